From an optimization exercise on the open Yosys and OpenROAD flow, aimed at small area, a short achievable clock period and few clock cycles per item; shortcuts taken in it are not production practice.
At most, simulation tests tie the RTL to the original design; equivalence was not proved.
Runs are listed by start time; runs that overlapped did not see each other's results, and the first one shown may already differ from the original design.
Not every run is shown, and edits may drop behaviour that the tests do not exercise.
The RTL of runs 3, 8 to 12 and 15 to 17 was laid out without a check of its function.
Power is estimated from default activity; no workload was simulated.

==> flow/design.v <==
module ifft8_seq #(
  parameter int unsigned W  = 12,
  parameter int unsigned IW = 16
) (
  input  logic                clk,
  input  logic                rst,
  input  logic                in_valid,
  output logic                in_ready,
  input  logic signed [W-1:0] in_re,
  input  logic signed [W-1:0] in_im,
  output logic                out_valid,
  input  logic                out_ready,
  output logic signed [W-1:0] out_re,
  output logic signed [W-1:0] out_im,
  output logic                out_last,
  output logic                busy
);
  localparam int unsigned PW = IW + 6;
  localparam logic signed [PW-1:0] TW_SCALE = PW'(10);
  localparam logic signed [IW-1:0] SAT_MAX  = IW'((2 ** (W - 1)) - 1);
  localparam logic signed [IW-1:0] SAT_MIN  = IW'(-(2 ** (W - 1)));
  localparam logic [3:0]           BF_LAST  = 4'd11;
  typedef enum logic [1:0] {
    ST_LOAD    = 2'd0,
    ST_COMPUTE = 2'd1,
    ST_UNLOAD  = 2'd2
  } state_t;
  state_t               r_state;
  logic [2:0]           r_in_cnt;
  logic [2:0]           r_out_cnt;
  logic [3:0]           r_bf_cnt;
  logic signed [IW-1:0] r_re [8];
  logic signed [IW-1:0] r_im [8];
  logic                 w_in_fire;
  logic [2:0]           w_ld_addr;
  logic [2:0]           w_next_idx;
  logic [1:0]           w_m;
  logic [2:0]           w_p;
  logic [2:0]           w_q;
  logic [1:0]           w_k;
  logic signed [4:0]    w_wr;
  logic signed [4:0]    w_wi;
  logic signed [IW-1:0] w_ar;
  logic signed [IW-1:0] w_ai;
  logic signed [IW-1:0] w_br;
  logic signed [IW-1:0] w_bi;
  logic signed [PW-1:0] w_pr;
  logic signed [PW-1:0] w_pi;
  logic signed [IW-1:0] w_tr;
  logic signed [IW-1:0] w_ti;
  logic signed [IW-1:0] w_a_re_n;
  logic signed [IW-1:0] w_a_im_n;
  logic signed [IW-1:0] w_b_re_n;
  logic signed [IW-1:0] w_b_im_n;
  function automatic logic signed [W-1:0] scale_sat(input logic signed [IW-1:0] v);
    logic signed [IW-1:0] sh;
    sh = v >>> 3;
    if (sh > SAT_MAX) begin
      sh = SAT_MAX;
    end else if (sh < SAT_MIN) begin
      sh = SAT_MIN;
    end
    scale_sat = sh[W-1:0];
  endfunction
  assign w_in_fire  = in_valid & in_ready;
  assign w_ld_addr  = {r_in_cnt[0], r_in_cnt[1], r_in_cnt[2]};
  assign w_next_idx = r_out_cnt + 3'd1;
  assign w_m        = r_bf_cnt[1:0];
  always_comb begin
    w_p = 3'd0;
    w_q = 3'd0;
    w_k = 2'd0;
    case (r_bf_cnt[3:2])
      2'd0: begin
        w_p = {w_m, 1'b0};
        w_q = {w_m, 1'b1};
        w_k = 2'd0;
      end
      2'd1: begin
        w_p = {w_m[1], 1'b0, w_m[0]};
        w_q = {w_m[1], 1'b1, w_m[0]};
        w_k = {w_m[0], 1'b0};
      end
      default: begin
        w_p = {1'b0, w_m};
        w_q = {1'b1, w_m};
        w_k = w_m;
      end
    endcase
  end
  always_comb begin
    w_wr = 5'sd10;
    w_wi = 5'sd0;
    case (w_k)
      2'd0: begin w_wr = 5'sd10;  w_wi = 5'sd0;  end
      2'd1: begin w_wr = 5'sd7;   w_wi = 5'sd7;  end
      2'd2: begin w_wr = 5'sd0;   w_wi = 5'sd10; end
      default: begin w_wr = -5'sd7; w_wi = 5'sd7; end
    endcase
  end
  assign w_ar = r_re[w_p];
  assign w_ai = r_im[w_p];
  assign w_br = r_re[w_q];
  assign w_bi = r_im[w_q];
  assign w_pr = PW'(w_br) * PW'(w_wr) - PW'(w_bi) * PW'(w_wi);
  assign w_pi = PW'(w_br) * PW'(w_wi) + PW'(w_bi) * PW'(w_wr);
  assign w_tr = IW'(w_pr / TW_SCALE);
  assign w_ti = IW'(w_pi / TW_SCALE);
  assign w_a_re_n = w_ar + w_tr;
  assign w_a_im_n = w_ai + w_ti;
  assign w_b_re_n = w_ar - w_tr;
  assign w_b_im_n = w_ai - w_ti;
  always_ff @(posedge clk) begin
    if (r_state == ST_LOAD && w_in_fire) begin
      r_re[w_ld_addr] <= IW'(in_re);
      r_im[w_ld_addr] <= IW'(in_im);
    end else if (r_state == ST_COMPUTE) begin
      r_re[w_p] <= w_a_re_n;
      r_im[w_p] <= w_a_im_n;
      r_re[w_q] <= w_b_re_n;
      r_im[w_q] <= w_b_im_n;
    end
  end
  always_ff @(posedge clk) begin
    if (rst) begin
      r_state   <= ST_LOAD;
      r_in_cnt  <= 3'd0;
      r_out_cnt <= 3'd0;
      r_bf_cnt  <= 4'd0;
      in_ready  <= 1'b1;
      out_valid <= 1'b0;
      out_last  <= 1'b0;
      busy      <= 1'b0;
      out_re    <= '0;
      out_im    <= '0;
    end else begin
      case (r_state)
        ST_LOAD: begin
          if (w_in_fire) begin
            r_in_cnt <= r_in_cnt + 3'd1;
            if (r_in_cnt == 3'd7) begin
              r_state  <= ST_COMPUTE;
              r_bf_cnt <= 4'd0;
              in_ready <= 1'b0;
              busy     <= 1'b1;
            end
          end
        end
        ST_COMPUTE: begin
          r_bf_cnt <= r_bf_cnt + 4'd1;
          if (r_bf_cnt == BF_LAST) begin
            r_state   <= ST_UNLOAD;
            r_out_cnt <= 3'd0;
            out_valid <= 1'b1;
            out_last  <= 1'b0;
            out_re    <= scale_sat(r_re[0]);
            out_im    <= scale_sat(r_im[0]);
          end
        end
        ST_UNLOAD: begin
          if (out_ready) begin
            if (r_out_cnt == 3'd7) begin
              r_state   <= ST_LOAD;
              r_in_cnt  <= 3'd0;
              r_out_cnt <= 3'd0;
              in_ready  <= 1'b1;
              out_valid <= 1'b0;
              out_last  <= 1'b0;
              busy      <= 1'b0;
              out_re    <= '0;
              out_im    <= '0;
            end else begin
              r_out_cnt <= w_next_idx;
              out_re    <= scale_sat(r_re[w_next_idx]);
              out_im    <= scale_sat(r_im[w_next_idx]);
              out_last  <= (w_next_idx == 3'd7);
            end
          end
        end
        default: begin
          r_state <= ST_LOAD;
        end
      endcase
    end
  end
endmodule
==> flow/run.sh <==
#!/bin/bash
# synth_recipe.tcl (not shown) runs the flow's synth.tcl, then flattens the netlist and writes it again
# the make line also repeats each setting of config.mk as NAME=value (left out here)
make -C /OpenROAD-flow-scripts/flow DESIGN_CONFIG=/design/flow/config.mk WORK_HOME=/design/flow/orfs CLKGATE_MAP_FILE= SYNTH_SCRIPT=/design/flow/synth_recipe.tcl finish
==> flow/config.mk <==
export PLATFORM = sky130hd
export DESIGN_NAME = ifft8_seq
export DESIGN_NICKNAME = ifft8_seq
export VERILOG_FILES = /design/flow/design.v
export SDC_FILE = /design/flow/constraint.sdc
export NUM_CORES = 4
export LEC_CHECK = 0
export CAP_MARGIN = 20
export CORE_MARGIN = 2
export CORE_UTILIZATION = 40
export SLEW_MARGIN = 20
==> flow/constraint.sdc <==
create_clock -name core_clock -period 22.0 [get_ports {clk}]
set_input_delay 4.4000 -clock core_clock [delete_from_list [all_inputs] [get_ports {clk}]]
set_output_delay 4.4000 -clock core_clock [all_outputs]
set_load 0.01 [all_outputs]
==> impl_metrics.csv, run 1 <==
group,metric,value,unit
route,ant_nets,0,
setup_path,crit_required,22.42,ns
floorplan,start_util,40.2,%
floorplan,die_w,315,um
timing,tightest_slew,1.18,ns
timing,hold_viol,0,
yosys,synth_cell_type_count,118,
setup_path,ff2ff_setup_slack,1.41,ns
timing,setup_viol,0,
power,pwr_density_cell,69.6,nW/um2
timing,post-route-period-util,93.6,%
clock_tree,postCtsHoldBufs,0,
clock_tree,clk_path_buf_depth,3,
yosys,synth_top_cell_by_area,"edfxtp_1",
yosys,syn_avg_cell_area,8.65,um2
clock_tree,clkLatencyLatePin,0.59,ns
power,pwr-share-seq,21.5,%
power,leakage,16.4,nW
floorplan,die_h,315,um
setup_path,ff2ff_path_depth,69,
floorplan,rows,114,
clock_tree,cts_made_buffers,29,
final_layout,n_antenna_cell,0,
yosys,yosysWarnings,1,
outcome,status,"no timing/DRC/antenna violations",
setup_path,critPathKind,"reg2reg",
route,drc,0,
global_route,grtUsageMet1,37.8,%
timing,slew_headroom,20.2,%
setup_path,slowest_stage,"a2111oi_2",
setup_path,end_kind,"flop",
setup_path,arrival,21.01,ns
power,p_total,2.93,mW
setup_path,slowest_delay,0.62,ns
global_route,grt_pass1_vias,33157,
flow_run,maxCapViolCount,0,
placement,io_buffers,55,
power,comb_power_share,60.1,%
global_route,grt_pass1_wl,203000,um
route,drtIter0Drc,4770,
timing,fmax,48.6,MHz
yosys,synth_top_area_share,19.9,%
timing,setup_tns,0,ns
route,finalWirelength,132000,um
placement,dp.final_hpwl,98400,um
global_route,antenna_found_initial,0,
yosys,ys_ff_latch,296,
clock_tree,htreeDepth,1,
route,dr_total_vias,34996,
setup_path,start_kind,"flop",
yosys,async_reset_ff_share,0,%
yosys,synth.most_common_cell,"nor2_1",
global_route,grt-busiest-layer,"met2",
yosys,synth_area_leaders,"edfxtp_1, fa_1, mux4_2, ha_1, nor2_1",
power,switching_power,1.42,mW
setup_path,r2r-end,"r_re[6][15]",
final_layout,layout-drive-gt1-share,10.9,%
global_route,grtUsageMet2,40.7,%
setup_path,startpoint,"r_bf_cnt[3]",
floorplan,core_area,96300,um2
final_layout,seqCellArea,8500,um2
timing,drv_slew,0,
final_layout,multi_input_area,27900,um2
route,viasPerCell,6.11,
floorplan,num_io_pins,56,
timing,holdWs,0.464,ns
route,dr.pass1.iters,7,
final_layout,num-fill-cells,9479,
setup_path,critPathMostFrequentCell,"a21oi_1",
global_route,grt_usage,26.3,%
final_layout,nets,4899,
clock_tree,cts_tree,"done",
clock_tree,clock_sinks,296,
clock_tree,cts_root_buf,"clkbuf_16",
route,wire_per_inst,23.1,um
yosys,syn_nets,4950,
power,ir_drop,240,uV
yosys,synth-main-ff-cell,"edfxtp_1",
final_layout,syn2layout_area_growth,8.62,%
placement,place.gp.congestion,0.924,
power,power_frac_clock,18.4,%
timing,skew,0.0189,ns
yosys,syn_inst,4475,
power,swShare,48.6,%
setup_path,worstReg2RegStart,"r_bf_cnt[3]",
clock_tree,clk_pin_slew,0.07,ns
global_route,grt_start_max_net_pins,53,
global_route,grt-ovfl-total,0,
setup_path,crit_end,"r_re[6][15]",
power,intPower,1.50,mW
yosys,synth-edff-count,256,
yosys,synth_common_cells,"nor2_1, inv_1, a21oi_1",
yosys,synth_area,38700,um2
worst_hold_path,worstHoldPathType,"reg2reg",
setup_path,worstPathMaxFanout,25,
global_route,grtUsageMet3,3.77,%
yosys,ys_seq_area_share,21.9,%
timing,period_needed,20.59,ns
floorplan,die-area,99300,um2
==> cell families (layout without fill, tap and decap cells) <==
| logic type | count (synthesis) | count (layout) | synth area share [%] |
|---|---|---|---|
| simple gates | 1477 | 1477 | 17.4 |
| compound gates | 1143 | 1143 | 20.1 |
| buf+inv | 676 | 648 | 6.79 |
| fa+ha+maj | 450 | 450 | 19.2 |
| flops | 296 | 296 | 21.9 |
| mux | 221 | 221 | 9.69 |
| xor+xnor | 212 | 212 | 4.93 |
==> power groups by stage <==
stage / sequential (mW) / combinational, mW / clock [mW]
2_1_floorplan: 0.637 / 1.20 / 0
3_3_place_gp: 0.641 / 1.71 / 0
3_5_place_dp: 0.641 / 1.70 / 0
4_1_cts: 0.629 / 1.71 / 0.538
5_1_grt: 0.629 / 1.90 / 0.563
6_report: 0.629 / 1.76 / 0.538
==> sequential cells by signal, summed over array words and instances, names as in the netlist <==
name	flops
r_im	128
r_re	128
out_im	12
out_re	12
r_bf_cnt	4
r_in_cnt	3
r_out_cnt	3
r_state	2
busy	1
in_ready	1
out_last	1
out_valid	1
==> placed cells by master, fill, tap and decap left out, types with 116 or more instances in the layout <==
| cell type | instances |
|---|---|
| nor2_1 | 617 |
| inv_1 | 404 |
| a21oi_1 | 381 |
| nand2_1 | 363 |
| edfxtp_1 | 256 |
| fa_1 | 242 |
| ha_1 | 204 |
| o21ai_0 | 152 |
| xnor2_1 | 134 |
| buf_4 | 133 |
| mux4_2 | 116 |
==> worst min-delay path by stage <==
stage                       startpoint           end  depth (start not counted)
after floorplan           r_out_cnt[2]  r_out_cnt[2]                          2
after global placement    r_out_cnt[2]  r_out_cnt[2]                          2
after detailed placement  r_out_cnt[2]  r_out_cnt[2]                          2
after CTS                 r_out_cnt[2]  r_out_cnt[2]                          2
after global routing      r_out_cnt[2]  r_out_cnt[2]                          2
final                     r_out_cnt[2]  r_out_cnt[2]                          2
==> worst max-delay path: cells and delay by family (launching register included) <==
family	cells	cell delay, ns
xor gates and xnor gates	2	0.69
AOI/OAI and AO/OA	37	9.39
adders and majority gates	8	3.58
and+or+nand+nor	14	4.46
buffers and inverters	6	0.98
muxes	2	0.78
DFF	1	0.48
==> what timing repair did <==
item                                   4_1_cts  5_1_grt
setup buffers                                0        4
setup endpoints to repair                    0       30
endpoints found under the hold margin        0        0
resized for setup                            0       18
==> metal layers <==
metal	part of all wire (%)	wire length [um]
met1	42	55700
met2	44	58400
met5	0	0
met3	10	13200
met4	3.7	4850
==> metrics by stage <==
stage               std cells  util, %  worst slack [ns]  area [um2]
finish                   5723     43.7              1.41       42100
global placement         5665     42.5              1.21       40900
floorplan                4475        -              3.87       38700
CTS                      5719     43.5              1.10       41900
global route             5723     43.7           -0.0201       42100
detailed placement       5665     42.5              1.14       40900
==> area by class of cell <==
cell class / instances / area share [%]
inverter: 405 / 3.61
clock inverter: 19 / 0.539
timing repair buffer: 189 / 3.71
multi-input combinational: 3503 / 66.3
clock buffer: 35 / 1.80
tap: 1276 / 3.80
sequential: 296 / 20.2
Testbench counts, summed over its fixed seeds: cycles 10,752, frames 384.
==> run 2, diff against run 1 <==
==> flow/design.v (replaced) <==
module ifft8_seq #(
  parameter int unsigned W  = 12,
  parameter int unsigned IW = 16
) (
  input  logic                clk,
  input  logic                rst,
  input  logic                in_valid,
  output logic                in_ready,
  input  logic signed [W-1:0] in_re,
  input  logic signed [W-1:0] in_im,
  output logic                out_valid,
  input  logic                out_ready,
  output logic signed [W-1:0] out_re,
  output logic signed [W-1:0] out_im,
  output logic                out_last,
  output logic                busy
);
  localparam int unsigned SW = W + 1;    
  localparam int unsigned UW = W + 4;    
  localparam int unsigned AW = IW;       
  logic signed [W-1:0]  r_ir_re, r_ir_im;
  logic                 r_ir_v;
  logic [2:0]           r_in_cnt;    
  logic [2:0]           r_ld_cnt;    
  logic signed [SW-1:0] r_sr [4];
  logic signed [SW-1:0] r_si [4];
  logic signed [SW-1:0] r_dr [4];
  logic signed [SW-1:0] r_di [4];
  logic w_in_fire;
  assign w_in_fire = in_valid & in_ready;
  always_ff @(posedge clk) begin
    r_ir_re <= in_re;
    r_ir_im <= in_im;
  end
  logic signed [SW-1:0] w_ir_re_x, w_ir_im_x;
  assign w_ir_re_x = SW'(r_ir_re);
  assign w_ir_im_x = SW'(r_ir_im);
  always_ff @(posedge clk) begin
    if (r_ir_v) begin
      for (int i = 0; i < 3; i++) begin
        r_sr[i] <= r_sr[i+1];
        r_si[i] <= r_si[i+1];
        r_dr[i] <= r_dr[i+1];
        r_di[i] <= r_di[i+1];
      end
      if (!r_ld_cnt[2]) begin
        r_sr[3] <= w_ir_re_x;
        r_si[3] <= w_ir_im_x;
      end else begin
        r_sr[3] <= r_sr[0] + w_ir_re_x;
        r_si[3] <= r_si[0] + w_ir_im_x;
      end
      r_dr[3] <= r_sr[0] - w_ir_re_x;
      r_di[3] <= r_si[0] - w_ir_im_x;
    end
  end
  function automatic logic [IW-1:0] add4(input logic [IW-1:0] a, input logic [IW-1:0] b,
                                         input logic [IW-1:0] c, input logic [IW-1:0] d,
                                         input logic ci0, input logic ci1, input logic ci2);
    logic [IW-1:0] s1, k1, s2, k2;
    s1 = a ^ b ^ c;
    k1 = {((a & b) | (a & c) | (b & c)) , ci0};
    s2 = s1 ^ k1 ^ d;
    k2 = {((s1 & k1) | (s1 & d) | (k1 & d)), ci1};
    add4 = s2 + k2 + IW'(ci2);
  endfunction
  logic       r_pre;       
  logic [1:0] r_pre_cnt;
  logic [2:0] r_k;         
  logic       r_k_done;    
  logic       w_adv;
  logic       w_step;
  assign w_adv  = ~out_valid | out_ready;
  assign w_step = busy & ~r_pre & ~r_k_done & w_adv;
  logic                 w_y_load, w_y_v, w_y_neg;
  logic                 w_tr_load, w_ti_load;
  logic signed [UW-1:0] r_y;
  logic signed [UW-1:0] w_y;
  logic signed [UW-1:0] d1r, d1i, d3r, d3i;
  logic signed [UW-1:0] r_tr, r_ti;
  logic                 n1r, n1i, n3r, n3i;
  assign d1r = UW'(r_dr[1]);
  assign d1i = UW'(r_di[1]);
  assign d3r = UW'(r_dr[3]);
  assign d3i = UW'(r_di[3]);
  always_comb begin
    case ({w_y_v, w_y_neg})
      2'b00:   begin n1r = 1'b0; n1i = 1'b1; n3r = 1'b1; n3i = 1'b1; end
      2'b01:   begin n1r = 1'b1; n1i = 1'b1; n3r = 1'b0; n3i = 1'b1; end
      2'b10:   begin n1r = 1'b0; n1i = 1'b0; n3r = 1'b0; n3i = 1'b1; end
      default: begin n1r = 1'b0; n1i = 1'b1; n3r = 1'b0; n3i = 1'b0; end
    endcase
    w_y = add4(d1r ^ {UW{n1r}}, d1i ^ {UW{n1i}}, d3r ^ {UW{n3r}}, d3i ^ {UW{n3i}},
               1'b1, ~w_y_v, ~w_y_v);
  end
  function automatic logic signed [UW-1:0] tw10(input logic signed [UW-1:0] y);
    logic signed [UW+6:0] e;
    logic signed [UW+6:0] p;
    e = (UW+7)'(y);
    p = (e <<< 6) + (e <<< 4) + (e <<< 3) + e + (e >>> 1) + (e >>> 4) + (e >>> 5)
      + (e >>> 8) + (e >>> 9) + (y[UW-1] ? (UW+7)'(121) : (UW+7)'(12));
    tw10 = p[UW+6:7];
  endfunction
  always_ff @(posedge clk) begin
    if (w_y_load) begin
      r_y <= w_y;
    end
    if (w_tr_load) begin
      r_tr <= tw10(r_y);
    end
    if (w_ti_load) begin
      r_ti <= tw10(r_y);
    end
  end
  logic signed [AW-1:0] w_xr, w_xi;
  logic signed [AW-1:0] s0r, s0i, s1r, s1i, s2r, s2i, s3r, s3i;
  logic signed [AW-1:0] d0r, d0i, d2r, d2i, tr, ti;
  assign s0r = AW'(r_sr[0]);  assign s0i = AW'(r_si[0]);
  assign s1r = AW'(r_sr[1]);  assign s1i = AW'(r_si[1]);
  assign s2r = AW'(r_sr[2]);  assign s2i = AW'(r_si[2]);
  assign s3r = AW'(r_sr[3]);  assign s3i = AW'(r_si[3]);
  assign d0r = AW'(r_dr[0]);  assign d0i = AW'(r_di[0]);
  assign d2r = AW'(r_dr[2]);  assign d2i = AW'(r_di[2]);
  assign tr  = AW'(r_tr);     assign ti  = AW'(r_ti);
  logic signed [AW-1:0] w_ra, w_rb, w_rc, w_rd, w_ia, w_ib, w_ic, w_id;
  logic                 w_nrb, w_nrc, w_nrd, w_nib, w_nic, w_nid;
  logic                 w_odd, w_swp;
  assign w_odd = r_k[0];
  assign w_swp = r_k[1];             
  always_comb begin
    w_ra = w_odd ? d0r : s0r;
    w_ia = w_odd ? d0i : s0i;
    if (w_odd) begin
      w_rb = d2i;  w_nrb = ~r_k[1];
      w_rc = tr;   w_nrc = r_k[2];
      w_rd = '0;   w_nrd = 1'b0;
      w_ib = d2r;  w_nib = r_k[1];
      w_ic = ti;   w_nic = r_k[2];
      w_id = '0;   w_nid = 1'b0;
    end else begin
      w_rb = w_swp ? s1i : s1r;
      w_rc = s2r;
      w_rd = w_swp ? s3i : s3r;
      w_ib = w_swp ? s1r : s1i;
      w_ic = s2i;
      w_id = w_swp ? s3r : s3i;
      case (r_k[2:1])
        2'd0: begin w_nrb = 1'b0; w_nrc = 1'b0; w_nrd = 1'b0; w_nib = 1'b0; w_nic = 1'b0; w_nid = 1'b0; end
        2'd1: begin w_nrb = 1'b1; w_nrc = 1'b1; w_nrd = 1'b0; w_nib = 1'b0; w_nic = 1'b1; w_nid = 1'b1; end
        2'd2: begin w_nrb = 1'b1; w_nrc = 1'b0; w_nrd = 1'b1; w_nib = 1'b1; w_nic = 1'b0; w_nid = 1'b1; end
        default: begin w_nrb = 1'b0; w_nrc = 1'b1; w_nrd = 1'b1; w_nib = 1'b1; w_nic = 1'b1; w_nid = 1'b0; end
      endcase
    end
    w_xr = add4(w_ra, w_rb ^ {AW{w_nrb}}, w_rc ^ {AW{w_nrc}}, w_rd ^ {AW{w_nrd}},
                w_nrb, w_nrc, w_nrd);
    w_xi = add4(w_ia, w_ib ^ {AW{w_nib}}, w_ic ^ {AW{w_nic}}, w_id ^ {AW{w_nid}},
                w_nib, w_nic, w_nid);
  end
  function automatic logic signed [W-1:0] scale_sat(input logic signed [AW-1:0] v);
    if (v[AW-1] != v[AW-2]) begin
      scale_sat = {v[AW-1], {(W-1){~v[AW-1]}}};
    end else begin
      scale_sat = v[W+2:3];
    end
  endfunction
  assign w_y_v     = r_pre ? r_pre_cnt[1] : r_k[0];
  assign w_y_neg   = ~r_pre & ~r_k[1];
  assign w_y_load  = (busy & r_pre & (r_pre_cnt != 2'd0)) | (w_step & (r_k < 3'd6));
  assign w_tr_load = (busy & r_pre & r_pre_cnt[1]) | (w_step & r_k[0] & (r_k != 3'd7));
  assign w_ti_load = w_step & ~r_k[0];
  always_ff @(posedge clk) begin
    if (rst) begin
      r_ir_v    <= 1'b0;
      r_in_cnt  <= 3'd0;
      r_ld_cnt  <= 3'd0;
      r_pre     <= 1'b0;
      r_pre_cnt <= 2'd0;
      r_k       <= 3'd0;
      r_k_done  <= 1'b0;
      in_ready  <= 1'b1;
      busy      <= 1'b0;
      out_valid <= 1'b0;
      out_last  <= 1'b0;
    end else begin
      r_ir_v <= w_in_fire;
      if (r_ir_v) begin
        r_ld_cnt <= r_ld_cnt + 3'd1;
      end
      if (w_in_fire) begin
        r_in_cnt <= r_in_cnt + 3'd1;
        if (r_in_cnt == 3'd7) begin
          in_ready  <= 1'b0;
          busy      <= 1'b1;
          r_pre     <= 1'b1;
          r_pre_cnt <= 2'd0;
          r_k       <= 3'd0;
          r_k_done  <= 1'b0;
        end
      end
      if (busy & r_pre) begin
        r_pre_cnt <= r_pre_cnt + 2'd1;
        if (r_pre_cnt[1]) begin
          r_pre <= 1'b0;
        end
      end
      if (w_step) begin
        out_valid <= 1'b1;
        out_last  <= (r_k == 3'd7);
        out_re    <= scale_sat(w_xr);
        out_im    <= scale_sat(w_xi);
        r_k       <= r_k + 3'd1;
        if (r_k == 3'd7) begin
          r_k_done <= 1'b1;
        end
      end else if (out_valid & out_ready) begin
        out_valid <= 1'b0;
      end
      if (out_valid & out_ready & out_last) begin
        in_ready  <= 1'b1;
        busy      <= 1'b0;
        out_valid <= 1'b0;
        out_last  <= 1'b0;
      end
    end
  end
endmodule
==> run 2 against run 1 <==
Against the previous run:
- still clean on timing, DRC and antenna
- global-route usage down 6.9 points
- synthesized cell count is 58% lower
- core utilization up 1.8 points
- sequential share of layout area grew 17 points
- area after synthesis fell by 42%
- combinational power is 77% lower
- clock-buffer cell count increased by 10
- critical path depth decreased by 68
- cell area down 40%
- highest routed layer unchanged
==> impl_metrics.csv, run 2 <==
group,metric,value,unit
clock_tree,cts_tree,"done",
flow_run,maxCapViolCount,0,
floorplan,start_util,40.5,%
setup_path,slowest_stage,"clkdlybuf4s50_1",
clock_tree,cts_root_buf,"clkbuf_16",
outcome,status,"no timing/DRC/antenna violations",
yosys,synth-edff-count,280,
final_layout,mostFrequentLayoutCell,"edfxtp_1",
setup_path,path_buf_inv,1,
clock_tree,clk_path_buf_depth,3,
yosys,synth_area_leaders,"edfxtp_1, fa_1, ha_1, xnor2_1, mux2i_1",
timing,hold_viol,0,
floorplan,num_io_pins,56,
yosys,ys_seq_area_share,41.5,%
global_route,grt_start_max_net_pins,84,
floorplan,die_w,240,um
clock_tree,clk_pin_slew,0.06,ns
setup_path,slowest_delay,0.59,ns
placement,place_area,23700,um2
yosys,syn_nets,2257,
placement,dp.final_hpwl,41000,um
global_route,grt_pass1_wl,83000,um
final_layout,fin_cells,2724,
setup_path,crit_required,17.60,ns
clock_tree,post-cts-setup-buffer-count,0,
placement,io_buffers,55,
route,viasPerCell,5.11,
yosys,synth_common_cells,"edfxtp_1, inv_1, ha_1",
power,ir_drop,47.2,uV
setup_path,end_kind,"output pin",
global_route,grt_usage,19.3,%
global_route,grt_pass1_vias,14151,
yosys,syn_avg_cell_area,11.8,um2
setup_path,worstPathMaxFanout,9,
placement,place.gp.congestion,0.872,
setup_path,cp_cell_sequence,"clkdlybuf4s50_1",
timing,fmax,166,MHz
final_layout,final_util,45.5,%
yosys,syn_inst,1894,
timing,tightest_slew,1.07,ns
timing,setup_tns,0,ns
final_layout,nets,2311,
clock_tree,clock_sinks,322,
timing,setup_viol,0,
yosys,synth-main-ff-cell,"edfxtp_1",
route,dr_total_vias,13916,
setup_path,start_kind,"flop",
setup_path,cp_top_family,"buffers and inverters",
clock_tree,cts_made_buffers,38,
timing,drv_slew,0,
clock_tree,postCtsHoldBufs,0,
route,dr.pass1.iters,5,
final_layout,final_cell_mix,"edfxtp_1, inv_1, ha_1",
clock_tree,htreeDepth,2,
final_layout,syn2layout_area_growth,12.3,%
power,leakage,9.89,nW
clock_tree,post_cts_resized,0,
power,pwr_density_cell,72.7,nW/um2
floorplan,core_area,55100,um2
yosys,synth_cell_type_count,77,
timing,slew_headroom,28.6,%
yosys,synth_top_area_share,37.7,%
yosys,synth_area,22300,um2
timing,skew,0.0161,ns
timing,grt_setup_unrepaired,"no",
final_layout,num-fill-cells,5100,
floorplan,die-area,57700,um2
worst_hold_path,worstHoldPathType,"reg2reg",
yosys,ys_ff_latch,322,
global_route,antenna_found_initial,0,
floorplan,die_h,240,um
yosys,yosysWarnings,5,
placement,dp.cells,2656,
route,finalWirelength,53800,um
power,p_total,1.82,mW
setup_path,critPathKind,"reg2out",
final_layout,finish.instance_area,25100,um2
route,drtIter0Drc,1179,
yosys,async_reset_ff_share,0,%
yosys,synth_top_cell_by_area,"edfxtp_1",
yosys,synth.most_common_cell,"edfxtp_1",
global_route,grt-ovfl-total,0,
final_layout,n_antenna_cell,0,
timing,period_needed,6.02,ns
timing,post-route-period-util,27.4,%
route,drc,0,
setup_path,arrival,1.62,ns
final_layout,layout-drive-gt1-share,5.72,%
clock_tree,clkLatencyLatePin,0.55,ns
route,wire_per_inst,19.7,um
floorplan,rows,86,
route,ant_nets,0,
[run 2: worst paths after layout]
| path | start | end | slack [ns] | cells after the start |
|---|---|---|---|---|
| setup / recovery | busy | busy | 15.98 | 1 |
| hold / removal | r_dr[2][5] | r_dr[1][5] | 0.45 | 0 |
| setup reg to reg | r_k[1] | out_re[8] | 16.05 | 17 |
| hold reg to reg | r_dr[2][5] | r_dr[1][5] | 0.45 | 0 |
[run 2: power breakdown]
part / internal, mW / switching (mW)
clock: 0.418 / 0.263
sequential: 0.710 / 0.0209
combinational: 0.170 / 0.239
[run 2: kinds of logic (layout without fill, tap and decap cells)]
| group | after synthesis | count (layout) | share of synthesized area (%) |
|---|---|---|---|
| flip-flops | 322 | 322 | 41.5 |
| AO/OA/AOI/OAI | 283 | 283 | 7.80 |
| multiplexers | 108 | 108 | 4.86 |
| AND/OR/NAND/NOR | 313 | 313 | 6.65 |
| XOR/XNOR | 247 | 247 | 9.77 |
| adder cells (fa/ha/maj) | 336 | 336 | 24.5 |
| buffers and inverters | 285 | 367 | 4.97 |
[run 2: final cells by class]
class | instances | area (um2) | share of cell area (%)
sequential | 322 | 9260 | 37.0
multi-input combinational | 1287 | 12000 | 47.8
timing repair buffer | 70 | 663 | 2.65
tap | 748 | 936 | 3.74
inverter | 229 | 865 | 3.45
clock inverter | 23 | 310 | 1.24
clock buffer | 45 | 1030 | 4.11
[run 2: metal layers]
metal / part of all wire, % / vias to the layer above / track usage [%]
li1: - / 6561 / -
met1: 46 / 6907 / 27.5
met2: 45 / 383 / 30.5
met3: 6.3 / 65 / 3.23
met4: 2.2 / 0 / 5.35
met5: 0 / - / 0
[run 2: through the flow]
stage | hold slack (ns) | setup slack [ns]
global placement | 0.428 | 15.43
finish | 0.450 | 15.98
global route | 0.465 | 15.69
detailed placement | 0.438 | 15.38
CTS | 0.452 | 15.93
floorplan | 0.418 | 15.54
Testbench counts for the RTL of run 2, summed over its fixed seeds: cycles 7,680, frames 384.
==> run 3, diff against run 2 <==
--- a/flow/design.v
+++ b/flow/design.v
@@ -28,5 +28,7 @@
   logic signed [SW-1:0] r_di [4];
   logic w_in_fire;
-  assign w_in_fire = in_valid & in_ready;
+  logic r_idle;        
+  logic r_outph;       
+  assign w_in_fire = in_valid & r_idle;
   always_ff @(posedge clk) begin
     r_ir_re <= in_re;
@@ -72,5 +74,5 @@
   logic       w_step;
   assign w_adv  = ~out_valid | out_ready;
-  assign w_step = busy & ~r_pre & ~r_k_done & w_adv;
+  assign w_step = r_outph & ~r_k_done & w_adv;
   logic                 w_y_load, w_y_v, w_y_neg;
   logic                 w_tr_load, w_ti_load;
@@ -124,36 +126,32 @@
   assign tr  = AW'(r_tr);     assign ti  = AW'(r_ti);
   logic signed [AW-1:0] w_ra, w_rb, w_rc, w_rd, w_ia, w_ib, w_ic, w_id;
-  logic                 w_nrb, w_nrc, w_nrd, w_nib, w_nic, w_nid;
-  logic                 w_odd, w_swp;
-  assign w_odd = r_k[0];
-  assign w_swp = r_k[1];             
+  logic [8:0]           r_ctl;
+  logic                 c_od, c_sn, c_sw, c_nrb, c_nrc, c_nrd, c_nib, c_nic, c_nid;
+  assign {c_od, c_sn, c_sw, c_nrb, c_nrc, c_nrd, c_nib, c_nic, c_nid} = r_ctl;
+  function automatic logic [8:0] ctl_of(input logic [2:0] k);
+    case (k)
+      3'd0: ctl_of = 9'b010_000_000;
+      3'd2: ctl_of = 9'b001_110_011;
+      3'd4: ctl_of = 9'b010_101_101;
+      3'd6: ctl_of = 9'b001_011_110;
+      3'd1: ctl_of = 9'b100_100_000;
+      3'd3: ctl_of = 9'b100_000_100;
+      3'd5: ctl_of = 9'b100_110_010;
+      default: ctl_of = 9'b100_010_110;
+    endcase
+  endfunction
   always_comb begin
-    w_ra = w_odd ? d0r : s0r;
-    w_ia = w_odd ? d0i : s0i;
-    if (w_odd) begin
-      w_rb = d2i;  w_nrb = ~r_k[1];
-      w_rc = tr;   w_nrc = r_k[2];
-      w_rd = '0;   w_nrd = 1'b0;
-      w_ib = d2r;  w_nib = r_k[1];
-      w_ic = ti;   w_nic = r_k[2];
-      w_id = '0;   w_nid = 1'b0;
-    end else begin
-      w_rb = w_swp ? s1i : s1r;
-      w_rc = s2r;
-      w_rd = w_swp ? s3i : s3r;
-      w_ib = w_swp ? s1r : s1i;
-      w_ic = s2i;
-      w_id = w_swp ? s3r : s3i;
-      case (r_k[2:1])
-        2'd0: begin w_nrb = 1'b0; w_nrc = 1'b0; w_nrd = 1'b0; w_nib = 1'b0; w_nic = 1'b0; w_nid = 1'b0; end
-        2'd1: begin w_nrb = 1'b1; w_nrc = 1'b1; w_nrd = 1'b0; w_nib = 1'b0; w_nic = 1'b1; w_nid = 1'b1; end
-        2'd2: begin w_nrb = 1'b1; w_nrc = 1'b0; w_nrd = 1'b1; w_nib = 1'b1; w_nic = 1'b0; w_nid = 1'b1; end
-        default: begin w_nrb = 1'b0; w_nrc = 1'b1; w_nrd = 1'b1; w_nib = 1'b1; w_nic = 1'b1; w_nid = 1'b0; end
-      endcase
-    end
-    w_xr = add4(w_ra, w_rb ^ {AW{w_nrb}}, w_rc ^ {AW{w_nrc}}, w_rd ^ {AW{w_nrd}},
-                w_nrb, w_nrc, w_nrd);
-    w_xi = add4(w_ia, w_ib ^ {AW{w_nib}}, w_ic ^ {AW{w_nic}}, w_id ^ {AW{w_nid}},
-                w_nib, w_nic, w_nid);
+    w_ra = c_od ? d0r : s0r;
+    w_ia = c_od ? d0i : s0i;
+    w_rb = ({AW{c_od}} & d2i) | ({AW{c_sn}} & s1r) | ({AW{c_sw}} & s1i);
+    w_ib = ({AW{c_od}} & d2r) | ({AW{c_sn}} & s1i) | ({AW{c_sw}} & s1r);
+    w_rc = c_od ? tr : s2r;
+    w_ic = c_od ? ti : s2i;
+    w_rd = ({AW{c_sn}} & s3r) | ({AW{c_sw}} & s3i);
+    w_id = ({AW{c_sn}} & s3i) | ({AW{c_sw}} & s3r);
+    w_xr = add4(w_ra, w_rb ^ {AW{c_nrb}}, w_rc ^ {AW{c_nrc}}, w_rd ^ {AW{c_nrd}},
+                c_nrb, c_nrc, c_nrd);
+    w_xi = add4(w_ia, w_ib ^ {AW{c_nib}}, w_ic ^ {AW{c_nic}}, w_id ^ {AW{c_nid}},
+                c_nib, c_nic, c_nid);
   end
   function automatic logic signed [W-1:0] scale_sat(input logic signed [AW-1:0] v);
@@ -166,6 +164,6 @@
   assign w_y_v     = r_pre ? r_pre_cnt[1] : r_k[0];
   assign w_y_neg   = ~r_pre & ~r_k[1];
-  assign w_y_load  = (busy & r_pre & (r_pre_cnt != 2'd0)) | (w_step & (r_k < 3'd6));
-  assign w_tr_load = (busy & r_pre & r_pre_cnt[1]) | (w_step & r_k[0] & (r_k != 3'd7));
+  assign w_y_load  = (r_pre & (r_pre_cnt != 2'd0)) | (w_step & (r_k < 3'd6));
+  assign w_tr_load = (r_pre & r_pre_cnt[1]) | (w_step & r_k[0] & (r_k != 3'd7));
   assign w_ti_load = w_step & ~r_k[0];
   always_ff @(posedge clk) begin
@@ -177,6 +175,9 @@
       r_pre_cnt <= 2'd0;
       r_k       <= 3'd0;
+      r_ctl     <= ctl_of(3'd0);
       r_k_done  <= 1'b0;
       in_ready  <= 1'b1;
+      r_idle    <= 1'b1;
+      r_outph   <= 1'b0;
       busy      <= 1'b0;
       out_valid <= 1'b0;
@@ -191,15 +192,18 @@
         if (r_in_cnt == 3'd7) begin
           in_ready  <= 1'b0;
+          r_idle    <= 1'b0;
           busy      <= 1'b1;
           r_pre     <= 1'b1;
           r_pre_cnt <= 2'd0;
           r_k       <= 3'd0;
+          r_ctl     <= ctl_of(3'd0);
           r_k_done  <= 1'b0;
         end
       end
-      if (busy & r_pre) begin
+      if (r_pre) begin
         r_pre_cnt <= r_pre_cnt + 2'd1;
         if (r_pre_cnt[1]) begin
-          r_pre <= 1'b0;
+          r_pre   <= 1'b0;
+          r_outph <= 1'b1;
         end
       end
@@ -210,4 +214,5 @@
         out_im    <= scale_sat(w_xi);
         r_k       <= r_k + 3'd1;
+        r_ctl     <= ctl_of(r_k + 3'd1);
         if (r_k == 3'd7) begin
           r_k_done <= 1'b1;
@@ -218,4 +223,6 @@
       if (out_valid & out_ready & out_last) begin
         in_ready  <= 1'b1;
+        r_idle    <= 1'b1;
+        r_outph   <= 1'b0;
         busy      <= 1'b0;
         out_valid <= 1'b0;
==> run 3 against run 2 <==
Against the previous run:
- still clean on timing, DRC and antenna
- clock power decreased by about 10%
- register-to-register slack got worse by 0.05 ns
- non-clock buffer count rose by 6
- synthesized cell count down 4.2%
- worst hold slack worse by 0.0016 ns
- first-iteration DRC count shrank 3.0%
- clock-buffer cell count up 4
- combinational power is essentially flat
- sequential power rose by 2%
- via count shrank 1.1%
- worst setup slack improved by 0.023 ns
- critical endpoint is now out_im[9]
==> impl_metrics.csv, run 3 <==
group,metric,value,unit
outcome,status,"no timing/DRC/antenna violations",
timing,setup_tns,0,ns
yosys,synth_cell_type_count,76,
floorplan,die-area,56900,um2
yosys,ys_ff_latch,330,
setup_path,critPathKind,"reg2reg",
global_route,grt_start_max_net_pins,63,
setup_path,arrival,6.42,ns
route,finalWirelength,53000,um
setup_path,crit_required,22.42,ns
setup_path,worstPathMaxFanout,62,
power,p_total,1.76,mW
timing,post-route-period-util,27.3,%
floorplan,die_h,238,um
power,switching_power,513,uW
yosys,synth-main-ff-cell,"edfxtp_1",
floorplan,num_io_pins,56,
global_route,antenna_found_initial,1,
clock_tree,postCtsHoldBufs,0,
power,comb_power_share,23.1,%
route,ant_nets,0,
final_layout,layout-drive-gt1-share,5.91,%
timing,setup_viol,0,
global_route,grt-ovfl-total,0,
timing,hold_viol,0,
power,pwr-share-seq,42.2,%
clock_tree,clk_path_buf_depth,3,
floorplan,die_w,238,um
placement,io_buffers,55,
yosys,synth_top_area_share,38.2,%
final_layout,n_antenna_cell,0,
final_layout,num-fill-cells,4923,
yosys,syn_avg_cell_area,12.1,um2
timing,period_needed,6.00,ns
power,swShare,29.1,%
global_route,grt_usage,19.0,%
route,drtIter0Drc,1144,
route,dr_total_vias,13761,
yosys,syn_nets,2180,
final_layout,final_cell_mix,"edfxtp_1, inv_1, ha_1",
setup_path,ff2ff_setup_slack,16.00,ns
clock_tree,clk_pin_slew,0.07,ns
global_route,grt_pass1_wl,81000,um
yosys,synth.most_common_cell,"edfxtp_1",
yosys,synth-edff-count,280,
setup_path,start_kind,"flop",
power,intPower,1.25,mW
floorplan,start_util,40.6,%
placement,dp.cells,2523,
timing,skew,0.0175,ns
yosys,syn_inst,1815,
final_layout,nets,2232,
yosys,synth_area_leaders,"edfxtp_1, fa_1, ha_1, xnor2_1, dfxtp_1",
clock_tree,post-cts-setup-buffer-count,0,
timing,slew_headroom,37.1,%
power,ir_drop,44.8,uV
flow_run,maxCapViolCount,0,
placement,place.gp.congestion,0.855,
final_layout,syn2layout_area_growth,11.5,%
yosys,yosysWarnings,5,
clock_tree,htreeDepth,2,
global_route,grt_pass1_vias,13935,
worst_hold_path,worstHoldPathType,"reg2reg",
timing,drv_slew,0,
placement,place_area,23300,um2
yosys,async_reset_ff_share,0,%
timing,grt_setup_unrepaired,"no",
timing,fmax,167,MHz
final_layout,fin_cells,2592,
floorplan,rows,85,
final_layout,mostFrequentLayoutCell,"edfxtp_1",
power,power_frac_clock,34.7,%
setup_path,end_kind,"flop",
floorplan,core_area,54100,um2
clock_tree,clkLatencyLatePin,0.55,ns
power,pwr_density_cell,71.8,nW/um2
route,dr.pass1.iters,8,
route,drc,0,
route,wire_per_inst,20.5,um
clock_tree,cts_root_buf,"clkbuf_16",
final_layout,finish.instance_area,24500,um2
clock_tree,post_cts_resized,0,
yosys,synth_common_cells,"edfxtp_1, inv_1, ha_1",
placement,dp.final_hpwl,40600,um
power,leakage,9.74,nW
yosys,synth_area,22000,um2
timing,tightest_slew,0.944,ns
yosys,ys_seq_area_share,42.8,%
yosys,synth_top_cell_by_area,"edfxtp_1",
route,viasPerCell,5.31,
timing,holdWs,0.448,ns
clock_tree,cts_tree,"done",
clock_tree,clock_sinks,330,
clock_tree,cts_made_buffers,38,
## run 3: power groups by stage
stage          registers, mW  logic (mW)  clock network, mW
2_1_floorplan          0.753       0.293                  0
3_3_place_gp           0.754       0.395                  0
3_5_place_dp           0.755       0.402                  0
4_1_cts                0.742       0.406              0.624
5_1_grt                0.744       0.450              0.648
6_report               0.742       0.407              0.611
## run 3: kinds of logic after synthesis
logic type | after synthesis | share of synthesized area (%)
buffers and inverters | 280 | 4.92
and+or+nand+nor | 281 | 6.06
xor gates and xnor gates | 236 | 9.47
AOI/OAI and AO/OA | 296 | 9.37
adders and majority gates | 337 | 24.9
muxes | 55 | 2.53
DFF | 330 | 42.8
## run 3: final timing paths
| kind | endpoint | from | cells past startpoint |
|---|---|---|---|
| worst max-delay path | out_im[9] | r_k[0] | 15 |
| worst min-delay path | r_k_done | r_k_done | 2 |
| worst max register to register | out_im[9] | r_k[0] | 15 |
| worst min register to register | r_k_done | r_k_done | 2 |
## run 3: through the flow
step                utilization [%]  setup WS (ns)
global route                   45.3          15.70
floorplan                         -          15.53
global placement               43.1          15.29
detailed placement             43.1          15.22
CTS                            45.3          15.79
finish                         45.3          16.00
## run 3: worst max-delay path, stage by stage, from the launching register on
cell and delay (ns):
dfxtp_4 0.69, buf_4 0.80, a222oi_1 0.22, xor2_1 0.21, fa_1 0.52, inv_1 0.05
fa_1 0.48, ha_1 0.40, a21o_1 0.19, a21oi_1 0.31, nor3b_2 0.42, a21oi_2 0.14
a211o_1 0.36, a21oi_4 0.27, mux2i_2 0.52, a31o_1 0.22
## run 3: layout make-up
cell class                      instances  area, um2  area share [%]
Tap cell                              696        871            3.55
Multi-Input combinational cell       1205      11500            47.0
Sequential cell                       330       9420            38.4
Clock buffer                           49       1020            4.17
Inverter                              216        811            3.31
Timing Repair Buffer                   76        708            2.89
Clock inverter                         20        159           0.648
## run 3: routing by layer
layer / vias to the layer above / track usage (%) / part of all wire (%)
met3: 65 / 3.03 / 7.0
li1: 6382 / - / -
met1: 6864 / 27.8 / 46
met4: 0 / 5.28 / 2.2
met2: 450 / 29.4 / 44
met5: - / 0 / 0
==> run 4, diff against run 3 <==
--- a/flow/design.v
+++ b/flow/design.v
@@ -17,5 +17,5 @@
 );
   localparam int unsigned SW = W + 1;    
-  localparam int unsigned UW = W + 4;    
+  localparam int unsigned UW = W + 3;    
   localparam int unsigned AW = IW;       
   logic signed [W-1:0]  r_ir_re, r_ir_im;
@@ -46,11 +46,6 @@
         r_di[i] <= r_di[i+1];
       end
-      if (!r_ld_cnt[2]) begin
-        r_sr[3] <= w_ir_re_x;
-        r_si[3] <= w_ir_im_x;
-      end else begin
-        r_sr[3] <= r_sr[0] + w_ir_re_x;
-        r_si[3] <= r_si[0] + w_ir_im_x;
-      end
+      r_sr[3] <= (r_sr[0] & {SW{r_ld_cnt[2]}}) + w_ir_re_x;
+      r_si[3] <= (r_si[0] & {SW{r_ld_cnt[2]}}) + w_ir_im_x;
       r_dr[3] <= r_sr[0] - w_ir_re_x;
       r_di[3] <= r_si[0] - w_ir_im_x;
@@ -127,6 +122,9 @@
   logic signed [AW-1:0] w_ra, w_rb, w_rc, w_rd, w_ia, w_ib, w_ic, w_id;
   logic [8:0]           r_ctl;
+  logic [2:0]           r_ctl_in;    
   logic                 c_od, c_sn, c_sw, c_nrb, c_nrc, c_nrd, c_nib, c_nic, c_nid;
+  logic                 ci_od, ci_sn, ci_sw;
   assign {c_od, c_sn, c_sw, c_nrb, c_nrc, c_nrd, c_nib, c_nic, c_nid} = r_ctl;
+  assign {ci_od, ci_sn, ci_sw} = ~r_ctl_in;
   function automatic logic [8:0] ctl_of(input logic [2:0] k);
     case (k)
@@ -141,13 +139,18 @@
     endcase
   endfunction
+  function automatic logic [2:0] ctli_of(input logic [2:0] k);
+    logic [8:0] c;
+    c = ctl_of(k);
+    ctli_of = ~c[8:6];
+  endfunction
   always_comb begin
     w_ra = c_od ? d0r : s0r;
-    w_ia = c_od ? d0i : s0i;
+    w_ia = ci_od ? d0i : s0i;
     w_rb = ({AW{c_od}} & d2i) | ({AW{c_sn}} & s1r) | ({AW{c_sw}} & s1i);
-    w_ib = ({AW{c_od}} & d2r) | ({AW{c_sn}} & s1i) | ({AW{c_sw}} & s1r);
+    w_ib = ({AW{ci_od}} & d2r) | ({AW{ci_sn}} & s1i) | ({AW{ci_sw}} & s1r);
     w_rc = c_od ? tr : s2r;
-    w_ic = c_od ? ti : s2i;
+    w_ic = ci_od ? ti : s2i;
     w_rd = ({AW{c_sn}} & s3r) | ({AW{c_sw}} & s3i);
-    w_id = ({AW{c_sn}} & s3i) | ({AW{c_sw}} & s3r);
+    w_id = ({AW{ci_sn}} & s3i) | ({AW{ci_sw}} & s3r);
     w_xr = add4(w_ra, w_rb ^ {AW{c_nrb}}, w_rc ^ {AW{c_nrc}}, w_rd ^ {AW{c_nrd}},
                 c_nrb, c_nrc, c_nrd);
@@ -176,4 +179,5 @@
       r_k       <= 3'd0;
       r_ctl     <= ctl_of(3'd0);
+      r_ctl_in  <= ctli_of(3'd0);
       r_k_done  <= 1'b0;
       in_ready  <= 1'b1;
@@ -198,4 +202,6 @@
           r_k       <= 3'd0;
           r_ctl     <= ctl_of(3'd0);
+          r_ctl_in  <= ctli_of(3'd0);
+      r_ctl_in  <= ctli_of(3'd0);
           r_k_done  <= 1'b0;
         end
@@ -215,4 +221,5 @@
         r_k       <= r_k + 3'd1;
         r_ctl     <= ctl_of(r_k + 3'd1);
+        r_ctl_in  <= ctli_of(r_k + 3'd1);
         if (r_k == 3'd7) begin
           r_k_done <= 1'b1;
==> flow/flow/run.sh (new file) <==
#!/bin/bash
# The standard layout (standard.sh), with buf_4 cells as the port
# buffers instead of the default pick. ORFS writes its per-step logs under
# orfs/logs; the make output goes to standard.log here.
export BUFFER_PORTS_ARGS="-buffer_cell sky130_fd_sc_hd__buf_4"
export SETUP_SLACK_MARGIN=16
bash standard.sh > standard.log 2>&1
==> flow/standard.sh (new file) <==
#!/bin/bash
# synth_recipe.tcl (not shown) runs the flow's synth.tcl, then flattens the netlist and writes it again
# the make line also repeats each setting of config.mk as NAME=value (left out here)
make -C /OpenROAD-flow-scripts/flow DESIGN_CONFIG=/design/flow/config.mk WORK_HOME=/design/flow/orfs CLKGATE_MAP_FILE= SYNTH_SCRIPT=/design/flow/synth_recipe.tcl "${@:-finish}"
removed: flow/run.sh
==> run 4 against run 3 <==
Against the previous run:
- worst setup slack gained 0.38 ns
- maximum frequency grew 6.8%
- critical path type unchanged
- cell area shrank 3.6%
- power shrank 1.5%
- wire length shrank 3.2%
- critical endpoint is now r_tr[14]
- sequential power is essentially flat
- highest routed layer unchanged
- non-clock buffer count shrank 4
- register-to-register slack gained 0.38 ns
- combinational power shrank 8.1%
- sequential share of layout area grew 1.3 points
- via count shrank 4.0%
- area after synthesis shrank 3.5%
==> impl_metrics.csv, run 4 <==
group,metric,value,unit
outcome,status,"no timing/DRC/antenna violations",
route,dr.pass1.iters,8,
clock_tree,postCtsHoldBufs,0,
timing,holdWs,0.455,ns
final_layout,num-fill-cells,4820,
yosys,ys_ff_latch,330,
yosys,syn_nets,2042,
power,ir_drop,53.1,uV
timing,period_needed,5.62,ns
setup_path,critPathMostFrequentCell,"fa_1",
timing,setup_viol,0,
route,ant_nets,0,
setup_path,arrival,5.91,ns
placement,dp.cells,2413,
setup_path,worstPathMaxFanout,10,
floorplan,num_io_pins,56,
clock_tree,clkLatencyLatePin,0.56,ns
final_layout,layout-drive-gt1-share,9.60,%
final_layout,syn2layout_area_growth,11.5,%
global_route,grt-ovfl-total,0,
placement,place_area,22400,um2
floorplan,start_util,40.4,%
global_route,grt_usage,19.3,%
global_route,grt_pass1_vias,13584,
route,wire_per_inst,20.7,um
floorplan,die_h,234,um
setup_path,cp_top_family,"adder cells",
clock_tree,cts_tree,"done",
power,comb_power_share,21.5,%
timing,drv_slew,0,
route,finalWirelength,51300,um
setup_path,slowest_delay,0.71,ns
clock_tree,htreeDepth,2,
floorplan,core_area,52600,um2
route,drc,0,
worst_hold_path,worstHoldPathType,"reg2reg",
clock_tree,post-cts-setup-buffer-count,0,
setup_path,ff2ff_path_depth,15,
global_route,grt_start_max_net_pins,80,
setup_path,path_buf_inv,1,
clock_tree,clk_pin_slew,0.06,ns
yosys,synth_cell_type_count,74,
setup_path,slowest_stage,"edfxtp_1",
clock_tree,post_cts_resized,0,
final_layout,nets,2104,
yosys,synth_common_cells,"edfxtp_1, xnor2_1, inv_1",
clock_tree,clock_sinks,330,
power,pwr-share-seq,42.8,%
global_route,antenna_found_initial,0,
yosys,synth.most_common_cell,"edfxtp_1",
yosys,yosysWarnings,5,
final_layout,seqCellArea,9390,um2
yosys,synth_area,21200,um2
timing,tightest_slew,1.13,ns
power,swShare,28.3,%
route,viasPerCell,5.33,
final_layout,multi_input_area,11000,um2
floorplan,rows,84,
worst_hold_path,holdPathStages,0,
yosys,syn_avg_cell_area,12.5,um2
yosys,async_reset_ff_share,0,%
global_route,grtUsageMet3,3.26,%
timing,post-route-period-util,25.5,%
power,leakage,9.41,nW
setup_path,end_kind,"flop",
floorplan,die_w,234,um
yosys,synth-main-ff-cell,"edfxtp_1",
setup_path,cp_cell_sequence,"inv_1 -> fa_1 -> xnor2_1 -> ha_1 -> fa_1 -> fa_1 -> ha_1 -> nand4_1 -> o32a_1 -> and3b_1 -> o31ai_1 -> a2111oi_1 -> a21oi_1 -> a21oi_1 -> xnor2_1",
floorplan,die-area,54900,um2
setup_path,critPathKind,"reg2reg",
route,drtIter0Drc,1208,
placement,io_buffers,55,
timing,skew,0.0190,ns
clock_tree,cts_root_buf,"clkbuf_16",
clock_tree,cts_made_buffers,39,
placement,place.gp.congestion,0.859,
setup_path,start_kind,"flop",
final_layout,final_cell_mix,"edfxtp_1, inv_1, xnor2_1",
global_route,grt-busiest-layer,"met2",
route,dr_total_vias,13209,
yosys,syn_inst,1704,
setup_path,crit_required,22.29,ns
global_route,grt_pass1_wl,79200,um
final_layout,final_util,45.0,%
yosys,synth-edff-count,277,
placement,dp.final_hpwl,38900,um
timing,hold_viol,0,
yosys,synth_area_leaders,"edfxtp_1, fa_1, ha_1, xnor2_1, dfxtp_1",
power,power_frac_clock,35.7,%
flow_run,maxCapViolCount,0,
timing,setup_tns,0,ns
global_route,grtUsageMet2,29.7,%
timing,grt_setup_unrepaired,"no",
timing,slew_headroom,24.5,%
power,switching_power,491,uW
yosys,synth_top_cell_by_area,"edfxtp_1",
final_layout,mostFrequentLayoutCell,"edfxtp_1",
timing,fmax,178,MHz
final_layout,fin_cells,2480,
final_layout,n_antenna_cell,0,
final_layout,finish.instance_area,23600,um2
global_route,grtUsageMet1,28.2,%
clock_tree,clk_path_buf_depth,3,
yosys,synth_top_area_share,39.2,%
power,pwr_density_cell,73.4,nW/um2
yosys,ys_seq_area_share,44.2,%
setup_path,path_depth,15,
power,intPower,1.24,mW
-- run 4: cell count changes in the layout (fill, tap and decap cells not counted), sizes merged, moves of 11 or more --
cell           previous run  this run
and2                      4        25
maj3                      0        11
clkdlybuf4s50            55         0
xnor2                   145       176
mux2i                    54        35
a21oi                   102        70
mux2                      1        21
nor2                    123        96
inv                     218       184
xor2                     91        59
buf                      21        72
ha                      170       151
-- run 4: logic make-up (layout without fill, tap and decap cells) --
family / count (synthesis) / in the layout / synth area share [%]
flip-flops: 330 / 330 / 44.2
adder cells (fa/ha/maj): 321 / 321 / 24.5
AND/OR/NAND/NOR: 271 / 271 / 6.12
AO/OA/AOI/OAI: 260 / 260 / 8.59
XOR/XNOR: 235 / 235 / 9.70
buffers and inverters: 231 / 319 / 4.15
multiplexers: 56 / 56 / 2.77
-- run 4: path summary, 6_finish.rpt --
path | startpoint | endpoint | slack, ns
min reg2reg | r_sr[2][6] | r_sr[1][6] | 0.46
max | r_y[14] | r_tr[14] | 16.38
max reg2reg | r_y[14] | r_tr[14] | 16.38
min | r_sr[2][6] | r_sr[1][6] | 0.46
-- run 4: power groups by stage --
stage	clock [mW]	combinational (mW)	sequential, mW
floorplan	0	0.275	0.752
global placement	0	0.361	0.754
detailed placement	0	0.370	0.755
CTS	0.635	0.373	0.741
global route	0.661	0.417	0.744
finish	0.619	0.374	0.742
-- run 4: stage by stage --
step | power, mW | setup slack, ns
after global routing | 1.82 | 16.03
after floorplan | 1.03 | 16.10
final | 1.74 | 16.38
after global placement | 1.12 | 15.94
after CTS | 1.75 | 16.34
after detailed placement | 1.12 | 15.99
-- run 4: area by class of cell --
cell class | count | area share [%]
Multi-Input combinational cell | 1143 | 46.5
Sequential cell | 330 | 39.7
Clock buffer | 47 | 4.38
Tap cell | 688 | 3.64
Inverter | 180 | 2.86
Timing Repair Buffer | 72 | 2.29
Clock inverter | 20 | 0.683
-- run 4: worst register-to-register path, cell delays in order (launching register included) --
cell and delay, ns:
edfxtp_1 0.71, inv_1 0.28, fa_1 0.53, xnor2_1 0.16, ha_1 0.32, fa_1 0.51
fa_1 0.42, ha_1 0.31, nand4_1 0.10, o32a_1 0.37, and3b_1 0.21, o31ai_1 0.61
a2111oi_1 0.29, a21oi_1 0.30, a21oi_1 0.12, xnor2_1 0.14
-- run 4: per-layer routing --
metal | wire (um) | vias up
li1 | - | 6077
met1 | 23500 | 6630
met2 | 23100 | 428
met3 | 3500 | 74
met4 | 1210 | 0
met5 | 0 | -
Testbench counts for the RTL of run 4, summed over its fixed seeds: cycles 7,680, frames 384.
==> run 5, diff against run 4 <==
--- a/flow/flow/run.sh
+++ b/flow/flow/run.sh
@@ -4,4 +4,3 @@
 # orfs/logs; the make output goes to standard.log here.
 export BUFFER_PORTS_ARGS="-buffer_cell sky130_fd_sc_hd__buf_4"
-export SETUP_SLACK_MARGIN=16
 bash standard.sh > standard.log 2>&1
==> run 5 against run 4 <==
Against the previous run:
- still clean on timing, DRC and antenna
- combinational power about the same
- power is 1.0% higher
- area after synthesis is the same
==> impl_metrics.csv, run 5 <==
group,metric,value,unit
outcome,status,"no timing/DRC/antenna violations",
global_route,grtUsageMet3,3.54,%
placement,place.gp.congestion,0.875,
final_layout,mostFrequentLayoutCell,"edfxtp_1",
floorplan,core_area,52600,um2
yosys,syn_nets,2042,
yosys,synth.most_common_cell,"edfxtp_1",
global_route,grt_usage,18.9,%
final_layout,n_antenna_cell,0,
yosys,synth_cell_type_count,74,
timing,post-route-period-util,26.1,%
clock_tree,cts_tree,"done",
final_layout,nets,2105,
floorplan,die-area,54900,um2
route,ant_nets,0,
placement,dp.final_hpwl,38700,um
clock_tree,clkLatencyLatePin,0.57,ns
final_layout,final_cell_mix,"edfxtp_1, inv_1, xnor2_1",
floorplan,die_h,234,um
timing,grt_setup_unrepaired,"no",
final_layout,finish.instance_area,23700,um2
yosys,async_reset_ff_share,0,%
route,viasPerCell,5.26,
timing,setup_viol,0,
yosys,synth_area_leaders,"edfxtp_1, fa_1, ha_1, xnor2_1, dfxtp_1",
global_route,grt-busiest-layer,"met2",
timing,setup_tns,0,ns
route,dr_total_vias,13087,
setup_path,arrival,6.16,ns
power,ir_drop,59.9,uV
timing,fmax,174,MHz
setup_path,crit_required,22.42,ns
floorplan,die_w,234,um
yosys,synth_common_cells,"edfxtp_1, xnor2_1, inv_1",
placement,place_area,22400,um2
setup_path,ff2ff_path_depth,17,
yosys,synth_top_area_share,39.2,%
yosys,synth_area,21200,um2
timing,tightest_slew,1.11,ns
global_route,grt_start_max_net_pins,84,
timing,timing.final.ws_setup,16.27,ns
worst_hold_path,min_to,"r_sr[1][12]",
clock_tree,postCtsHoldBufs,0,
worst_hold_path,worstHoldPathType,"reg2reg",
clock_tree,post-cts-setup-buffer-count,0,
worst_hold_path,holdPathStages,0,
worst_hold_path,hp-start,"r_sr[2][12]",
setup_path,critPathKind,"reg2reg",
route,finalWirelength,50900,um
clock_tree,clk_path_buf_depth,3,
setup_path,start_kind,"flop",
global_route,grtUsageMet1,27.3,%
power,pwr_density_cell,73.9,nW/um2
global_route,grt_pass1_wl,77600,um
power,leakage,9.44,nW
route,wire_per_inst,20.5,um
yosys,synth-main-ff-cell,"edfxtp_1",
setup_path,worstPathMaxFanout,29,
timing,drv_slew,0,
setup_path,worstReg2RegStart,"r_ctl_in[2]",
setup_path,end_kind,"flop",
yosys,syn_avg_cell_area,12.5,um2
clock_tree,post_cts_resized,0,
setup_path,r2r-end,"out_im[6]",
route,dr.pass1.iters,10,
timing,slew_headroom,26.2,%
yosys,synth_top_cell_by_area,"edfxtp_1",
clock_tree,htreeDepth,2,
clock_tree,cts_made_buffers,39,
setup_path,ff2ff_setup_slack,16.27,ns
yosys,yosysWarnings,5,
final_layout,final_util,45.2,%
yosys,synth-edff-count,277,
clock_tree,cts_root_buf,"clkbuf_16",
flow_run,maxCapViolCount,0,
yosys,ys_seq_area_share,44.2,%
yosys,ys_ff_latch,330,
timing,skew,0.0234,ns
global_route,grtUsageMet2,29.8,%
global_route,grt_pass1_vias,13238,
final_layout,syn2layout_area_growth,11.8,%
placement,io_buffers,55,
timing,period_needed,5.73,ns
placement,dp_worst_setup_slack,16.00,ns
floorplan,start_util,40.4,%
clock_tree,clk_pin_slew,0.06,ns
timing,hold_viol,0,
route,drc,0,
timing,holdWs,0.451,ns
final_layout,layout-drive-gt1-share,9.62,%
global_route,grt-ovfl-total,0,
floorplan,rows,84,
floorplan,num_io_pins,56,
global_route,antenna_found_initial,0,
yosys,syn_inst,1704,
route,drtIter0Drc,1212,
clock_tree,clock_sinks,330,
==> run 5: cell types whose count changed in the layout (fill, tap and decap cells not counted), sizes merged <==
cell	delta
clkbuf	+2
clkinv	+4
inv	-2
bufinv	+1
buf	+1
==> run 5: worst max-delay path, cell delays in order, from the launching register on <==
cell	delay, ns
dfxtp_1	0.31
buf_4	0.46
inv_2	0.36
a222oi_1	0.41
xnor2_1	0.14
fa_1	0.55
inv_1	0.05
fa_1	0.52
inv_1	0.04
ha_1	0.27
and3_1	0.15
a221o_1	0.40
o221a_4	0.32
a221oi_2	0.28
and2b_2	0.22
a21oi_1	0.08
xor2_1	0.68
maj3_2	0.34
==> run 5: where the power goes <==
group / switching, mW / total [mW] / internal (mW)
Clock: 0.265 / 0.638 / 0.374
Sequential: 0.0179 / 0.740 / 0.722
Combinational: 0.212 / 0.374 / 0.163
==> run 5: cell type report <==
class	count	area, um2
clock buffers	49	1040
clock inverters	23	206
fillers	4718	28800
inverters	180	676
multi-input cells	1143	11000
flip-flops and latches	330	9390
well taps	688	861
repair buffers	73	568
==> run 5: kinds of logic after synthesis <==
kind of cell | after synthesis | synth area share, %
buffers and inverters | 231 | 4.15
and+or+nand+nor | 271 | 6.12
adders and majority gates | 321 | 24.5
muxes | 56 | 2.77
DFF | 330 | 44.2
AOI/OAI and AO/OA | 260 | 8.59
xor gates and xnor gates | 235 | 9.70
==> run 5: per-stage QoR <==
| step | cells | total power [mW] |
|---|---|---|
| floorplan | 1704 | 1.03 |
| global placement | 2413 | 1.12 |
| detailed placement | 2413 | 1.12 |
| CTS | 2485 | 1.77 |
| global route | 2486 | 1.83 |
| finish | 2486 | 1.75 |
==> run 5: worst max-delay path by stage <==
stage / cells past startpoint / slack [ns] / startpoint / end
global route: 17 / 16.01 / r_y[14] / r_ti[14]
CTS: 16 / 16.15 / r_ctl_in[2] / out_im[5]
floorplan: 4 / 15.59 / out_ready / r_tr[0]
global placement: 6 / 15.99 / out_ready / r_ctl_in[2]
detailed placement: 6 / 16.00 / out_ready / r_ctl_in[2]
finish: 17 / 16.27 / r_ctl_in[2] / out_im[6]
==> run 5: per-layer routing <==
metal	routed length (um)	share of wire, %	vias to the layer above
met5	0	0	-
met4	738	1.4	0
met3	3210	6.3	59
met2	23200	46	390
met1	23700	47	6547
li1	-	-	6091
==> run 6, diff against run 5 <==
--- a/flow/flow/run.sh
+++ b/flow/flow/run.sh
@@ -4,3 +4,4 @@
 # orfs/logs; the make output goes to standard.log here.
 export BUFFER_PORTS_ARGS="-buffer_cell sky130_fd_sc_hd__buf_4"
+export SETUP_SLACK_MARGIN=16
 bash standard.sh > standard.log 2>&1
--- a/flow/config.mk
+++ b/flow/config.mk
@@ -9,3 +9,5 @@
 export CORE_MARGIN = 2
 export CORE_UTILIZATION = 40
+export CTS_BUF_LIST = sky130_fd_sc_hd__clkbuf_4 sky130_fd_sc_hd__clkbuf_8
+export CTS_CLUSTER_SIZE = 20
 export SLEW_MARGIN = 20
==> run 6 against run 5 <==
Against the previous run:
- area after synthesis stayed put
- highest routed layer unchanged
- largest cell class unchanged
- combinational power about the same
- clock skew up 0.011 ns
- register-to-register slack improved by 0.13 ns
==> impl_metrics.csv, run 6 <==
group,metric,value,unit
timing,drv_slew,0,
yosys,syn_inst,1704,
route,dr.pass1.iters,8,
final_layout,layout-drive-gt1-share,11.5,%
timing,post-route-period-util,25.7,%
yosys,synth_top_cell_by_area,"edfxtp_1",
floorplan,num_io_pins,56,
setup_path,cp_cell_sequence,"buf_4",
setup_path,critPathKind,"reg2out",
timing,fmax,177,MHz
global_route,grt_start_max_net_pins,80,
clock_tree,cts_tree,"done",
setup_path,ff2ff_path_depth,15,
floorplan,core_area,52600,um2
flow_run,maxCapViolCount,0,
yosys,synth-main-ff-cell,"edfxtp_1",
timing,hold_viol,0,
floorplan,die_h,234,um
final_layout,final_cell_mix,"edfxtp_1, inv_1, xnor2_1",
yosys,synth_area_leaders,"edfxtp_1, fa_1, ha_1, xnor2_1, dfxtp_1",
clock_tree,post_cts_resized,0,
yosys,async_reset_ff_share,0,%
placement,place.gp.congestion,0.859,
timing,skew,0.0347,ns
worst_hold_path,min_to,"r_sr[1][12]",
yosys,synth_area,21200,um2
clock_tree,post-cts-setup-buffer-count,0,
final_layout,syn2layout_area_growth,11.9,%
worst_hold_path,holdPathStages,0,
yosys,syn_avg_cell_area,12.5,um2
setup_path,worstReg2RegStart,"r_y[14]",
floorplan,start_util,40.4,%
global_route,antenna_found_initial,1,
setup_path,crit_required,17.60,ns
timing,tightest_slew,1.13,ns
setup_path,worstPathMaxFanout,7,
clock_tree,cts_made_buffers,56,
timing,grt_setup_unrepaired,"no",
final_layout,nets,2121,
timing,slew_headroom,24.6,%
setup_path,cp_top_family,"flip-flops",
route,finalWirelength,51300,um
clock_tree,postCtsHoldBufs,0,
timing,setup_tns,0,ns
route,dr_total_vias,13276,
route,ant_nets,0,
yosys,syn_nets,2042,
yosys,ys_seq_area_share,44.2,%
floorplan,die-area,54900,um2
timing,setup_viol,0,
setup_path,start_kind,"flop",
placement,dp.final_hpwl,38900,um
worst_hold_path,hp-start,"r_sr[2][12]",
yosys,synth_top_area_share,39.2,%
clock_tree,clk_path_buf_depth,3,
timing,period_needed,5.66,ns
yosys,synth_cell_type_count,74,
global_route,grt_pass1_vias,13740,
yosys,synth.most_common_cell,"edfxtp_1",
setup_path,path_buf_inv,1,
worst_hold_path,worstHoldPathType,"reg2reg",
power,p_total,1.75,mW
setup_path,end_kind,"output pin",
clock_tree,cts_root_buf,"clkbuf_8",
global_route,grt_pass1_wl,79400,um
global_route,grt-ovfl-total,0,
clock_tree,clkLatencyLatePin,0.68,ns
power,ir_drop,42.8,uV
setup_path,ff2ff_setup_slack,16.40,ns
route,wire_per_inst,20.4,um
yosys,synth_common_cells,"edfxtp_1, xnor2_1, inv_1",
setup_path,slowest_stage,"dfxtp_1",
route,viasPerCell,5.27,
route,drc,0,
clock_tree,htreeDepth,2,
yosys,ys_ff_latch,330,
power,leakage,9.49,nW
yosys,yosysWarnings,5,
global_route,grt_usage,19.3,%
floorplan,rows,84,
route,drtIter0Drc,1103,
clock_tree,clock_sinks,330,
final_layout,mostFrequentLayoutCell,"edfxtp_1",
setup_path,arrival,1.26,ns
floorplan,die_w,234,um
clock_tree,clk_pin_slew,0.06,ns
setup_path,slowest_delay,0.44,ns
yosys,synth-edff-count,277,
setup_path,r2r-end,"r_tr[14]",
placement,io_buffers,55,
power,pwr_density_cell,73.8,nW/um2
outcome,status,"no timing/DRC/antenna violations",
-- run 6: how the worst max path moves through the flow --
stage          startpoint           to  slack [ns]  cells past startpoint
2_1_floorplan   out_ready  r_ctl_in[2]       16.10                      6
3_3_place_gp    out_ready  r_ctl_in[2]       15.94                      6
3_5_place_dp    out_ready  r_ctl_in[2]       15.99                      6
4_1_cts          in_ready     in_ready       16.27                      1
5_1_grt           r_y[14]     r_tr[14]       16.03                     16
6_report         in_ready     in_ready       16.34                      1
-- run 6: cell type report --
| class | instances | area [um2] |
|---|---|---|
| clock buffer | 75 | 945 |
| tap | 688 | 861 |
| fill | 4825 | 28800 |
| antenna | 1 | 2.50 |
| multi-input combinational | 1143 | 11000 |
| timing repair buffer | 72 | 541 |
| sequential | 330 | 9390 |
| inverter | 180 | 676 |
| clock inverter | 29 | 353 |
-- run 6: report_power, final --
group,switching (mW),internal (mW),total (mW)
Sequential,0.0194,0.723,0.742
Clock,0.265,0.374,0.640
Combinational,0.210,0.163,0.372
-- run 6: logic make-up after synthesis --
logic type | count (synthesis) | synth area share [%]
AOI/OAI and AO/OA | 260 | 8.59
xor gates and xnor gates | 235 | 9.70
adders and majority gates | 321 | 24.5
buffers and inverters | 231 | 4.15
DFF | 330 | 44.2
muxes | 56 | 2.77
and+or+nand+nor | 271 | 6.12
-- run 6: stage by stage --
step	instance area (um2)	setup slack (ns)	cells	hold WS, ns	util, %
finish	23800	16.34	2518	0.447	45.2
detailed placement	22400	15.99	2413	0.431	42.7
global route	23800	16.03	2518	0.452	45.2
floorplan	21200	16.10	1704	0.418	-
global placement	22400	15.94	2413	0.427	42.7
CTS	23700	16.27	2517	0.446	45.2
-- run 6: metal layers --
metal | vias to the layer above | global-route usage [%] | wire length (um)
met5 | - | 0 | 0
met2 | 418 | 29.7 | 23200
met4 | 0 | 4.97 | 907
met3 | 68 | 3.56 | 3410
met1 | 6667 | 28.0 | 23800
li1 | 6123 | - | -
==> run 7, diff against run 6 <==
==> flow/flow/run.sh (replaced) <==
#!/bin/bash
# The standard layout (standard.sh), with buf_4 cells as the port
# buffers instead of the default pick. ORFS writes its per-step logs under
# orfs/logs; the make output goes to standard.log here.
export BUFFER_PORTS_ARGS="-buffer_cell sky130_fd_sc_hd__buf_2"
export SETUP_SLACK_MARGIN=16
bash standard.sh > standard.log 2>&1
--- a/flow/config.mk
+++ b/flow/config.mk
@@ -9,5 +9,5 @@
 export CORE_MARGIN = 2
 export CORE_UTILIZATION = 40
-export CTS_BUF_LIST = sky130_fd_sc_hd__clkbuf_4 sky130_fd_sc_hd__clkbuf_8
-export CTS_CLUSTER_SIZE = 20
+export CTS_BUF_LIST = sky130_fd_sc_hd__clkbuf_8
+export CTS_CLUSTER_SIZE = 30
 export SLEW_MARGIN = 20
==> run 7 against run 6 <==
Against the previous run:
- critical path depth did not move
- clock-buffer cell count fell by 16
- worst hold slack got worse by 0.0099 ns
- die area did not move
- sequential cell count did not move
- still clean
- non-clock buffer count did not move
==> impl_metrics.csv, run 7 <==
group,metric,value,unit
clock_tree,post-cts-setup-buffer-count,0,
clock_tree,clkLatencyLatePin,0.65,ns
floorplan,num_io_pins,56,
yosys,async_reset_ff_share,0,%
yosys,synthSimpleGateAreaFrac,6.12,%
floorplan,die_w,234,um
timing,period_needed,5.67,ns
timing,skew,0.0369,ns
timing,slew_headroom,27.8,%
route,wire_per_inst,20.3,um
yosys,synth-main-ff-cell,"edfxtp_1",
route,dr.pass1.iters,6,
clock_tree,clk_pin_slew,0.07,ns
yosys,synth_area,21200,um2
floorplan,die-area,54900,um2
floorplan,die_h,234,um
yosys,synth-compound-area-share,8.59,%
final_layout,num-fill-cells,4816,
setup_path,cp_cell_sequence,"buf_2",
final_layout,final_cell_mix,"edfxtp_1, inv_1, xnor2_1",
route,dr_total_vias,13175,
final_layout,nets,2121,
timing,hold_viol,0,
global_route,grt_usage,19.2,%
yosys,ys_seq_area_share,44.2,%
route,viasPerCell,5.23,
worst_hold_path,worstHoldPathType,"reg2reg",
final_layout,multi_input_area,11000,um2
floorplan,start_util,40.4,%
floorplan,rows,84,
final_layout,syn2layout_area_growth,10.6,%
final_layout,final_util,44.6,%
global_route,grt_pass1_wl,78500,um
yosys,synth.most_common_cell,"edfxtp_1",
clock_tree,cts_root_buf,"clkbuf_8",
timing,timing.final.ws_setup,16.33,ns
power,ir_drop,35.5,uV
timing,grt_setup_unrepaired,"no",
route,ant_nets,0,
setup_path,path_buf_inv,1,
clock_tree,clk_path_buf_depth,3,
yosys,ys_ff_latch,330,
yosys,synth_top_area_share,39.2,%
yosys,syn_inst,1704,
yosys,syn_avg_cell_area,12.5,um2
route,drtIter0Drc,1113,
placement,place.gp.congestion,0.868,
yosys,yosysWarnings,5,
setup_path,ff2ff_path_depth,15,
route,drc,0,
setup_path,arrival,1.27,ns
outcome,status,"no timing/DRC/antenna violations",
yosys,yosys.area_share.xor_xnor,9.70,%
setup_path,slowest_stage,"dfxtp_1",
worst_hold_path,holdPathStages,0,
clock_tree,cts_made_buffers,56,
clock_tree,htreeDepth,2,
timing,setup_tns,0,ns
flow_run,maxCapViolCount,0,
power,pwr_density_cell,71.5,nW/um2
setup_path,worstPathMaxFanout,7,
placement,dp_worst_setup_slack,16.00,ns
yosys,synth-edff-count,277,
setup_path,end_kind,"output pin",
timing,drv_slew,0,
yosys,synth_common_cells,"edfxtp_1, xnor2_1, inv_1",
setup_path,cp_top_family,"flip-flops",
setup_path,crit_required,17.60,ns
global_route,antenna_found_initial,1,
final_layout,mostFrequentLayoutCell,"edfxtp_1",
timing,holdWs,0.437,ns
final_layout,layout-drive-gt1-share,11.0,%
timing,fmax,176,MHz
timing,post-route-period-util,25.8,%
setup_path,start_kind,"flop",
yosys,synth_comb_area_leader,"adder cells",
floorplan,core_area,52600,um2
yosys,synth_top_cell_by_area,"edfxtp_1",
placement,io_buffers,55,
setup_path,slowest_delay,0.43,ns
setup_path,path_depth,1,
global_route,grt_pass1_vias,13622,
power,p_total,1.68,mW
timing,setup_viol,0,
setup_path,critPathKind,"reg2out",
clock_tree,clock_sinks,330,
yosys,syn_nets,2042,
timing,tightest_slew,1.08,ns
clock_tree,cts_tree,"done",
final_layout,seqCellArea,9390,um2
yosys,synth_cell_type_count,74,
global_route,grt-ovfl-total,0,
yosys,synth.area.mux_share,2.77,%
yosys,synthAdderAreaFrac,24.5,%
global_route,grt_start_max_net_pins,83,
power,leakage,9.36,nW
placement,dp.final_hpwl,38800,um
yosys,synth_area_leaders,"edfxtp_1, fa_1, ha_1, xnor2_1, dfxtp_1",
route,finalWirelength,51100,um
[run 7: final timing paths]
kind	to	start	slack, ns
setup / recovery	in_ready	in_ready	16.33
hold / removal	r_di[0][0]	r_di[1][0]	0.44
setup reg to reg	r_tr[14]	r_y[14]	16.41
hold reg to reg	r_di[0][0]	r_di[1][0]	0.44
[run 7: what timing repair did]
| action | CTS | global route |
|---|---|---|
| hold buffers | 0 | 0 |
| endpoints found under the setup margin | 0 | 11 |
| gates resized for setup | 0 | 1 |
| endpoints found under the hold margin | 0 | 0 |
[run 7: logic make-up after synthesis]
kind of cell    after synthesis
simple gates                271
fa+ha+maj                   321
xor+xnor                    235
compound gates              260
mux                          56
flops                       330
buf+inv                     231
[run 7: cell type report]
type,instances,share of cell area [%]
clock inverter,44,1.38
multi-input combinational,1143,46.9
antenna,1,0.0107
timing repair buffer,72,1.72
inverter,180,2.88
sequential,330,40.0
clock buffer,59,3.46
tap,688,3.67
[run 7: layer usage]
layer,global-route usage (%),share of wire [%]
met5,0,0
met4,5.58,2.6
met1,26.6,45
met2,30.0,45
met3,4.57,7.7
[run 7: stage by stage]
stage,area (um2),std cells
6_report,23500,2517
5_1_grt,23500,2517
4_1_cts,23400,2516
3_5_place_dp,22300,2413
3_3_place_gp,22300,2413
2_1_floorplan,21200,1704
[run 7: report_power, final]
part	switching [mW]	internal (mW)	total, mW
combinational	0.211	0.162	0.372
clock	0.264	0.299	0.563
sequential	0.0192	0.722	0.742
total	0.494	1.18	1.68
==> run 8, diff against run 7 <==
--- a/flow/design.v
+++ b/flow/design.v
@@ -38,4 +38,13 @@
   assign w_ir_re_x = SW'(r_ir_re);
   assign w_ir_im_x = SW'(r_ir_im);
+  logic [SW-1:0] w_ld_sr, w_ld_si, w_ld_dr, w_ld_di;
+  ifft8_csel_add #(.N(SW), .L(7)) u_ld_sr (
+    .a(r_sr[0] & {SW{r_ld_cnt[2]}}), .b(w_ir_re_x), .ci(1'b0), .s(w_ld_sr));
+  ifft8_csel_add #(.N(SW), .L(7)) u_ld_si (
+    .a(r_si[0] & {SW{r_ld_cnt[2]}}), .b(w_ir_im_x), .ci(1'b0), .s(w_ld_si));
+  ifft8_csel_add #(.N(SW), .L(7)) u_ld_dr (
+    .a(r_sr[0]), .b(~w_ir_re_x), .ci(1'b1), .s(w_ld_dr));
+  ifft8_csel_add #(.N(SW), .L(7)) u_ld_di (
+    .a(r_si[0]), .b(~w_ir_im_x), .ci(1'b1), .s(w_ld_di));
   always_ff @(posedge clk) begin
     if (r_ir_v) begin
@@ -46,8 +55,8 @@
         r_di[i] <= r_di[i+1];
       end
-      r_sr[3] <= (r_sr[0] & {SW{r_ld_cnt[2]}}) + w_ir_re_x;
-      r_si[3] <= (r_si[0] & {SW{r_ld_cnt[2]}}) + w_ir_im_x;
-      r_dr[3] <= r_sr[0] - w_ir_re_x;
-      r_di[3] <= r_si[0] - w_ir_im_x;
+      r_sr[3] <= w_ld_sr;
+      r_si[3] <= w_ld_si;
+      r_dr[3] <= w_ld_dr;
+      r_di[3] <= w_ld_di;
     end
   end
@@ -239,2 +248,28 @@
   end
 endmodule
+module ifft8_csel_add #(
+  parameter int N = 13,
+  parameter int L = 7
+) (
+  input  logic [N-1:0] a,
+  input  logic [N-1:0] b,
+  input  logic         ci,
+  output logic [N-1:0] s
+);
+  logic [N:0]   c0, c1, cl;
+  logic [N-1:0] s0, s1;
+  assign cl[0] = ci;
+  for (genvar i = 0; i < L; i++) begin : g_lo
+    assign s[i]    = a[i] ^ b[i] ^ cl[i];
+    assign cl[i+1] = (a[i] & b[i]) | (a[i] & cl[i]) | (b[i] & cl[i]);
+  end
+  assign c0[L] = 1'b0;
+  assign c1[L] = 1'b1;
+  for (genvar i = L; i < N; i++) begin : g_hi
+    assign s0[i]   = a[i] ^ b[i] ^ c0[i];
+    assign c0[i+1] = (a[i] & b[i]) | (a[i] & c0[i]) | (b[i] & c0[i]);
+    assign s1[i]   = a[i] ^ b[i] ^ c1[i];
+    assign c1[i+1] = (a[i] & b[i]) | (a[i] & c1[i]) | (b[i] & c1[i]);
+    assign s[i]    = cl[L] ? s1[i] : s0[i];
+  end
+endmodule
--- a/flow/config.mk
+++ b/flow/config.mk
@@ -8,6 +8,5 @@
 export CAP_MARGIN = 20
 export CORE_MARGIN = 2
-export CORE_UTILIZATION = 40
+export CORE_UTILIZATION = 65
 export CTS_BUF_LIST = sky130_fd_sc_hd__clkbuf_8
-export CTS_CLUSTER_SIZE = 30
 export SLEW_MARGIN = 20
==> run 8 against run 7 <==
Against the previous run:
- area after synthesis shrank 1.8%
- clock-buffer cell count grew 4
- sequential share of layout area grew 0.98 points
- sequential power is essentially flat
- sequential cell count is the same
- worst hold slack gained 0.00072 ns
- die area shrank 39%
- first-iteration DRC count grew 12%
- cell count shrank 15%
- critical endpoint is now r_tr[14]
- largest power group unchanged
- highest routed layer unchanged
==> impl_metrics.csv, run 8 <==
group,metric,value,unit
power,swShare,28.6,%
route,wire_per_inst,22.2,um
power,intPower,1.22,mW
global_route,grt_pass1_wl,73700,um
timing,post-route-period-util,26.0,%
timing,setup_tns,0,ns
yosys,synth_comb_area_leader,"adder cells",
setup_path,slowest_delay,0.61,ns
floorplan,core_area,31600,um2
yosys,synth_area_leaders,"edfxtp_1, fa_1, ha_1, xnor2_1, dfxtp_1",
power,pwr-share-seq,43.6,%
final_layout,nets,2042,
clock_tree,postCtsHoldBufs,0,
yosys,synth-edff-count,277,
yosys,synth_cell_type_count,69,
route,ant_nets,0,
route,dr.pass1.iters,6,
floorplan,start_util,66.0,%
final_layout,n_antenna_cell,0,
final_layout,layout-drive-gt1-share,12.7,%
route,finalWirelength,47800,um
timing,drv_slew,0,
yosys,synth_common_cells,"edfxtp_1, inv_1, fa_1",
outcome,status,"no timing/DRC/antenna violations",
timing,skew,0.0390,ns
final_layout,finish.instance_area,22900,um2
placement,place_area,21600,um2
final_layout,syn2layout_area_growth,9.87,%
timing,tightest_slew,1.13,ns
global_route,grt_start_max_net_pins,81,
yosys,synthSimpleGateAreaFrac,5.10,%
yosys,syn_nets,1953,
clock_tree,clk_pin_slew,0.06,ns
power,leakage,9.31,nW
flow_run,maxCapViolCount,0,
worst_hold_path,min_to,"r_si[1][5]",
setup_path,r2r-end,"r_tr[14]",
setup_path,crit_required,22.34,ns
clock_tree,clkLatencyLatePin,0.65,ns
clock_tree,cts_made_buffers,55,
setup_path,worstReg2RegStart,"r_y[12]",
setup_path,path_depth,16,
setup_path,path_buf_inv,4,
power,p_total,1.70,mW
clock_tree,clk_path_buf_depth,3,
route,drc,0,
setup_path,worstPathMaxFanout,8,
power,comb_power_share,21.1,%
floorplan,die_w,183,um
yosys,syn_inst,1615,
clock_tree,cts_tree,"done",
floorplan,num_io_pins,56,
global_route,grt_usage,29.6,%
clock_tree,cts_root_buf,"clkbuf_8",
yosys,async_reset_ff_share,0,%
worst_hold_path,hp-start,"r_si[2][5]",
yosys,synth-compound-area-share,8.27,%
setup_path,slowest_stage,"edfxtp_1",
placement,place.gp.congestion,0.869,
route,dr_total_vias,12776,
setup_path,startpoint,"r_y[12]",
timing,setup_viol,0,
yosys,syn_avg_cell_area,12.9,um2
yosys,yosysWarnings,9,
setup_path,ff2ff_setup_slack,16.28,ns
clock_tree,clock_sinks,330,
yosys,synthAdderAreaFrac,25.7,%
floorplan,rows,65,
final_layout,final_cell_mix,"edfxtp_1, inv_1, fa_1",
setup_path,cp_top_family,"adder cells",
final_layout,mostFrequentLayoutCell,"edfxtp_1",
yosys,synth.most_common_cell,"edfxtp_1",
yosys,synth-main-ff-cell,"edfxtp_1",
setup_path,critPathKind,"reg2reg",
clock_tree,htreeDepth,2,
route,drtIter0Drc,1243,
timing,hold_viol,0,
setup_path,ff2ff_path_depth,16,
yosys,ys_seq_area_share,45.0,%
setup_path,cp_cell_sequence,"fa_1 -> inv_1 -> fa_1 -> inv_1 -> fa_1 -> inv_1 -> fa_1 -> inv_1 -> ha_1 -> nand4_1 -> o22ai_1 -> o211ai_1 -> a32oi_1 -> nand3_1 -> mux2_2 -> a211oi_1",
timing,period_needed,5.72,ns
power,switching_power,486,uW
worst_hold_path,holdPathStages,0,
timing,grt_setup_unrepaired,"no",
setup_path,start_kind,"flop",
yosys,synth_top_cell_by_area,"edfxtp_1",
power,pwr_density_cell,74.3,nW/um2
placement,dp.final_hpwl,34600,um
worst_hold_path,worstHoldPathType,"reg2reg",
route,viasPerCell,5.94,
yosys,synth.area.mux_share,2.65,%
placement,io_buffers,55,
final_layout,multi_input_area,10600,um2
final_layout,seqCellArea,9390,um2
yosys,yosys.area_share.xor_xnor,9.08,%
timing,fmax,175,MHz
timing,slew_headroom,24.5,%
yosys,synth_top_area_share,39.9,%
global_route,grt-ovfl-total,0,
global_route,antenna_found_initial,0,
power,power_frac_clock,35.3,%
yosys,ys_ff_latch,330,
floorplan,die-area,33500,um2
power,ir_drop,56.3,uV
final_layout,num-fill-cells,2197,
yosys,synth_area,20800,um2
setup_path,arrival,6.07,ns
global_route,grt_pass1_vias,12968,
floorplan,die_h,183,um
setup_path,end_kind,"flop",
==> run 8: how the worst max path moves through the flow <==
stage,to
after floorplan,out_im[0]
after global placement,out_re[0]
after detailed placement,out_im[2]
after CTS,out_im[4]
after global routing,r_ti[14]
final,r_tr[14]
==> run 8: per-stage QoR <==
step	hold WS [ns]	std cells	worst slack (ns)	utilization (%)
final	0.438	2152	16.28	72.5
after global routing	0.452	2152	16.04	72.5
after CTS	0.440	2146	16.17	72.3
after detailed placement	0.433	2043	15.56	68.4
after global placement	0.427	2043	15.62	68.4
after floorplan	0.418	1615	16.01	-
==> run 8: cell families (layout without fill, tap and decap cells) <==
kind of cell / count (synthesis) / in the layout
flops: 330 / 330
fa+ha+maj: 321 / 321
xor+xnor: 216 / 216
compound gates: 247 / 247
simple gates: 218 / 218
buf+inv: 230 / 365
mux: 53 / 53
==> run 8: power groups by stage <==
| stage | logic [mW] | clock network, mW | registers (mW) |
|---|---|---|---|
| 6_report | 0.359 | 0.601 | 0.742 |
| 5_1_grt | 0.397 | 0.638 | 0.743 |
| 4_1_cts | 0.354 | 0.609 | 0.741 |
| 3_5_place_dp | 0.351 | 0 | 0.754 |
| 3_3_place_gp | 0.344 | 0 | 0.753 |
| 2_1_floorplan | 0.270 | 0 | 0.753 |
==> run 8: timing repair <==
action | CTS | global route
setup buffers | 0 | 6
setup endpoints to repair | 0 | 40
gates resized for setup | 0 | 3
==> run 8: area by class of cell <==
class / count / share of cell area (%)
clock buffers: 63 / 3.79
clock inverters: 40 / 1.59
inverters: 182 / 3.00
multi-input cells: 1055 / 46.4
flip-flops and latches: 330 / 41.0
well taps: 402 / 2.20
repair buffers: 80 / 2.02
==> run 8: layer usage <==
| metal | GRT usage [%] | vias up | part of all wire (%) |
|---|---|---|---|
| li1 | - | 5829 | - |
| met1 | 42.5 | 6389 | 43 |
| met3 | 5.44 | 55 | 8.1 |
| met5 | 0 | - | 0 |
| met2 | 47.0 | 503 | 47 |
| met4 | 8.19 | 0 | 2.1 |
==> run 9, diff against run 8 <==
--- a/flow/design.v
+++ b/flow/design.v
@@ -79,5 +79,16 @@
   assign w_adv  = ~out_valid | out_ready;
   assign w_step = r_outph & ~r_k_done & w_adv;
-  logic                 w_y_load, w_y_v, w_y_neg;
+  logic                 w_y_load;
+  logic [1:0]           r_yop;
+  logic [3:0]           r_yn;
+  logic                 r_yu;
+  function automatic logic [3:0] yn_of(input logic [1:0] op);
+    case (op)
+      2'd0:    yn_of = 4'b0111;
+      2'd1:    yn_of = 4'b0001;
+      2'd2:    yn_of = 4'b1101;
+      default: yn_of = 4'b0100;
+    endcase
+  endfunction
   logic                 w_tr_load, w_ti_load;
   logic signed [UW-1:0] r_y;
@@ -91,12 +102,7 @@
   assign d3i = UW'(r_di[3]);
   always_comb begin
-    case ({w_y_v, w_y_neg})
-      2'b00:   begin n1r = 1'b0; n1i = 1'b1; n3r = 1'b1; n3i = 1'b1; end
-      2'b01:   begin n1r = 1'b1; n1i = 1'b1; n3r = 1'b0; n3i = 1'b1; end
-      2'b10:   begin n1r = 1'b0; n1i = 1'b0; n3r = 1'b0; n3i = 1'b1; end
-      default: begin n1r = 1'b0; n1i = 1'b1; n3r = 1'b0; n3i = 1'b0; end
-    endcase
+    {n1r, n1i, n3r, n3i} = r_yn;
     w_y = add4(d1r ^ {UW{n1r}}, d1i ^ {UW{n1i}}, d3r ^ {UW{n3r}}, d3i ^ {UW{n3i}},
-               1'b1, ~w_y_v, ~w_y_v);
+               1'b1, r_yu, r_yu);
   end
   function automatic logic signed [UW-1:0] tw10(input logic signed [UW-1:0] y);
@@ -174,6 +180,4 @@
     end
   endfunction
-  assign w_y_v     = r_pre ? r_pre_cnt[1] : r_k[0];
-  assign w_y_neg   = ~r_pre & ~r_k[1];
   assign w_y_load  = (r_pre & (r_pre_cnt != 2'd0)) | (w_step & (r_k < 3'd6));
   assign w_tr_load = (r_pre & r_pre_cnt[1]) | (w_step & r_k[0] & (r_k != 3'd7));
@@ -186,4 +190,7 @@
       r_pre     <= 1'b0;
       r_pre_cnt <= 2'd0;
+      r_yop     <= 2'd0;
+      r_yn      <= yn_of(2'd0);
+      r_yu      <= 1'b1;
       r_k       <= 3'd0;
       r_ctl     <= ctl_of(3'd0);
@@ -198,4 +205,9 @@
     end else begin
       r_ir_v <= w_in_fire;
+      if (w_y_load) begin
+        r_yop <= r_yop + 2'd1;
+        r_yn  <= yn_of(r_yop + 2'd1);
+        r_yu  <= r_yop[0];
+      end
       if (r_ir_v) begin
         r_ld_cnt <= r_ld_cnt + 3'd1;
@@ -209,4 +221,7 @@
           r_pre     <= 1'b1;
           r_pre_cnt <= 2'd0;
+          r_yop     <= 2'd0;
+          r_yn      <= yn_of(2'd0);
+          r_yu      <= 1'b1;
           r_k       <= 3'd0;
           r_ctl     <= ctl_of(3'd0);
==> flow/flow/run.sh (replaced) <==
#!/bin/bash
# The standard layout (standard.sh) with two changes passed to ORFS:
# buf_2 cells as the port buffers instead of the default pick, and a setup
# margin for the repair steps. ORFS writes its per-step logs under orfs/logs;
# the make output goes to standard.log here.
export BUFFER_PORTS_ARGS="-buffer_cell sky130_fd_sc_hd__buf_2"
export SETUP_SLACK_MARGIN=16
bash standard.sh > standard.log 2>&1
--- a/flow/config.mk
+++ b/flow/config.mk
@@ -8,5 +8,6 @@
 export CAP_MARGIN = 20
 export CORE_MARGIN = 2
-export CORE_UTILIZATION = 65
+export CORE_UTILIZATION = 40
 export CTS_BUF_LIST = sky130_fd_sc_hd__clkbuf_8
+export CTS_CLUSTER_SIZE = 30
 export SLEW_MARGIN = 20
==> run 9 against run 8 <==
Against the previous run:
- still clean on timing, DRC and antenna
- sequential share of layout area decreased by 0.61 points
- register-to-register slack improved by 0.13 ns
- combinational power increased by 3%
- maximum frequency increased by 1.7%
- power increased by 4.4%
- cell count increased by 15%
- clock power increased by 8.5%
- worst setup slack improved by 0.093 ns
- sequential cell count increased by 7
- first-iteration DRC count increased by 17%
- core utilization decreased by 28 points
- clock skew decreased by 0.022 ns
==> impl_metrics.csv, run 9 <==
group,metric,value,unit
final_layout,finish.instance_area,23600,um2
final_layout,syn2layout_area_growth,11.4,%
worst_hold_path,hp-start,"r_sr[2][5]",
global_route,grt_pass1_wl,79000,um
setup_path,crit_required,17.60,ns
clock_tree,clk_pin_slew,0.07,ns
setup_path,crit_end,"in_ready",
route,dr_total_vias,12880,
timing,slew_headroom,29.6,%
clock_tree,htreeDepth,2,
yosys,synth_area,21200,um2
final_layout,num-fill-cells,4739,
route,drc,0,
timing,tightest_slew,1.06,ns
floorplan,start_util,40.4,%
yosys,synth_common_cells,"edfxtp_1, fa_1, inv_1",
setup_path,worstPathMaxFanout,7,
setup_path,ff2ff_path_depth,16,
setup_path,r2r-end,"r_si[3][12]",
final_layout,multi_input_area,10800,um2
placement,place.gp.congestion,0.867,
timing,timing.final.ws_setup,16.37,ns
power,comb_power_share,20.8,%
floorplan,core_area,52400,um2
yosys,synth-main-ff-cell,"edfxtp_1",
yosys,async_reset_ff_share,0,%
setup_path,start_kind,"flop",
clock_tree,post_cts_resized,0,
yosys,syn_nets,1997,
setup_path,worstReg2RegStart,"r_ld_cnt[2]",
yosys,synth-edff-count,277,
route,ant_nets,0,
route,viasPerCell,5.21,
setup_path,slowest_delay,0.41,ns
timing,period_needed,5.63,ns
power,leakage,9.41,nW
floorplan,num_io_pins,56,
setup_path,path_depth,1,
yosys,ys_seq_area_share,45.0,%
global_route,grt_start_max_net_pins,89,
clock_tree,clkLatencyLatePin,0.67,ns
yosys,ys_ff_latch,337,
worst_hold_path,worstHoldPathType,"reg2reg",
final_layout,seqCellArea,9530,um2
clock_tree,post-cts-setup-buffer-count,0,
global_route,grt_pass1_vias,13186,
clock_tree,postCtsHoldBufs,0,
power,swShare,28.9,%
setup_path,critPathKind,"reg2out",
yosys,syn_avg_cell_area,12.8,um2
route,drtIter0Drc,1455,
final_layout,final_cell_mix,"edfxtp_1, inv_1, fa_1",
setup_path,cp_top_family,"flip-flops",
yosys,yosysWarnings,9,
yosys,synth_top_area_share,39.3,%
route,dr.pass1.iters,6,
power,pwr-share-seq,42.5,%
clock_tree,cts_root_buf,"clkbuf_8",
floorplan,die-area,54800,um2
final_layout,mostFrequentLayoutCell,"edfxtp_1",
yosys,synth_cell_type_count,67,
flow_run,maxCapViolCount,0,
setup_path,ff2ff_setup_slack,16.41,ns
yosys,synth_area_leaders,"edfxtp_1, fa_1, ha_1, dfxtp_1, xnor2_1",
timing,setup_tns,0,ns
setup_path,path_buf_inv,1,
yosys,synth_top_cell_by_area,"edfxtp_1",
timing,hold_viol,0,
power,ir_drop,40.5,uV
placement,place_area,22300,um2
clock_tree,cts_tree,"done",
clock_tree,cts_made_buffers,59,
floorplan,die_w,234,um
placement,io_buffers,55,
setup_path,startpoint,"r_idle",
global_route,antenna_found_initial,1,
timing,post-route-period-util,25.6,%
clock_tree,clk_path_buf_depth,3,
power,power_frac_clock,36.7,%
setup_path,slowest_stage,"dfxtp_1",
timing,grt_setup_unrepaired,"no",
power,intPower,1.26,mW
final_layout,layout-drive-gt1-share,12.3,%
power,pwr_density_cell,75.3,nW/um2
timing,drv_slew,0,
global_route,grt_usage,19.6,%
route,wire_per_inst,21.0,um
floorplan,die_h,234,um
setup_path,end_kind,"output pin",
global_route,grt-ovfl-total,0,
outcome,status,"no timing/DRC/antenna violations",
floorplan,rows,84,
setup_path,cp_cell_sequence,"buf_2",
placement,dp_worst_setup_slack,15.91,ns
clock_tree,clock_sinks,337,
timing,setup_viol,0,
placement,dp.final_hpwl,38200,um
timing,skew,0.0174,ns
route,finalWirelength,52000,um
yosys,syn_inst,1653,
yosys,synth.most_common_cell,"edfxtp_1",
setup_path,arrival,1.23,ns
timing,fmax,178,MHz
final_layout,nets,2078,
power,switching_power,513,uW
-- run 9: changes by cell type after synthesis, moves of 6 or more --
cell,delta
xor2_1,+16
o21ai_1,+9
maj3_2,-8
dfxtp_1,+7
and2_1,-12
xnor2_1,-16
ha_1,+6
inv_1,-9
nor2_1,+19
a21oi_1,+20
nand3_1,-7
or3_1,-7
-- run 9: how the worst min path moves through the flow --
stage	endpoint	cells after the start
finish	r_sr[1][5]	0
global route	r_sr[1][2]	0
CTS	r_si[1][1]	0
detailed placement	r_sr[1][1]	0
global placement	r_sr[1][4]	0
floorplan	r_sr[1][12]	0
-- run 9: layer usage --
metal	up-vias	routed length (um)	track usage, %
met5	-	0	0
met4	0	1420	6.27
met3	81	4470	5.29
met2	468	23400	30.5
met1	6395	22700	26.6
li1	5936	-	-
-- run 9: layout make-up --
class | count | share of cell area (%)
multi-input cells | 1090 | 45.8
repair buffers | 72 | 1.72
clock buffers | 64 | 3.73
well taps | 688 | 3.65
clock inverters | 48 | 1.89
inverters | 174 | 2.77
flip-flops and latches | 337 | 40.4
diodes | 1 | 0.0106
-- run 9: cells by family after synthesis --
kind of cell,after synthesis,synth area share (%)
buf+inv,226,4.05
simple gates,217,4.83
fa+ha+maj,320,25.2
xor+xnor,218,9.14
compound gates,282,9.23
mux,53,2.59
flops,337,45.0
-- run 9: metrics by stage --
| step | std cells | hold WS (ns) | power, mW | utilization [%] |
|---|---|---|---|---|
| final | 2474 | 0.447 | 1.78 | 45.0 |
| after global routing | 2474 | 0.461 | 1.87 | 45.0 |
| after CTS | 2473 | 0.433 | 1.79 | 45.0 |
| after detailed placement | 2361 | 0.433 | 1.14 | 42.4 |
| after global placement | 2361 | 0.429 | 1.13 | 42.4 |
| after floorplan | 1653 | 0.418 | 1.04 | - |
-- run 9: power by group through the flow --
stage	Sequential (mW)	Clock (mW)	Combinational (mW)
5_1_grt	0.757	0.696	0.413
6_report	0.755	0.652	0.369
3_3_place_gp	0.768	0	0.364
2_1_floorplan	0.767	0	0.275
3_5_place_dp	0.768	0	0.367
4_1_cts	0.755	0.668	0.371
==> run 10, diff against run 9 <==
==> flow/flow/run.sh (replaced) <==
#!/bin/bash
# The standard layout (standard.sh) with two changes passed to ORFS:
# buf_4 cells as the port buffers instead of the default pick, and a setup
# margin for the repair steps. ORFS writes its per-step logs under orfs/logs;
# the make output goes to standard.log here.
export BUFFER_PORTS_ARGS="-buffer_cell sky130_fd_sc_hd__buf_4"
export SETUP_SLACK_MARGIN=16
bash standard.sh > standard.log 2>&1
==> run 10 against run 9 <==
Against the previous run:
- still clean
- via count about the same
- clock power shrank 15%
- synthesized cell count is the same
- largest cell class unchanged
==> impl_metrics.csv, run 10 <==
group,metric,value,unit
placement,dp_worst_setup_slack,15.93,ns
final_layout,nets,2080,
floorplan,die-area,54800,um2
setup_path,start_kind,"flop",
floorplan,die_w,234,um
yosys,synth_comb_area_leader,"adder cells",
setup_path,cp_cell_sequence,"clkinv_2 -> nor2_1 -> ha_1 -> fa_1 -> fa_1 -> fa_1 -> fa_1 -> fa_1 -> fa_1 -> or2_2 -> a31oi_1 -> o21bai_1 -> a21oi_1 -> nand2b_1 -> o21ai_0 -> a221oi_1",
final_layout,multi_input_area,10800,um2
timing,setup_tns,0,ns
setup_path,cp_top_family,"adder cells",
timing,fmax,177,MHz
timing,period_needed,5.64,ns
yosys,synthAdderAreaFrac,25.2,%
yosys,synth-edff-count,277,
global_route,grt_pass1_vias,13272,
yosys,synthSimpleGateAreaFrac,4.83,%
timing,hold_viol,0,
yosys,synth_area_leaders,"edfxtp_1, fa_1, ha_1, dfxtp_1, xnor2_1",
yosys,syn_avg_cell_area,12.8,um2
route,finalWirelength,52200,um
yosys,synth_common_cells,"edfxtp_1, fa_1, inv_1",
power,pwr_density_cell,71.2,nW/um2
setup_path,worstPathMaxFanout,19,
final_layout,fin_cells,2475,
route,drc,0,
final_layout,num-fill-cells,4708,
power,leakage,9.42,nW
yosys,yosys.area_share.xor_xnor,9.14,%
power,ir_drop,42.5,uV
timing,post-route-period-util,25.7,%
setup_path,crit_required,22.46,ns
final_layout,finish.instance_area,23600,um2
timing,timing.final.ws_setup,16.36,ns
route,dr.pass1.iters,8,
clock_tree,cts_made_buffers,58,
yosys,synth.most_common_cell,"edfxtp_1",
floorplan,die_h,234,um
global_route,grt_start_max_net_pins,84,
route,drtIter0Drc,1421,
timing,grt_setup_unrepaired,"no",
global_route,grt_usage,19.6,%
timing,skew,0.0243,ns
clock_tree,clock_sinks,337,
clock_tree,cts_root_buf,"clkbuf_8",
floorplan,start_util,40.4,%
route,dr_total_vias,12876,
route,wire_per_inst,21.1,um
final_layout,seqCellArea,9530,um2
setup_path,end_kind,"flop",
timing,tightest_slew,0.989,ns
yosys,syn_inst,1653,
final_layout,syn2layout_area_growth,11.2,%
placement,dp.cells,2363,
yosys,synth-compound-area-share,9.23,%
yosys,synth.area.mux_share,2.59,%
worst_hold_path,worstHoldPathType,"reg2reg",
floorplan,rows,84,
final_layout,layout-drive-gt1-share,10.9,%
final_layout,mostFrequentLayoutCell,"edfxtp_1",
clock_tree,clk_pin_slew,0.07,ns
route,viasPerCell,5.20,
yosys,yosysWarnings,9,
setup_path,path_buf_inv,1,
flow_run,maxCapViolCount,0,
final_layout,final_cell_mix,"edfxtp_1, inv_1, fa_1",
setup_path,slowest_stage,"dfxtp_1",
timing,setup_viol,0,
yosys,async_reset_ff_share,0,%
setup_path,critPathKind,"reg2reg",
yosys,synth_cell_type_count,67,
yosys,synth_top_cell_by_area,"edfxtp_1",
yosys,ys_seq_area_share,45.0,%
global_route,grt-ovfl-total,0,
clock_tree,clkLatencyLatePin,0.66,ns
global_route,antenna_found_initial,0,
floorplan,num_io_pins,56,
yosys,synth_area,21200,um2
yosys,syn_nets,1997,
route,ant_nets,0,
yosys,synth_top_area_share,39.3,%
placement,place_area,22400,um2
yosys,synth-main-ff-cell,"edfxtp_1",
clock_tree,clk_path_buf_depth,3,
setup_path,critPathMostFrequentCell,"fa_1",
placement,dp.final_hpwl,38200,um
setup_path,slowest_delay,0.51,ns
timing,slew_headroom,34.1,%
floorplan,core_area,52400,um2
yosys,ys_ff_latch,337,
outcome,status,"no timing/DRC/antenna violations",
clock_tree,htreeDepth,2,
setup_path,arrival,6.10,ns
timing,drv_slew,0,
clock_tree,cts_tree,"done",
clock_tree,postCtsHoldBufs,0,
placement,place.gp.congestion,0.867,
global_route,grt_pass1_wl,79300,um
placement,io_buffers,55,
run 10: layout make-up:
cell class,count,area share (%)
Antenna cell,1,0.0106
Clock buffer,60,3.51
Clock inverter,50,1.21
Inverter,174,2.78
Multi-Input combinational cell,1090,45.9
Sequential cell,337,40.5
Tap cell,688,3.66
Timing Repair Buffer,75,2.48
run 10: kinds of logic (layout without fill, tap and decap cells):
logic type      after synthesis  after routing
simple gates                217            217
mux                          53             53
buf+inv                     226            359
xor+xnor                    218            218
flops                       337            337
other cells                   0              1
compound gates              282            282
fa+ha+maj                   320            320
run 10: power by group:
| part | internal (mW) | switching [mW] | total, mW |
|---|---|---|---|
| clock | 0.287 | 0.265 | 0.552 |
| combinational | 0.161 | 0.209 | 0.370 |
| sequential | 0.736 | 0.0186 | 0.755 |
run 10: routing by layer:
| layer | track usage, % | part of all wire, % | routed length [um] | vias to the layer above |
|---|---|---|---|---|
| met4 | 7.91 | 3.7 | 1910 | 0 |
| met5 | 0 | 0 | 0 | - |
| met3 | 5.33 | 8.8 | 4620 | 92 |
| met2 | 29.9 | 45 | 23300 | 461 |
| met1 | 26.5 | 43 | 22400 | 6389 |
| li1 | - | - | - | 5934 |
run 10: final timing paths:
check	cells after the start	endpoint	slack, ns	start
worst max-delay path	16	r_si[3][12]	16.36	r_ld_cnt[2]
worst min-delay path	0	r_dr[1][7]	0.44	r_dr[2][7]
worst max register to register	16	r_si[3][12]	16.36	r_ld_cnt[2]
worst min register to register	0	r_dr[1][7]	0.44	r_dr[2][7]
run 10: metrics by stage:
stage | hold slack [ns] | util (%) | power, mW
2_1_floorplan | 0.418 | - | 1.04
4_1_cts | 0.444 | 44.8 | 1.70
3_5_place_dp | 0.432 | 42.7 | 1.14
5_1_grt | 0.453 | 44.9 | 1.77
6_report | 0.439 | 44.9 | 1.68
3_3_place_gp | 0.426 | 42.7 | 1.13
run 10: repair_timing:
| action | in CTS | in global routing |
|---|---|---|
| setup endpoints to repair | 0 | 1 |
| setup buffers | 0 | 0 |
| resized for setup | 0 | 1 |
run 10: worst reg2reg max path, cell delays in order, from the launching register on:
cell and delay [ns]:
dfxtp_1 0.51, clkinv_2 0.40, nor2_1 0.13, ha_1 0.21, fa_1 0.38, fa_1 0.43, fa_1 0.41, fa_1 0.42
fa_1 0.44, fa_1 0.48, or2_2 0.32, a31oi_1 0.31, o21bai_1 0.25, a21oi_1 0.26, nand2b_1 0.16, o21ai_0 0.08
a221oi_1 0.26
==> run 11, diff against run 10 <==
--- a/flow/design.v
+++ b/flow/design.v
@@ -38,13 +38,4 @@
   assign w_ir_re_x = SW'(r_ir_re);
   assign w_ir_im_x = SW'(r_ir_im);
-  logic [SW-1:0] w_ld_sr, w_ld_si, w_ld_dr, w_ld_di;
-  ifft8_csel_add #(.N(SW), .L(7)) u_ld_sr (
-    .a(r_sr[0] & {SW{r_ld_cnt[2]}}), .b(w_ir_re_x), .ci(1'b0), .s(w_ld_sr));
-  ifft8_csel_add #(.N(SW), .L(7)) u_ld_si (
-    .a(r_si[0] & {SW{r_ld_cnt[2]}}), .b(w_ir_im_x), .ci(1'b0), .s(w_ld_si));
-  ifft8_csel_add #(.N(SW), .L(7)) u_ld_dr (
-    .a(r_sr[0]), .b(~w_ir_re_x), .ci(1'b1), .s(w_ld_dr));
-  ifft8_csel_add #(.N(SW), .L(7)) u_ld_di (
-    .a(r_si[0]), .b(~w_ir_im_x), .ci(1'b1), .s(w_ld_di));
   always_ff @(posedge clk) begin
     if (r_ir_v) begin
@@ -55,8 +46,8 @@
         r_di[i] <= r_di[i+1];
       end
-      r_sr[3] <= w_ld_sr;
-      r_si[3] <= w_ld_si;
-      r_dr[3] <= w_ld_dr;
-      r_di[3] <= w_ld_di;
+      r_sr[3] <= (r_sr[0] & {SW{r_ld_cnt[2]}}) + w_ir_re_x;
+      r_si[3] <= (r_si[0] & {SW{r_ld_cnt[2]}}) + w_ir_im_x;
+      r_dr[3] <= r_sr[0] - w_ir_re_x;
+      r_di[3] <= r_si[0] - w_ir_im_x;
     end
   end
@@ -111,5 +102,6 @@
     e = (UW+7)'(y);
     p = (e <<< 6) + (e <<< 4) + (e <<< 3) + e + (e >>> 1) + (e >>> 4) + (e >>> 5)
-      + (e >>> 8) + (e >>> 9) + (y[UW-1] ? (UW+7)'(121) : (UW+7)'(12));
+      + (e >>> 8) + (e >>> 9) + (UW+7)'(12)
+      + $signed((UW+7)'({y[UW-1], y[UW-1], 1'b0, y[UW-1], y[UW-1], 1'b0, y[UW-1]}));   
     tw10 = p[UW+6:7];
   endfunction
@@ -263,28 +255,2 @@
   end
 endmodule
-module ifft8_csel_add #(
-  parameter int N = 13,
-  parameter int L = 7
-) (
-  input  logic [N-1:0] a,
-  input  logic [N-1:0] b,
-  input  logic         ci,
-  output logic [N-1:0] s
-);
-  logic [N:0]   c0, c1, cl;
-  logic [N-1:0] s0, s1;
-  assign cl[0] = ci;
-  for (genvar i = 0; i < L; i++) begin : g_lo
-    assign s[i]    = a[i] ^ b[i] ^ cl[i];
-    assign cl[i+1] = (a[i] & b[i]) | (a[i] & cl[i]) | (b[i] & cl[i]);
-  end
-  assign c0[L] = 1'b0;
-  assign c1[L] = 1'b1;
-  for (genvar i = L; i < N; i++) begin : g_hi
-    assign s0[i]   = a[i] ^ b[i] ^ c0[i];
-    assign c0[i+1] = (a[i] & b[i]) | (a[i] & c0[i]) | (b[i] & c0[i]);
-    assign s1[i]   = a[i] ^ b[i] ^ c1[i];
-    assign c1[i+1] = (a[i] & b[i]) | (a[i] & c1[i]) | (b[i] & c1[i]);
-    assign s[i]    = cl[L] ? s1[i] : s0[i];
-  end
-endmodule
==> flow/flow/run.sh (replaced) <==
#!/bin/bash
# The standard layout (standard.sh) with two changes passed to ORFS:
# buf_2 cells as the port buffers instead of the default pick, and a setup
# margin for the repair steps. ORFS writes its per-step logs under orfs/logs;
# the make output goes to standard.log here.
export BUFFER_PORTS_ARGS="-buffer_cell sky130_fd_sc_hd__buf_2"
export SETUP_SLACK_MARGIN=16
bash standard.sh > standard.log 2>&1
==> run 11 against run 10 <==
Against the previous run:
- sequential power about the same
- synthesized cell count increased by 11%
- worst setup slack improved by 0.0031 ns
- first-iteration DRC count decreased by 12%
- combinational power increased by 11%
- maximum frequency about the same
- non-clock buffer count decreased by 8
- clock power increased by 17%
- area after synthesis increased by 4.1%
- critical path type is now reg2out
- largest cell class unchanged
- highest routed layer unchanged
==> impl_metrics.csv, run 11 <==
group,metric,value,unit
outcome,status,"no timing/DRC/antenna violations",
route,drtIter0Drc,1257,
clock_tree,cts_made_buffers,61,
clock_tree,clock_sinks,337,
setup_path,ff2ff_setup_slack,16.64,ns
route,finalWirelength,52800,um
route,viasPerCell,5.27,
clock_tree,htreeDepth,2,
yosys,syn_avg_cell_area,12.0,um2
timing,setup_viol,0,
route,ant_nets,0,
yosys,synth-main-ff-cell,"edfxtp_1",
power,swShare,29.9,%
power,pwr-share-seq,41.7,%
placement,io_buffers,55,
worst_hold_path,hp-start,"r_si[2][9]",
clock_tree,cts_tree,"done",
setup_path,worstPathMaxFanout,7,
route,wire_per_inst,19.8,um
setup_path,crit_required,17.60,ns
timing,slew_headroom,22.1,%
global_route,antenna_found_initial,1,
placement,dp.final_hpwl,40600,um
floorplan,num_io_pins,56,
timing,setup_tns,0,ns
power,leakage,9.75,nW
floorplan,die_h,239,um
yosys,syn_nets,2176,
yosys,async_reset_ff_share,0,%
route,drc,0,
clock_tree,clkLatencyLatePin,0.69,ns
setup_path,slowest_stage,"dfxtp_1",
final_layout,fin_cells,2666,
final_layout,mostFrequentLayoutCell,"edfxtp_1",
global_route,grt-ovfl-total,0,
yosys,synth_common_cells,"edfxtp_1, inv_1, ha_1",
power,intPower,1.27,mW
setup_path,critPathKind,"reg2out",
timing,tightest_slew,1.17,ns
global_route,grt_pass1_vias,14215,
yosys,syn_inst,1838,
worst_hold_path,holdPathStages,0,
setup_path,arrival,1.24,ns
setup_path,end_kind,"output pin",
clock_tree,post_cts_resized,0,
setup_path,start_kind,"flop",
final_layout,num-fill-cells,5013,
setup_path,cp_cell_sequence,"buf_2",
power,pwr_density_cell,74.2,nW/um2
yosys,ys_ff_latch,337,
timing,post-route-period-util,25.6,%
floorplan,die_w,239,um
yosys,synth-edff-count,277,
yosys,synth_area_leaders,"edfxtp_1, fa_1, ha_1, xnor2_1, dfxtp_1",
clock_tree,postCtsHoldBufs,0,
yosys,synth_area,22000,um2
yosys,synth.most_common_cell,"edfxtp_1",
setup_path,ff2ff_path_depth,16,
power,comb_power_share,22.6,%
final_layout,syn2layout_area_growth,10.7,%
placement,dp.cells,2550,
placement,dp_worst_setup_slack,15.92,ns
timing,skew,0.0509,ns
flow_run,maxCapViolCount,0,
floorplan,rows,86,
yosys,yosysWarnings,5,
yosys,synth_cell_type_count,80,
timing,drv_slew,0,
power,ir_drop,46.7,uV
power,switching_power,541,uW
worst_hold_path,min_to,"r_si[1][9]",
global_route,grt_pass1_wl,82600,um
timing,hold_viol,0,
final_layout,nets,2248,
route,dr_total_vias,14050,
final_layout,layout-drive-gt1-share,11.8,%
power,power_frac_clock,35.7,%
worst_hold_path,worstHoldPathType,"reg2reg",
clock_tree,post-cts-setup-buffer-count,0,
setup_path,slowest_delay,0.42,ns
final_layout,final_cell_mix,"edfxtp_1, inv_1, ha_1",
setup_path,worstReg2RegStart,"r_y[14]",
setup_path,startpoint,"in_ready",
setup_path,path_buf_inv,1,
setup_path,r2r-end,"r_ti[14]",
global_route,grt_start_max_net_pins,81,
setup_path,cp_top_family,"flip-flops",
timing,fmax,177,MHz
placement,place.gp.congestion,0.927,
timing,grt_setup_unrepaired,"no",
timing,period_needed,5.64,ns
floorplan,start_util,40.2,%
route,dr.pass1.iters,9,
global_route,grt_usage,19.0,%
yosys,synth_top_area_share,37.7,%
yosys,synth_top_cell_by_area,"edfxtp_1",
timing,timing.final.ws_setup,16.36,ns
floorplan,die-area,57000,um2
yosys,ys_seq_area_share,43.2,%
floorplan,core_area,54800,um2
clock_tree,clk_path_buf_depth,3,
clock_tree,clk_pin_slew,0.06,ns
clock_tree,cts_root_buf,"clkbuf_8",
run 11: cell type report:
cell class                 instances  area, um2  share of cell area, %
antenna                            1       2.50                 0.0103
clock buffer                      67        922                   3.78
clock inverter                    47        392                   1.61
inverter                         182        683                   2.80
multi-input combinational       1261      11600                   47.5
sequential                       337       9530                   39.1
tap                              704        881                   3.61
timing repair buffer              67        385                   1.58
run 11: per-stage QoR:
stage	hold slack, ns	power [mW]	util [%]	cell area, um2
after CTS	0.436	1.83	44.5	24400
after global placement	0.429	1.17	42.1	23000
after detailed placement	0.432	1.17	42.1	23000
after global routing	0.454	1.91	44.5	24400
after floorplan	0.418	1.08	-	22000
final	0.434	1.81	44.5	24400
run 11: kinds of logic after synthesis:
| logic type | count (synthesis) | share of synthesized area [%] |
|---|---|---|
| AOI/OAI and AO/OA | 317 | 10.2 |
| xor gates and xnor gates | 235 | 9.56 |
| adders and majority gates | 310 | 22.6 |
| buffers and inverters | 240 | 4.25 |
| DFF | 337 | 43.2 |
| muxes | 58 | 2.75 |
| and+or+nand+nor | 341 | 7.35 |
run 11: worst max path at each step:
stage | end | slack (ns) | depth (start not counted)
CTS | in_ready | 16.30 | 1
finish | in_ready | 16.36 | 1
global route | in_ready | 16.28 | 1
detailed placement | r_yn[3] | 15.92 | 8
floorplan | r_ctl_in[2] | 16.03 | 6
global placement | r_yn[1] | 16.00 | 8
run 11: power groups by stage:
stage | clock network (mW) | logic (mW) | registers (mW)
6_report | 0.645 | 0.410 | 0.754
4_1_cts | 0.667 | 0.407 | 0.757
3_5_place_dp | 0 | 0.403 | 0.770
5_1_grt | 0.692 | 0.460 | 0.755
2_1_floorplan | 0 | 0.311 | 0.764
3_3_place_gp | 0 | 0.398 | 0.770
run 11: per-layer routing:
| layer | vias to the layer above | wire length, um | track usage, % | share of wire [%] |
|---|---|---|---|---|
| met5 | - | 0 | 0 | 0 |
| met4 | 0 | 1120 | 5.17 | 2.1 |
| li1 | 6618 | - | - | - |
| met1 | 6998 | 22700 | 24.4 | 43 |
| met2 | 357 | 26200 | 32.7 | 50 |
| met3 | 77 | 2750 | 3.93 | 5.2 |
run 11: worst register-to-register path, delay by kind of cell (launching register included):
family / cells / cell delay (ns)
AOI/OAI and AO/OA: 4 / 1.16
buffers and inverters: 4 / 0.33
DFF: 1 / 0.70
and+or+nand+nor: 3 / 0.66
adders and majority gates: 5 / 2.25
==> run 12, diff against run 11 <==
--- a/flow/config.mk
+++ b/flow/config.mk
@@ -9,5 +9,3 @@
 export CORE_MARGIN = 2
 export CORE_UTILIZATION = 40
-export CTS_BUF_LIST = sky130_fd_sc_hd__clkbuf_8
-export CTS_CLUSTER_SIZE = 30
 export SLEW_MARGIN = 20
==> run 12 against run 11 <==
Against the previous run:
- sequential share of layout area fell by 0.15 points
- register-to-register slack got worse by 0.03 ns
- still clean
- critical endpoint unchanged
- highest routed layer is now met5
- clock skew shrank 0.040 ns
- first-iteration DRC count up 4.0%
==> impl_metrics.csv, run 12 <==
group,metric,value,unit
worst_hold_path,worstHoldPathType,"reg2reg",
yosys,synth_area_leaders,"edfxtp_1, fa_1, ha_1, xnor2_1, dfxtp_1",
timing,skew,0.0107,ns
global_route,grt_pass1_wl,82600,um
timing,drv_slew,0,
floorplan,num_io_pins,56,
clock_tree,clk_pin_slew,0.06,ns
final_layout,n_antenna_cell,0,
flow_run,maxCapViolCount,0,
yosys,syn_inst,1838,
placement,io_buffers,55,
yosys,synth_top_cell_by_area,"edfxtp_1",
setup_path,arrival,1.13,ns
clock_tree,post_cts_resized,0,
setup_path,critPathKind,"reg2out",
setup_path,path_buf_inv,1,
final_layout,layout-drive-gt1-share,10.7,%
timing,tightest_slew,1.11,ns
yosys,synth_cell_type_count,80,
placement,dp.cells,2550,
route,drc,0,
final_layout,mostFrequentLayoutCell,"edfxtp_1",
outcome,status,"no timing/DRC/antenna violations",
yosys,ys_ff_latch,337,
clock_tree,cts_tree,"done",
timing,slew_headroom,26.1,%
global_route,grt_pass1_vias,14241,
final_layout,fin_cells,2628,
yosys,synth-edff-count,277,
yosys,synth_top_area_share,37.7,%
clock_tree,clkLatencyLatePin,0.56,ns
timing,post-route-period-util,25.2,%
placement,place.gp.congestion,0.927,
clock_tree,clock_sinks,337,
setup_path,slowest_delay,0.41,ns
route,dr_total_vias,13946,
yosys,ys_seq_area_share,43.2,%
yosys,synth_common_cells,"edfxtp_1, inv_1, ha_1",
route,viasPerCell,5.31,
setup_path,slowest_stage,"dfxtp_1",
clock_tree,post-cts-setup-buffer-count,0,
timing,setup_tns,0,ns
setup_path,cp_top_family,"flip-flops",
final_layout,num-fill-cells,4969,
power,leakage,9.68,nW
power,ir_drop,53.8,uV
timing,holdWs,0.446,ns
floorplan,rows,86,
floorplan,start_util,40.2,%
clock_tree,cts_made_buffers,42,
global_route,grt-ovfl-total,0,
clock_tree,postCtsHoldBufs,0,
yosys,syn_avg_cell_area,12.0,um2
timing,fmax,181,MHz
timing,setup_viol,0,
route,wire_per_inst,20.0,um
yosys,async_reset_ff_share,0,%
final_layout,seqCellArea,9530,um2
floorplan,core_area,54800,um2
route,dr.pass1.iters,9,
power,pwr_density_cell,76.5,nW/um2
route,finalWirelength,52500,um
setup_path,crit_required,17.60,ns
yosys,synth-main-ff-cell,"edfxtp_1",
yosys,synth_area,22000,um2
setup_path,end_kind,"output pin",
route,ant_nets,0,
timing,hold_viol,0,
timing,period_needed,5.53,ns
clock_tree,htreeDepth,2,
route,drtIter0Drc,1307,
yosys,yosysWarnings,5,
final_layout,final_cell_mix,"edfxtp_1, inv_1, ha_1",
global_route,grt_usage,19.0,%
clock_tree,clk_path_buf_depth,3,
yosys,synth.most_common_cell,"edfxtp_1",
global_route,antenna_found_initial,1,
yosys,syn_nets,2176,
final_layout,multi_input_area,11600,um2
timing,grt_setup_unrepaired,"no",
clock_tree,cts_root_buf,"clkbuf_16",
final_layout,syn2layout_area_growth,11.1,%
floorplan,die_w,239,um
final_layout,nets,2229,
setup_path,cp_cell_sequence,"buf_2",
setup_path,start_kind,"flop",
setup_path,worstPathMaxFanout,7,
power,p_total,1.87,mW
placement,dp.final_hpwl,40600,um
global_route,grt_start_max_net_pins,81,
floorplan,die_h,239,um
floorplan,die-area,57000,um2
[run 12: where the power goes]
| group | total (mW) | switching, mW | internal, mW |
|---|---|---|---|
| clock | 0.710 | 0.281 | 0.429 |
| sequential | 0.754 | 0.0199 | 0.734 |
| combinational | 0.409 | 0.240 | 0.170 |
[run 12: per-layer routing]
metal,track usage (%),vias up,part of all wire (%)
met5,0,-,0.025
met4,4.94,2,2.3
met3,3.55,72,5.2
met2,33.0,353,50
met1,24.3,6940,43
li1,-,6579,-
[run 12: path summary, 6_finish.rpt]
check | startpoint | endpoint | slack (ns) | cells past startpoint
hold / removal | r_sr[2][9] | r_sr[1][9] | 0.45 | 0
hold reg to reg | r_sr[2][9] | r_sr[1][9] | 0.45 | 0
setup / recovery | in_ready | in_ready | 16.47 | 1
setup reg to reg | r_y[14] | r_ti[14] | 16.61 | 16
[run 12: cell type report]
cell class	count	area share, %
clock buffer	54	4.69
inverter	182	2.79
timing repair buffer	67	1.57
clock inverter	23	1.07
tap	704	3.60
sequential	337	38.9
multi-input combinational	1261	47.4
[run 12: metrics by stage]
stage | area, um2 | util [%] | worst slack [ns]
after global placement | 23000 | 42.1 | 16.00
final | 24500 | 44.7 | 16.47
after detailed placement | 23000 | 42.1 | 15.92
after floorplan | 22000 | - | 16.03
after global routing | 24500 | 44.7 | 16.37
after CTS | 24500 | 44.6 | 16.43
[run 12: kinds of logic after synthesis]
family / Yosys count / synth area share [%]
DFF: 337 / 43.2
muxes: 58 / 2.75
buffers and inverters: 240 / 4.25
and+or+nand+nor: 341 / 7.35
adders and majority gates: 310 / 22.6
AOI/OAI and AO/OA: 317 / 10.2
xor gates and xnor gates: 235 / 9.56
==> run 13, diff against run 12 <==
==> flow/design.v: back to that of run 4 <==
--- a/flow/config.mk
+++ b/flow/config.mk
@@ -9,3 +9,6 @@
 export CORE_MARGIN = 2
 export CORE_UTILIZATION = 40
+export CTS_BUF_LIST = sky130_fd_sc_hd__clkbuf_16
+export CTS_CLUSTER_DIAMETER = 250
+export CTS_CLUSTER_SIZE = 20
 export SLEW_MARGIN = 20
==> run 13 against run 12 <==
Against the previous run:
- wire length decreased by 3.8%
- global-route usage decreased by 0.20 points
- power decreased by 20%
- area after synthesis decreased by 3.7%
- synthesized cell count decreased by 7.3%
- critical endpoint is now r_tr[14]
- largest power group unchanged
- highest routed layer is now met4
==> impl_metrics.csv, run 13 <==
group,metric,value,unit
yosys,yosys.area_share.xor_xnor,9.70,%
timing,skew,0.0290,ns
yosys,synthAdderAreaFrac,24.5,%
clock_tree,post-cts-setup-buffer-count,0,
yosys,syn_avg_cell_area,12.5,um2
floorplan,start_util,40.4,%
timing,drv_slew,0,
worst_hold_path,holdPathStages,0,
timing,slew_headroom,28.1,%
yosys,synth-edff-count,277,
setup_path,slowest_stage,"edfxtp_1",
final_layout,layout-drive-gt1-share,7.95,%
route,dr_total_vias,12951,
final_layout,n_antenna_cell,0,
route,routed-wl-met3,3450,um
yosys,ys_seq_area_share,44.2,%
clock_tree,cts_root_buf,"clkbuf_16",
setup_path,ff2ff_setup_slack,16.43,ns
setup_path,r2r-end,"r_tr[14]",
route,m1WireLength,23300,um
floorplan,num_io_pins,56,
global_route,antenna_found_initial,0,
power,ir_drop,44.4,uV
route,ant_nets,0,
yosys,synth-compound-area-share,8.59,%
final_layout,seqCellArea,9390,um2
clock_tree,cts_made_buffers,20,
clock_tree,clk_path_buf_depth,3,
clock_tree,clock_sinks,330,
yosys,synth_top_cell_by_area,"edfxtp_1",
worst_hold_path,hp-start,"r_sr[2][6]",
yosys,ys_ff_latch,330,
placement,dp_worst_setup_slack,16.00,ns
timing,fmax,180,MHz
global_route,grt_pass1_wl,77300,um
final_layout,num-fill-cells,4845,
setup_path,ff2ff_path_depth,17,
yosys,synth-main-ff-cell,"edfxtp_1",
final_layout,syn2layout_area_growth,7.98,%
final_layout,nets,2085,
route,top_layer,"met4",
setup_path,start_kind,"flop",
timing,grt_setup_unrepaired,"no",
clock_tree,cts_tree,"done",
timing,tightest_slew,1.08,ns
route,met2WireLength,22800,um
setup_path,end_kind,"flop",
flow_run,maxCapViolCount,0,
final_layout,mostFrequentLayoutCell,"edfxtp_1",
setup_path,critPathKind,"reg2reg",
placement,dp.final_hpwl,38800,um
global_route,grt-ovfl-total,0,
setup_path,worstPathMaxFanout,10,
route,finalWirelength,50500,um
yosys,synth.area.mux_share,2.77,%
floorplan,die_h,234,um
yosys,synth_top_area_share,39.2,%
global_route,grt_pass1_vias,13254,
setup_path,cp_cell_sequence,"inv_1 -> fa_1 -> inv_1 -> fa_1 -> fa_1 -> inv_1 -> fa_1 -> inv_1 -> ha_1 -> o21ai_1 -> nor2_1 -> and3b_1 -> o31ai_1 -> a2111oi_1 -> a21oi_1 -> a21oi_1 -> xnor2_1",
route,viasPerCell,5.29,
worst_hold_path,worstHoldPathType,"reg2reg",
setup_path,slowest_delay,0.72,ns
global_route,grt_start_max_net_pins,83,
setup_path,crit_required,22.29,ns
yosys,synth_area,21200,um2
setup_path,worstReg2RegStart,"r_y[14]",
yosys,syn_inst,1704,
timing,setup_viol,0,
timing,timing.final.ws_setup,16.43,ns
clock_tree,htreeDepth,1,
timing,setup_tns,0,ns
timing,hold_viol,0,
power,leakage,9.11,nW
yosys,synth_common_cells,"edfxtp_1, xnor2_1, inv_1",
yosys,async_reset_ff_share,0,%
yosys,syn_nets,2042,
yosys,yosysWarnings,5,
yosys,synthSimpleGateAreaFrac,6.12,%
route,drtIter0Drc,1152,
route,dr.pass1.iters,6,
yosys,synth.most_common_cell,"edfxtp_1",
final_layout,multi_input_area,11000,um2
final_layout,final_cell_mix,"edfxtp_1, inv_1, xnor2_1",
placement,io_buffers,55,
global_route,grt_usage,18.8,%
timing,post-route-period-util,25.3,%
power,pwr_density_cell,65.5,nW/um2
timing,period_needed,5.57,ns
setup_path,startpoint,"r_y[14]",
floorplan,die-area,54900,um2
yosys,synth_area_leaders,"edfxtp_1, fa_1, ha_1, xnor2_1, dfxtp_1",
clock_tree,clk_pin_slew,0.10,ns
clock_tree,clkLatencyLatePin,0.56,ns
worst_hold_path,min_to,"r_sr[1][6]",
setup_path,arrival,5.86,ns
route,wire_per_inst,20.6,um
floorplan,core_area,52600,um2
route,drc,0,
floorplan,die_w,234,um
floorplan,rows,84,
power,p_total,1.50,mW
placement,place.gp.congestion,0.868,
outcome,status,"no timing/DRC/antenna violations",
yosys,synth_cell_type_count,74,
yosys,synth_comb_area_leader,"adder cells",
[run 13: cell types whose count changed after synthesis, moves of 12 or more]
cell     delta
a21oi_1    -25
a21oi_2    -12
nand2_1    -23
nor2_1     -27
o21ai_0    -23
o21ai_1    +13
xnor2_1    +21
xor2_1     -16
[run 13: report_power, final]
| group | switching, mW | total (mW) | internal [mW] |
|---|---|---|---|
| Sequential | 0.0191 | 0.740 | 0.721 |
| Combinational | 0.210 | 0.372 | 0.162 |
| Clock | 0.214 | 0.388 | 0.174 |
[run 13: critical path, delay by kind of cell (launching register included)]
family                     cells  cell delay (ns)
adders and majority gates      5             2.25
AOI/OAI and AO/OA              5             1.36
DFF                            1             0.72
and+or+nand+nor                2             0.43
buffers and inverters          4             0.41
xor gates and xnor gates       1             0.14
[run 13: how the worst max path moves through the flow]
stage                             end  cells after the start  slack [ns]
final                        r_tr[14]                     17       16.43
after global routing         r_tr[14]                     15       16.02
after CTS                   out_im[6]                     16       16.16
after detailed placement  r_ctl_in[2]                      6       16.00
after global placement    r_ctl_in[2]                      6       15.95
after floorplan           r_ctl_in[2]                      6       16.10
[run 13: kinds of logic (layout without fill, tap and decap cells)]
family | after synthesis | after routing
compound gates | 260 | 260
buf+inv | 231 | 288
fa+ha+maj | 321 | 321
simple gates | 271 | 271
xor+xnor | 235 | 235
mux | 56 | 56
flops | 330 | 330
[run 13: metal layers]
| layer | track usage, % | vias to the layer above |
|---|---|---|
| li1 | - | 6024 |
| met4 | 4.46 | 0 |
| met2 | 29.7 | 378 |
| met3 | 3.19 | 58 |
| met5 | 0 | - |
| met1 | 27.0 | 6491 |
[run 13: timing repair]
action / 4_1_cts / 5_1_grt
hold buffers: 0 / 0
endpoints found under the setup margin: 0 / 11
gates resized for setup: 0 / 1
[run 13: area by class of cell]
cell class                      instances  area share (%)
Clock buffer                           21            2.29
Clock inverter                         15           0.279
Inverter                              180            2.95
Multi-Input combinational cell       1143            48.0
Sequential cell                       330            41.0
Tap cell                              688            3.76
Timing Repair Buffer                   72            1.76
[run 13: stage by stage]
step	hold WS (ns)	instances	instance area (um2)	util [%]
6_report	0.440	2449	22900	43.6
5_1_grt	0.461	2449	22900	43.6
4_1_cts	0.447	2449	22900	43.6
3_5_place_dp	0.432	2413	22300	42.4
3_3_place_gp	0.424	2413	22300	42.4
2_1_floorplan	0.418	1704	21200	-
Testbench counts for the RTL of run 13, summed over its fixed seeds: cycles 7,680, frames 384.
==> run 14, diff against run 13 <==
--- a/flow/config.mk
+++ b/flow/config.mk
@@ -10,5 +10,5 @@
 export CORE_UTILIZATION = 40
 export CTS_BUF_LIST = sky130_fd_sc_hd__clkbuf_16
-export CTS_CLUSTER_DIAMETER = 250
-export CTS_CLUSTER_SIZE = 20
+export CTS_CLUSTER_DIAMETER = 200
+export CTS_CLUSTER_SIZE = 24
 export SLEW_MARGIN = 20
==> run 14 against run 13 <==
Against the previous run:
- cell area shrank 0.46%
- sequential share of layout area is 0.19 points higher
- sequential power is essentially flat
- core utilization shrank 0.20 points
- power decreased by 3.0%
- first-iteration DRC count grew 8.8%
- worst setup slack better by 0.020 ns
- via count shrank 0.58%
- critical path depth fell by 2
- wire length down 0.96%
- largest cell class unchanged
- largest power group unchanged
- highest routed layer unchanged
==> impl_metrics.csv, run 14 <==
group,metric,value,unit
outcome,status,"no timing/DRC/antenna violations",
power,pwr-share-seq,50.9,%
yosys,syn_nets,2042,
timing,setup_viol,0,
yosys,synth-main-ff-cell,"edfxtp_1",
setup_path,crit_required,22.28,ns
setup_path,critPathKind,"reg2reg",
clock_tree,postCtsHoldBufs,0,
route,wire_per_inst,20.5,um
final_layout,seqCellArea,9390,um2
final_layout,num-fill-cells,4852,
final_layout,multi_input_area,11000,um2
yosys,synth_area,21200,um2
clock_tree,cts_root_buf,"clkbuf_16",
placement,dp.final_hpwl,38800,um
timing,fmax,180,MHz
placement,place.gp.congestion,0.868,
floorplan,core_area,52600,um2
setup_path,startpoint,"r_y[14]",
yosys,synth_common_cells,"edfxtp_1, xnor2_1, inv_1",
route,ant_nets,0,
clock_tree,htreeDepth,1,
final_layout,final_cell_mix,"edfxtp_1, inv_1, xnor2_1",
final_layout,mostFrequentLayoutCell,"edfxtp_1",
setup_path,start_kind,"flop",
final_layout,final_util,43.4,%
route,finalWirelength,50000,um
clock_tree,clk_path_buf_depth,3,
clock_tree,clock_sinks,330,
power,power_frac_clock,23.6,%
route,dr.pass1.iters,6,
yosys,yosysWarnings,5,
timing,slew_headroom,27.2,%
setup_path,end_kind,"flop",
power,intPower,1.03,mW
final_layout,nets,2082,
yosys,ys_ff_latch,330,
yosys,syn_avg_cell_area,12.5,um2
floorplan,die_w,234,um
worst_hold_path,worstHoldPathType,"reg2reg",
floorplan,num_io_pins,56,
floorplan,die_h,234,um
clock_tree,post-cts-setup-buffer-count,0,
floorplan,die-area,54900,um2
timing,period_needed,5.55,ns
yosys,synth_top_cell_by_area,"edfxtp_1",
timing,grt_setup_unrepaired,"no",
global_route,grt-ovfl-total,0,
power,comb_power_share,25.6,%
setup_path,worstReg2RegStart,"r_y[14]",
yosys,synth_comb_area_leader,"adder cells",
yosys,synth_top_area_share,39.2,%
timing,post-route-period-util,25.2,%
yosys,synth.most_common_cell,"edfxtp_1",
yosys,synth_cell_type_count,74,
clock_tree,clkLatencyLatePin,0.55,ns
timing,drv_slew,0,
yosys,syn_inst,1704,
final_layout,n_antenna_cell,0,
flow_run,maxCapViolCount,0,
route,viasPerCell,5.27,
clock_tree,cts_made_buffers,17,
yosys,async_reset_ff_share,0,%
global_route,antenna_found_initial,0,
clock_tree,cts_tree,"done",
yosys,synthSimpleGateAreaFrac,6.12,%
floorplan,start_util,40.4,%
final_layout,finish.instance_area,22800,um2
worst_hold_path,hp-start,"r_k_done",
clock_tree,clk_pin_slew,0.11,ns
yosys,yosys.area_share.xor_xnor,9.70,%
timing,setup_tns,0,ns
global_route,grt_start_max_net_pins,83,
yosys,synth_area_leaders,"edfxtp_1, fa_1, ha_1, xnor2_1, dfxtp_1",
route,dr_total_vias,12876,
placement,place_area,22300,um2
yosys,synth.area.mux_share,2.77,%
yosys,synthAdderAreaFrac,24.5,%
global_route,grt_pass1_wl,77300,um
timing,skew,0.0454,ns
power,swShare,29.5,%
global_route,grt_usage,18.6,%
setup_path,arrival,5.83,ns
power,ir_drop,41.1,uV
final_layout,syn2layout_area_growth,7.48,%
timing,tightest_slew,1.09,ns
floorplan,rows,84,
power,switching_power,429,uW
final_layout,layout-drive-gt1-share,7.81,%
timing,hold_viol,0,
yosys,synth-compound-area-share,8.59,%
placement,io_buffers,55,
route,drtIter0Drc,1253,
route,drc,0,
yosys,synth-edff-count,277,
yosys,ys_seq_area_share,44.2,%
setup_path,worstPathMaxFanout,10,
power,leakage,9.05,nW
power,pwr_density_cell,63.8,nW/um2
global_route,grt_pass1_vias,13172,
-- run 14: cell types whose count changed in the layout (fill, tap and decap cells not counted), sizes merged --
cell,previous run,this run
inv,195,192
clkbuf,21,17
clkinv,0,1
-- run 14: cell type report --
class | instances | share of cell area, %
inverters | 180 | 2.96
repair buffers | 72 | 1.77
well taps | 688 | 3.77
clock inverters | 13 | 0.258
flip-flops and latches | 330 | 41.2
clock buffers | 17 | 1.87
multi-input cells | 1143 | 48.2
-- run 14: final timing paths --
kind / to / slack, ns / depth (start not counted)
setup / recovery: r_tr[14] / 16.45 / 15
hold / removal: r_k_done / 0.45 / 2
setup reg to reg: r_tr[14] / 16.45 / 15
hold reg to reg: r_k_done / 0.45 / 2
-- run 14: metrics by stage --
stage          power, mW  hold WS [ns]  worst slack, ns  std cells
2_1_floorplan       1.03         0.418            16.10       1704
3_3_place_gp        1.11         0.424            15.95       2413
3_5_place_dp        1.12         0.432            16.00       2413
4_1_cts             1.47         0.455            16.16       2443
5_1_grt             1.53         0.460            16.02       2443
6_report            1.46         0.454            16.45       2443
-- run 14: logic make-up (layout without fill, tap and decap cells) --
kind of cell	count (synthesis)	count (layout)
simple gates	271	271
flops	330	330
buf+inv	231	282
mux	56	56
xor+xnor	235	235
compound gates	260	260
fa+ha+maj	321	321
-- run 14: power by group through the flow --
stage | Combinational [mW] | Clock, mW | Sequential [mW]
2_1_floorplan | 0.275 | 0 | 0.752
6_report | 0.372 | 0.343 | 0.740
3_5_place_dp | 0.368 | 0 | 0.754
4_1_cts | 0.371 | 0.355 | 0.740
5_1_grt | 0.413 | 0.374 | 0.743
3_3_place_gp | 0.359 | 0 | 0.754
-- run 14: repair_timing --
item | CTS | global route
resized for setup | 0 | 1
endpoints found under the setup margin | 0 | 11
hold endpoints to repair | 0 | 0
-- run 14: metal layers --
metal / routed length, um / share of wire (%) / vias up / GRT usage, %
met3: 3300 / 6.6 / 38 / 2.20
li1: - / - / 6011 / -
met4: 634 / 1.3 / 0 / 3.05
met5: 0 / 0 / - / 0
met1: 23200 / 46 / 6454 / 27.3
met2: 22800 / 46 / 373 / 30.2
-- run 14: critical path, cell delays in order, from the launching register on --
cell and delay (ns):
edfxtp_1 0.74, inv_1 0.28, fa_1 0.55, inv_1 0.05, fa_1 0.46, fa_1 0.51
fa_1 0.43, ha_1 0.33, a211oi_1 0.25, nor2_1 0.12, and3b_1 0.25, o31ai_1 0.17
a2111oi_1 0.68, a21oi_1 0.20, a21oi_1 0.21, xnor2_1 0.10
==> run 15, diff against run 14 <==
--- a/flow/design.v
+++ b/flow/design.v
@@ -38,4 +38,13 @@
   assign w_ir_re_x = SW'(r_ir_re);
   assign w_ir_im_x = SW'(r_ir_im);
+  logic [SW-1:0] w_ld_sr, w_ld_si, w_ld_dr, w_ld_di;
+  ifft8_csel_add #(.N(SW), .L(7)) u_ld_sr (
+    .a(r_sr[0] & {SW{r_ld_cnt[2]}}), .b(w_ir_re_x), .ci(1'b0), .s(w_ld_sr));
+  ifft8_csel_add #(.N(SW), .L(7)) u_ld_si (
+    .a(r_si[0] & {SW{r_ld_cnt[2]}}), .b(w_ir_im_x), .ci(1'b0), .s(w_ld_si));
+  ifft8_csel_add #(.N(SW), .L(7)) u_ld_dr (
+    .a(r_sr[0]), .b(~w_ir_re_x), .ci(1'b1), .s(w_ld_dr));
+  ifft8_csel_add #(.N(SW), .L(7)) u_ld_di (
+    .a(r_si[0]), .b(~w_ir_im_x), .ci(1'b1), .s(w_ld_di));
   always_ff @(posedge clk) begin
     if (r_ir_v) begin
@@ -46,8 +55,8 @@
         r_di[i] <= r_di[i+1];
       end
-      r_sr[3] <= (r_sr[0] & {SW{r_ld_cnt[2]}}) + w_ir_re_x;
-      r_si[3] <= (r_si[0] & {SW{r_ld_cnt[2]}}) + w_ir_im_x;
-      r_dr[3] <= r_sr[0] - w_ir_re_x;
-      r_di[3] <= r_si[0] - w_ir_im_x;
+      r_sr[3] <= w_ld_sr;
+      r_si[3] <= w_ld_si;
+      r_dr[3] <= w_ld_dr;
+      r_di[3] <= w_ld_di;
     end
   end
@@ -239,2 +248,28 @@
   end
 endmodule
+module ifft8_csel_add #(
+  parameter int N = 13,
+  parameter int L = 7
+) (
+  input  logic [N-1:0] a,
+  input  logic [N-1:0] b,
+  input  logic         ci,
+  output logic [N-1:0] s
+);
+  logic [N:0]   c0, c1, cl;
+  logic [N-1:0] s0, s1;
+  assign cl[0] = ci;
+  for (genvar i = 0; i < L; i++) begin : g_lo
+    assign s[i]    = a[i] ^ b[i] ^ cl[i];
+    assign cl[i+1] = (a[i] & b[i]) | (a[i] & cl[i]) | (b[i] & cl[i]);
+  end
+  assign c0[L] = 1'b0;
+  assign c1[L] = 1'b1;
+  for (genvar i = L; i < N; i++) begin : g_hi
+    assign s0[i]   = a[i] ^ b[i] ^ c0[i];
+    assign c0[i+1] = (a[i] & b[i]) | (a[i] & c0[i]) | (b[i] & c0[i]);
+    assign s1[i]   = a[i] ^ b[i] ^ c1[i];
+    assign c1[i+1] = (a[i] & b[i]) | (a[i] & c1[i]) | (b[i] & c1[i]);
+    assign s[i]    = cl[L] ? s1[i] : s0[i];
+  end
+endmodule
==> run 15 against run 14 <==
Against the previous run:
- non-clock buffer count increased by 4
- worst hold slack got worse by 0.0051 ns
- largest power group unchanged
- via count decreased by 5.1%
- critical path depth unchanged
- worst setup slack got worse by 0.091 ns
==> impl_metrics.csv, run 15 <==
group,metric,value,unit
power,intPower,1.02,mW
power,swShare,30.5,%
setup_path,arrival,6.05,ns
timing,hold_viol,0,
yosys,synth.most_common_cell,"edfxtp_1",
timing,slew_headroom,30.2,%
global_route,grt_pass1_wl,74400,um
timing,fmax,177,MHz
yosys,syn_nets,1953,
timing,setup_tns,0,ns
placement,dp.cells,2323,
power,leakage,8.88,nW
clock_tree,clk_path_buf_depth,3,
floorplan,start_util,40.5,%
clock_tree,clk_pin_slew,0.11,ns
route,finalWirelength,48200,um
timing,skew,0.0147,ns
power,comb_power_share,26.2,%
setup_path,crit_required,22.41,ns
placement,place.gp.congestion,0.935,
power,pwr_density_cell,65.5,nW/um2
clock_tree,cts_tree,"done",
route,drc,0,
placement,dp.final_hpwl,36200,um
floorplan,core_area,51400,um2
yosys,ys_ff_latch,330,
setup_path,end_kind,"flop",
power,power_frac_clock,23.6,%
yosys,synth_cell_type_count,69,
placement,io_buffers,55,
clock_tree,cts_root_buf,"clkbuf_16",
timing,period_needed,5.64,ns
yosys,synth_common_cells,"edfxtp_1, inv_1, fa_1",
power,p_total,1.47,mW
route,drtIter0Drc,1176,
floorplan,rows,83,
floorplan,die-area,53900,um2
global_route,antenna_found_initial,0,
setup_path,worstPathMaxFanout,29,
route,dr.pass1.iters,6,
final_layout,multi_input_area,10600,um2
worst_hold_path,worstHoldPathType,"reg2reg",
timing,tightest_slew,1.05,ns
clock_tree,cts_made_buffers,17,
setup_path,critPathKind,"reg2reg",
final_layout,num-fill-cells,4696,
final_layout,mostFrequentLayoutCell,"edfxtp_1",
power,switching_power,448,uW
yosys,syn_inst,1615,
yosys,synth_top_cell_by_area,"edfxtp_1",
outcome,status,"no timing/DRC/antenna violations",
timing,post-route-period-util,25.6,%
clock_tree,clock_sinks,330,
yosys,synth_top_area_share,39.9,%
global_route,grt_start_max_net_pins,83,
final_layout,seqCellArea,9390,um2
clock_tree,clkLatencyLatePin,0.53,ns
flow_run,maxCapViolCount,0,
global_route,grt-ovfl-total,0,
timing,grt_setup_unrepaired,"no",
timing,drv_slew,0,
global_route,grt_usage,18.2,%
yosys,synth-edff-count,277,
setup_path,start_kind,"flop",
yosys,synth_area_leaders,"edfxtp_1, fa_1, ha_1, xnor2_1, dfxtp_1",
final_layout,syn2layout_area_growth,7.73,%
route,dr_total_vias,12214,
timing,setup_viol,0,
final_layout,fin_cells,2352,
final_layout,n_antenna_cell,0,
floorplan,num_io_pins,56,
power,ir_drop,54.4,uV
floorplan,die_w,232,um
global_route,grt_pass1_vias,12517,
yosys,synth-main-ff-cell,"edfxtp_1",
yosys,syn_avg_cell_area,12.9,um2
yosys,ys_seq_area_share,45.0,%
route,wire_per_inst,20.5,um
yosys,yosysWarnings,9,
floorplan,die_h,232,um
yosys,async_reset_ff_share,0,%
yosys,synth_area,20800,um2
route,ant_nets,0,
clock_tree,htreeDepth,1,
final_layout,layout-drive-gt1-share,8.85,%
final_layout,final_cell_mix,"edfxtp_1, inv_1, fa_1",
route,viasPerCell,5.19,
power,pwr-share-seq,50.2,%
final_layout,nets,2000,
-- run 15: changes by cell type in the layout (fill, tap and decap cells not counted), sizes merged, moves of 7 or more --
| cell | before | now |
|---|---|---|
| nor2 | 96 | 54 |
| xnor2 | 176 | 153 |
| fa | 159 | 179 |
| ha | 151 | 131 |
| nor3 | 27 | 11 |
| nor2b | 22 | 8 |
| nand2 | 46 | 56 |
| a21boi | 10 | 1 |
| a31oi | 3 | 12 |
| a21oi | 70 | 62 |
| o21a | 13 | 6 |
-- run 15: area by class of cell --
cell class	count	area share, %
Sequential cell	330	41.8
Multi-Input combinational cell	1055	47.3
Tap cell	680	3.79
Timing Repair Buffer	76	1.93
Clock buffer	17	1.90
Clock inverter	12	0.223
Inverter	182	3.06
-- run 15: kinds of logic after synthesis --
family                     share of synthesized area [%]
AOI/OAI and AO/OA                                   8.27
buffers and inverters                               4.23
xor gates and xnor gates                            9.08
adders and majority gates                           25.7
muxes                                               2.65
and+or+nand+nor                                     5.10
DFF                                                 45.0
-- run 15: metrics by stage --
step	setup slack, ns	cell area [um2]	hold slack (ns)	util (%)
finish	16.36	22400	0.449	43.7
global route	16.04	22400	0.466	43.7
CTS	16.02	22400	0.451	43.6
detailed placement	15.56	22000	0.440	42.7
global placement	15.63	22000	0.439	42.7
floorplan	16.01	20800	0.418	-
-- run 15: power groups by stage --
stage / combinational, mW / sequential (mW) / clock (mW)
after floorplan: 0.270 / 0.753 / 0
after global placement: 0.371 / 0.752 / 0
after detailed placement: 0.379 / 0.753 / 0
after CTS: 0.381 / 0.738 / 0.360
after global routing: 0.428 / 0.741 / 0.376
final: 0.385 / 0.738 / 0.347
-- run 15: repair_timing --
item | CTS | global route
setup endpoints to repair | 0 | 27
setup buffers | 0 | 0
resized for setup | 0 | 1
hold buffers | 0 | 0
-- run 15: routing by layer --
metal | routed length [um] | vias up | track usage, %
li1 | - | 5696 | -
met1 | 22500 | 6145 | 26.4
met2 | 21900 | 333 | 29.0
met3 | 2910 | 40 | 2.86
met4 | 808 | 0 | 3.77
met5 | 0 | - | 0
-- run 15: worst max-delay path: stages (launching register included) --
cell and delay (ns):
dfxtp_2 0.33, buf_4 0.44, inv_1 0.57, a222oi_1 0.48, xnor2_1 0.20, fa_1 0.47, fa_1 0.50, inv_1 0.04
ha_1 0.28, a211oi_2 0.06, o21bai_1 0.39, a21oi_1 0.19, o21ai_1 0.34, o221ai_1 0.25, xnor2_2 0.58, maj3_2 0.33
-- run 15: worst paths after layout --
| kind | slack [ns] | cells past startpoint | endpoint | start |
|---|---|---|---|---|
| setup reg to reg | 16.36 | 15 | out_im[3] | r_ctl_in[2] |
| hold / removal | 0.45 | 0 | r_si[1][0] | r_si[2][0] |
| hold reg to reg | 0.45 | 0 | r_si[1][0] | r_si[2][0] |
| setup / recovery | 16.36 | 15 | out_im[3] | r_ctl_in[2] |
==> run 16, diff against run 15 <==
--- a/flow/design.v
+++ b/flow/design.v
@@ -38,13 +38,4 @@
   assign w_ir_re_x = SW'(r_ir_re);
   assign w_ir_im_x = SW'(r_ir_im);
-  logic [SW-1:0] w_ld_sr, w_ld_si, w_ld_dr, w_ld_di;
-  ifft8_csel_add #(.N(SW), .L(7)) u_ld_sr (
-    .a(r_sr[0] & {SW{r_ld_cnt[2]}}), .b(w_ir_re_x), .ci(1'b0), .s(w_ld_sr));
-  ifft8_csel_add #(.N(SW), .L(7)) u_ld_si (
-    .a(r_si[0] & {SW{r_ld_cnt[2]}}), .b(w_ir_im_x), .ci(1'b0), .s(w_ld_si));
-  ifft8_csel_add #(.N(SW), .L(7)) u_ld_dr (
-    .a(r_sr[0]), .b(~w_ir_re_x), .ci(1'b1), .s(w_ld_dr));
-  ifft8_csel_add #(.N(SW), .L(7)) u_ld_di (
-    .a(r_si[0]), .b(~w_ir_im_x), .ci(1'b1), .s(w_ld_di));
   always_ff @(posedge clk) begin
     if (r_ir_v) begin
@@ -55,8 +46,8 @@
         r_di[i] <= r_di[i+1];
       end
-      r_sr[3] <= w_ld_sr;
-      r_si[3] <= w_ld_si;
-      r_dr[3] <= w_ld_dr;
-      r_di[3] <= w_ld_di;
+      r_sr[3] <= (r_sr[0] & {SW{r_ld_cnt[2]}}) + w_ir_re_x;
+      r_si[3] <= (r_si[0] & {SW{r_ld_cnt[2]}}) + w_ir_im_x;
+      r_dr[3] <= r_sr[0] - w_ir_re_x;
+      r_di[3] <= r_si[0] - w_ir_im_x;
     end
   end
@@ -105,5 +96,6 @@
     e = (UW+7)'(y);
     p = (e <<< 6) + (e <<< 4) + (e <<< 3) + e + (e >>> 1) + (e >>> 4) + (e >>> 5)
-      + (e >>> 8) + (e >>> 9) + (y[UW-1] ? (UW+7)'(121) : (UW+7)'(12));
+      + (e >>> 8) + (e >>> 9) + (UW+7)'(12)
+      + $signed((UW+7)'({y[UW-1], y[UW-1], 1'b0, y[UW-1], y[UW-1], 1'b0, y[UW-1]}));   
     tw10 = p[UW+6:7];
   endfunction
@@ -248,28 +240,2 @@
   end
 endmodule
-module ifft8_csel_add #(
-  parameter int N = 13,
-  parameter int L = 7
-) (
-  input  logic [N-1:0] a,
-  input  logic [N-1:0] b,
-  input  logic         ci,
-  output logic [N-1:0] s
-);
-  logic [N:0]   c0, c1, cl;
-  logic [N-1:0] s0, s1;
-  assign cl[0] = ci;
-  for (genvar i = 0; i < L; i++) begin : g_lo
-    assign s[i]    = a[i] ^ b[i] ^ cl[i];
-    assign cl[i+1] = (a[i] & b[i]) | (a[i] & cl[i]) | (b[i] & cl[i]);
-  end
-  assign c0[L] = 1'b0;
-  assign c1[L] = 1'b1;
-  for (genvar i = L; i < N; i++) begin : g_hi
-    assign s0[i]   = a[i] ^ b[i] ^ c0[i];
-    assign c0[i+1] = (a[i] & b[i]) | (a[i] & c0[i]) | (b[i] & c0[i]);
-    assign s1[i]   = a[i] ^ b[i] ^ c1[i];
-    assign c1[i+1] = (a[i] & b[i]) | (a[i] & c1[i]) | (b[i] & c1[i]);
-    assign s[i]    = cl[L] ? s1[i] : s0[i];
-  end
-endmodule
==> run 16 against run 15 <==
Against the previous run:
- clock skew is 0.012 ns higher
- worst hold slack hardly changed
- highest routed layer unchanged
- area after synthesis is 2.3% higher
- still clean
- non-clock buffer count is 5 lower
- first-iteration DRC count is 18% higher
- cell count is 4.5% higher
- worst setup slack better by 0.012 ns
- cell area is 1.9% higher
- combinational power is 2% lower
==> impl_metrics.csv, run 16 <==
group,metric,value,unit
global_route,grt_pass1_vias,13100,
setup_path,path_buf_inv,3,
route,finalWirelength,51900,um
final_layout,syn2layout_area_growth,7.35,%
yosys,synth-edff-count,277,
final_layout,n_antenna_cell,0,
global_route,grt_usage,18.6,%
route,dr_total_vias,13171,
yosys,synth_area_leaders,"edfxtp_1, fa_1, ha_1, xnor2_1, dfxtp_1",
yosys,syn_inst,1719,
yosys,syn_avg_cell_area,12.4,um2
setup_path,ff2ff_path_depth,15,
timing,tightest_slew,1.08,ns
timing,post-route-period-util,25.6,%
yosys,synth_common_cells,"edfxtp_1, xnor2_1, inv_1",
yosys,synth-main-ff-cell,"edfxtp_1",
floorplan,die_h,235,um
yosys,synth.most_common_cell,"edfxtp_1",
placement,place_area,22400,um2
setup_path,critPathMostFrequentCell,"inv_1",
global_route,grt_start_max_net_pins,82,
timing,setup_viol,0,
setup_path,worstPathMaxFanout,29,
setup_path,arrival,6.03,ns
placement,io_buffers,55,
clock_tree,postCtsHoldBufs,0,
timing,period_needed,5.63,ns
yosys,ys_seq_area_share,44.0,%
final_layout,nets,2090,
timing,fmax,178,MHz
clock_tree,post-cts-setup-buffer-count,0,
global_route,grt_pass1_wl,78600,um
clock_tree,clk_path_buf_depth,3,
setup_path,worstReg2RegStart,"r_ctl_in[2]",
clock_tree,cts_tree,"done",
yosys,synth_top_area_share,39.0,%
yosys,synth_top_cell_by_area,"edfxtp_1",
clock_tree,post_cts_resized,0,
final_layout,final_util,43.4,%
yosys,async_reset_ff_share,0,%
global_route,antenna_found_initial,0,
clock_tree,htreeDepth,1,
yosys,synth_area,21300,um2
setup_path,critPathKind,"reg2reg",
clock_tree,cts_root_buf,"clkbuf_16",
placement,dp.final_hpwl,39400,um
setup_path,slowest_delay,1.02,ns
route,viasPerCell,5.36,
timing,slew_headroom,27.8,%
floorplan,rows,84,
floorplan,die-area,55100,um2
setup_path,cp_top_family,"compound AO/OA/AOI/OAI gates",
global_route,grt-ovfl-total,0,
floorplan,num_io_pins,56,
setup_path,slowest_stage,"dfxtp_2",
final_layout,final_cell_mix,"edfxtp_1, inv_1, xnor2_1",
clock_tree,clock_sinks,330,
flow_run,maxCapViolCount,0,
timing,skew,0.0265,ns
yosys,ys_ff_latch,330,
power,ir_drop,44.0,uV
final_layout,finish.instance_area,22900,um2
route,drtIter0Drc,1393,
clock_tree,clkLatencyLatePin,0.54,ns
setup_path,r2r-end,"out_im[5]",
power,pwr_density_cell,64.1,nW/um2
route,drc,0,
yosys,synth_cell_type_count,74,
setup_path,crit_required,22.40,ns
worst_hold_path,holdPathStages,0,
worst_hold_path,min_to,"r_si[1][11]",
worst_hold_path,worstHoldPathType,"reg2reg",
timing,hold_viol,0,
yosys,yosysWarnings,5,
setup_path,ff2ff_setup_slack,16.37,ns
clock_tree,cts_made_buffers,17,
timing,drv_slew,0,
yosys,syn_nets,2051,
placement,place.gp.congestion,0.863,
clock_tree,clk_pin_slew,0.10,ns
setup_path,cp_cell_sequence,"inv_1 -> a222oi_1 -> xnor2_1 -> fa_1 -> inv_1 -> fa_1 -> inv_1 -> ha_1 -> o21ai_0 -> o21a_1 -> o21ai_4 -> nor2_2 -> o21ai_4 -> mux2i_4 -> o2111a_1",
floorplan,die_w,235,um
setup_path,end_kind,"flop",
route,wire_per_inst,21.1,um
timing,setup_tns,0,ns
timing,grt_setup_unrepaired,"no",
worst_hold_path,hp-start,"r_si[2][11]",
setup_path,start_kind,"flop",
outcome,status,"no timing/DRC/antenna violations",
power,leakage,9.04,nW
final_layout,mostFrequentLayoutCell,"edfxtp_1",
floorplan,start_util,40.5,%
floorplan,core_area,52700,um2
final_layout,layout-drive-gt1-share,8.25,%
route,dr.pass1.iters,9,
route,ant_nets,0,
-- run 16: changes by cell type after synthesis, sizes merged, moves of 8 or more --
cell	before	now
a21oi	62	98
fa	179	148
xnor2	153	183
ha	131	156
nor2	54	77
o21a	6	21
buf	12	25
maj3	11	0
clkbuf	36	26
nor2b	8	18
nand2	56	48
-- run 16: worst max-delay path by stage --
stage                      from     endpoint  slack (ns)  cells after the start
floorplan             out_ready  r_ctl_in[2]       16.03                      6
global placement      out_ready   out_im[10]       15.80                      4
detailed placement    out_ready    out_im[7]       15.80                      4
CTS                   out_ready   out_re[11]       16.35                      4
global route              r_pre      r_y[14]       16.06                     14
finish              r_ctl_in[2]    out_im[5]       16.37                     15
-- run 16: power breakdown --
part / internal, mW / leakage (nW) / total, mW / switching (mW)
sequential: 0.721 / 3.01 / 0.741 / 0.0207
clock: 0.144 / 0.277 / 0.348 / 0.204
combinational: 0.161 / 5.75 / 0.378 / 0.216
-- run 16: logic make-up after synthesis --
kind of cell / share of synthesized area, %
DFF: 44.0
buffers and inverters: 4.07
adders and majority gates: 23.1
muxes: 3.01
AOI/OAI and AO/OA: 9.71
xor gates and xnor gates: 10.2
and+or+nand+nor: 5.91
-- run 16: final cells by class --
cell class	instances	area (um2)
Fill cell	4819	29800
Multi-Input combinational cell	1163	11100
Sequential cell	330	9390
Tap cell	688	861
Inverter	175	657
Clock inverter	13	58.8
Timing Repair Buffer	71	395
Clock buffer	17	425
-- run 16: worst register-to-register path, stage by stage, from the launching register on --
cell	delay (ns)
dfxtp_2	1.02
inv_1	0.67
a222oi_1	0.50
xnor2_1	0.15
fa_1	0.55
inv_1	0.06
fa_1	0.53
inv_1	0.04
ha_1	0.25
o21ai_0	0.14
o21a_1	0.26
o21ai_4	0.28
nor2_2	0.08
o21ai_4	0.32
mux2i_4	0.42
o2111a_1	0.24
-- run 16: per-layer routing --
metal  wire, um  vias to the layer above  track usage, %
met4        835                        0            3.18
met1      23700                     6599            26.7
met3       3120                       42            2.57
met2      24200                      422            30.6
li1           -                     6108               -
met5          0                        -               0
-- run 16: stage by stage --
step | setup slack, ns | total power, mW | hold WS [ns] | instances
finish | 16.37 | 1.47 | 0.449 | 2457
global route | 16.06 | 1.54 | 0.460 | 2457
CTS | 16.35 | 1.48 | 0.459 | 2457
detailed placement | 15.80 | 1.13 | 0.434 | 2427
global placement | 15.80 | 1.12 | 0.434 | 2427
floorplan | 16.03 | 1.03 | 0.418 | 1719
==> run 17, diff against run 16 <==
--- a/flow/design.v
+++ b/flow/design.v
@@ -123,9 +123,9 @@
   logic signed [AW-1:0] w_ra, w_rb, w_rc, w_rd, w_ia, w_ib, w_ic, w_id;
   logic [8:0]           r_ctl;
-  logic [2:0]           r_ctl_in;    
+  logic [2:0]           r_ctl_i;     
   logic                 c_od, c_sn, c_sw, c_nrb, c_nrc, c_nrd, c_nib, c_nic, c_nid;
   logic                 ci_od, ci_sn, ci_sw;
   assign {c_od, c_sn, c_sw, c_nrb, c_nrc, c_nrd, c_nib, c_nic, c_nid} = r_ctl;
-  assign {ci_od, ci_sn, ci_sw} = ~r_ctl_in;
+  assign {ci_od, ci_sn, ci_sw} = r_ctl_i;
   function automatic logic [8:0] ctl_of(input logic [2:0] k);
     case (k)
@@ -139,9 +139,4 @@
       default: ctl_of = 9'b100_010_110;
     endcase
-  endfunction
-  function automatic logic [2:0] ctli_of(input logic [2:0] k);
-    logic [8:0] c;
-    c = ctl_of(k);
-    ctli_of = ~c[8:6];
   endfunction
   always_comb begin
@@ -172,4 +167,16 @@
   assign w_ti_load = w_step & ~r_k[0];
   always_ff @(posedge clk) begin
+    if (w_in_fire & (r_in_cnt == 3'd7)) begin
+      r_ctl_i <= 3'b010;
+    end else if (w_step) begin
+      r_ctl_i <= ctl3_of(r_k + 3'd1);
+    end
+  end
+  function automatic logic [2:0] ctl3_of(input logic [2:0] k);
+    logic [8:0] c;
+    c = ctl_of(k);
+    ctl3_of = c[8:6];
+  endfunction
+  always_ff @(posedge clk) begin
     if (rst) begin
       r_ir_v    <= 1'b0;
@@ -180,5 +187,4 @@
       r_k       <= 3'd0;
       r_ctl     <= ctl_of(3'd0);
-      r_ctl_in  <= ctli_of(3'd0);
       r_k_done  <= 1'b0;
       in_ready  <= 1'b1;
@@ -203,6 +209,4 @@
           r_k       <= 3'd0;
           r_ctl     <= ctl_of(3'd0);
-          r_ctl_in  <= ctli_of(3'd0);
-      r_ctl_in  <= ctli_of(3'd0);
           r_k_done  <= 1'b0;
         end
@@ -222,5 +226,4 @@
         r_k       <= r_k + 3'd1;
         r_ctl     <= ctl_of(r_k + 3'd1);
-        r_ctl_in  <= ctli_of(r_k + 3'd1);
         if (r_k == 3'd7) begin
           r_k_done <= 1'b1;
==> run 17 against run 16 <==
Against the previous run:
- cell area up 0.33%
- sequential share of layout area about the same
- global-route usage shrank 0.33 points
- via count fell by 1.3%
- first-iteration DRC count fell by 24%
- synthesized cell count decreased by 0.58%
- die area is 0.46% higher
- sequential cell count is 1 higher
- clock skew grew 0.0076 ns
- core utilization increased by 0.058 points
- wire length fell by 2.2%
- register-to-register slack better by 0.25 ns
- largest cell class unchanged
- highest routed layer is now met5
==> impl_metrics.csv, run 17 <==
group,metric,value,unit
power,swShare,34.7,%
route,dr_total_vias,13002,
placement,place.gp.congestion,0.853,
route,wire_per_inst,20.7,um
global_route,grt_usage,18.3,%
clock_tree,postCtsHoldBufs,0,
final_layout,final_cell_mix,"edfxtp_1, inv_1, xnor2_1",
timing,fmax,180,MHz
timing,setup_tns,0,ns
setup_path,path_buf_inv,1,
final_layout,syn2layout_area_growth,7.21,%
placement,dp.cells,2419,
clock_tree,cts_tree,"done",
placement,io_buffers,55,
floorplan,die-area,55400,um2
timing,post-route-period-util,25.2,%
route,ant_nets,0,
power,ir_drop,55.8,uV
route,finalWirelength,50700,um
yosys,syn_avg_cell_area,12.5,um2
route,dr.pass1.iters,6,
clock_tree,clk_path_buf_depth,3,
yosys,synth_top_cell_by_area,"edfxtp_1",
route,drtIter0Drc,1062,
floorplan,die_w,235,um
power,pwr-share-seq,42.9,%
clock_tree,htreeDepth,1,
final_layout,seqCellArea,9410,um2
yosys,synth-compound-area-share,10.3,%
final_layout,nets,2083,
timing,hold_viol,0,
power,pwr_density_cell,77.2,nW/um2
timing,grt_setup_unrepaired,"no",
power,comb_power_share,37.8,%
floorplan,die_h,235,um
yosys,synth-edff-count,277,
setup_path,cp_cell_sequence,"buf_2",
power,switching_power,614,uW
yosys,synth_top_area_share,38.9,%
clock_tree,clk_pin_slew,0.11,ns
timing,skew,0.0341,ns
power,intPower,1.16,mW
final_layout,mostFrequentLayoutCell,"edfxtp_1",
timing,drv_slew,0,
power,leakage,9.00,nW
clock_tree,clock_sinks,331,
timing,tightest_slew,1.04,ns
yosys,async_reset_ff_share,0,%
yosys,ys_ff_latch,331,
setup_path,slowest_stage,"edfxtp_1",
yosys,synth_area,21400,um2
global_route,antenna_found_initial,2,
setup_path,cp_top_family,"flip-flops",
final_layout,multi_input_area,11100,um2
floorplan,rows,84,
yosys,yosysWarnings,5,
power,power_frac_clock,19.4,%
setup_path,arrival,1.15,ns
setup_path,end_kind,"output pin",
clock_tree,cts_root_buf,"clkbuf_16",
yosys,synth_common_cells,"edfxtp_1, inv_1, xnor2_1",
floorplan,start_util,40.6,%
yosys,synthAdderAreaFrac,23.6,%
global_route,grt-ovfl-total,0,
timing,slew_headroom,30.4,%
final_layout,n_antenna_cell,0,
setup_path,crit_required,17.60,ns
yosys,syn_nets,2042,
setup_path,critPathKind,"reg2out",
yosys,synth_area_leaders,"edfxtp_1, fa_1, ha_1, xnor2_1, dfxtp_1",
route,viasPerCell,5.31,
route,drc,0,
yosys,synth-main-ff-cell,"edfxtp_1",
worst_hold_path,worstHoldPathType,"reg2reg",
placement,dp.final_hpwl,38700,um
setup_path,slowest_delay,0.44,ns
flow_run,maxCapViolCount,0,
setup_path,worstPathMaxFanout,1,
timing,setup_viol,0,
global_route,grt_pass1_vias,13257,
global_route,grt_start_max_net_pins,86,
yosys,synth_comb_area_leader,"adder cells",
final_layout,fin_cells,2449,
yosys,ys_seq_area_share,43.9,%
clock_tree,clkLatencyLatePin,0.55,ns
floorplan,core_area,52800,um2
yosys,synthSimpleGateAreaFrac,5.58,%
yosys,syn_inst,1709,
yosys,synth_cell_type_count,72,
final_layout,layout-drive-gt1-share,9.54,%
setup_path,start_kind,"flop",
clock_tree,post_cts_resized,0,
final_layout,num-fill-cells,4854,
timing,period_needed,5.55,ns
global_route,grt_pass1_wl,78100,um
yosys,synth.most_common_cell,"edfxtp_1",
floorplan,num_io_pins,56,
yosys,yosys.area_share.xor_xnor,9.65,%
outcome,status,"no timing/DRC/antenna violations",
yosys,synth.area.mux_share,2.55,%
clock_tree,post-cts-setup-buffer-count,0,
clock_tree,cts_made_buffers,17,
[run 17: changes by cell type after synthesis, sizes merged, moves of 9 or more]
| cell | delta |
|---|---|
| xnor2 | -16 |
| nor2 | -11 |
| buf | -9 |
| inv | +10 |
| o21bai | +13 |
| maj3 | +11 |
| xor2 | +9 |
| clkbuf | +11 |
[run 17: routing by layer]
layer	vias up	global-route usage, %	share of wire, %
met4	2	4.00	1.7
met3	49	3.19	7.1
met2	382	29.5	46
met5	-	0	0.018
li1	6064	-	-
met1	6505	25.9	46
[run 17: final timing paths]
check,from,endpoint,slack [ns],depth (start not counted)
hold / removal,r_di[2][0],r_di[1][0],0.44,0
setup / recovery,out_im[4],out_im[4],16.45,1
setup reg to reg,r_y[14],r_ti[14],16.62,17
hold reg to reg,r_di[2][0],r_di[1][0],0.44,0
[run 17: per-stage QoR]
step	hold slack (ns)	util [%]	power [mW]	worst slack (ns)	cell area [um2]
floorplan	0.418	-	1.29	15.98	21400
global placement	0.427	42.6	1.42	16.15	22500
detailed placement	0.435	42.6	1.44	16.15	22500
finish	0.443	43.5	1.77	16.45	23000
global route	0.460	43.5	1.88	16.27	23000
CTS	0.438	43.5	1.79	16.42	23000
[run 17: cells by family (layout without fill, tap and decap cells)]
group	after synthesis	count (layout)
compound gates	299	299
xor+xnor	235	235
fa+ha+maj	316	316
buf+inv	238	290
flops	331	331
mux	52	52
simple gates	238	238
[run 17: power by group through the flow]
stage	Combinational [mW]	Clock [mW]	Sequential (mW)
floorplan	0.517	0	0.771
global placement	0.649	0	0.773
detailed placement	0.666	0	0.774
CTS	0.670	0.357	0.759
global route	0.738	0.376	0.762
finish	0.669	0.343	0.760
[run 17: area by class of cell]
type,count,share of cell area [%]
well taps,688,3.75
repair buffers,75,1.85
flip-flops and latches,331,41.0
clock inverters,13,0.251
multi-input cells,1140,48.3
clock buffers,17,1.85
inverters,185,3.03
[run 17: worst reg2reg max path, cell delays in order, from the launching register on]
cell      delay (ns)
edfxtp_1        0.71
inv_1           0.18
fa_1            0.51
fa_1            0.49
inv_1           0.05
fa_1            0.53
inv_1           0.05
fa_1            0.47
inv_1           0.04
ha_1            0.26
nand4_1         0.09
o221ai_1        0.33
a41o_1          0.30
nand3_1         0.16
o31a_2          0.37
a21oi_1         0.28
nand4_1         0.11
and3_1          0.20
==> run 18, diff against run 17 <==
--- a/flow/design.v
+++ b/flow/design.v
@@ -94,8 +94,9 @@
     logic signed [UW+6:0] e;
     logic signed [UW+6:0] p;
+    logic signed [UW+6:0] b;
     e = (UW+7)'(y);
+    b = {{(UW){1'b0}}, y[UW-1], y[UW-1], 1'b0, y[UW-1], y[UW-1], 1'b0, y[UW-1]};   
     p = (e <<< 6) + (e <<< 4) + (e <<< 3) + e + (e >>> 1) + (e >>> 4) + (e >>> 5)
-      + (e >>> 8) + (e >>> 9) + (UW+7)'(12)
-      + $signed((UW+7)'({y[UW-1], y[UW-1], 1'b0, y[UW-1], y[UW-1], 1'b0, y[UW-1]}));   
+      + (e >>> 8) + (e >>> 9) + (UW+7)'(12) + b;
     tw10 = p[UW+6:7];
   endfunction
==> run 18 against run 17 <==
Against the previous run:
- via count is the same
- critical path depth is the same
- wire length is the same
- cell area is the same
- sequential cell count is the same
- synthesized cell count is the same
- maximum frequency is the same
- clock skew is the same
- cell count is the same
- critical path type unchanged
==> impl_metrics.csv, run 18 <==
group,metric,value,unit
outcome,status,"no timing/DRC/antenna violations",
placement,io_buffers,55,
setup_path,end_kind,"output pin",
setup_path,path_buf_inv,1,
timing,grt_setup_unrepaired,"no",
yosys,synth_common_cells,"edfxtp_1, inv_1, xnor2_1",
timing,post-route-period-util,25.2,%
final_layout,multi_input_area,11100,um2
yosys,ys_seq_area_share,43.9,%
power,ir_drop,55.8,uV
worst_hold_path,worstHoldPathType,"reg2reg",
clock_tree,post_cts_resized,0,
placement,place_area,22500,um2
final_layout,nets,2083,
floorplan,start_util,40.6,%
setup_path,cp_cell_sequence,"buf_2",
yosys,async_reset_ff_share,0,%
clock_tree,clock_sinks,331,
setup_path,arrival,1.15,ns
timing,period_needed,5.55,ns
timing,setup_tns,0,ns
global_route,grt-ovfl-total,0,
timing,slew_headroom,30.4,%
setup_path,critPathKind,"reg2out",
yosys,synth_cell_type_count,72,
route,finalWirelength,50700,um
clock_tree,cts_root_buf,"clkbuf_16",
route,ant_nets,0,
yosys,synth-edff-count,277,
yosys,syn_inst,1709,
flow_run,maxCapViolCount,0,
floorplan,die_w,235,um
global_route,grt_usage,18.3,%
final_layout,finish.instance_area,23000,um2
timing,fmax,180,MHz
power,swShare,34.7,%
power,leakage,9.00,nW
clock_tree,clkLatencyLatePin,0.55,ns
setup_path,slowest_stage,"edfxtp_1",
power,pwr-share-seq,42.9,%
global_route,antenna_found_initial,2,
final_layout,seqCellArea,9410,um2
final_layout,num-fill-cells,4854,
final_layout,layout-drive-gt1-share,9.54,%
setup_path,slowest_delay,0.44,ns
yosys,synth_area,21400,um2
yosys,synth.most_common_cell,"edfxtp_1",
route,drc,0,
setup_path,worstPathMaxFanout,1,
route,drtIter0Drc,1062,
power,switching_power,614,uW
global_route,grt_start_max_net_pins,86,
final_layout,final_cell_mix,"edfxtp_1, inv_1, xnor2_1",
setup_path,crit_required,17.60,ns
route,dr_total_vias,13002,
placement,place.gp.congestion,0.853,
yosys,yosysWarnings,5,
floorplan,die_h,235,um
floorplan,core_area,52800,um2
timing,tightest_slew,1.04,ns
yosys,syn_nets,2042,
yosys,synth-main-ff-cell,"edfxtp_1",
clock_tree,cts_tree,"done",
clock_tree,clk_pin_slew,0.11,ns
timing,drv_slew,0,
placement,dp.final_hpwl,38700,um
yosys,synth_top_area_share,38.9,%
power,power_frac_clock,19.4,%
clock_tree,cts_made_buffers,17,
clock_tree,htreeDepth,1,
route,dr.pass1.iters,6,
route,wire_per_inst,20.7,um
yosys,ys_ff_latch,331,
route,viasPerCell,5.31,
timing,skew,0.0341,ns
yosys,synth_top_cell_by_area,"edfxtp_1",
final_layout,mostFrequentLayoutCell,"edfxtp_1",
power,intPower,1.16,mW
yosys,syn_avg_cell_area,12.5,um2
global_route,grt_pass1_vias,13257,
final_layout,n_antenna_cell,0,
final_layout,syn2layout_area_growth,7.21,%
clock_tree,clk_path_buf_depth,3,
floorplan,num_io_pins,56,
timing,hold_viol,0,
power,p_total,1.77,mW
yosys,synth_area_leaders,"edfxtp_1, fa_1, ha_1, xnor2_1, dfxtp_1",
clock_tree,post-cts-setup-buffer-count,0,
floorplan,die-area,55400,um2
timing,setup_viol,0,
power,comb_power_share,37.8,%
power,pwr_density_cell,77.2,nW/um2
setup_path,cp_top_family,"flip-flops",
global_route,grt_pass1_wl,78100,um
setup_path,start_kind,"flop",
clock_tree,postCtsHoldBufs,0,
floorplan,rows,84,
-- run 18: cell counts in the layout (fill, tap and decap cells not counted) --
No cell type changed its count.
-- run 18: logic make-up (layout without fill, tap and decap cells) --
family          count (synthesis)  count (layout)  synth area share (%)
mux                            52              52                  2.55
buf+inv                       238             290                  4.44
flops                         331             331                  43.9
fa+ha+maj                     316             316                  23.6
xor+xnor                      235             235                  9.65
simple gates                  238             238                  5.58
compound gates                299             299                  10.3
-- run 18: worst paths after layout --
| check | startpoint | end | slack, ns | cells after the start |
|---|---|---|---|---|
| worst max register to register | r_y[14] | r_ti[14] | 16.62 | 17 |
| worst min-delay path | r_di[2][0] | r_di[1][0] | 0.44 | 0 |
| worst min register to register | r_di[2][0] | r_di[1][0] | 0.44 | 0 |
| worst max-delay path | out_im[4] | out_im[4] | 16.45 | 1 |
-- run 18: per-layer routing --
metal | track usage (%) | vias up | wire length (um)
li1 | - | 6064 | -
met4 | 4.00 | 2 | 882
met2 | 29.5 | 382 | 23100
met1 | 25.9 | 6505 | 23100
met5 | 0 | - | 9
met3 | 3.19 | 49 | 3620
-- run 18: final cells by class --
type / count / area share, %
inverter: 185 / 3.03
multi-input combinational: 1140 / 48.3
sequential: 331 / 41.0
timing repair buffer: 75 / 1.85
clock inverter: 13 / 0.251
tap: 688 / 3.75
clock buffer: 17 / 1.85
-- run 18: through the flow --
step | cells | worst slack (ns) | utilization [%] | hold slack, ns
2_1_floorplan | 1709 | 15.98 | - | 0.418
3_3_place_gp | 2419 | 16.15 | 42.6 | 0.427
3_5_place_dp | 2419 | 16.15 | 42.6 | 0.435
4_1_cts | 2449 | 16.42 | 43.5 | 0.438
5_1_grt | 2449 | 16.27 | 43.5 | 0.460
6_report | 2449 | 16.45 | 43.5 | 0.443
-- run 18: power groups by stage --
stage,clock network [mW],registers [mW],logic [mW]
finish,0.343,0.760,0.669
global route,0.376,0.762,0.738
CTS,0.357,0.759,0.670
detailed placement,0,0.774,0.666
global placement,0,0.773,0.649
floorplan,0,0.771,0.517
Testbench counts for the RTL of run 18, summed over its fixed seeds: cycles 7,680, frames 384.
==> run 19, diff against run 18 <==
--- a/flow/config.mk
+++ b/flow/config.mk
@@ -8,5 +8,5 @@
 export CAP_MARGIN = 20
 export CORE_MARGIN = 2
-export CORE_UTILIZATION = 40
+export CORE_UTILIZATION = 60
 export CTS_BUF_LIST = sky130_fd_sc_hd__clkbuf_16
 export CTS_CLUSTER_DIAMETER = 200
==> run 19 against run 18 <==
Against the previous run:
- still clean
- wire length fell by 1.7%
- via count rose by 0.76%
- non-clock buffer count up 1
- first-iteration DRC count increased by 24%
- power fell by 0.61%
- sequential cell count did not move
- cell count fell by 9.3%
- area after synthesis stayed put
- worst setup slack improved by 0.010 ns
- highest routed layer is now met4
==> impl_metrics.csv, run 19 <==
group,metric,value,unit
placement,dp_worst_setup_slack,16.09,ns
final_layout,mostFrequentLayoutCell,"edfxtp_1",
floorplan,rows,69,
floorplan,num_io_pins,56,
global_route,antenna_found_initial,0,
setup_path,worstReg2RegStart,"r_y[14]",
timing,hold_viol,0,
placement,dp.final_hpwl,37700,um
floorplan,die-area,37200,um2
timing,skew,0.0192,ns
worst_hold_path,hp-start,"r_sr[2][12]",
power,leakage,9.00,nW
yosys,synth_area,21400,um2
setup_path,startpoint,"r_idle",
yosys,synth_area_leaders,"edfxtp_1, fa_1, ha_1, xnor2_1, dfxtp_1",
setup_path,arrival,1.14,ns
clock_tree,cts_made_buffers,17,
yosys,syn_inst,1709,
final_layout,final_util,64.2,%
setup_path,path_buf_inv,1,
power,ir_drop,76.2,uV
yosys,synth_top_cell_by_area,"edfxtp_1",
placement,place.gp.congestion,0.845,
route,wire_per_inst,22.4,um
setup_path,critPathKind,"reg2out",
global_route,grt-busiest-layer,"met2",
route,ant_nets,0,
clock_tree,postCtsHoldBufs,0,
clock_tree,clk_path_buf_depth,3,
clock_tree,htreeDepth,1,
route,finalWirelength,49900,um
timing,tightest_slew,1.11,ns
route,drc,0,
clock_tree,clk_pin_slew,0.10,ns
timing,grt_setup_unrepaired,"no",
timing,drv_slew,0,
global_route,grtUsageMet3,6.27,%
setup_path,cp_cell_sequence,"buf_2",
floorplan,die_h,193,um
floorplan,die_w,193,um
yosys,synth.most_common_cell,"edfxtp_1",
timing,timing.final.ws_setup,16.46,ns
placement,io_buffers,55,
final_layout,layout-drive-gt1-share,9.48,%
outcome,status,"no timing/DRC/antenna violations",
timing,setup_viol,0,
floorplan,start_util,60.6,%
setup_path,cp_top_family,"flip-flops",
yosys,synth-main-ff-cell,"edfxtp_1",
clock_tree,clkLatencyLatePin,0.53,ns
final_layout,n_antenna_cell,0,
route,dr.pass1.iters,5,
yosys,async_reset_ff_share,0,%
power,pwr_density_cell,77.6,nW/um2
yosys,yosysWarnings,5,
setup_path,slowest_stage,"dfxtp_1",
route,dr_total_vias,13101,
floorplan,core_area,35300,um2
clock_tree,clock_sinks,331,
yosys,synth_cell_type_count,72,
setup_path,crit_required,17.60,ns
global_route,grt_start_max_net_pins,82,
global_route,grt-ovfl-total,0,
timing,setup_tns,0,ns
setup_path,slowest_delay,0.45,ns
yosys,synth-edff-count,277,
timing,post-route-period-util,25.2,%
yosys,ys_seq_area_share,43.9,%
setup_path,end_kind,"output pin",
yosys,synth_common_cells,"edfxtp_1, inv_1, xnor2_1",
route,drtIter0Drc,1315,
setup_path,worstPathMaxFanout,7,
setup_path,path_depth,1,
setup_path,start_kind,"flop",
worst_hold_path,worstHoldPathType,"reg2reg",
yosys,synth_top_area_share,38.9,%
setup_path,ff2ff_path_depth,17,
final_layout,syn2layout_area_growth,5.96,%
final_layout,nets,2084,
timing,slew_headroom,25.8,%
route,viasPerCell,5.90,
clock_tree,cts_root_buf,"clkbuf_16",
final_layout,final_cell_mix,"edfxtp_1, inv_1, xnor2_1",
flow_run,maxCapViolCount,0,
global_route,grt_pass1_vias,13153,
clock_tree,cts_tree,"done",
clock_tree,post_cts_resized,0,
global_route,grtUsageMet2,42.1,%
global_route,grt_usage,27.6,%
worst_hold_path,holdPathStages,0,
global_route,grt_pass1_wl,76400,um
clock_tree,post-cts-setup-buffer-count,0,
yosys,ys_ff_latch,331,
timing,period_needed,5.54,ns
timing,fmax,180,MHz
yosys,syn_avg_cell_area,12.5,um2
yosys,syn_nets,2042,
global_route,grtUsageMet1,41.6,%
[run 19: per-stage QoR]
stage          hold slack, ns  cell area, um2  instances  power [mW]
5_1_grt                 0.469           22700       2222        1.86
6_report                0.446           22700       2222        1.76
2_1_floorplan           0.418           21400       1709        1.29
4_1_cts                 0.444           22700       2221        1.77
3_5_place_dp            0.431           22200       2192        1.42
3_3_place_gp            0.425           22200       2192        1.41
[run 19: power by group]
part | internal, mW | switching [mW]
combinational | 0.276 | 0.382
clock | 0.143 | 0.201
sequential | 0.740 | 0.0194
[run 19: final cells by class]
type / count / area (um2)
Tap cell: 461 / 577
Inverter: 185 / 694
Multi-Input combinational cell: 1140 / 11100
Clock buffer: 17 / 425
Timing Repair Buffer: 76 / 453
Clock inverter: 12 / 48.8
Sequential cell: 331 / 9410
Fill cell: 2766 / 12600
[run 19: logic make-up (layout without fill, tap and decap cells)]
logic type | count (synthesis) | in the layout | share of synthesized area, %
AOI/OAI and AO/OA | 299 | 299 | 10.3
xor gates and xnor gates | 235 | 235 | 9.65
adders and majority gates | 316 | 316 | 23.6
buffers and inverters | 238 | 290 | 4.44
DFF | 331 | 331 | 43.9
muxes | 52 | 52 | 2.55
and+or+nand+nor | 238 | 238 | 5.58
[run 19: final timing paths]
kind | endpoint | slack [ns]
worst max-delay path | in_ready | 16.46
worst min-delay path | r_sr[1][12] | 0.45
worst max register to register | r_ti[14] | 16.67
worst min register to register | r_sr[1][12] | 0.45
[run 19: metal layers]
layer | vias to the layer above | part of all wire (%)
li1 | 6069 | -
met1 | 6534 | 45
met2 | 456 | 44
met3 | 42 | 9.6
met4 | 0 | 1.3
met5 | - | 0
==> run 20, diff against run 19 <==
--- a/flow/flow/run.sh
+++ b/flow/flow/run.sh
@@ -5,4 +5,4 @@
 # the make output goes to standard.log here.
 export BUFFER_PORTS_ARGS="-buffer_cell sky130_fd_sc_hd__buf_2"
-export SETUP_SLACK_MARGIN=16
+export SETUP_SLACK_MARGIN=16.8
 bash standard.sh > standard.log 2>&1
--- a/flow/config.mk
+++ b/flow/config.mk
@@ -8,5 +8,5 @@
 export CAP_MARGIN = 20
 export CORE_MARGIN = 2
-export CORE_UTILIZATION = 60
+export CORE_UTILIZATION = 40
 export CTS_BUF_LIST = sky130_fd_sc_hd__clkbuf_16
 export CTS_CLUSTER_DIAMETER = 200
==> run 20 against run 19 <==
Against the previous run:
- sequential cell count stayed put
- sequential share of layout area is 0.92 points lower
- global-route usage down 9.1 points
- area after synthesis is the same
- highest routed layer unchanged
==> impl_metrics.csv, run 20 <==
group,metric,value,unit
timing,tightest_slew,1.12,ns
clock_tree,cts_root_buf,"clkbuf_16",
setup_path,crit_required,17.60,ns
final_layout,nets,2095,
setup_path,path_buf_inv,1,
global_route,grt_usage,18.5,%
outcome,status,"no timing/DRC/antenna violations",
setup_path,slowest_stage,"edfxtp_1",
final_layout,layout-drive-gt1-share,11.7,%
floorplan,rows,84,
placement,dp.cells,2412,
setup_path,critPathKind,"reg2out",
global_route,grt-ovfl-total,0,
timing,skew,0.0238,ns
setup_path,ff2ff_path_depth,16,
timing,fmax,180,MHz
timing,grt_setup_unrepaired,"yes",
final_layout,fin_cells,2461,
setup_path,slowest_delay,0.45,ns
floorplan,core_area,52800,um2
yosys,synth_common_cells,"edfxtp_1, inv_1, xnor2_1",
setup_path,cp_cell_sequence,"buf_2",
route,wire_per_inst,21.0,um
timing,period_needed,5.56,ns
placement,io_buffers,55,
setup_path,end_kind,"output pin",
floorplan,start_util,40.6,%
power,leakage,9.10,nW
worst_hold_path,worstHoldPathType,"reg2reg",
yosys,synth_top_cell_by_area,"edfxtp_1",
final_layout,mostFrequentLayoutCell,"edfxtp_1",
floorplan,die_w,235,um
power,ir_drop,70.3,uV
placement,place.gp.congestion,0.861,
global_route,grt_start_max_net_pins,193,
yosys,synth.most_common_cell,"edfxtp_1",
floorplan,die_h,235,um
setup_path,worstReg2RegStart,"r_y[9]",
yosys,synth_top_area_share,38.9,%
yosys,synth-main-ff-cell,"edfxtp_1",
route,drtIter0Drc,1020,
timing,drv_slew,0,
timing,setup_tns,0,ns
route,dr_total_vias,13023,
setup_path,r2r-end,"r_ti[14]",
final_layout,syn2layout_area_growth,8.52,%
global_route,antenna_found_initial,0,
yosys,ys_ff_latch,331,
yosys,synth_area,21400,um2
clock_tree,cts_made_buffers,17,
clock_tree,clk_pin_slew,0.11,ns
timing,post-route-period-util,25.3,%
timing,slew_headroom,25.3,%
floorplan,num_io_pins,56,
yosys,ys_seq_area_share,43.9,%
timing,setup_viol,0,
global_route,grt_pass1_wl,78800,um
clock_tree,htreeDepth,1,
worst_hold_path,min_to,"r_sr[1][3]",
clock_tree,clk_path_buf_depth,3,
clock_tree,clock_sinks,331,
yosys,syn_avg_cell_area,12.5,um2
clock_tree,clkLatencyLatePin,0.54,ns
route,drc,0,
route,ant_nets,0,
yosys,yosysWarnings,5,
global_route,grt_pass1_vias,13490,
yosys,syn_inst,1709,
setup_path,ff2ff_setup_slack,16.98,ns
setup_path,arrival,1.16,ns
route,finalWirelength,51600,um
final_layout,finish.instance_area,23200,um2
flow_run,maxCapViolCount,0,
power,pwr_density_cell,76.7,nW/um2
yosys,syn_nets,2042,
setup_path,cp_top_family,"flip-flops",
timing,hold_viol,0,
placement,dp.final_hpwl,38600,um
placement,place_area,22500,um2
yosys,async_reset_ff_share,0,%
route,dr.pass1.iters,5,
route,viasPerCell,5.29,
floorplan,die-area,55400,um2
setup_path,worstPathMaxFanout,1,
setup_path,start_kind,"flop",
yosys,synth-edff-count,277,
worst_hold_path,holdPathStages,0,
final_layout,final_cell_mix,"edfxtp_1, inv_1, xnor2_1",
worst_hold_path,hp-start,"r_sr[2][3]",
final_layout,n_antenna_cell,0,
clock_tree,cts_tree,"done",
yosys,synth_area_leaders,"edfxtp_1, fa_1, ha_1, xnor2_1, dfxtp_1",
yosys,synth_cell_type_count,72,
==> run 20: cell types whose count changed in the layout (fill, tap and decap cells not counted), moves of 6 or more <==
cell,before,now
dfxtp_1,50,41
dfxtp_2,3,11
inv_1,196,188
buf_4,20,27
buf_6,0,6
inv_2,0,6
==> run 20: worst max path at each step <==
stage / cells past startpoint / slack (ns) / end / startpoint
CTS: 1 / 16.43 / out_im[4] / out_im[4]
global placement: 4 / 16.11 / r_tr[12] / out_ready
global route: 1 / 16.42 / out_im[1] / out_im[1]
floorplan: 4 / 16.35 / r_tr[0] / out_ready
finish: 1 / 16.44 / out_im[1] / out_im[1]
detailed placement: 4 / 16.05 / r_tr[12] / out_ready
==> run 20: metrics by stage <==
| stage | util [%] | total power [mW] | setup WS [ns] | hold slack, ns |
|---|---|---|---|---|
| floorplan | - | 1.29 | 16.35 | 0.418 |
| global placement | 42.6 | 1.42 | 16.11 | 0.431 |
| detailed placement | 42.6 | 1.44 | 16.05 | 0.434 |
| CTS | 43.8 | 1.80 | 16.43 | 0.458 |
| global route | 44.0 | 1.88 | 16.42 | 0.466 |
| finish | 44.0 | 1.78 | 16.44 | 0.454 |
==> run 20: what timing repair did <==
item | in CTS | in global routing
gates cloned | 1 | 0
setup buffers | 8 | 10
endpoints found under the setup margin | 117 | 70
hold endpoints to repair | 0 | 0
pin swaps | 3 | 1
gates resized for setup | 17 | 18
hold buffers | 0 | 0
==> run 20: layer usage <==
metal  vias up  GRT usage, %  share of wire, %
met5         -             0                 0
met4         0          4.23               1.9
met3        50          2.60               6.3
met2       359          30.3                46
met1      6520          26.2                46
li1       6094             -                 -
==> run 20: logic make-up after synthesis <==
kind of cell | count (synthesis) | share of synthesized area (%)
DFF | 331 | 43.9
AOI/OAI and AO/OA | 299 | 10.3
and+or+nand+nor | 238 | 5.58
xor gates and xnor gates | 235 | 9.65
muxes | 52 | 2.55
adders and majority gates | 316 | 23.6
buffers and inverters | 238 | 4.44
==> run 20: layout make-up <==
| type | instances | area, um2 |
|---|---|---|
| Clock buffer | 17 | 425 |
| Clock inverter | 13 | 57.6 |
| Fill cell | 4849 | 29500 |
| Inverter | 185 | 701 |
| Multi-Input combinational cell | 1141 | 11200 |
| Sequential cell | 331 | 9420 |
| Tap cell | 688 | 861 |
| Timing Repair Buffer | 86 | 566 |
==> run 20: where the power goes <==
group	internal, mW	total [mW]	switching [mW]
logic	0.277	0.679	0.402
registers	0.740	0.758	0.0181
clock network	0.144	0.346	0.202
==> run 21, diff against run 20 <==
--- a/flow/flow/run.sh
+++ b/flow/flow/run.sh
@@ -5,4 +5,4 @@
 # the make output goes to standard.log here.
 export BUFFER_PORTS_ARGS="-buffer_cell sky130_fd_sc_hd__buf_2"
-export SETUP_SLACK_MARGIN=16.8
+export SETUP_SLACK_MARGIN=16
 bash standard.sh > standard.log 2>&1
--- a/flow/config.mk
+++ b/flow/config.mk
@@ -12,3 +12,4 @@
 export CTS_CLUSTER_DIAMETER = 200
 export CTS_CLUSTER_SIZE = 24
+export GPL_TIMING_DRIVEN = 1
 export SLEW_MARGIN = 20
==> run 21 against run 20 <==
Against the previous run:
- non-clock buffer count fell by 11
- critical path depth did not move
- critical path type unchanged
- worst setup slack improved by 0.0044 ns
- maximum frequency is essentially flat
- critical endpoint is now out_im[4]
- still clean
- clock skew up 0.010 ns
==> impl_metrics.csv, run 21 <==
group,metric,value,unit
route,dr_total_vias,13002,
route,finalWirelength,50700,um
floorplan,start_util,40.6,%
yosys,yosys.area_share.xor_xnor,9.65,%
floorplan,num_io_pins,56,
final_layout,layout-drive-gt1-share,9.54,%
floorplan,core_area,52800,um2
setup_path,critPathKind,"reg2out",
global_route,grt_start_max_net_pins,86,
route,viasPerCell,5.31,
setup_path,r2r-end,"r_ti[14]",
floorplan,rows,84,
placement,place.gp.congestion,0.853,
timing,setup_viol,0,
outcome,status,"no timing/DRC/antenna violations",
power,pwr_density_cell,77.2,nW/um2
setup_path,ff2ff_setup_slack,16.62,ns
clock_tree,clock_sinks,331,
yosys,synthSimpleGateAreaFrac,5.58,%
global_route,antenna_found_initial,2,
timing,fmax,180,MHz
route,drtIter0Drc,1062,
setup_path,worstPathMaxFanout,1,
setup_path,cp_cell_sequence,"buf_2",
yosys,synth_comb_area_leader,"adder cells",
yosys,yosysWarnings,5,
global_route,grt_pass1_wl,78100,um
yosys,syn_inst,1709,
setup_path,ff2ff_path_depth,17,
timing,tightest_slew,1.04,ns
yosys,synth_top_cell_by_area,"edfxtp_1",
clock_tree,cts_made_buffers,17,
setup_path,crit_required,17.60,ns
clock_tree,cts_root_buf,"clkbuf_16",
setup_path,slowest_stage,"edfxtp_1",
yosys,syn_avg_cell_area,12.5,um2
yosys,synth.most_common_cell,"edfxtp_1",
route,drc,0,
global_route,grt-ovfl-total,0,
clock_tree,htreeDepth,1,
timing,period_needed,5.55,ns
yosys,synth.area.mux_share,2.55,%
clock_tree,post_cts_resized,0,
yosys,synthAdderAreaFrac,23.6,%
clock_tree,clkLatencyLatePin,0.55,ns
route,dr.pass1.iters,6,
setup_path,slowest_delay,0.44,ns
yosys,synth_cell_type_count,72,
timing,grt_setup_unrepaired,"no",
power,leakage,9.00,nW
yosys,synth-compound-area-share,10.3,%
yosys,synth_area_leaders,"edfxtp_1, fa_1, ha_1, xnor2_1, dfxtp_1",
setup_path,startpoint,"out_im[4]",
timing,post-route-period-util,25.2,%
final_layout,num-fill-cells,4854,
yosys,ys_ff_latch,331,
setup_path,end_kind,"output pin",
placement,io_buffers,55,
global_route,grt_pass1_vias,13257,
clock_tree,postCtsHoldBufs,0,
setup_path,path_depth,1,
clock_tree,post-cts-setup-buffer-count,0,
timing,drv_slew,0,
final_layout,nets,2083,
final_layout,syn2layout_area_growth,7.21,%
timing,timing.final.ws_setup,16.45,ns
final_layout,final_cell_mix,"edfxtp_1, inv_1, xnor2_1",
setup_path,worstReg2RegStart,"r_y[14]",
route,ant_nets,0,
setup_path,start_kind,"flop",
timing,setup_tns,0,ns
clock_tree,clk_pin_slew,0.11,ns
yosys,synth-main-ff-cell,"edfxtp_1",
final_layout,mostFrequentLayoutCell,"edfxtp_1",
floorplan,die-area,55400,um2
floorplan,die_h,235,um
yosys,ys_seq_area_share,43.9,%
route,wire_per_inst,20.7,um
floorplan,die_w,235,um
placement,dp_worst_setup_slack,16.15,ns
placement,dp.final_hpwl,38700,um
timing,skew,0.0341,ns
yosys,synth_top_area_share,38.9,%
power,ir_drop,55.8,uV
setup_path,arrival,1.15,ns
yosys,async_reset_ff_share,0,%
timing,hold_viol,0,
yosys,synth_common_cells,"edfxtp_1, inv_1, xnor2_1",
flow_run,maxCapViolCount,0,
timing,slew_headroom,30.4,%
yosys,synth_area,21400,um2
clock_tree,cts_tree,"done",
worst_hold_path,worstHoldPathType,"reg2reg",
setup_path,crit_end,"out_im[4]",
yosys,syn_nets,2042,
yosys,synth-edff-count,277,
setup_path,cp_top_family,"flip-flops",
clock_tree,clk_path_buf_depth,3,
final_layout,n_antenna_cell,0,
setup_path,path_buf_inv,1,
global_route,grt_usage,18.3,%
-- run 21: cell count changes in the layout (fill, tap and decap cells not counted), moves of 4 or more --
cell,previous run,this run
buf_4,27,20
dfxtp_2,11,4
buf_2,51,55
dfxtp_1,41,49
buf_6,6,0
inv_1,188,196
inv_2,6,0
nor2_4,5,0
-- run 21: per-stage QoR --
stage	hold slack, ns	power (mW)	instances	util, %	area, um2
5_1_grt	0.460	1.88	2449	43.5	23000
6_report	0.443	1.77	2449	43.5	23000
4_1_cts	0.438	1.79	2449	43.5	23000
3_5_place_dp	0.435	1.44	2419	42.6	22500
2_1_floorplan	0.418	1.29	1709	-	21400
3_3_place_gp	0.427	1.42	2419	42.6	22500
-- run 21: cells by family (layout without fill, tap and decap cells) --
kind of cell               count (synthesis)  after routing
xor gates and xnor gates                 235            235
buffers and inverters                    238            290
DFF                                      331            331
muxes                                     52             52
adders and majority gates                316            316
and+or+nand+nor                          238            238
AOI/OAI and AO/OA                        299            299
-- run 21: final cells by class --
type / count / area [um2] / area share, %
inverters: 185 / 694 / 3.03
well taps: 688 / 861 / 3.75
clock inverters: 13 / 57.6 / 0.251
repair buffers: 75 / 425 / 1.85
flip-flops and latches: 331 / 9410 / 41.0
multi-input cells: 1140 / 11100 / 48.3
clock buffers: 17 / 425 / 1.85
-- run 21: worst min-delay path by stage --
stage                start           to  slack (ns)  cells after the start
2_1_floorplan  r_si[2][12]  r_si[1][12]        0.42                      0
4_1_cts         r_di[2][0]   r_di[1][0]        0.44                      0
5_1_grt         r_di[2][0]   r_di[1][0]        0.46                      0
3_3_place_gp    r_sr[2][7]   r_sr[1][7]        0.43                      0
6_report        r_di[2][0]   r_di[1][0]        0.44                      0
3_5_place_dp    r_sr[2][3]   r_sr[1][3]        0.44                      0
-- run 21: power breakdown --
| part | internal (mW) | switching [mW] |
|---|---|---|
| sequential | 0.740 | 0.0195 |
| combinational | 0.274 | 0.395 |
| clock | 0.143 | 0.199 |
| total | 1.16 | 0.614 |
-- run 21: metal layers --
metal / up-vias / global-route usage (%) / wire [um]
met1: 6505 / 25.9 / 23100
met3: 49 / 3.19 / 3620
met5: - / 0 / 9
met4: 2 / 4.00 / 882
li1: 6064 / - / -
met2: 382 / 29.5 / 23100

## what the ideal ports hide
The flow's constraints put no driver on any port. The routed layouts listed below were extracted and timed again, unchanged, in two steps.
Step 1, drivers: a clkbuf_16 drives clk and a buf_2 each remaining input, both assumed.
Step 2 also shifts input and output timing later by t, the mid clock arrival at the registers, as if the neighbouring blocks saw the same clock.
a / b / c = no drivers / after step 1 / after step 2; a / b = the first two.
run | shift t [ns] | slack for setup (ns) | latest minus earliest clock arrival (ns) | worst register clock-pin slew, ns
run 1 | 0.627 | 1.409 / 1.409 / 1.409 | 0.019 / 0.019 | 0.07 / 0.07
run 2 | 0.598 | 15.978 / 15.926 / 15.703 | 0.018 / 0.018 | 0.07 / 0.07
run 3 | 0.597 | 16.001 / 15.985 / 15.553 | 0.018 / 0.018 | 0.07 / 0.07
run 4 | 0.601 | 16.384 / 16.382 / 15.958 | 0.021 / 0.020 | 0.07 / 0.07
run 5 | 0.607 | 16.265 / 16.265 / 15.973 | 0.023 / 0.023 | 0.07 / 0.07
run 6 | 0.708 | 16.336 / 16.287 / 15.973 | 0.039 / 0.039 | 0.08 / 0.08
run 7 | 0.684 | 16.330 / 16.278 / 15.980 | 0.037 / 0.037 | 0.07 / 0.07
run 8 | 0.681 | 16.276 / 16.276 / 15.795 | 0.039 / 0.039 | 0.07 / 0.07
run 9 | 0.715 | 16.369 / 16.314 / 15.931 | 0.018 / 0.018 | 0.07 / 0.07
run 10 | 0.702 | 16.357 / 16.321 / 15.921 | 0.024 / 0.024 | 0.07 / 0.07
run 11 | 0.720 | 16.360 / 16.303 / 15.897 | 0.054 / 0.054 | 0.07 / 0.07
run 12 | 0.617 | 16.465 / 16.405 / 15.899 | 0.013 / 0.012 | 0.06 / 0.06
run 13 | 0.601 | 16.429 / 16.383 / 15.962 | 0.032 / 0.032 | 0.10 / 0.10
run 14 | 0.584 | 16.449 / 16.408 / 15.962 | 0.047 / 0.047 | 0.11 / 0.11
run 15 | 0.582 | 16.359 / 16.359 / 15.880 | 0.019 / 0.020 | 0.11 / 0.11
run 16 | 0.582 | 16.370 / 16.370 / 15.949 | 0.030 / 0.030 | 0.11 / 0.11
run 17 | 0.583 | 16.446 / 16.392 / 16.116 | 0.035 / 0.035 | 0.11 / 0.11
run 18 | 0.583 | 16.446 / 16.392 / 16.116 | 0.035 / 0.035 | 0.11 / 0.11
run 19 | 0.575 | 16.457 / 16.403 / 16.112 | 0.022 / 0.022 | 0.11 / 0.11
run 20 | 0.588 | 16.442 / 16.382 / 16.332 | 0.025 / 0.024 | 0.11 / 0.11
run 21 | 0.583 | 16.446 / 16.392 / 16.116 | 0.035 / 0.035 | 0.11 / 0.11
After both steps every run listed still meets setup and hold. The setup slack of run 12, which loses most, moves by -0.060 ns with the drivers and by -0.566 ns with both steps.
